From an optimization exercise on the open Yosys and OpenROAD flow, aimed at small area; shortcuts taken in it are not production practice.
Function was checked by simulation only, so behaviour that the tests miss may differ from the original.
Runs are listed by start time; runs that overlapped did not see each other's results, and the first one shown may already differ from the original design.
Not every run is shown, and edits may drop behaviour that the tests do not exercise.
The clock cells of runs 9 to 14 come from the design's own scripts or RTL, not from TritonCTS.
The flow treats the clock pin as an ideal source. Dropping or thinning the clock tree relies on that and would not hold on a real chip.
Power is estimated from default activity; no workload was simulated.

--- design/flow/constraint.sdc ---
create_clock -name core_clock -period 5.5 [get_ports {clk}]
set_input_delay 1.1000 -clock core_clock [delete_from_list [all_inputs] [get_ports {clk}]]
set_output_delay 1.1000 -clock core_clock [all_outputs]
set_load 0.01 [all_outputs]
--- design/flow/run.sh ---
#!/bin/bash
# synth_recipe.tcl (not shown) runs the flow's synth.tcl, then flattens the netlist and writes it again
# the make line also repeats each setting of config.mk as NAME=value (left out here)
make -C /OpenROAD-flow-scripts/flow DESIGN_CONFIG=/design/flow/config.mk WORK_HOME=/design/flow/orfs CLKGATE_MAP_FILE= SYNTH_SCRIPT=/design/flow/synth_recipe.tcl finish
--- design/flow/config.mk ---
export PLATFORM = sky130hd
export DESIGN_NAME = cnn_accel_top
export DESIGN_NICKNAME = cnn_accel_top
export VERILOG_FILES = /design/flow/design.v
export SDC_FILE = /design/flow/constraint.sdc
export NUM_CORES = 4
export LEC_CHECK = 0
export CAP_MARGIN = 20
export CORE_MARGIN = 2
export CORE_UTILIZATION = 45
export SLEW_MARGIN = 20
--- design/flow/design.v ---
`timescale 1ns/1ps
module load_controller (
    input  logic       clk,
    input  logic       reset,
    input  logic       start_i,
    input  logic       weight_valid_i,
    input  logic [7:0] weight_data_i,
    input  logic       line_valid_i,
    input  logic [7:0] line_data_i,
    output logic       weight_wr_en_o,
    output logic       line_wr_en_o,
    output logic [3:0] wr_addr_o,
    output logic [7:0] wr_data_o,
    output logic       compute_o
);
    localparam int VEC_LEN = 16;
    localparam logic [1:0] IDLE         = 2'd0;
    localparam logic [1:0] LOAD_WEIGHTS = 2'd1;
    localparam logic [1:0] LOAD_LINE    = 2'd2;
    localparam logic [1:0] COMPUTE      = 2'd3;    
    logic [1:0] state_q;
    logic [3:0] elem_cnt_q;      
    logic       weight_en_q;
    logic       line_en_q;
    logic       compute_q;
    logic [3:0] wr_addr_q;
    logic [7:0] wr_data_q;       
    logic weight_take;
    logic line_take;
    logic last_elem;
    assign weight_take = (state_q == LOAD_WEIGHTS) && weight_valid_i;
    assign line_take   = (state_q == LOAD_LINE) && line_valid_i;
    assign last_elem   = (elem_cnt_q == 4'(VEC_LEN - 1));
    always_ff @(posedge clk or posedge reset) begin
        if (reset) begin
            state_q     <= IDLE;
            elem_cnt_q  <= '0;
            weight_en_q <= 1'b0;
            line_en_q   <= 1'b0;
            compute_q   <= 1'b0;
        end else begin
            weight_en_q <= weight_take;
            line_en_q   <= line_take;
            compute_q   <= 1'b0;
            if (weight_take || line_take) begin
                elem_cnt_q <= elem_cnt_q + 1'b1;     
            end
            case (state_q)
                IDLE: begin
                    elem_cnt_q <= '0;
                    if (start_i) begin
                        state_q <= LOAD_WEIGHTS;
                    end
                end
                LOAD_WEIGHTS: begin
                    if (weight_take && last_elem) begin
                        state_q <= LOAD_LINE;
                    end
                end
                LOAD_LINE: begin
                    if (line_take && last_elem) begin
                        state_q <= COMPUTE;
                    end
                end
                COMPUTE: begin
                    compute_q <= 1'b1;       
                    state_q   <= IDLE;
                end
                default: state_q <= IDLE;
            endcase
        end
    end
    always_ff @(posedge clk) begin
        if (weight_take || line_take) begin
            wr_addr_q <= elem_cnt_q;
            wr_data_q <= line_take ? line_data_i : weight_data_i;
        end
    end
    assign weight_wr_en_o = weight_en_q;
    assign line_wr_en_o   = line_en_q;
    assign wr_addr_o      = wr_addr_q;
    assign wr_data_o      = wr_data_q;
    assign compute_o      = compute_q;
endmodule
`timescale 1ns/1ps
module operand_buffer (
    input  logic         clk,
    input  logic         reset,
    input  logic         wr_en_i,
    input  logic [3:0]   wr_addr_i,
    input  logic [7:0]   wr_data_i,
    output logic [127:0] data_o
);
    localparam int VEC_LEN = 16;
    logic [7:0] mem_q [VEC_LEN];
    always_ff @(posedge clk or posedge reset) begin
        if (reset) begin
            for (int i = 0; i < VEC_LEN; i++) begin
                mem_q[i] <= '0;
            end
        end else if (wr_en_i) begin
            mem_q[wr_addr_i] <= wr_data_i;
        end
    end
    always_comb begin
        for (int i = 0; i < VEC_LEN; i++) begin
            data_o[i*8 +: 8] = mem_q[i];
        end
    end
endmodule
`timescale 1ns/1ps
module mac_array (
    input  logic         clk,
    input  logic         reset,
    input  logic         compute_i,
    input  logic [127:0] weight_i,
    input  logic [127:0] line_i,
    output logic         prod_valid_o,
    output logic [255:0] prod_o          
);
    localparam int VEC_LEN = 16;
    logic [255:0] prod_d;
    logic [255:0] prod_q;
    logic         valid_q;
    always_comb begin
        for (int i = 0; i < VEC_LEN; i++) begin
            prod_d[i*16 +: 16] = 16'(weight_i[i*8 +: 8]) * 16'(line_i[i*8 +: 8]);
        end
    end
    always_ff @(posedge clk or posedge reset) begin
        if (reset) begin
            valid_q <= 1'b0;
        end else begin
            valid_q <= compute_i;
        end
    end
    always_ff @(posedge clk) begin
        if (compute_i) begin
            prod_q <= prod_d;    
        end
    end
    assign prod_valid_o = valid_q;
    assign prod_o       = prod_q;
endmodule
`timescale 1ns/1ps
module adder_tree (
    input  logic         clk,
    input  logic         reset,
    input  logic         prod_valid_i,
    input  logic [255:0] prod_i,
    output logic         psum_valid_o,
    output logic [31:0]  psum_o          
);
    localparam int GROUP_LEN  = 8;
    localparam int NUM_GROUPS = 4;
    localparam int HALVES     = 2;       
    logic [31:0] psum_d;
    logic [31:0] psum_q;
    logic        valid_q;
    logic [7:0]  part [NUM_GROUPS][GROUP_LEN];
    always_comb begin
        for (int g = 0; g < NUM_GROUPS; g++) begin
            for (int i = 0; i < GROUP_LEN; i++) begin
                part[g][i] = prod_i[((g % HALVES) * GROUP_LEN + i) * 16
                                    + ((g / HALVES) != 0 ? 8 : 0) +: 8];
            end
            for (int w = GROUP_LEN / 2; w > 0; w = w / 2) begin
                for (int i = 0; i < w; i++) begin
                    part[g][i] = part[g][2*i] + part[g][2*i+1];
                end
            end
            psum_d[g*8 +: 8] = part[g][0];
        end
    end
    always_ff @(posedge clk or posedge reset) begin
        if (reset) begin
            valid_q <= 1'b0;
        end else begin
            valid_q <= prod_valid_i;
        end
    end
    always_ff @(posedge clk) begin
        if (prod_valid_i) begin
            psum_q <= psum_d;
        end
    end
    assign psum_valid_o = valid_q;
    assign psum_o       = psum_q;
endmodule
`timescale 1ns/1ps
module result_serializer #(
    parameter int NUM_RESULTS = 16
) (
    input  logic        clk,
    input  logic        reset,
    input  logic        psum_valid_i,
    input  logic [31:0] psum_i,
    output logic        result_valid_o,
    output logic [7:0]  result_data_o
);
    localparam int NUM_GROUPS = 4;
    localparam int CNT_W = (NUM_RESULTS > 1) ? $clog2(NUM_RESULTS) : 1;
    localparam logic SER_IDLE = 1'b0;
    localparam logic SER_EMIT = 1'b1;
    logic             state_q;
    logic [CNT_W-1:0] cnt_q;      
    logic [31:0]      cap_q;
    logic             last_byte;
    assign last_byte = (cnt_q == CNT_W'(NUM_RESULTS - 1));
    always_ff @(posedge clk or posedge reset) begin
        if (reset) begin
            state_q <= SER_IDLE;
            cnt_q   <= '0;
        end else begin
            case (state_q)
                SER_IDLE: begin
                    if (psum_valid_i) begin
                        state_q <= SER_EMIT;
                        cnt_q   <= '0;
                    end
                end
                SER_EMIT: begin
                    if (psum_valid_i) begin
                        cnt_q <= '0;             
                    end else if (last_byte) begin
                        state_q <= SER_IDLE;
                    end else begin
                        cnt_q <= cnt_q + 1'b1;
                    end
                end
                default: state_q <= SER_IDLE;
            endcase
        end
    end
    always_ff @(posedge clk) begin
        if (psum_valid_i) begin
            cap_q <= psum_i;
        end
    end
    assign result_valid_o = (state_q == SER_EMIT);
    assign result_data_o  = cap_q[(int'(cnt_q) % NUM_GROUPS) * 8 +: 8];
endmodule
`timescale 1ns/1ps
module cnn_accel_top #(
    parameter int NUM_RESULTS = 16
) (
    input  logic       clk,
    input  logic       reset,
    input  logic       start_i,
    input  logic       weight_valid_i,
    input  logic [7:0] weight_data_i,
    input  logic       line_valid_i,
    input  logic [7:0] line_data_i,
    output logic       result_valid_o,
    output logic [7:0] result_data_o,
    output logic       done_o
);
    logic         weight_wr_en;
    logic         line_wr_en;
    logic [3:0]   wr_addr;
    logic [7:0]   wr_data;
    logic         compute;
    logic [127:0] weight_vec;
    logic [127:0] line_vec;
    logic         prod_valid;
    logic [255:0] prod;
    logic         psum_valid;
    logic [31:0]  psum;
    load_controller load_ctrl_i (
        .clk            (clk),
        .reset          (reset),
        .start_i        (start_i),
        .weight_valid_i (weight_valid_i),
        .weight_data_i  (weight_data_i),
        .line_valid_i   (line_valid_i),
        .line_data_i    (line_data_i),
        .weight_wr_en_o (weight_wr_en),
        .line_wr_en_o   (line_wr_en),
        .wr_addr_o      (wr_addr),
        .wr_data_o      (wr_data),
        .compute_o      (compute)
    );
    operand_buffer weight_buf_i (
        .clk       (clk),
        .reset     (reset),
        .wr_en_i   (weight_wr_en),
        .wr_addr_i (wr_addr),
        .wr_data_i (wr_data),
        .data_o    (weight_vec)
    );
    operand_buffer line_buf_i (
        .clk       (clk),
        .reset     (reset),
        .wr_en_i   (line_wr_en),
        .wr_addr_i (wr_addr),
        .wr_data_i (wr_data),
        .data_o    (line_vec)
    );
    mac_array mac_array_i (
        .clk          (clk),
        .reset        (reset),
        .compute_i    (compute),
        .weight_i     (weight_vec),
        .line_i       (line_vec),
        .prod_valid_o (prod_valid),
        .prod_o       (prod)
    );
    adder_tree adder_tree_i (
        .clk          (clk),
        .reset        (reset),
        .prod_valid_i (prod_valid),
        .prod_i       (prod),
        .psum_valid_o (psum_valid),
        .psum_o       (psum)
    );
    assign done_o = psum_valid;      
    result_serializer #(
        .NUM_RESULTS (NUM_RESULTS)
    ) result_ser_i (
        .clk            (clk),
        .reset          (reset),
        .psum_valid_i   (psum_valid),
        .psum_i         (psum),
        .result_valid_o (result_valid_o),
        .result_data_o  (result_data_o)
    );
endmodule
==> summary.md, run 1 <==
| Metric | Value |
|---|---|
| EDFF count, synth | `332` |
| Commonest non-fill, non-tap cell in the layout | `inv_1` |
| CTS Buf Count | `a little under 80` |
| Post-Route Utilization | `0.4958` |
| Post-CTS Setup Inserts | `0` |
| Worst path cell trace | `and2_1 -> fa_1 -> fa_1 -> fa_1 -> inv_1 -> fa_1 -> inv_1 -> ha_1 -> or2_1 -> or3_1 -> o22ai_2 -> o21ai_2 -> or4_1 -> and3_1` |
| Ys async rst share | `0.4503` |
| Final worst-path cycle share | `0.8703` |
| Top Ports | `31` |
| Routed WL | `between 100000 and 150000 um` |
| Cells after Synth | `about 5300` |
| Post-route setup TNS | `0 ps` |
| Via/cell ratio | `around 5` |
| CTS clock-pin slew for the worst setup and hold paths | `60 ps` |
| Die Wd | `365.9 um` |
| Mapped Area | `0.05894 mm^2` |
| Root Buffer Master | `clkbuf_16` |
| Fin nets | `6796` |
| Max-slew headroom | `0.2647` |
| Clock Skew | `about 35 ps` |
| Detail Route Antenna Nets | `0` |
| # H-tree levels | `3` |
| Worst Hold Class | `reg2reg` |
| Avg Inst Size Synth | `11.05 um^2` |
| Met3 Usage GRT | `0.04157` |
| CP dominant cell by count | `fa_1` |
| Die H | `365.9 um` |
| Critical Path Sink Type | `flop` |
| Congestion Overflow GR | `0` |
| Status | `timing/DRC/antenna clean` |
| Clock period minus worst slack | `about 4800 ps` |
| Starting DRC count in detailed routing | `approximately 2200` |
| DRT Pass-1 Iters | `5` |
| Starting Density | `0.4540` |
| Sequential cell area | `approximately 0.017 mm^2` |
| Synth warn | `7` |
| Worst-Skew Late Latency | `~680 ps` |
| Commonest cells after routing, fill and taps aside | `inv_1 (1047), and2_1 (845), fa_1 (732), ha_1 (614), edfxtp_1 (332)` |
| Top_reg_cell synth | `edfxtp_1` |
| Row count | `between 100 and 150` |
| Residual DRC | `0` |
| First-pass GRT wire length | `roughly 220000 um` |
| Buffers on Ports | `30` |
| Worst path required time | `a little under 6000 ps` |
| Final std cells w/o fill | `7236` |
| GR Util met1 | `0.3001` |
| DP Wirelength | `~100000 um` |
| RSZ-0062 raised after global routing | `no` |
| Cell variety after synth | `around 70` |
| Pins Over Slew Limit | `0` |
| Fraction of layout cells with a size suffix above 1 | `0.07936` |
| Kind of critical path | `reg2reg` |
| Footprint of the multi-input gates | `around 0.038 mm^2` |
| # resized after CTS | `0` |
| Clock Sinks | `~600` |
| # diodes | `0` |
| Worst Path Arrival | `between 5000 and 6000 ps` |
| Largest net degree at the start of global routing | `approximately 130` |
| WL/cell | `about 18 um` |
| Largest fanout on the critical path | `9` |
| Fmax | `between 200 and 250 MHz` |
| RePlAce Congestion | `approximately 0.83` |
| Seq/Total Area, Yosys | `0.2846` |
| GRT met2 Usage | `0.3106` |
| Initial antenna violation count | `9` |
| Slowest-stage cell, CP | `fa_1` |
| GR peak layer | `met2` |
| Core Region | `between 0.1 and 0.15 mm^2` |
| # fillers | `11920` |
| Synthesized flop and latch total | `approximately 600` |
| GRT Total Usage | `0.2044` |
| Crit start category | `flop` |
| Final setup viols | `0` |
| Die area | `~0.13 mm^2` |
| Vias in the first global route | `between 30000 and 40000` |
| Max Cap Violations | `0` |
| Critical Path Max Stage Delay | `~550 ps` |
| CTS tree | `done` |
| Area growth, synth to finish | `9.194%` |
| Via count of the routed design | `between 30000 and 40000` |
| Syn nets | `between 6000 and 7000` |
| Final Hold Fails | `0` |
| Worst Max-Slew Pin Slew | `~1100 ps` |
| Hold Buf Count CTS | `0` |
| Clock Path Buffers | `3` |
| Post-Place Cells | `7090` |
[worst paths after layout]
kind / start / end / slack, ps / cells past startpoint
hold reg to reg: adder_tree_i.psum_q[21]$_DFFE_PP_ / result_ser_i.cap_q[21]$_DFFE_PP_ / 410 / 0
max in group asynchronous: reset / line_buf_i.mem_q[5][0]$_DFFE_PP0P_ / 3520 / 3
hold / removal: adder_tree_i.psum_q[21]$_DFFE_PP_ / result_ser_i.cap_q[21]$_DFFE_PP_ / 410 / 0
min in group asynchronous: reset / load_ctrl_i.weight_en_q$_DFF_PP0_ / 800 / 2
setup / recovery: line_buf_i.mem_q[15][5]$_DFFE_PP0P_ / mac_array_i.prod_q[255]$_DFFE_PP_ / 710 / 14
setup reg to reg: line_buf_i.mem_q[15][5]$_DFFE_PP0P_ / mac_array_i.prod_q[255]$_DFFE_PP_ / 710 / 14
[cell type report]
cell class              count  area share
flip-flops and latches    604      0.2607
multi-input cells        3649      0.5921
well taps                1742     0.03387
inverters                1048     0.06118
clock buffers              97     0.03404
repair buffers             47    0.007426
clock inverters            49     0.01069
[Yosys cell counts, types with 4 or more instances]
| cell type | n | area (um^2) |
|---|---|---|
| a311o_1 | 6 | 60.06 |
| and4_1 | 4 | 35.03 |
| o22a_1 | 4 | 35.03 |
| a31oi_1 | 16 | 100.1 |
| o2bb2ai_1 | 4 | 35.03 |
| or4_1 | 16 | 120.1 |
| xnor2_1 | 169 | 1480 |
| a211oi_1 | 22 | 165.2 |
| edfxtp_1 | 332 | 9970 |
| o31a_1 | 14 | 122.6 |
| fa_1 | 732 | 14650 |
| a2111oi_0 | 5 | 43.79 |
| a21o_1 | 44 | 330.3 |
| o311ai_0 | 9 | 78.83 |
| and3_1 | 15 | 93.84 |
| or3_1 | 13 | 81.33 |
| mux4_2 | 8 | 180.2 |
| a31o_2 | 4 | 35.03 |
| and2_1 | 845 | 5286 |
| nor2b_1 | 27 | 168.9 |
| inv_1 | 1048 | 3934 |
| o21a_1 | 52 | 390.4 |
| mux2i_1 | 7 | 70.07 |
| nor2_1 | 116 | 435.4 |
| o21bai_1 | 18 | 135.1 |
| nand2b_1 | 11 | 68.82 |
| nand4_1 | 10 | 62.56 |
| a21oi_1 | 106 | 530.5 |
| mux2_2 | 264 | 2973 |
| clkbuf_1 | 33 | 123.9 |
| o31ai_1 | 11 | 82.58 |
| nor3b_1 | 4 | 30.03 |
| dfrtp_1 | 272 | 6807 |
| nand2_1 | 236 | 885.9 |
| nor4_1 | 19 | 118.9 |
| xor2_1 | 56 | 490.5 |
| nor3_1 | 28 | 140.1 |
| ha_1 | 614 | 7682 |
| a21boi_0 | 6 | 45.04 |
| nand3_1 | 25 | 125.1 |
| o21ai_0 | 65 | 325.3 |
[layer usage]
layer | wire [um] | vias up
li1 | - | 17330
met1 | 63250 | 18470
met2 | 58480 | 671
met3 | 8325 | 135
met4 | 2451 | 2
met5 | 13 | -
[cells by family after synthesis]
logic type,after synthesis,share of synthesized area
adders and majority gates,1346,0.3790
buffers and inverters,1082,0.06891
AOI/OAI and AO/OA,414,0.04723
xor gates and xnor gates,225,0.03343
and+or+nand+nor,1385,0.1322
DFF,604,0.2846
muxes,279,0.05468
[critical path, delay by kind of cell, from the launching register on]
kind | cells | cell delay (ps)
adder cells (fa/ha/maj) | 5 | 2210
AO/OA/AOI/OAI | 2 | 310
AND/OR/NAND/NOR | 5 | 1430
buffers and inverters | 2 | 90
flip-flops | 1 | 480
[stage by stage]
stage	worst slack (ps)	area, um^2	hold WS (ps)
2_1_floorplan	500.3	58950	400.3
3_3_place_gp	750.7	61480	401.4
3_5_place_dp	749.3	61480	404.5
4_1_cts	702.6	64360	414.6
5_1_grt	446.6	64360	421.4
6_report	713.1	64360	413.5
[flip-flops by register name, summed over array words and instances (netlist names), 4 cells and up]
signal	flops
load_ctrl_i.wr_data_q	8
result_ser_i.cap_q	32
load_ctrl_i.elem_cnt_q	4
line_buf_i.mem_q	128
mac_array_i.prod_q	256
result_ser_i.cnt_q	4
adder_tree_i.psum_q	32
load_ctrl_i.wr_addr_q	4
weight_buf_i.mem_q	128
Power of run 1 is not shown: the default activity estimate is doubtful for this run.
==> inputs of run 2 (changes only) <==
==> design/flow/design.v (replaced) <==
`timescale 1ns/1ps
module cnn_accel_top #(
    parameter int NUM_RESULTS = 16
) (
    input  logic       clk,
    input  logic       reset,
    input  logic       start_i,
    input  logic       weight_valid_i,
    input  logic [7:0] weight_data_i,
    input  logic       line_valid_i,
    input  logic [7:0] line_data_i,
    output logic       result_valid_o,
    output logic [7:0] result_data_o,
    output logic       done_o
);
    localparam logic [1:0] IDLE         = 2'd0;
    localparam logic [1:0] LOAD_WEIGHTS = 2'd1;
    localparam logic [1:0] LOAD_LINE    = 2'd2;
    logic [1:0]   state_q;
    logic [3:0]   elem_cnt_q;    
    logic [4:0]   post_q;        
    logic [127:0] wsr_q;         
    logic [7:0]   sum_q [4];
    logic weight_take;
    logic line_take;
    logic last_elem;
    logic first_elem;
    logic [15:0] prod;
    logic [7:0]  acc_lo;
    logic [7:0]  acc_hi;
    assign weight_take = (state_q == LOAD_WEIGHTS) && weight_valid_i;
    assign line_take   = (state_q == LOAD_LINE) && line_valid_i;
    assign last_elem   = (elem_cnt_q == 4'd15);
    assign first_elem  = (elem_cnt_q[2:0] == 3'd0);
    always_ff @(posedge clk or posedge reset) begin
        if (reset) begin
            state_q <= IDLE;
        end else begin
            case (state_q)
                IDLE:         if (start_i && post_q != 5'd1) state_q <= LOAD_WEIGHTS;
                LOAD_WEIGHTS: if (weight_take && last_elem) state_q <= LOAD_LINE;
                LOAD_LINE:    if (line_take && last_elem) state_q <= IDLE;
                default:      state_q <= IDLE;
            endcase
        end
    end
    always_ff @(posedge clk) begin
        if (state_q == IDLE) begin
            elem_cnt_q <= '0;
        end else if (weight_take || line_take) begin
            elem_cnt_q <= elem_cnt_q + 1'b1;
        end
    end
    always_ff @(posedge clk or posedge reset) begin
        if (reset) begin
            post_q <= '0;
        end else if (line_take && last_elem) begin
            post_q <= 5'd1;
        end else if (post_q == 5'd20) begin
            post_q <= '0;
        end else if (post_q != 5'd0) begin
            post_q <= post_q + 1'b1;
        end
    end
    always_ff @(posedge clk) begin
        if (weight_take || line_take) begin
            wsr_q <= {weight_data_i, wsr_q[127:8]};
        end
    end
    assign prod   = 16'(wsr_q[7:0]) * 16'(line_data_i);
    assign acc_lo = (first_elem ? 8'd0 : sum_q[{1'b0, elem_cnt_q[3]}]) + prod[7:0];
    assign acc_hi = (first_elem ? 8'd0 : sum_q[{1'b1, elem_cnt_q[3]}]) + prod[15:8];
    always_ff @(posedge clk) begin
        if (line_take) begin
            sum_q[{1'b0, elem_cnt_q[3]}] <= acc_lo;
            sum_q[{1'b1, elem_cnt_q[3]}] <= acc_hi;
        end
    end
    assign done_o         = (post_q == 5'd4);
    assign result_valid_o = (post_q >= 5'd5) && (post_q <= 5'd20);
    assign result_data_o  = sum_q[2'(post_q[1:0] - 2'd1)];
endmodule
--- a/design/flow/config.mk
+++ b/design/flow/config.mk
@@ -8,4 +8,5 @@
 export CAP_MARGIN = 20
 export CORE_MARGIN = 2
 export CORE_UTILIZATION = 45
+export SETUP_SLACK_MARGIN = 0.15
 export SLEW_MARGIN = 20
==> run 2 against run 1 <==
- the layout now fails its checks (setup timing)
- utilization up 5.9 points
- non-clock buffer count up 41
- maximum frequency decreased by 13%
- sequential cell count decreased by 432
- design area is 84% lower
- highest routed layer is now met4
- critical path depth increased by 8
- clock skew is 26 ps lower
- global-route usage is 5.0 points lower
==> summary.md, run 2 <==
| Metric | Value |
|---|---|
| Most common cell in the netlist | `edfxtp_1` |
| Die H | `141.7 um (-61%)` |
| Post-place setup slack | `-903.1 ps (-1652 ps)` |
| Synth warn | `1 (-6)` |
| Initial antenna violation count | `0 (-9)` |
| Cells after Synth | `592 (-89%)` |
| Vias in the first global route | `4923 (-87%)` |
| Top cells by count, synth | `edfxtp_1 (160), inv_1 (64), ha_1 (55)` |
| Kind of critical path | `in2reg` |
| Status | `failed layout checks` |
| RSZ-0062 raised after global routing | `yes` |
| Top Ports | `31 (unchanged)` |
| Ys async rst share | `0.04070 (-0.4096)` |
| Worst Hold Class | `reg2reg` |
| Clock Path Buffers | `2 (-1)` |
| Root Buffer Master | `clkbuf_16` |
| Clock Sinks | `172 (-72%)` |
| Sequential cell area | `0.005080 mm^2 (-70%)` |
| Seq/Total Area, Yosys | `0.5955 (+0.3109)` |
| Register with the most flip-flops | `wsr_q` |
| Largest net degree at the start of global routing | `87 (-34%)` |
| Worst hold margin | `415.7 ps (+2.200 ps)` |
| Area growth, synth to finish | `21.16%` |
| DP Area | `0.009575 mm^2 (-84%)` |
| Buffers on Ports | `30 (unchanged)` |
| Max Cap Violations | `0 (unchanged)` |
| Avg Inst Size Synth | `14.41 um^2 (+30%)` |
| Syn nets | `706 (-89%)` |
| GRT met2 Usage | `0.2639 (-0.04672)` |
| First-pass GRT wire length | `23960 um (-89%)` |
| CTS Buf Count | `17 (-78%)` |
| Clock period minus worst slack | `5520 ps (+732.8 ps)` |
| Fmax | `181.2 MHz (-13%)` |
| Synthesized flop and latch total | `172 (-72%)` |
| Starting DRC count in detailed routing | `244 (-89%)` |
| Post-route cell area | `0.01034 mm^2 (-84%)` |
| Starting Density | `0.4576 (+0.003540)` |
| Final worst-path cycle share | `1.004 (+0.1332)` |
| Crit start category | `primary input` |
| EDFF count, synth | `160 (-52%)` |
| GR Util met1 | `0.1957 (-0.1044)` |
| # diodes | `0 (unchanged)` |
| Violated checks | `setup timing` |
| Die Wd | `141.7 um (-61%)` |
| CTS tree | `done` |
| WL/cell | `15.12 um (-17%)` |
| Worst Max-Slew Pin Slew | `815.8 ps (-283.0 ps)` |
| Die area | `0.02007 mm^2 (-85%)` |
| Via/cell ratio | `5.067 (+0.17%)` |
| R2R depth | `21 (+7)` |
| Congestion Overflow GR | `0 (unchanged)` |
| Row count | `50 (-62%)` |
| DP Wirelength | `10050 um (-90%)` |
| Final Hold Fails | `0 (unchanged)` |
| Pins Over Slew Limit | `0 (unchanged)` |
| Detail Route Antenna Nets | `0 (unchanged)` |
| Clock Skew | `8.914 ps (-26.27 ps)` |
| Synth top area cells | `edfxtp_1 (56%), fa_1 (8.9%), ha_1 (8.1%)` |
| Largest fanout on the critical path | `5 (-4)` |
| Top_reg_cell synth | `edfxtp_1` |
| Met3 Usage GRT | `0.03409 (-0.007488)` |
| Fin nets | `805 (-88%)` |
| Synth area leader | `edfxtp_1` |
| Commonest non-fill, non-tap cell in the layout | `edfxtp_1` |
| Reg2Reg Setup Slack | `170 ps (-540 ps)` |
| Mapped Area | `0.008531 mm^2 (-86%)` |
| Commonest cells after routing, fill and taps aside | `edfxtp_1 (160), inv_1 (60), buf_4 (59), and2_1 (48), ha_1 (46)` |
| Cell variety after synth | `43 (-37%)` |
| Max reg flops | `128 (-50%)` |
| # fillers | `1532 (-87%)` |
| Worst path required time | `5650 ps (-280 ps)` |
| Final setup viols | `2 (+2)` |
| Residual DRC | `0 (unchanged)` |
| GRT Total Usage | `0.1541 (-0.05034)` |
| Max-slew headroom | `0.4561 (+0.1914)` |
| DRT Pass-1 Iters | `6 (+1)` |
| RePlAce Congestion | `0.8433 (+1.3%)` |
| Core Region | `0.01864 mm^2 (-86%)` |
| Fraction of layout cells with a size suffix above 1 | `0.2003 (+0.1209)` |
| # H-tree levels | `4 (+1)` |
| Routed WL | `14180 um (-89%)` |
| Hold depth | `0 (unchanged)` |
| Top cell type's share of synthesized area | `0.5632 (+0.3146)` |
| Final WS setup | `-19.66 ps (-732.8 ps)` |
| CTS clock-pin slew for the worst setup and hold paths | `70 ps (about the same)` |
| GR peak layer | `met2` |
| Via count of the routed design | `4753 (-87%)` |
| Worst Path Arrival | `5670 ps (+460 ps)` |
| Critical Path Sink Type | `flop` |
| Footprint of the multi-input gates | `0.003403 mm^2 (-91%)` |
| Worst-Skew Late Latency | `420 ps (-260 ps)` |
## run 2: cell types whose count changed in the layout (fill, tap and decap cells not counted), sizes merged, moves of 50 or more
cell	delta
nand2	-209
xnor2	-148
and2	-794
edfxtp	-172
mux2	-264
clkbuf	-79
dfrtp	-265
a21oi	-90
fa	-694
o21a	-50
nor2	-80
o21ai	-52
ha	-559
inv	-982
## run 2: layer usage
layer | part of all wire | wire [um] | up-vias
li1 | - | - | 2299
met1 | 0.45 | 6439 | 2399
met2 | 0.51 | 7295 | 43
met3 | 0.022 | 318 | 12
met4 | 0.0090 | 127 | 0
met5 | 0 | 0 | -
## run 2: logic make-up after synthesis
group           Yosys count  synth area share
flops                   172            0.5955
simple gates            136           0.08170
fa+ha+maj                93            0.1698
buf+inv                  72           0.03212
compound gates           62           0.04694
xor+xnor                 32           0.03285
mux                      25           0.04107
## run 2: final timing paths
path,startpoint,to
min in group asynchronous,reset,post_q[3]$_DFFE_PP0P_
min,wsr_q[103]$_DFFE_PN_,wsr_q[95]$_DFFE_PN_
max reg2reg,wsr_q[4]$_DFFE_PN_,sum_q[2][7]$_DFFE_PP_
max,line_data_i[2],sum_q[2][7]$_DFFE_PP_
max in group asynchronous,reset,post_q[0]$_DFFE_PP0P_
min reg2reg,wsr_q[103]$_DFFE_PN_,wsr_q[95]$_DFFE_PN_
## run 2: through the flow
stage / util / std cells / TNS, ps
final: 0.5544 / 938 / -32.93
after floorplan: - / 592 / -226.4
after global routing: 0.5544 / 938 / -532.2
after detailed placement: 0.5136 / 903 / -10150
after CTS: 0.5475 / 936 / 0
after global placement: 0.5136 / 903 / -8843
## run 2: final cells by class
cell class / instances / area share
Clock buffer: 18 / 0.04152
Clock inverter: 14 / 0.01549
Inverter: 64 / 0.02324
Multi-Input combinational cell: 348 / 0.3293
Sequential cell: 172 / 0.4915
Tap cell: 234 / 0.02833
Timing Repair Buffer: 88 / 0.07069
## run 2: timing repair
item	in CTS	in global routing
hold buffers	0	0
pin swaps	14	12
setup endpoints to repair	16	10
hold endpoints to repair	0	0
setup buffers	1	2
gates cloned	0	0
resized for setup	34	18
## run 2: critical path, cell delays in order
cell	delay [ps]
buf_8	110
and2_4	150
fa_1	540
inv_2	40
fa_1	540
inv_2	40
fa_1	470
inv_1	50
fa_1	490
inv_2	50
ha_4	280
o21ai_4	60
o21ai_2	150
a21oi_2	80
or4b_1	480
o2111ai_2	100
ha_2	300
o21ai_1	80
nand2b_1	70
a31oi_1	210
xnor2_1	160
xnor2_1	120
Power of run 2 is left out: the tool's default activity adds up to more than one toggle a clock period on the data nets, which glitch-free logic cannot reach.
==> inputs of run 3 (changes only) <==
--- a/design/flow/design.v
+++ b/design/flow/design.v
@@ -1,3 +1,37 @@
+`timescale 1ns/1ps
+module cnn_fa (
+    input  logic a,
+    input  logic b,
+    input  logic c,
+    output logic s,
+    output logic co
+);
+    assign s  = a ^ b ^ c;
+    assign co = (a & b) | (a & c) | (b & c);
+endmodule
+module cnn_han (
+    input  logic a_n,
+    input  logic b_n,
+    output logic s_n,
+    output logic co_n
+);
+    cnn_xnor u_s (.a(a_n), .b(b_n), .y(s_n));
+    cnn_or   u_c (.a(a_n), .b(b_n), .y(co_n));
+endmodule
+module cnn_xnor (
+    input  logic a,
+    input  logic b,
+    output logic y
+);
+    assign y = ~(a ^ b);
+endmodule
+module cnn_or (
+    input  logic a,
+    input  logic b,
+    output logic y
+);
+    assign y = a | b;
+endmodule
 `timescale 1ns/1ps
 module cnn_accel_top #(
     parameter int NUM_RESULTS = 16
@@ -20,18 +54,22 @@
     logic [3:0]   elem_cnt_q;    
     logic [4:0]   post_q;        
     logic [127:0] wsr_q;         
-    logic [7:0]   sum_q [4];
+    logic [7:0]   line_q;        
+    logic         mac_q;         
+    logic         first_q;       
+    logic [7:0]   lo_n_q;        
+    logic [7:0]   hs_n_q;        
+    logic [7:1]   hc_n_q;        
+    logic [7:0]   hold_lo_n_q;   
+    logic [7:0]   hold_hi_n_q;   
     logic weight_take;
     logic line_take;
     logic last_elem;
-    logic first_elem;
-    logic [15:0] prod;
-    logic [7:0]  acc_lo;
-    logic [7:0]  acc_hi;
+    logic first_mac;
+    logic split_mac;
     assign weight_take = (state_q == LOAD_WEIGHTS) && weight_valid_i;
     assign line_take   = (state_q == LOAD_LINE) && line_valid_i;
     assign last_elem   = (elem_cnt_q == 4'd15);
-    assign first_elem  = (elem_cnt_q[2:0] == 3'd0);
     always_ff @(posedge clk or posedge reset) begin
         if (reset) begin
             state_q <= IDLE;
@@ -63,20 +101,103 @@
         end
     end
     always_ff @(posedge clk) begin
-        if (weight_take || line_take) begin
+        line_q  <= line_take ? line_data_i : 8'd0;
+        mac_q   <= line_take;
+        first_q <= line_take && (elem_cnt_q[2:0] == 3'd0);
+    end
+    always_ff @(posedge clk) begin
+        if (weight_take || mac_q) begin
             wsr_q <= {weight_data_i, wsr_q[127:8]};
         end
     end
-    assign prod   = 16'(wsr_q[7:0]) * 16'(line_data_i);
-    assign acc_lo = (first_elem ? 8'd0 : sum_q[{1'b0, elem_cnt_q[3]}]) + prod[7:0];
-    assign acc_hi = (first_elem ? 8'd0 : sum_q[{1'b1, elem_cnt_q[3]}]) + prod[15:8];
-    always_ff @(posedge clk) begin
-        if (line_take) begin
-            sum_q[{1'b0, elem_cnt_q[3]}] <= acc_lo;
-            sum_q[{1'b1, elem_cnt_q[3]}] <= acc_hi;
+    assign first_mac = first_q;
+    assign split_mac = first_q && elem_cnt_q[3];
+    logic [7:0] pp_n [8];        
+    logic [7:0] s_n  [8];        
+    logic [7:0] c_n  [8];        
+    logic [7:0] lo_g_n;          
+    logic [7:0] hs_g_n;
+    logic [7:1] hc_g_n;
+    logic [7:0] lo_d_n;
+    logic [7:0] lc_n;            
+    logic [7:0] hs_d_n;
+    logic [7:0] hc_d_n;          
+    logic [7:0] hi_n;            
+    logic [7:0] rc_n;            
+    always_comb begin
+        for (int i = 0; i < 8; i++) begin
+            for (int j = 0; j < 8; j++) begin
+                pp_n[i][j] = ~(wsr_q[j] & line_q[i]);
+            end
+        end
+        lo_g_n = lo_n_q | {8{first_mac}};
+        hs_g_n = hs_n_q | {8{first_mac}};
+        hc_g_n = hc_n_q | {7{first_mac}};
+    end
+    assign s_n[0] = pp_n[0];
+    assign c_n[0] = '0;
+    genvar gi, gj;
+    generate
+        for (gi = 1; gi < 8; gi++) begin : g_row
+            for (gj = 0; gj < 8; gj++) begin : g_col
+                if (gi == 1 && gj < 7) begin : g_h
+                    cnn_han u_add (.a_n(pp_n[gi][gj]), .b_n(s_n[gi-1][gj+1]),
+                                   .s_n(s_n[gi][gj]), .co_n(c_n[gi][gj]));
+                end else if (gi == 1) begin : g_h8
+                    cnn_han u_add (.a_n(pp_n[gi][gj]), .b_n(hs_g_n[0]),
+                                   .s_n(s_n[gi][gj]), .co_n(c_n[gi][gj]));
+                end else if (gj < 7) begin : g_f
+                    cnn_fa u_add (.a(pp_n[gi][gj]), .b(s_n[gi-1][gj+1]), .c(c_n[gi-1][gj]),
+                                  .s(s_n[gi][gj]), .co(c_n[gi][gj]));
+                end else begin : g_fl
+                    cnn_fa u_add (.a(pp_n[gi][gj]), .b(c_n[gi-1][gj]), .c(hs_g_n[gi-1]),
+                                  .s(s_n[gi][gj]), .co(c_n[gi][gj]));
+                end
+            end
+        end
+        cnn_han u_hs0 (.a_n(s_n[7][1]), .b_n(c_n[7][0]), .s_n(hs_d_n[0]), .co_n(hc_d_n[1]));
+        for (gj = 1; gj < 7; gj++) begin : g_hs
+            cnn_fa u_add (.a(s_n[7][gj+1]), .b(c_n[7][gj]), .c(hc_g_n[gj]),
+                          .s(hs_d_n[gj]), .co(hc_d_n[gj+1]));
+        end
+        assign hs_d_n[7] = c_n[7][7] ^ hc_g_n[7] ^ hs_g_n[7];
+        assign hc_d_n[0] = 1'b0;
+        cnn_han u_lo0 (.a_n(lo_g_n[0]), .b_n(s_n[0][0]), .s_n(lo_d_n[0]), .co_n(lc_n[0]));
+        for (gj = 1; gj < 7; gj++) begin : g_lo
+            cnn_fa u_add (.a(lo_g_n[gj]), .b(s_n[gj][0]), .c(lc_n[gj-1]),
+                          .s(lo_d_n[gj]), .co(lc_n[gj]));
+        end
+        assign lo_d_n[7] = lo_g_n[7] ^ s_n[7][0] ^ lc_n[6];
+        assign lc_n[7]   = 1'b0;
+        assign hi_n[0] = hs_n_q[0];
+        assign rc_n[0] = 1'b0;
+        cnn_han u_hi1 (.a_n(hs_n_q[1]), .b_n(hc_n_q[1]), .s_n(hi_n[1]), .co_n(rc_n[1]));
+        for (gj = 2; gj < 7; gj++) begin : g_hi
+            cnn_fa u_add (.a(hs_n_q[gj]), .b(hc_n_q[gj]), .c(rc_n[gj-1]),
+                          .s(hi_n[gj]), .co(rc_n[gj]));
+        end
+        assign hi_n[7] = hs_n_q[7] ^ hc_n_q[7] ^ rc_n[6];
+        assign rc_n[7] = 1'b0;
+    endgenerate
+    always_ff @(posedge clk) begin
+        lo_n_q <= lo_d_n;
+        hs_n_q <= hs_d_n;
+        hc_n_q <= hc_d_n[7:1];
+    end
+    always_ff @(posedge clk) begin
+        if (split_mac) begin
+            hold_lo_n_q <= lo_n_q;
+            hold_hi_n_q <= hi_n;
         end
     end
     assign done_o         = (post_q == 5'd4);
     assign result_valid_o = (post_q >= 5'd5) && (post_q <= 5'd20);
-    assign result_data_o  = sum_q[2'(post_q[1:0] - 2'd1)];
-endmodule
+    always_comb begin
+        case (post_q[1:0])
+            2'd1:    result_data_o = ~hold_lo_n_q;
+            2'd2:    result_data_o = ~lo_n_q;
+            2'd3:    result_data_o = ~hold_hi_n_q;
+            default: result_data_o = ~hi_n;
+        endcase
+    end
+endmodule
--- a/design/flow/config.mk
+++ b/design/flow/config.mk
@@ -8,5 +8,5 @@
 export CAP_MARGIN = 20
 export CORE_MARGIN = 2
 export CORE_UTILIZATION = 45
-export SETUP_SLACK_MARGIN = 0.15
 export SLEW_MARGIN = 20
+export SYNTH_HIERARCHICAL = 1
==> run 3 against run 2 <==
- the run now finishes clean
- synthesized cell count shrank 12%
- routed wire length is 18% lower
- maximum frequency up 12%
- via count decreased by 19%
- first-iteration DRC count fell by 28%
- sequential share of layout area is 7.9 points higher
- area after synthesis decreased by 5.3%
- non-clock buffer count shrank 56
- clock skew rose by 4.4 ps
- count of clock-buffer cells in the layout is 1 lower
- highest routed layer unchanged
- design area down 11%
==> summary.md, run 3 <==
| Metric | Value |
|---|---|
| WL/cell | `14.80 um (-2.1%)` |
| EDFF count, synth | `144 (-10%)` |
| Fin nets | `640 (-20%)` |
| Mapped Area | `0.008079 mm^2 (-5.3%)` |
| First-pass GRT wire length | `19290 um (-19%)` |
| Pwr dens | `463.7 mW/mm^2` |
| Core Region | `0.01742 mm^2 (-6.6%)` |
| Avg Inst Size Synth | `15.51 um^2 (+7.6%)` |
| Synth top area cells | `edfxtp_1 (54%), fa_1 (16%), dfxtp_1 (9.2%)` |
| Post-route setup TNS | `0 ps (+32.93 ps)` |
| R2r startpoint | `hs_n_q[0]$_DFF_P_` |
| # H-tree levels | `4 (unchanged)` |
| Top Ports | `31 (unchanged)` |
| # resized after CTS | `0 (-100%)` |
| Max rail drop VDD | `~0.28 mV` |
| Vias in the first global route | `3912 (-21%)` |
| Post-route cell area | `0.009186 mm^2 (-11%)` |
| Post-CTS Setup Inserts | `0 (-1)` |
| Clock period minus worst slack | `4944 ps (-575.6 ps)` |
| Max reg flops | `128 (unchanged)` |
| Starting DRC count in detailed routing | `175 (-28%)` |
| Pins Over Slew Limit | `0 (unchanged)` |
| Initial antenna violation count | `0 (unchanged)` |
| Detail Route Antenna Nets | `0 (unchanged)` |
| Synthesized flop and latch total | `188 (+9.3%)` |
| Fmax | `202.3 MHz (+12%)` |
| Syn nets | `614 (-13%)` |
| Commonest cells after routing, fill and taps aside | `edfxtp_1 (144), nand2_1 (69), fa_1 (65), dfxtp_1 (37), clkdlybuf4s50_1 (30)` |
| CTS Buf Count | `17 (unchanged)` |
| Root Buffer Master | `clkbuf_16` |
| # diodes | `0 (unchanged)` |
| Buffers on Ports | `30 (unchanged)` |
| Register with the most flip-flops | `wsr_q` |
| Top_reg_cell synth | `edfxtp_1` |
| Worst Max-Slew Pin Slew | `754.1 ps (-61.75 ps)` |
| GRT Total Usage | `0.1341 (-0.01995)` |
| Cell variety after synth | `42 (-2.3%)` |
| Final setup viols | `0 (-2)` |
| Congestion Overflow GR | `0 (unchanged)` |
| Hold depth | `0 (unchanged)` |
| Max-slew headroom | `0.4973 (+0.04117)` |
| Fraction of layout cells with a size suffix above 1 | `0.1071 (-0.09314)` |
| Hold Buf Count CTS | `0 (unchanged)` |
| Most common cell in the netlist | `edfxtp_1` |
| Via count of the routed design | `3870 (-19%)` |
| Final std cells w/o fill | `785 (-16%)` |
| Top cell type's share of synthesized area | `0.5352 (-0.02798)` |
| Final worst-path cycle share | `0.8989 (-0.1047)` |
| Pleak | `2.936 nW` |
| Ys async rst share | `0.03723 (-0.003464)` |
| Cells after Synth | `521 (-12%)` |
| CTS clock-pin slew for the worst setup and hold paths | `70 ps (about the same)` |
| Clock Skew | `13.29 ps (+4.379 ps)` |
| Clock Sinks | `188 (+9.3%)` |
| Die H | `138.0 um (-2.6%)` |
| Die area | `0.01904 mm^2 (-5.1%)` |
| Via/cell ratio | `4.930 (-2.7%)` |
| RePlAce Congestion | `0.8116 (-3.8%)` |
| Worst path required time | `4400 ps (-1250 ps)` |
| DP Wirelength | `7925 um (-21%)` |
| Worst Hold Class | `reg2reg` |
| Reg2Reg Setup Slack | `1040 ps (+870 ps)` |
| Worst Path Arrival | `3840 ps (-1830 ps)` |
| Area growth, synth to finish | `13.71%` |
| Die Wd | `138.0 um (-2.6%)` |
| Synth warn | `13 (+12)` |
| RSZ-0062 raised after global routing | `no` |
| Routed WL | `11620 um (-18%)` |
| Row count | `48 (-4.0%)` |
| Status | `timing/DRC/antenna clean` |
| Top cells by count, synth | `edfxtp_1 (144), nand2_1 (69), fa_1 (65)` |
| DRT Pass-1 Iters | `4 (-2)` |
| Max Cap Violations | `0 (unchanged)` |
| Post-Place Cells | `753 (-17%)` |
| Final Hold Fails | `0 (unchanged)` |
| HP Start | `wsr_q[106]$_DFFE_PP_` |
| Clock Path Buffers | `2 (unchanged)` |
| Commonest non-fill, non-tap cell in the layout | `edfxtp_1` |
| Synth area leader | `edfxtp_1` |
| Largest fanout on the critical path | `3 (-2)` |
| Worst R2R End | `hs_n_q[1]$_DFF_P_` |
| Hold EP | `wsr_q[98]$_DFFE_PP_` |
| CTS tree | `done` |
| Post-Route Utilization | `0.5274 (-0.02699)` |
| Largest net degree at the start of global routing | `129 (+48%)` |
| Residual DRC | `0 (unchanged)` |
| Kind of critical path | `reg2out` |
| Seq/Total Area, Yosys | `0.6486 (+0.05312)` |
| Starting Density | `0.4639 (+0.006281)` |
| R2R depth | `9 (-57%)` |
| Crit start category | `flop` |
| Worst-Skew Late Latency | `430 ps (about the same)` |
| DP Area | `0.008592 mm^2 (-10%)` |
| Critical Path Sink Type | `output pin` |
run 3: cell count changes after synthesis, sizes merged, moves of 19 or more:
cell / previous run / this run
and2: 51 / 10
dfxtp: 5 / 37
fa: 38 / 65
ha: 55 / 7
inv: 64 / 18
nand2: 27 / 69
nor2: 36 / 5
nor2b: 3 / 22
or2: 0 / 31
run 3: metal layers:
metal,routed length (um),vias up,global-route usage
li1,-,1844,-
met1,5561,1940,0.1828
met2,5452,67,0.2041
met3,382,19,0.03838
met4,224,0,0.05499
met5,0,-,0
run 3: stage by stage:
| stage | worst slack [ps] | total power, mW | hold WS, ps |
|---|---|---|---|
| floorplan | 662.8 | 2.793 | 400.3 |
| global placement | 1003 | 3.065 | 401.5 |
| detailed placement | 1018 | 3.109 | 404.5 |
| CTS | 531.9 | 4.325 | 414.4 |
| global route | 373.7 | 4.521 | 426.4 |
| finish | 555.9 | 4.260 | 418.0 |
run 3: logic make-up after synthesis:
logic type               share of synthesized area
AO/OA/AOI/OAI                              0.03717
XOR/XNOR                                   0.01735
flip-flops                                  0.6486
adder cells (fa/ha/maj)                     0.1719
buffers and inverters                      0.02122
multiplexers                              0.002633
AND/OR/NAND/NOR                             0.1011
run 3: final cells by class:
class / count / area (um^2)
Tap cell: 225 / 281.5
Fill cell: 1432 / 8230
Sequential cell: 188 / 5240
Inverter: 18 / 67.56
Clock inverter: 15 / 168.9
Clock buffer: 17 / 425.4
Timing Repair Buffer: 32 / 327.8
Multi-Input combinational cell: 290 / 2675
run 3: Yosys stat by module (local to each module, per instance), a selection:
module / copies in the design / cell area, um^2 / cells
cnn_or: 11 / 6.256 / 1
cnn_accel_top: 1 / 6613 / 434
cnn_fa: 65 / 20.02 / 1
cnn_xnor: 11 / 8.758 / 1
run 3: worst max-delay path, stage by stage (launching register included):
cell             delay, ps
dfxtp_1                330
or2_1                  240
fa_1                   390
fa_1                   390
fa_1                   400
fa_1                   390
fa_1                   390
xnor2_1                160
a21oi_1                170
clkdlybuf4s50_1        560
run 3: power by group:
group / total (mW) / internal, mW / switching (mW)
clock network: 1.20 / 0.614 / 0.582
registers: 2.17 / 1.97 / 0.202
logic: 0.889 / 0.428 / 0.461
total: 4.26 / 3.01 / 1.25
run 3: how the worst max path moves through the flow:
stage | endpoint | start | slack (ps) | depth (start not counted)
floorplan | wsr_q[0]$_DFFE_PP_ | weight_valid_i | 660 | 3
global placement | result_data_o[7] | hc_n_q[1]$_DFF_P_ | 1000 | 9
detailed placement | result_data_o[7] | hc_n_q[1]$_DFF_P_ | 1020 | 9
CTS | result_data_o[7] | hc_n_q[1]$_DFF_P_ | 530 | 9
global route | result_data_o[7] | hc_n_q[1]$_DFF_P_ | 370 | 9
finish | result_data_o[7] | hc_n_q[1]$_DFF_P_ | 560 | 9
==> inputs of run 4 (changes only) <==
--- a/design/flow/config.mk
+++ b/design/flow/config.mk
@@ -7,6 +7,7 @@
 export LEC_CHECK = 0
 export CAP_MARGIN = 20
 export CORE_MARGIN = 2
-export CORE_UTILIZATION = 45
+export CORE_UTILIZATION = 65
+export CTS_BUF_LIST = sky130_fd_sc_hd__clkbuf_8
 export SLEW_MARGIN = 20
 export SYNTH_HIERARCHICAL = 1
==> run 4 against run 3 <==
- still clean
- sequential power about the same
- area after synthesis unchanged
- cell count decreased by 7.3%
- via count decreased by 0.72%
- critical path depth unchanged
- clock skew increased by 1.1 ps
- synthesized cell count unchanged
- sequential share of layout area increased by 2.0 points
- clock power decreased by 33%
- register-to-register slack got worse by 60 ps
- setup slack improved by 20 ps
- utilization increased by 21 points
- highest routed layer unchanged
==> summary.md, run 4 <==
| Metric | Value |
|---|---|
| Area growth, synth to finish | `9.819%` |
| Top Ports | `31 (unchanged)` |
| Avg Inst Size Synth | `15.51 um^2 (unchanged)` |
| CTS clock-pin slew for the worst setup and hold paths | `90 ps (+20 ps)` |
| Post-Place Cells | `696 (-7.6%)` |
| DRT Pass-1 Iters | `4 (unchanged)` |
| CTS tree | `done` |
| Final Hold Fails | `0 (unchanged)` |
| Die H | `115.5 um (-16%)` |
| Max-slew headroom | `0.5200 (+0.02272)` |
| Worst path cell trace | `or2_1 -> fa_1 -> fa_1 -> fa_1 -> fa_1 -> fa_1 -> xnor2_1 -> a21oi_1 -> clkdlybuf4s50_1` |
| Critical Path Max Stage Delay | `550 ps (about the same)` |
| Crit start category | `flop` |
| Top cell type's share of synthesized area | `0.5352 (unchanged)` |
| # fillers | `788 (-45%)` |
| CTS Buf Count | `17 (unchanged)` |
| Register with the most flip-flops | `wsr_q` |
| Buffers on Ports | `30 (unchanged)` |
| Top_reg_cell synth | `edfxtp_1` |
| Synth area leader | `edfxtp_1` |
| Synthesized flop and latch total | `188 (unchanged)` |
| Row count | `40 (-17%)` |
| Routed WL | `11510 um (-0.96%)` |
| EDFF count, synth | `144 (unchanged)` |
| Commonest cells after routing, fill and taps aside | `edfxtp_1 (144), nand2_1 (69), fa_1 (65), dfxtp_1 (37), clkdlybuf4s50_1 (30)` |
| Synth warn | `13 (unchanged)` |
| Post-CTS Setup Inserts | `0 (unchanged)` |
| Largest fanout on the critical path | `3 (unchanged)` |
| Post-route setup TNS | `0 ps (unchanged)` |
| Core Region | `0.01206 mm^2 (-31%)` |
| CP dominant cell by count | `fa_1` |
| Final std cells w/o fill | `728 (-7.3%)` |
| Worst Path Arrival | `3820 ps (-20 ps)` |
| Kind of critical path | `reg2out` |
| Worst Hold Class | `reg2reg` |
| Residual DRC | `0 (unchanged)` |
| Fin nets | `640 (unchanged)` |
| P_int | `2.721 mW (-9.7%)` |
| Footprint of the multi-input gates | `0.002675 mm^2 (unchanged)` |
| Part of the power in registers | `0.564 (+0.054)` |
| Seq/Total Area, Yosys | `0.6486 (unchanged)` |
| Cells after Synth | `521 (unchanged)` |
| Fmax | `203.1 MHz (+0.40%)` |
| Pwr dens | `436.1 mW/mm^2 (-5.9%)` |
| Fraction of layout cells with a size suffix above 1 | `0.1036 (-0.003571)` |
| RSZ-0062 raised after global routing | `no` |
| Final setup viols | `0 (unchanged)` |
| GRT Total Usage | `0.1908 (+0.05667)` |
| RePlAce Congestion | `0.8151 (+0.43%)` |
| Top cells by count, synth | `edfxtp_1 (144), nand2_1 (69), fa_1 (65)` |
| Sequential cell area | `0.005240 mm^2 (unchanged)` |
| Die Wd | `115.5 um (-16%)` |
| Clock share of power | `0.208 (-0.073)` |
| Initial antenna violation count | `0 (unchanged)` |
| NetSw | `1.149 mW (-7.7%)` |
| Clock Sinks | `188 (unchanged)` |
| Largest net degree at the start of global routing | `122 (-5.4%)` |
| Worst path required time | `4400 ps (about the same)` |
| Starting Density | `0.6698 (+0.2059)` |
| Sw frac | `0.2969 (+0.004560)` |
| Pleak | `2.831 nW (-3.6%)` |
| DP Wirelength | `8121 um (+2.5%)` |
| Starting DRC count in detailed routing | `228 (+30%)` |
| Commonest non-fill, non-tap cell in the layout | `edfxtp_1` |
| Most common cell in the netlist | `edfxtp_1` |
| Worst-Skew Late Latency | `440 ps (about the same)` |
| Cell variety after synth | `42 (unchanged)` |
| Max reg flops | `128 (unchanged)` |
| Clock Path Buffers | `2 (unchanged)` |
| Clock Skew | `14.37 ps (+1.075 ps)` |
| Via/cell ratio | `5.277 (+7.0%)` |
| Synth top area cells | `edfxtp_1 (54%), fa_1 (16%), dfxtp_1 (9.2%)` |
| Max rail drop VDD | `0.3451 mV (+22%)` |
| Slowest-stage cell, CP | `clkdlybuf4s50_1` |
| Pins Over Slew Limit | `0 (unchanged)` |
| Hold Buf Count CTS | `0 (unchanged)` |
| Status | `timing/DRC/antenna clean` |
| Die area | `0.01334 mm^2 (-30%)` |
| # diodes | `0 (unchanged)` |
| # H-tree levels | `4 (unchanged)` |
| Comb pwr share | `0.228 (+0.019)` |
| Vias in the first global route | `3760 (-3.9%)` |
| # resized after CTS | `0 (unchanged)` |
| WL/cell | `15.81 um (+6.8%)` |
| First-pass GRT wire length | `18750 um (-2.8%)` |
| Critical Path Sink Type | `output pin` |
| Root Buffer Master | `clkbuf_8` |
| Final worst-path cycle share | `0.8953 (-0.003623)` |
| Syn nets | `614 (unchanged)` |
| Max Cap Violations | `0 (unchanged)` |
| Worst Max-Slew Pin Slew | `720.0 ps (-34.08 ps)` |
| Via count of the routed design | `3842 (-0.72%)` |
| Congestion Overflow GR | `0 (unchanged)` |
| Ys async rst share | `0.03723 (unchanged)` |
| Clock period minus worst slack | `4924 ps (-19.92 ps)` |
| Detail Route Antenna Nets | `0 (unchanged)` |
| Mapped Area | `0.008079 mm^2 (unchanged)` |
## run 4: cell counts after synthesis
No cell type changed its count.
## run 4: layer usage
metal | GRT usage | vias to the layer above | part of all wire
met5 | 0 | - | 0
met4 | 0.07309 | 0 | 0.0089
met3 | 0.04707 | 9 | 0.028
met2 | 0.3115 | 58 | 0.51
met1 | 0.2528 | 1936 | 0.46
li1 | - | 1839 | -
## run 4: final timing paths
kind | from | endpoint | slack [ps] | cells after the start
max | hc_n_q[1]$_DFF_P_ | result_data_o[7] | 580 | 9
min | wsr_q[10]$_DFFE_PP_ | wsr_q[2]$_DFFE_PP_ | 420 | 0
max reg2reg | hs_n_q[0]$_DFF_P_ | hs_n_q[1]$_DFF_P_ | 980 | 9
min reg2reg | wsr_q[10]$_DFFE_PP_ | wsr_q[2]$_DFFE_PP_ | 420 | 0
max in group asynchronous | reset | post_q[1]$_DFFE_PP0P_ | 4380 | 2
min in group asynchronous | reset | post_q[3]$_DFFE_PP0P_ | 890 | 2
## run 4: cell type report
class	count	share of cell area
repair buffers	32	0.03695
flip-flops and latches	188	0.5906
well taps	168	0.02369
multi-input cells	290	0.3015
clock buffers	17	0.02637
inverters	18	0.007615
clock inverters	15	0.01326
## run 4: modules after synthesis (local to each module, per instance), excerpt
module | area, um^2 | cells | copies in the design | flops+latches
cnn_accel_top | 6613 | 434 | 1 | 188
cnn_fa | 20.02 | 1 | 65 | 0
cnn_or | 6.256 | 1 | 11 | 0
cnn_xnor | 8.758 | 1 | 11 | 0
## run 4: metrics by stage
stage	area, um^2	utilization	power, mW	worst slack, ps	hold slack, ps
floorplan	8079	-	2.793	662.8	400.3
global placement	8521	0.7064	3.059	1043	400.7
detailed placement	8521	0.7064	3.110	976.0	404.5
CTS	8872	0.7356	3.920	538.9	423.1
global route	8872	0.7356	4.103	396.9	418.3
finish	8872	0.7356	3.870	575.8	418.0
## run 4: power groups by stage
stage               Sequential [mW]  Clock, mW  Combinational [mW]
floorplan                      2.12          0               0.671
global placement               2.20          0               0.862
detailed placement             2.21          0               0.900
CTS                            2.19      0.834               0.900
global route                   2.22      0.884               0.994
finish                         2.18      0.804               0.883
## run 4: worst max-delay path, delay by kind of cell, from the launching register on
family,cells,cell delay (ps)
and+or+nand+nor,1,240
xor gates and xnor gates,1,170
adders and majority gates,5,1950
buffers and inverters,1,550
AOI/OAI and AO/OA,1,160
DFF,1,330
## run 4: cells by family after synthesis
family,after synthesis,share of synthesized area
compound gates,44,0.03717
xor+xnor,16,0.01735
fa+ha+maj,72,0.1719
buf+inv,43,0.02122
flops,188,0.6486
mux,2,0.002633
simple gates,156,0.1011
==> inputs of run 5 (changes only) <==
==> design/flow/flow/run.sh (new file) <==
#!/bin/bash
# Layout flow: the standard ORFS flow (standard.sh, synthesis unchanged) with
#  - port buffers of the smallest buffer cell,
#  - clock tree synthesis without dummy loads,
#  - power recovery (downsizing gates off the critical paths) after global routing.
# The full make output goes to flow_make.log in the work folder; ORFS keeps each
# tool's own log under orfs/logs/.
set -euo pipefail
export BUFFER_PORTS_ARGS="-buffer_cell sky130_fd_sc_hd__buf_1"
export CTS_ARGS="-sink_clustering_enable -repair_clock_nets -dont_use_dummy_load -buf_list sky130_fd_sc_hd__clkbuf_8"
export RECOVER_POWER=100
bash standard.sh > flow_make.log 2>&1
==> design/flow/standard.sh (new file) <==
#!/bin/bash
# synth_recipe.tcl (not shown) runs the flow's synth.tcl, then flattens the netlist and writes it again
# the make line also repeats each setting of config.mk as NAME=value (left out here)
make -C /OpenROAD-flow-scripts/flow DESIGN_CONFIG=/design/flow/config.mk WORK_HOME=/design/flow/orfs CLKGATE_MAP_FILE= SYNTH_SCRIPT=/design/flow/synth_recipe.tcl "${@:-finish}"
removed: design/flow/run.sh
==> run 5 against run 4 <==
- the layout now fails its checks (capacitance limit, slew limit)
- sequential power about the same
- routed wire length is 2.1% lower
- non-clock buffer count is 1 higher
- maximum frequency up 5.0%
- power fell by 5.9%
- utilization down 2.8 points
- sequential share of layout area is 2.3 points higher
- via count shrank 0.29%
- cell count down 1.9%
- clock skew is 17 ps higher
- first-iteration DRC count rose by 8.8%
- critical path type is now reg2reg
==> summary.md, run 5 <==
| Metric | Value |
|---|---|
| Kind of critical path | `reg2reg` |
| Pwr dens | `426.3 mW/mm^2 (-2.3%)` |
| Worst Path Arrival | `4990 ps (+1170 ps)` |
| Violated checks | `capacitance limit, slew limit` |
| Congestion Overflow GR | `0 (unchanged)` |
| Seq/Total Area, Yosys | `0.6486 (unchanged)` |
| Largest family of logic cells by synthesized area | `adder cells` |
| Hold EP | `wsr_q[0]$_DFFE_PP_` |
| Clock Skew | `31.24 ps (+16.87 ps)` |
| Post-route setup TNS | `0 ps (unchanged)` |
| Mapped Area | `0.008079 mm^2 (unchanged)` |
| Die area | `0.01334 mm^2 (unchanged)` |
| Max-slew headroom | `-1.366 (-1.886)` |
| # resized after CTS | `0 (unchanged)` |
| Synth warn | `13 (unchanged)` |
| Fmax | `213.3 MHz (+5.0%)` |
| Final setup viols | `0 (unchanged)` |
| Syn nets | `614 (unchanged)` |
| Synth top area cells | `edfxtp_1 (54%), fa_1 (16%), dfxtp_1 (9.2%)` |
| Slowest-stage cell, CP | `clkbuf_1` |
| DP Wirelength | `7947 um (-2.1%)` |
| Hold depth | `0 (unchanged)` |
| Sw frac | `0.2870 (-0.009866)` |
| Area growth, synth to finish | `5.684%` |
| Hold Buf Count CTS | `0 (unchanged)` |
| Buffers on Ports | `30 (unchanged)` |
| Largest net degree at the start of global routing | `84 (-31%)` |
| Initial antenna violation count | `0 (unchanged)` |
| Area share of xor/xnor cells in the synthesized design | `0.01735 (unchanged)` |
| EDFF count, synth | `144 (unchanged)` |
| Ys async rst share | `0.03723 (unchanged)` |
| HP Start | `wsr_q[8]$_DFFE_PP_` |
| Via count of the routed design | `3831 (-0.29%)` |
| Total power | `3.639 mW (-5.9%)` |
| NetSw | `1.045 mW (-9.1%)` |
| Comb pwr share | `0.216 (-0.012)` |
| Max Cap Violations | `1 (+1)` |
| Post-synthesis simple-gate area fraction | `0.1011 (unchanged)` |
| Top cell type's share of synthesized area | `0.5352 (unchanged)` |
| Final std cells w/o fill | `714 (-1.9%)` |
| Top_reg_cell synth | `edfxtp_1` |
| Commonest non-fill, non-tap cell in the layout | `edfxtp_1` |
| CP dominant cell by count | `fa_1` |
| CTS Buf Count | `17 (unchanged)` |
| Residual DRC | `0 (unchanged)` |
| # H-tree levels | `4 (unchanged)` |
| Worst path cell trace | `clkbuf_1 -> or2_2 -> fa_1 -> fa_1 -> fa_1 -> fa_1 -> fa_1 -> fa_1 -> fa_1` |
| Pins Over Slew Limit | `84 (+84)` |
| WL/cell | `15.78 um (-0.17%)` |
| DRT Pass-1 Iters | `4 (unchanged)` |
| Row count | `40 (unchanged)` |
| Worst Max-Slew Pin Slew | `3549 ps (+2829 ps)` |
| Fraction of layout cells with a size suffix above 1 | `0.07692 (-0.02665)` |
| Register with the most flip-flops | `wsr_q` |
| Pleak | `2.674 nW (-5.6%)` |
| Critical Path Max Stage Delay | `600 ps (+50 ps)` |
| R2r startpoint | `first_q$_DFF_P_` |
| CTS tree | `done` |
| Root Buffer Master | `clkbuf_8` |
| Top Ports | `31 (unchanged)` |
| Routed WL | `11270 um (-2.1%)` |
| Synth area leader | `edfxtp_1` |
| CTS clock-pin slew for the worst setup and hold paths | `70 ps (-20 ps)` |
| Vias in the first global route | `3819 (+1.6%)` |
| Worst Hold Class | `reg2reg` |
| Worst-Skew Late Latency | `450 ps (about the same)` |
| Avg Inst Size Synth | `15.51 um^2 (unchanged)` |
| Clock Sinks | `188 (unchanged)` |
| Crit start category | `flop` |
| Top cells by count, synth | `edfxtp_1 (144), nand2_1 (69), fa_1 (65)` |
| Synthesized flop and latch total | `188 (unchanged)` |
| R2R depth | `9 (unchanged)` |
| Starting DRC count in detailed routing | `248 (+8.8%)` |
| Clock Path Buffers | `2 (unchanged)` |
| Compound-Gate Fraction of Synth Area | `0.03717 (unchanged)` |
| Sequential cell area | `0.005240 mm^2 (unchanged)` |
| Critical Path Sink Type | `flop` |
| Commonest cells after routing, fill and taps aside | `edfxtp_1 (144), nand2_1 (69), fa_1 (65), dfxtp_1 (37), buf_1 (29)` |
| Core Region | `0.01206 mm^2 (unchanged)` |
| # fillers | `812 (+3.0%)` |
| Post-route cell area | `0.008538 mm^2 (-3.8%)` |
| Die H | `115.5 um (unchanged)` |
| P_int | `2.595 mW (-4.6%)` |
| Clock share of power | `0.180 (-0.028)` |
| Max reg flops | `128 (unchanged)` |
| Clock period minus worst slack | `4689 ps (-235.3 ps)` |
| Max rail drop VDD | `0.3035 mV (-12%)` |
| Status | `failed layout checks` |
| GRT Total Usage | `0.1865 (-0.004332)` |
| Most common cell in the netlist | `edfxtp_1` |
| Worst R2R End | `hs_n_q[1]$_DFF_P_` |
| Post-Place Cells | `697 (+0.14%)` |
| Largest fanout on the critical path | `22 (+19)` |
| # diodes | `0 (unchanged)` |
| Post-synthesis mux area share | `0.002633 (unchanged)` |
| Post-CTS Setup Inserts | `0 (unchanged)` |
| Part of the power in registers | `0.604 (+0.040)` |
| Final Hold Fails | `0 (unchanged)` |
| Cell variety after synth | `42 (unchanged)` |
| Worst path required time | `5800 ps (+1400 ps)` |
| Detail Route Antenna Nets | `0 (unchanged)` |
| Footprint of the multi-input gates | `0.002655 mm^2 (-0.75%)` |
| Starting Density | `0.6698 (unchanged)` |
| Reg2Reg Setup Slack | `810 ps (-170 ps)` |
| Fin nets | `641 (+0.16%)` |
| First-pass GRT wire length | `18430 um (-1.7%)` |
| RSZ-0062 raised after global routing | `no` |
| Via/cell ratio | `5.366 (+1.7%)` |
| Die Wd | `115.5 um (unchanged)` |
| RePlAce Congestion | `0.7787 (-4.5%)` |
| Adder-Cell Fraction of Synth Area | `0.1719 (unchanged)` |
| DP Area | `0.008328 mm^2 (-2.3%)` |
| Final worst-path cycle share | `0.8525 (-0.04277)` |
| Cells after Synth | `521 (unchanged)` |
run 5: cell count changes in the layout (fill, tap and decap cells not counted), moves of 3 or more:
cell | before | now
inv_6 | 4 | 0
and2_1 | 10 | 4
or2_0 | 0 | 3
clkinv_2 | 4 | 0
or2_1 | 11 | 8
buf_1 | 0 | 29
clkdlybuf4s50_1 | 30 | 0
and2_0 | 0 | 6
run 5: stage by stage:
step,hold slack (ps),setup WS (ps),util
final,406.3,811.1,0.7079
after global routing,402.8,449.7,0.7079
after floorplan,400.3,662.8,-
after detailed placement,404.5,1004,0.6905
after global placement,403.5,1083,0.6905
after CTS,402.2,813.2,0.7099
run 5: kinds of logic (layout without fill, tap and decap cells):
family / Yosys count / in the layout
AOI/OAI and AO/OA: 44 / 44
and+or+nand+nor: 156 / 156
xor gates and xnor gates: 16 / 16
muxes: 2 / 2
adders and majority gates: 72 / 72
DFF: 188 / 188
buffers and inverters: 43 / 68
run 5: worst max-delay path: cells and delay by family (launching register included):
| kind | cells | cell delay (ps) |
|---|---|---|
| fa+ha+maj | 7 | 3390 |
| buf+inv | 1 | 600 |
| flops | 1 | 320 |
| simple gates | 1 | 240 |
run 5: worst max path at each step:
stage,startpoint,endpoint,slack [ps],cells past startpoint
after CTS,hs_n_q[1]$_DFF_P_,result_data_o[7],810,9
after floorplan,weight_valid_i,wsr_q[0]$_DFFE_PP_,660,3
final,first_q$_DFF_P_,hs_n_q[1]$_DFF_P_,810,9
after global placement,hs_n_q[0]$_DFF_P_,hs_n_q[1]$_DFF_P_,1080,9
after global routing,weight_valid_i,wsr_q[54]$_DFFE_PP_,450,5
after detailed placement,hs_n_q[0]$_DFF_P_,hs_n_q[1]$_DFF_P_,1000,9
run 5: cell type report:
| cell class | count | area share |
|---|---|---|
| inverter | 18 | 0.007913 |
| timing repair buffer | 33 | 0.01539 |
| tap | 168 | 0.02462 |
| sequential | 188 | 0.6137 |
| multi-input combinational | 290 | 0.3110 |
| clock buffer | 17 | 0.02740 |
run 5: layer usage:
layer,vias up,global-route usage,wire length [um]
met5,-,0,0
met4,0,0.07871,213
met3,18,0.05387,383
met2,62,0.2881,5457
met1,1931,0.2537,5215
li1,1820,-,-
run 5: per-module statistics from Yosys, one instance, submodules excluded, a selection:
| module | cells | times used | cell area, um^2 | flops+latches |
|---|---|---|---|---|
| cnn_xnor | 1 | 11 | 8.758 | 0 |
| cnn_fa | 1 | 65 | 20.02 | 0 |
| cnn_or | 1 | 11 | 6.256 | 0 |
| cnn_accel_top | 434 | 1 | 6613 | 188 |
run 5: power groups by stage:
stage               sequential [mW]  combinational, mW  clock [mW]
global placement               2.20              0.777           0
finish                         2.20              0.785       0.655
CTS                            2.19              0.808       0.682
floorplan                      2.12              0.671           0
global route                   2.24              0.894       0.725
detailed placement             2.21              0.808           0
==> inputs of run 6 (changes only) <==
==> design/flow/flow/run.sh (replaced) <==
#!/bin/bash
# Layout flow: the standard ORFS flow (standard.sh, synthesis unchanged) with
#  - port buffers of the smallest buffer cell,
#  - clock tree synthesis without dummy loads,

# The full make output goes to flow_make.log in the work folder; ORFS keeps each
# tool's own log under orfs/logs/.
set -euo pipefail
export BUFFER_PORTS_ARGS="-buffer_cell sky130_fd_sc_hd__buf_1"
export CTS_ARGS="-sink_clustering_enable -repair_clock_nets -dont_use_dummy_load -buf_list sky130_fd_sc_hd__clkbuf_8 -sink_clustering_size 18 -sink_clustering_max_diameter 60"
bash standard.sh > flow_make.log 2>&1
==> run 6 against run 5 <==
- the run now finishes clean
- sequential cell count is the same
- setup slack gained 50 ps
- clock skew is essentially flat
- synthesized cell count is the same
- area after synthesis is the same
- non-clock buffer count is the same
- utilization grew 0.20 points
- routed wire length shrank 0.21%
- count of clock-buffer cells in the layout is the same
- maximum frequency grew 1.1%
==> summary.md, run 6 <==
| Metric | Value |
|---|---|
| Most common cell in the netlist | `edfxtp_1` |
| Final Hold Fails | `0 (unchanged)` |
| Synth area leader | `edfxtp_1` |
| Largest net degree at the start of global routing | `84 (unchanged)` |
| Clock Path Buffers | `2 (unchanged)` |
| Synth warn | `13 (unchanged)` |
| Root Buffer Master | `clkbuf_8` |
| Clock Sinks | `188 (unchanged)` |
| Register with the most flip-flops | `wsr_q` |
| Die Wd | `115.5 um (unchanged)` |
| Worst path required time | `4400 ps (-1400 ps)` |
| Kind of critical path | `reg2out` |
| Total power | `3.635 mW (-0.13%)` |
| Clock Skew | `31.44 ps (+0.2042 ps)` |
| Reg2Reg Setup Slack | `1010 ps (+200 ps)` |
| WL/cell | `15.75 um (-0.21%)` |
| Via/cell ratio | `5.384 (+0.34%)` |
| Top_reg_cell synth | `edfxtp_1` |
| Mapped Area | `0.008079 mm^2 (unchanged)` |
| Clock period minus worst slack | `4639 ps (-49.76 ps)` |
| CTS tree | `done` |
| Final setup viols | `0 (unchanged)` |
| Cell variety after synth | `42 (unchanged)` |
| R2R depth | `9 (unchanged)` |
| Worst R2R End | `hs_n_q[1]$_DFF_P_` |
| Max Cap Violations | `0 (-1)` |
| Fraction of layout cells with a size suffix above 1 | `0.08425 (+0.007326)` |
| Hold depth | `0 (unchanged)` |
| Synthesized flop and latch total | `188 (unchanged)` |
| Initial antenna violation count | `0 (unchanged)` |
| Buffers on Ports | `30 (unchanged)` |
| Critical Path Max Stage Delay | `400 ps (-200 ps)` |
| Status | `timing/DRC/antenna clean` |
| RePlAce Congestion | `0.7787 (unchanged)` |
| Area growth, synth to finish | `5.978%` |
| Via count of the routed design | `3844 (+0.34%)` |
| Routed WL | `11250 um (-0.21%)` |
| Avg Inst Size Synth | `15.51 um^2 (unchanged)` |
| GRT Total Usage | `0.1865 (unchanged)` |
| DRT Pass-1 Iters | `4 (unchanged)` |
| Pins Over Slew Limit | `0 (-100%)` |
| HP Start | `wsr_q[8]$_DFFE_PP_` |
| Hold Buf Count CTS | `0 (unchanged)` |
| Commonest non-fill, non-tap cell in the layout | `edfxtp_1` |
| Residual DRC | `0 (unchanged)` |
| Slowest-stage cell, CP | `fa_1` |
| Starting DRC count in detailed routing | `244 (-1.6%)` |
| Critical Path Sink Type | `output pin` |
| Post-route setup TNS | `0 ps (unchanged)` |
| CTS clock-pin slew for the worst setup and hold paths | `80 ps (about the same)` |
| First-pass GRT wire length | `18430 um (unchanged)` |
| Top cell type's share of synthesized area | `0.5352 (unchanged)` |
| Max-slew headroom | `0.3135 (+1.679)` |
| Commonest cells after routing, fill and taps aside | `edfxtp_1 (144), nand2_1 (69), fa_1 (65), dfxtp_1 (37), buf_1 (30)` |
| Hold EP | `wsr_q[0]$_DFFE_PP_` |
| Worst Path Arrival | `3540 ps (-1450 ps)` |
| Fin nets | `641 (unchanged)` |
| Core Region | `0.01206 mm^2 (unchanged)` |
| Top cells by count, synth | `edfxtp_1 (144), nand2_1 (69), fa_1 (65)` |
| Row count | `40 (unchanged)` |
| Crit start category | `flop` |
| Max rail drop VDD | `0.3016 mV (-0.62%)` |
| CTS Buf Count | `17 (unchanged)` |
| Starting Density | `0.6698 (unchanged)` |
| Worst path cell trace | `or2_1 -> fa_1 -> fa_1 -> fa_1 -> fa_1 -> fa_1 -> xnor2_1 -> a21oi_1 -> buf_1` |
| Die H | `115.5 um (unchanged)` |
| Post-CTS Setup Inserts | `0 (unchanged)` |
| # H-tree levels | `4 (unchanged)` |
| Seq/Total Area, Yosys | `0.6486 (unchanged)` |
| Pleak | `2.687 nW (+0.48%)` |
| Largest fanout on the critical path | `3 (-86%)` |
| Worst Hold Class | `reg2reg` |
| R2r startpoint | `hs_n_q[0]$_DFF_P_` |
| Detail Route Antenna Nets | `0 (unchanged)` |
| # resized after CTS | `0 (unchanged)` |
| Synth top area cells | `edfxtp_1 (54%), fa_1 (16%), dfxtp_1 (9.2%)` |
| Congestion Overflow GR | `0 (unchanged)` |
| Final worst-path cycle share | `0.8435 (-0.009047)` |
| Max reg flops | `128 (unchanged)` |
| DP Wirelength | `7947 um (unchanged)` |
| # diodes | `0 (unchanged)` |
| Fmax | `215.6 MHz (+1.1%)` |
| Pwr dens | `424.5 mW/mm^2 (-0.41%)` |
| CP dominant cell by count | `fa_1` |
| Cells after Synth | `521 (unchanged)` |
| Syn nets | `614 (unchanged)` |
| Die area | `0.01334 mm^2 (unchanged)` |
| Top Ports | `31 (unchanged)` |
| Vias in the first global route | `3819 (unchanged)` |
| Worst Max-Slew Pin Slew | `1030 ps (-2519 ps)` |
| RSZ-0062 raised after global routing | `no` |
| EDFF count, synth | `144 (unchanged)` |
| Ys async rst share | `0.03723 (unchanged)` |
| Worst-Skew Late Latency | `450 ps (about the same)` |
run 6: per-module statistics from Yosys, one instance, submodules excluded, a selection:
module,times used,flip-flops and latches,cells,area [um^2]
cnn_fa,65,0,1,20.02
cnn_accel_top,1,188,434,6613
cnn_xnor,11,0,1,8.758
cnn_or,11,0,1,6.256
run 6: worst max-delay path, delay by kind of cell, from the launching register on:
| family | cells | cell delay, ps |
|---|---|---|
| buf+inv | 1 | 160 |
| xor+xnor | 1 | 300 |
| compound gates | 1 | 130 |
| fa+ha+maj | 5 | 1950 |
| simple gates | 1 | 230 |
| flops | 1 | 340 |
run 6: through the flow:
stage	util	worst slack [ps]	std cells	area, um^2	hold slack, ps
detailed placement	0.6905	1004	697	8328	404.5
global route	0.7099	678.7	714	8562	402.8
finish	0.7099	860.9	714	8562	405.4
global placement	0.6905	1083	697	8328	403.5
floorplan	-	662.8	521	8079	400.3
CTS	0.7099	813.2	714	8562	402.2
run 6: layout make-up:
type / instances / area (um^2)
flip-flops and latches: 188 / 5240
fillers: 809 / 3500
multi-input cells: 290 / 2675
clock buffers: 17 / 234.0
well taps: 168 / 210.2
repair buffers: 33 / 135.1
inverters: 18 / 67.56
run 6: worst max-delay path by stage:
stage	start	to	slack (ps)	cells past startpoint
3_3_place_gp	hs_n_q[0]$_DFF_P_	hs_n_q[1]$_DFF_P_	1080	9
4_1_cts	hs_n_q[1]$_DFF_P_	result_data_o[7]	810	9
2_1_floorplan	weight_valid_i	wsr_q[0]$_DFFE_PP_	660	3
3_5_place_dp	hs_n_q[0]$_DFF_P_	hs_n_q[1]$_DFF_P_	1000	9
5_1_grt	hs_n_q[1]$_DFF_P_	result_data_o[7]	680	9
6_report	hs_n_q[1]$_DFF_P_	result_data_o[7]	860	9
run 6: report_power, final:
group | total, mW | leakage (nW) | internal, mW | switching, mW
combinational | 0.792 | 0.788 | 0.337 | 0.455
sequential | 2.19 | 1.78 | 1.97 | 0.211
clock | 0.656 | 0.122 | 0.273 | 0.383
run 6: logic make-up (layout without fill, tap and decap cells):
family	after synthesis	count (layout)	synth area share
multiplexers	2	2	0.002633
flip-flops	188	188	0.6486
AND/OR/NAND/NOR	156	156	0.1011
adder cells (fa/ha/maj)	72	72	0.1719
AO/OA/AOI/OAI	44	44	0.03717
XOR/XNOR	16	16	0.01735
buffers and inverters	43	68	0.02122
run 6: metal layers:
metal,global-route usage,vias to the layer above,share of wire
met3,0.05387,20,0.036
met5,0,-,0
met2,0.2881,65,0.48
met4,0.07871,0,0.019
met1,0.2537,1937,0.46
li1,-,1822,-
==> inputs of run 7 (changes only) <==
--- a/design/flow/flow/run.sh
+++ b/design/flow/flow/run.sh
@@ -7,5 +7,5 @@
 # tool's own log under orfs/logs/.
 set -euo pipefail
 export BUFFER_PORTS_ARGS="-buffer_cell sky130_fd_sc_hd__buf_1"
-export CTS_ARGS="-sink_clustering_enable -repair_clock_nets -dont_use_dummy_load -buf_list sky130_fd_sc_hd__clkbuf_8 -sink_clustering_size 18 -sink_clustering_max_diameter 60"
+export CTS_ARGS="-sink_clustering_enable -repair_clock_nets -dont_use_dummy_load -buf_list sky130_fd_sc_hd__clkbuf_8"
 bash standard.sh > flow_make.log 2>&1
==> run 7 against run 6 <==
- power stayed put
- sequential share of layout area stayed put
- worst hold slack stayed put
- via count stayed put
- clock power hardly changed
- non-clock buffer count stayed put
- count of clock-buffer cells in the layout stayed put
- first-iteration DRC count stayed put
- area after synthesis stayed put
- maximum frequency stayed put
- cell count stayed put
- clock skew stayed put
==> summary.md, run 7 <==
| Metric | Value |
|---|---|
| RePlAce Congestion | `0.7787 (unchanged)` |
| Sw frac | `0.2889 (unchanged)` |
| Clock share of power | `0.181 (about the same)` |
| Worst Path Arrival | `3540 ps (about the same)` |
| Final worst-path cycle share | `0.8435 (unchanged)` |
| Row count | `40 (unchanged)` |
| Worst-Skew Late Latency | `450 ps (about the same)` |
| Area growth, synth to finish | `5.978% (unchanged)` |
| EDFF count, synth | `144 (unchanged)` |
| DP Wirelength | `7947 um (unchanged)` |
| Top cells by count, synth | `edfxtp_1 (144), nand2_1 (69), fa_1 (65)` |
| Final Hold Fails | `0 (unchanged)` |
| Routed WL | `11250 um (unchanged)` |
| # resized after CTS | `0 (unchanged)` |
| NetSw | `1.050 mW (unchanged)` |
| Hold Buf Count CTS | `0 (unchanged)` |
| P_int | `2.585 mW (unchanged)` |
| Comb pwr share | `0.218 (about the same)` |
| Starting DRC count in detailed routing | `244 (unchanged)` |
| Clock period minus worst slack | `4639 ps (unchanged)` |
| Crit start category | `flop` |
| Clock Skew | `31.44 ps (unchanged)` |
| Pleak | `2.687 nW (unchanged)` |
| Avg Inst Size Synth | `15.51 um^2 (unchanged)` |
| Congestion Overflow GR | `0 (unchanged)` |
| Status | `timing/DRC/antenna clean` |
| Fraction of layout cells with a size suffix above 1 | `0.08425 (unchanged)` |
| # diodes | `0 (unchanged)` |
| Pins Over Slew Limit | `0 (unchanged)` |
| Max reg flops | `128 (unchanged)` |
| Critical Path Sink Type | `output pin` |
| Seq/Total Area, Yosys | `0.6486 (unchanged)` |
| Cells after Synth | `521 (unchanged)` |
| Syn nets | `614 (unchanged)` |
| Commonest non-fill, non-tap cell in the layout | `edfxtp_1` |
| R2r startpoint | `hs_n_q[0]$_DFF_P_` |
| Commonest cells after routing, fill and taps aside | `edfxtp_1 (144), nand2_1 (69), fa_1 (65), dfxtp_1 (37), buf_1 (30)` |
| Vias in the first global route | `3819 (unchanged)` |
| Kind of critical path | `reg2out` |
| Fin nets | `641 (unchanged)` |
| Worst hold margin | `405.4 ps (unchanged)` |
| Post-route setup TNS | `0 ps (unchanged)` |
| Starting Density | `0.6698 (unchanged)` |
| HP Start | `wsr_q[8]$_DFFE_PP_` |
| Clock Sinks | `188 (unchanged)` |
| DRT Pass-1 Iters | `4 (unchanged)` |
| Via count of the routed design | `3844 (unchanged)` |
| First-pass GRT wire length | `18430 um (unchanged)` |
| Detail Route Antenna Nets | `0 (unchanged)` |
| WL/cell | `15.75 um (unchanged)` |
| Final WS setup | `860.9 ps (unchanged)` |
| Most common cell in the netlist | `edfxtp_1` |
| Worst path cell trace | `or2_1 -> fa_1 -> fa_1 -> fa_1 -> fa_1 -> fa_1 -> xnor2_1 -> a21oi_1 -> buf_1` |
| Top cell type's share of synthesized area | `0.5352 (unchanged)` |
| Root Buffer Master | `clkbuf_8` |
| Crit path launch | `hs_n_q[1]$_DFF_P_` |
| CTS tree | `done` |
| Post-CTS Setup Inserts | `0 (unchanged)` |
| Core Region | `0.01206 mm^2 (unchanged)` |
| # H-tree levels | `4 (unchanged)` |
| Critical Path Max Stage Delay | `400 ps (about the same)` |
| Top_reg_cell synth | `edfxtp_1` |
| CP dominant cell by count | `fa_1` |
| Residual DRC | `0 (unchanged)` |
| Slowest-stage cell, CP | `fa_1` |
| Largest fanout on the critical path | `3 (unchanged)` |
| Mapped Area | `0.008079 mm^2 (unchanged)` |
| Clock Path Buffers | `2 (unchanged)` |
| Post-Place Cells | `697 (unchanged)` |
| Post-place setup slack | `1004 ps (unchanged)` |
| Worst path required time | `4400 ps (about the same)` |
| CTS Buf Count | `17 (unchanged)` |
| Fmax | `215.6 MHz (unchanged)` |
| Final setup viols | `0 (unchanged)` |
| Buffers on Ports | `30 (unchanged)` |
| Cell variety after synth | `42 (unchanged)` |
| RSZ-0062 raised after global routing | `no` |
| Synth area leader | `edfxtp_1` |
| Top Ports | `31 (unchanged)` |
| Pwr dens | `424.5 mW/mm^2 (unchanged)` |
| Initial antenna violation count | `0 (unchanged)` |
| Via/cell ratio | `5.384 (unchanged)` |
| GRT Total Usage | `0.1865 (unchanged)` |
| Largest net degree at the start of global routing | `84 (unchanged)` |
| Synth top area cells | `edfxtp_1 (54%), fa_1 (16%), dfxtp_1 (9.2%)` |
| Max Cap Violations | `0 (unchanged)` |
| Die Wd | `115.5 um (unchanged)` |
| Synth warn | `13 (unchanged)` |
| Ys async rst share | `0.03723 (unchanged)` |
| CTS clock-pin slew for the worst setup and hold paths | `80 ps (about the same)` |
| Max rail drop VDD | `0.3016 mV (unchanged)` |
| Final std cells w/o fill | `714 (unchanged)` |
| Worst Max-Slew Pin Slew | `1030 ps (unchanged)` |
| Part of the power in registers | `0.601 (about the same)` |
| Register with the most flip-flops | `wsr_q` |
| Die area | `0.01334 mm^2 (unchanged)` |
| Max-slew headroom | `0.3135 (unchanged)` |
| Die H | `115.5 um (unchanged)` |
| Synthesized flop and latch total | `188 (unchanged)` |
| Worst Hold Class | `reg2reg` |
[run 7: power groups by stage]
stage	Sequential (mW)	Clock, mW	Combinational, mW
detailed placement	2.21	0	0.808
global route	2.23	0.725	0.900
finish	2.19	0.656	0.792
floorplan	2.12	0	0.671
global placement	2.20	0	0.777
CTS	2.19	0.682	0.808
[run 7: worst paths after layout]
kind,slack [ps],to,depth (start not counted)
worst max-delay path,860,result_data_o[7],9
worst min-delay path,410,wsr_q[0]$_DFFE_PP_,0
worst max register to register,1010,hs_n_q[1]$_DFF_P_,9
worst min register to register,410,wsr_q[0]$_DFFE_PP_,0
max in group asynchronous,4740,post_q[1]$_DFFE_PP0P_,2
min in group asynchronous,550,post_q[4]$_DFFE_PP0P_,2
[run 7: layout make-up]
type,instances,area [um^2]
timing repair buffer,33,135.1
inverter,18,67.56
tap,168,210.2
multi-input combinational,290,2675
fill,809,3500
clock buffer,17,234.0
sequential,188,5240
[run 7: Yosys stat by module (local to each module, per instance), a selection]
module	flip-flops and latches	copies in the design	cell area (um^2)
cnn_accel_top	188	1	6613
cnn_xnor	0	11	8.758
cnn_fa	0	65	20.02
cnn_or	0	11	6.256
[run 7: routing by layer]
layer,vias to the layer above,routed length [um],track usage
li1,1822,-,-
met1,1937,5181,0.2537
met2,65,5446,0.2881
met3,20,400,0.05387
met4,0,218,0.07871
met5,-,0,0
[run 7: per-stage QoR]
| stage | instance area (um^2) | power (mW) | util |
|---|---|---|---|
| final | 8562 | 3.635 | 0.7099 |
| after global routing | 8562 | 3.854 | 0.7099 |
| after CTS | 8562 | 3.681 | 0.7099 |
| after detailed placement | 8328 | 3.021 | 0.6905 |
| after global placement | 8328 | 2.978 | 0.6905 |
| after floorplan | 8079 | 2.793 | - |
[run 7: critical path, delay by kind of cell (launching register included)]
family	cells	cell delay, ps
xor gates and xnor gates	1	300
DFF	1	340
and+or+nand+nor	1	230
AOI/OAI and AO/OA	1	130
buffers and inverters	1	160
adders and majority gates	5	1950
[run 7: cell families (layout without fill, tap and decap cells)]
group / Yosys count / count (layout) / share of synthesized area
flip-flops: 188 / 188 / 0.6486
AND/OR/NAND/NOR: 156 / 156 / 0.1011
adder cells (fa/ha/maj): 72 / 72 / 0.1719
AO/OA/AOI/OAI: 44 / 44 / 0.03717
buffers and inverters: 43 / 68 / 0.02122
XOR/XNOR: 16 / 16 / 0.01735
multiplexers: 2 / 2 / 0.002633
==> inputs of run 8 (changes only) <==
--- a/design/flow/design.v
+++ b/design/flow/design.v
@@ -47,12 +47,11 @@
     output logic [7:0] result_data_o,
     output logic       done_o
 );
-    localparam logic [1:0] IDLE         = 2'd0;
-    localparam logic [1:0] LOAD_WEIGHTS = 2'd1;
-    localparam logic [1:0] LOAD_LINE    = 2'd2;
-    logic [1:0]   state_q;
+    logic         w_q;           
+    logic         l_q;           
     logic [3:0]   elem_cnt_q;    
-    logic [4:0]   post_q;        
+    logic [1:0]   ph_q;          
+    logic [2:0]   rnd_q;         
     logic [127:0] wsr_q;         
     logic [7:0]   line_q;        
     logic         mac_q;         
@@ -65,25 +64,36 @@
     logic weight_take;
     logic line_take;
     logic last_elem;
+    logic last_line;
     logic first_mac;
     logic split_mac;
-    assign weight_take = (state_q == LOAD_WEIGHTS) && weight_valid_i;
-    assign line_take   = (state_q == LOAD_LINE) && line_valid_i;
+    logic rnd0;                  
+    logic quiet;
+    assign weight_take = w_q && weight_valid_i;
+    assign line_take   = l_q && line_valid_i;
     assign last_elem   = (elem_cnt_q == 4'd15);
+    assign last_line   = line_take && last_elem;
+    assign rnd0        = !rnd_q[2] && !rnd_q[0];
+    assign quiet       = rnd_q[2] && !rnd_q[1];
     always_ff @(posedge clk or posedge reset) begin
         if (reset) begin
-            state_q <= IDLE;
+            w_q <= 1'b0;
+            l_q <= 1'b0;
         end else begin
-            case (state_q)
-                IDLE:         if (start_i && post_q != 5'd1) state_q <= LOAD_WEIGHTS;
-                LOAD_WEIGHTS: if (weight_take && last_elem) state_q <= LOAD_LINE;
-                LOAD_LINE:    if (line_take && last_elem) state_q <= IDLE;
-                default:      state_q <= IDLE;
-            endcase
-        end
-    end
-    always_ff @(posedge clk) begin
-        if (state_q == IDLE) begin
+            if (!w_q && !l_q && start_i && !(rnd0 && ph_q == 2'd0)) begin
+                w_q <= 1'b1;
+            end else if (weight_take && last_elem) begin
+                w_q <= 1'b0;
+            end
+            if (weight_take && last_elem) begin
+                l_q <= 1'b1;
+            end else if (last_line) begin
+                l_q <= 1'b0;
+            end
+        end
+    end
+    always_ff @(posedge clk or posedge reset) begin
+        if (reset) begin
             elem_cnt_q <= '0;
         end else if (weight_take || line_take) begin
             elem_cnt_q <= elem_cnt_q + 1'b1;
@@ -91,13 +101,18 @@
     end
     always_ff @(posedge clk or posedge reset) begin
         if (reset) begin
-            post_q <= '0;
-        end else if (line_take && last_elem) begin
-            post_q <= 5'd1;
-        end else if (post_q == 5'd20) begin
-            post_q <= '0;
-        end else if (post_q != 5'd0) begin
-            post_q <= post_q + 1'b1;
+            rnd_q <= 3'b100;
+        end else if (last_line) begin
+            rnd_q <= 3'b000;
+        end else if (ph_q == 2'd3 && !quiet) begin
+            rnd_q <= {rnd_q[1:0], !rnd_q[2]};
+        end
+    end
+    always_ff @(posedge clk) begin
+        if (last_line) begin
+            ph_q <= 2'd0;
+        end else begin
+            ph_q <= ph_q + 1'b1;
         end
     end
     always_ff @(posedge clk) begin
@@ -190,13 +205,13 @@
             hold_hi_n_q <= hi_n;
         end
     end
-    assign done_o         = (post_q == 5'd4);
-    assign result_valid_o = (post_q >= 5'd5) && (post_q <= 5'd20);
+    assign done_o         = rnd0 && ph_q == 2'd3;
+    assign result_valid_o = rnd_q[0] || rnd_q[1];
     always_comb begin
-        case (post_q[1:0])
-            2'd1:    result_data_o = ~hold_lo_n_q;
-            2'd2:    result_data_o = ~lo_n_q;
-            2'd3:    result_data_o = ~hold_hi_n_q;
+        case (ph_q)
+            2'd0:    result_data_o = ~hold_lo_n_q;
+            2'd1:    result_data_o = ~lo_n_q;
+            2'd2:    result_data_o = ~hold_hi_n_q;
             default: result_data_o = ~hi_n;
         endcase
     end
==> run 8 against run 7 <==
- die area down 3.4%
- largest cell class unchanged
- non-clock buffer count is the same
- area after synthesis is 3.6% lower
- synthesized cell count decreased by 9.0%
- via count fell by 7.8%
- largest power group unchanged
- worst hold slack worse by 2.1 ps
- design area is 3.5% lower
- critical path type unchanged
- cell count decreased by 9.5%
- critical endpoint unchanged
==> summary.md, run 8 <==
| Metric | Value |
|---|---|
| Synth top area cells | `edfxtp_1 (56%), fa_1 (17%), dfxtp_1 (9.0%)` |
| # resized after CTS | `0 (unchanged)` |
| # diodes | `0 (unchanged)` |
| Worst Hold Class | `reg2reg` |
| Worst Path Arrival | `3450 ps (-90 ps)` |
| DRT Pass-1 Iters | `4 (unchanged)` |
| Worst Max-Slew Pin Slew | `743.4 ps (-286.4 ps)` |
| Fmax | `219.7 MHz (+1.9%)` |
| Hold depth | `0 (unchanged)` |
| Synthesized flop and latch total | `188 (unchanged)` |
| CP dominant cell by count | `fa_1` |
| Final setup viols | `0 (unchanged)` |
| Clock Path Buffers | `2 (unchanged)` |
| Max reg flops | `128 (unchanged)` |
| R2R depth | `9 (unchanged)` |
| # fillers | `768 (-5.1%)` |
| Top cell type's share of synthesized area | `0.5550 (+0.01977)` |
| Final worst-path cycle share | `0.8277 (-0.01578)` |
| Worst-Skew Late Latency | `440 ps (about the same)` |
| Max-slew headroom | `0.5044 (+0.1909)` |
| Starting Density | `0.6737 (+0.003886)` |
| Slowest-stage cell, CP | `fa_1` |
| RePlAce Congestion | `0.8177 (+5.0%)` |
| Commonest non-fill, non-tap cell in the layout | `edfxtp_1` |
| Max Cap Violations | `0 (unchanged)` |
| CTS clock-pin slew for the worst setup and hold paths | `90 ps (about the same)` |
| Root Buffer Master | `clkbuf_8` |
| Largest fanout on the critical path | `3 (unchanged)` |
| Syn nets | `566 (-7.8%)` |
| Worst path required time | `4400 ps (about the same)` |
| Top_reg_cell synth | `edfxtp_1` |
| Fin nets | `597 (-6.9%)` |
| Post-route cell area | `0.008264 mm^2 (-3.5%)` |
| Die area | `0.01288 mm^2 (-3.4%)` |
| CTS Buf Count | `17 (unchanged)` |
| Register with the most flip-flops | `wsr_q` |
| Worst R2R End | `hs_n_q[1]$_DFF_P_` |
| Most common cell in the netlist | `edfxtp_1` |
| Worst path cell trace | `or2_1 -> fa_1 -> fa_1 -> fa_1 -> fa_1 -> fa_1 -> xnor2_1 -> a21oi_1 -> buf_1` |
| Congestion Overflow GR | `0 (unchanged)` |
| Top cells by count, synth | `edfxtp_1 (144), nand2_1 (76), fa_1 (65)` |
| First-pass GRT wire length | `17640 um (-4.3%)` |
| Core Region | `0.01156 mm^2 (-4.1%)` |
| Hold Buf Count CTS | `0 (unchanged)` |
| Crit path launch | `hc_n_q[1]$_DFF_P_` |
| Critical Path Max Stage Delay | `410 ps (about the same)` |
| WL/cell | `16.56 um (+5.1%)` |
| HP Start | `wsr_q[56]$_DFFE_PP_` |
| Clock period minus worst slack | `4552 ps (-86.78 ps)` |
| Synth area leader | `edfxtp_1` |
| Max rail drop VDD | `0.4048 mV (+34%)` |
| RSZ-0062 raised after global routing | `no` |
| Cell variety after synth | `32 (-24%)` |
| Detail Route Antenna Nets | `0 (unchanged)` |
| EDFF count, synth | `144 (unchanged)` |
| Die Wd | `113.5 um (-1.7%)` |
| Residual DRC | `0 (unchanged)` |
| Critical path buffer and inverter count | `1 (unchanged)` |
| Via/cell ratio | `5.486 (+1.9%)` |
| Hold EP | `wsr_q[48]$_DFFE_PP_` |
| Synth warn | `13 (unchanged)` |
| Ys async rst share | `0.04787 (+0.01064)` |
| Reg2Reg Setup Slack | `1050 ps (+40 ps)` |
| Initial antenna violation count | `0 (unchanged)` |
| Largest delay contributor family on the critical path | `adder cells` |
| Post-route setup TNS | `0 ps (unchanged)` |
| Row count | `39 (-2.5%)` |
| Mapped Area | `0.007791 mm^2 (-3.6%)` |
| Pins Over Slew Limit | `0 (unchanged)` |
| Stages on worst setup path | `9 (unchanged)` |
| Area growth, synth to finish | `6.070% (about the same)` |
| Via count of the routed design | `3544 (-7.8%)` |
| CTS tree | `done` |
| Kind of critical path | `reg2out` |
| Pleak | `2.713 nW (+0.97%)` |
| Status | `timing/DRC/antenna clean` |
| R2r startpoint | `hs_n_q[0]$_DFF_P_` |
| Final Hold Fails | `0 (unchanged)` |
| Clock Sinks | `188 (unchanged)` |
| DP Area | `0.008030 mm^2 (-3.6%)` |
| Vias in the first global route | `3598 (-5.8%)` |
| Top Ports | `31 (unchanged)` |
| Largest net degree at the start of global routing | `56 (-33%)` |
| Commonest cells after routing, fill and taps aside | `edfxtp_1 (144), nand2_1 (76), fa_1 (65), dfxtp_1 (35), buf_1 (30)` |
| DP Wirelength | `7738 um (-2.6%)` |
| Post-CTS Setup Inserts | `0 (unchanged)` |
| Critical Path Sink Type | `output pin` |
| # H-tree levels | `4 (unchanged)` |
| Avg Inst Size Synth | `16.44 um^2 (+6.0%)` |
| Pwr dens | `564.8 mW/mm^2 (+33%)` |
| Seq/Total Area, Yosys | `0.6740 (+0.02540)` |
| Clock Skew | `32.88 ps (+1.438 ps)` |
| GRT Total Usage | `0.1846 (-0.001871)` |
| Cells after Synth | `474 (-9.0%)` |
| Fraction of layout cells with a size suffix above 1 | `0.1074 (+0.02311)` |
| Starting DRC count in detailed routing | `210 (-14%)` |
| Buffers on Ports | `30 (unchanged)` |
| Die H | `113.5 um (-1.7%)` |
| Routed WL | `10700 um (-4.9%)` |
| Crit start category | `flop` |
## run 8: how the worst max path moves through the flow
stage                         end
2_1_floorplan  wsr_q[0]$_DFFE_PP_
3_3_place_gp    hs_n_q[1]$_DFF_P_
3_5_place_dp    hs_n_q[1]$_DFF_P_
4_1_cts          result_data_o[7]
5_1_grt          result_data_o[7]
6_report         result_data_o[7]
## run 8: layout make-up
class | instances | area (um^2) | share of cell area
tap | 143 | 178.9 | 0.02165
inverter | 10 | 37.54 | 0.004542
multi-input combinational | 255 | 2427 | 0.2937
timing repair buffer | 33 | 135.1 | 0.01635
sequential | 188 | 5251 | 0.6354
clock buffer | 17 | 234.0 | 0.02831
## run 8: cell families after synthesis
| group | share of synthesized area |
|---|---|
| adder cells (fa/ha/maj) | 0.1767 |
| flip-flops | 0.6740 |
| AND/OR/NAND/NOR | 0.08929 |
| buffers and inverters | 0.01542 |
| AO/OA/AOI/OAI | 0.02329 |
| XOR/XNOR | 0.02136 |
## run 8: per-layer routing
metal | up-vias | wire length (um) | GRT usage
li1 | 1662 | - | -
met1 | 1819 | 5099 | 0.2683
met2 | 52 | 5097 | 0.2798
met3 | 11 | 371 | 0.04410
met4 | 0 | 130 | 0.06829
met5 | - | 0 | 0
## run 8: where the power goes
part	total, mW	internal, mW	switching (mW)
logic	1.51	0.689	0.825
clock network	0.656	0.273	0.382
registers	2.50	2.21	0.284
## run 8: stage by stage
step | cells | setup slack, ps | hold slack, ps | power (mW) | util
final | 646 | 947.6 | 403.3 | 4.668 | 0.7146
after global routing | 646 | 812.7 | 405.9 | 5.055 | 0.7146
after global placement | 629 | 1090 | 400.7 | 3.972 | 0.6944
after detailed placement | 629 | 1025 | 404.5 | 4.082 | 0.6944
after CTS | 646 | 871.5 | 409.3 | 4.762 | 0.7146
after floorplan | 474 | 896.9 | 400.3 | 3.659 | -
## run 8: per-module statistics from Yosys, one instance, submodules excluded, a selection
module / flip-flops and latches / copies in the design
cnn_fa: 0 / 65
cnn_xnor: 0 / 11
cnn_or: 0 / 11
cnn_accel_top: 188 / 1
==> inputs of run 9 (changes only) <==
==> design/flow/flow/run.sh (replaced) <==
#!/bin/bash
# Layout flow: the standard ORFS flow (standard.sh, synthesis unchanged) with
#  - port buffers of the smallest buffer cell,
#  - its own clock tree (flow/own_cts.tcl): the clock port drives one root buffer that
#    drives one leaf buffer per cluster of about 16 flip-flops.
# The full make output goes to flow_make.log in the work folder; ORFS keeps each
# tool's own log under orfs/logs/.
set -euo pipefail
export BUFFER_PORTS_ARGS="-buffer_cell sky130_fd_sc_hd__buf_1"
export PRE_CTS_TCL="$PWD/flow/cts_pre.tcl"
bash standard.sh > flow_make.log 2>&1
==> design/flow/flow/cts_pre.tcl (new file) <==
# Sourced by ORFS's cts.tcl before clock tree synthesis (PRE_CTS_TCL): replaces
# clock_tree_synthesis with the flow's own two-level clock tree (own_cts.tcl).
source [file join [file dirname [info script]] own_cts.tcl]
rename clock_tree_synthesis orfs_clock_tree_synthesis
proc clock_tree_synthesis { args } {
  my_own_cts 12 sky130_fd_sc_hd__clkbuf_8 sky130_fd_sc_hd__clkbuf_8
}
==> design/flow/flow/own_cts.tcl (new file) <==
# Clock tree: the clock port drives one root buffer, which drives one leaf buffer per
# cluster of flip-flops; the clusters come from k-means on the flip-flops' positions.
proc my_own_cts { nleaf leaf_cell root_cell } {
  set db [ord::get_db]
  set block [ord::get_db_block]
  set clknet [$block findNet clk]
  set sinks {}
  foreach it [$clknet getITerms] {
    if { [$it isInputSignal] } { lappend sinks $it }
  }
  set n [llength $sinks]
  set xs {}; set ys {}
  foreach it $sinks {
    set bb [[$it getInst] getBBox]
    lappend xs [expr { ([$bb xMin] + [$bb xMax]) / 2.0 }]
    lappend ys [expr { ([$bb yMin] + [$bb yMax]) / 2.0 }]
  }
  # k-means, seeded along the sorted x then y order
  set order [lsort -integer -indices [lmap x $xs y $ys { expr { int($x + 1000 * $y) } }]]
  set cx {}; set cy {}
  for { set k 0 } { $k < $nleaf } { incr k } {
    set i [lindex $order [expr { int(($k + 0.5) * $n / $nleaf) }]]
    lappend cx [lindex $xs $i]; lappend cy [lindex $ys $i]
  }
  set cap [expr { int(ceil(double($n) / $nleaf)) + 2 }]
  for { set iter 0 } { $iter < 40 } { incr iter } {
    # assignment with a size cap: points in order of their best distance
    set cnt [lrepeat $nleaf 0]
    set asg [lrepeat $n -1]
    set pairs {}
    for { set i 0 } { $i < $n } { incr i } {
      set x [lindex $xs $i]; set y [lindex $ys $i]
      for { set k 0 } { $k < $nleaf } { incr k } {
        set d [expr { abs($x - [lindex $cx $k]) + abs($y - [lindex $cy $k]) }]
        lappend pairs [list $d $i $k]
      }
    }
    foreach p [lsort -real -index 0 $pairs] {
      lassign $p d i k
      if { [lindex $asg $i] >= 0 || [lindex $cnt $k] >= $cap } { continue }
      lset asg $i $k
      lset cnt $k [expr { [lindex $cnt $k] + 1 }]
    }
    set sx [lrepeat $nleaf 0.0]; set sy [lrepeat $nleaf 0.0]
    for { set i 0 } { $i < $n } { incr i } {
      set k [lindex $asg $i]
      lset sx $k [expr { [lindex $sx $k] + [lindex $xs $i] }]
      lset sy $k [expr { [lindex $sy $k] + [lindex $ys $i] }]
    }
    for { set k 0 } { $k < $nleaf } { incr k } {
      if { [lindex $cnt $k] > 0 } {
        lset cx $k [expr { [lindex $sx $k] / [lindex $cnt $k] }]
        lset cy $k [expr { [lindex $sy $k] / [lindex $cnt $k] }]
      }
    }
  }
  set leafm [$db findMaster $leaf_cell]
  set rootm [$db findMaster $root_cell]
  set rootnet [odb::dbNet_create $block clknet_root]
  $rootnet setSigType CLOCK
  set mx 0.0; set my 0.0
  for { set k 0 } { $k < $nleaf } { incr k } {
    set mx [expr { $mx + [lindex $cx $k] / $nleaf }]
    set my [expr { $my + [lindex $cy $k] / $nleaf }]
  }
  set root [odb::dbInst_create $block $rootm clkbuf_root]
  $root setLocation [expr { int($mx) }] [expr { int($my) }]
  $root setPlacementStatus PLACED
  set nets {}
  for { set k 0 } { $k < $nleaf } { incr k } {
    set net [odb::dbNet_create $block clknet_leaf_$k]
    $net setSigType CLOCK
    lappend nets $net
    set b [odb::dbInst_create $block $leafm clkbuf_leaf_$k]
    $b setLocation [expr { int([lindex $cx $k]) }] [expr { int([lindex $cy $k]) }]
    $b setPlacementStatus PLACED
    [$b findITerm X] connect $net
    [$b findITerm A] connect $rootnet
  }
  for { set i 0 } { $i < $n } { incr i } {
    set it [lindex $sinks $i]
    $it disconnect
    $it connect [lindex $nets [lindex $asg $i]]
  }
  [$root findITerm A] connect $clknet
  [$root findITerm X] connect $rootnet
  puts "my_own_cts: $n sinks, $nleaf leaves of $leaf_cell, sizes $cnt"
  set_propagated_clock [all_clocks]
}
==> run 9 against run 8 <==
- synthesized cell count stayed put
- area after synthesis is the same
- design area down 0.67%
- largest cell class unchanged
==> summary.md, run 9 <==
| Metric | Value |
|---|---|
| DP Wirelength | `7738 um (unchanged)` |
| Worst path required time | `4400 ps (about the same)` |
| Commonest cells after routing, fill and taps aside | `edfxtp_1 (144), nand2_1 (76), fa_1 (65), dfxtp_1 (35), buf_1 (30)` |
| Routed WL | `10570 um (-1.2%)` |
| Pwr dens | `558.8 mW/mm^2 (-1.1%)` |
| Detail Route Antenna Nets | `0 (unchanged)` |
| GRT Total Usage | `0.1697 (-0.01487)` |
| Top Ports | `31 (unchanged)` |
| Clock Skew | `22.43 ps (-10.45 ps)` |
| Largest fanout on the critical path | `3 (unchanged)` |
| Critical Path Sink Type | `output pin` |
| Die Wd | `113.5 um (unchanged)` |
| # diodes | `0 (unchanged)` |
| Largest delay contributor family on the critical path | `adder cells` |
| Commonest non-fill, non-tap cell in the layout | `edfxtp_1` |
| Final setup viols | `0 (unchanged)` |
| Via count of the routed design | `3517 (-0.76%)` |
| Residual DRC | `0 (unchanged)` |
| Area share of xor/xnor cells in the synthesized design | `0.02136 (unchanged)` |
| Top cells by count, synth | `edfxtp_1 (144), nand2_1 (76), fa_1 (65)` |
| Die H | `113.5 um (unchanged)` |
| Max reg flops | `128 (unchanged)` |
| Post-synthesis mux area share | `0 (unchanged)` |
| Adder-Cell Fraction of Synth Area | `0.1767 (unchanged)` |
| Syn nets | `566 (unchanged)` |
| Pleak | `2.684 nW (-1.1%)` |
| Worst Hold Class | `reg2reg` |
| Compound-Gate Fraction of Synth Area | `0.02329 (unchanged)` |
| Fraction of layout cells with a size suffix above 1 | `0.1002 (-0.007155)` |
| Ys async rst share | `0.04787 (unchanged)` |
| Synth area leader | `edfxtp_1` |
| Buffers on Ports | `30 (unchanged)` |
| Largest family of logic cells by synthesized area | `adder cells` |
| DRT Pass-1 Iters | `4 (unchanged)` |
| Worst Path Arrival | `3440 ps (about the same)` |
| Largest net degree at the start of global routing | `56 (unchanged)` |
| Die area | `0.01288 mm^2 (unchanged)` |
| Pins Over Slew Limit | `0 (unchanged)` |
| Final worst-path cycle share | `0.8254 (-0.002251)` |
| First-pass GRT wire length | `17460 um (-1.0%)` |
| Worst-Skew Late Latency | `430 ps (about the same)` |
| Cell variety after synth | `32 (unchanged)` |
| Area growth, synth to finish | `5.364%` |
| Worst Max-Slew Pin Slew | `753.7 ps (+10.33 ps)` |
| Crit start category | `flop` |
| Critical path buffer and inverter count | `1 (unchanged)` |
| Synth top area cells | `edfxtp_1 (56%), fa_1 (17%), dfxtp_1 (9.0%)` |
| Core Region | `0.01156 mm^2 (unchanged)` |
| Seq/Total Area, Yosys | `0.6740 (unchanged)` |
| Top cell type's share of synthesized area | `0.5550 (unchanged)` |
| Via/cell ratio | `5.478 (-0.14%)` |
| Top_reg_cell synth | `edfxtp_1` |
| Avg Inst Size Synth | `16.44 um^2 (unchanged)` |
| Fin nets | `593 (-0.67%)` |
| Synth warn | `13 (unchanged)` |
| Post-CTS Setup Inserts | `0 (unchanged)` |
| Post-synthesis simple-gate area fraction | `0.08929 (unchanged)` |
| Row count | `39 (unchanged)` |
| Final Hold Fails | `0 (unchanged)` |
| Most common cell in the netlist | `edfxtp_1` |
| Synthesized flop and latch total | `188 (unchanged)` |
| Starting Density | `0.6737 (unchanged)` |
| Initial antenna violation count | `0 (unchanged)` |
| Max rail drop VDD | `0.2798 mV (-31%)` |
| Critical Path Max Stage Delay | `410 ps (about the same)` |
| Max-slew headroom | `0.4975 (-0.006885)` |
| Kind of critical path | `reg2out` |
| Worst path cell trace | `or2_1 -> fa_1 -> fa_1 -> fa_1 -> fa_1 -> fa_1 -> xnor2_1 -> a21oi_1 -> buf_1` |
| Vias in the first global route | `3516 (-2.3%)` |
| CTS clock-pin slew for the worst setup and hold paths | `90 ps (about the same)` |
| EDFF count, synth | `144 (unchanged)` |
| Clock period minus worst slack | `4540 ps (-12.38 ps)` |
| Cells after Synth | `474 (unchanged)` |
| Post-route setup TNS | `0 ps (unchanged)` |
| WL/cell | `16.46 um (-0.59%)` |
| Register with the most flip-flops | `wsr_q` |
| Slowest-stage cell, CP | `fa_1` |
| Fmax | `220.3 MHz (+0.27%)` |
| Max Cap Violations | `0 (unchanged)` |
| RePlAce Congestion | `0.8177 (unchanged)` |
| Post-Route Utilization | `0.7098 (-0.004761)` |
| Mapped Area | `0.007791 mm^2 (unchanged)` |
| Congestion Overflow GR | `0 (unchanged)` |
| # resized after CTS | `0 (unchanged)` |
| Status | `timing/DRC/antenna clean` |
| CP dominant cell by count | `fa_1` |
| Hold Buf Count CTS | `0 (unchanged)` |
| RSZ-0062 raised after global routing | `no` |
| Starting DRC count in detailed routing | `226 (+7.6%)` |
run 9: cell counts after synthesis:
No cell type changed its count.
run 9: cell families (layout without fill, tap and decap cells):
group                    Yosys count  in the layout
flip-flops                       188            188
adder cells (fa/ha/maj)           71             71
AO/OA/AOI/OAI                     24             24
buffers and inverters             31             56
XOR/XNOR                          19             19
AND/OR/NAND/NOR                  141            141
run 9: Yosys stat by module (local to each module, per instance), a selection:
| module | copies in the design | cell area, um^2 | flops+latches | cells inside |
|---|---|---|---|---|
| cnn_fa | 65 | 20.02 | 0 | 1 |
| cnn_accel_top | 1 | 6325 | 188 | 387 |
| cnn_xnor | 11 | 8.758 | 0 | 1 |
| cnn_or | 11 | 6.256 | 0 | 1 |
run 9: per-layer routing:
layer / vias up / GRT usage / wire length (um)
met4: 0 / 0.02114 / 169
met3: 16 / 0.01860 / 345
met1: 1806 / 0.2681 / 5140
met2: 41 / 0.2723 / 4913
li1: 1654 / - / -
met5: - / 0 / 0
run 9: final timing paths:
path | startpoint | to | slack [ps] | cells past startpoint
max | hs_n_q[1]$_DFF_P_ | result_data_o[7] | 960 | 9
min | wsr_q[17]$_DFFE_PP_ | wsr_q[9]$_DFFE_PP_ | 420 | 0
max reg2reg | hs_n_q[0]$_DFF_P_ | hs_n_q[1]$_DFF_P_ | 1050 | 9
min reg2reg | wsr_q[17]$_DFFE_PP_ | wsr_q[9]$_DFFE_PP_ | 420 | 0
max in group asynchronous | reset | rnd_q[2]$_DFFE_PP1P_ | 4620 | 2
min in group asynchronous | reset | rnd_q[1]$_DFFE_PP0P_ | 590 | 2
run 9: layout make-up:
class | count | area [um^2]
inverters | 10 | 37.54
plain buffers | 13 | 178.9
multi-input cells | 255 | 2427
fillers | 783 | 3356
flip-flops and latches | 188 | 5251
well taps | 143 | 178.9
repair buffers | 33 | 135.1
run 9: stage by stage:
step                      instances  setup slack [ps]  power [mW]  hold WS [ps]  instance area [um^2]
after detailed placement        629              1025       4.082         404.5                  8030
after CTS                       642             881.1       4.672         417.2                  8209
after global routing            642             805.3       4.969         417.1                  8209
after global placement          629              1090       3.972         400.7                  8030
after floorplan                 474             896.9       3.659         400.3                  7791
final                           642             960.0       4.587         417.9                  8209
run 9: where the power goes:
group	total [mW]	internal, mW	switching (mW)
Clock	0.578	0.212	0.366
Combinational	1.51	0.688	0.825
Sequential	2.50	2.21	0.282
Total	4.59	3.11	1.47
==> inputs of run 10 (changes only) <==
==> design/flow/design.v (replaced) <==
`timescale 1ns/1ps
module cnn_fa (
    input  logic a,
    input  logic b,
    input  logic c,
    output logic s,
    output logic co
);
    assign s  = a ^ b ^ c;
    assign co = (a & b) | (a & c) | (b & c);
endmodule
module cnn_ha (
    input  logic a,
    input  logic b,
    output logic s,
    output logic co
);
    assign s  = a ^ b;
    assign co = a & b;
endmodule
module cnn_mux4 (
    input  logic [3:0] sel,
    input  logic [3:0] d,
    output logic       y
);
    logic abc_n;
    logic last_n;
    assign abc_n  = ~((sel[0] & d[0]) | (sel[1] & d[1]) | (sel[2] & d[2]));
    assign last_n = ~(sel[3] & d[3]);
    assign y      = ~(abc_n & last_n);
endmodule
`timescale 1ns/1ps
module cnn_accel_top #(
    parameter int NUM_RESULTS = 16
) (
    input  logic       clk,
    input  logic       reset,
    input  logic       start_i,
    input  logic       weight_valid_i,
    input  logic [7:0] weight_data_i,
    input  logic       line_valid_i,
    input  logic [7:0] line_data_i,
    output logic       result_valid_o,
    output logic [7:0] result_data_o,
    output logic       done_o
);
    logic         w_q;           
    logic         l_q;           
    logic [3:0]   elem_cnt_q;    
    logic [1:0]   ph_q;          
    logic [2:0]   rnd_q;         
    logic [127:0] wsr_n_q;       
    logic [7:0]   line_n_q;      
    logic         mac_q;         
    logic         first_q;       
    logic [7:0]   lo_q;          
    logic [7:0]   hs_q;          
    logic [7:1]   hc_q;          
    logic [7:0]   hold_lo_q;     
    logic [7:0]   hold_hi_q;     
    logic weight_take;
    logic line_take;
    logic last_elem;
    logic last_line;
    logic split_mac;
    logic rnd0;                  
    logic quiet;
    assign weight_take = w_q && weight_valid_i;
    assign line_take   = l_q && line_valid_i;
    assign last_elem   = (elem_cnt_q == 4'd15);
    assign last_line   = line_take && last_elem;
    assign rnd0        = !rnd_q[2] && !rnd_q[0];
    assign quiet       = rnd_q[2] && !rnd_q[1];
    always_ff @(posedge clk or posedge reset) begin
        if (reset) begin
            w_q <= 1'b0;
            l_q <= 1'b0;
        end else begin
            if (!w_q && !l_q && start_i && !(rnd0 && ph_q == 2'd0)) begin
                w_q <= 1'b1;
            end else if (weight_take && last_elem) begin
                w_q <= 1'b0;
            end
            if (weight_take && last_elem) begin
                l_q <= 1'b1;
            end else if (last_line) begin
                l_q <= 1'b0;
            end
        end
    end
    always_ff @(posedge clk or posedge reset) begin
        if (reset) begin
            elem_cnt_q <= '0;
        end else if (weight_take || line_take) begin
            elem_cnt_q <= elem_cnt_q + 1'b1;
        end
    end
    always_ff @(posedge clk or posedge reset) begin
        if (reset) begin
            rnd_q <= 3'b100;
        end else if (last_line) begin
            rnd_q <= 3'b000;
        end else if (ph_q == 2'd3 && !quiet) begin
            rnd_q <= {rnd_q[1:0], !rnd_q[2]};
        end
    end
    always_ff @(posedge clk) begin
        if (last_line) begin
            ph_q <= 2'd0;
        end else begin
            ph_q <= ph_q + 1'b1;
        end
    end
    always_ff @(posedge clk) begin
        line_n_q <= ~(line_data_i & {8{line_take}});
        mac_q    <= line_take;
        first_q  <= line_take && (elem_cnt_q[2:0] == 3'd0);
    end
    always_ff @(posedge clk) begin
        if (weight_take || mac_q) begin
            wsr_n_q <= {~weight_data_i, wsr_n_q[127:8]};
        end
    end
    assign split_mac = first_q && elem_cnt_q[3];
    logic [7:0] pp [8];          
    logic [7:0] s  [8];          
    logic [7:0] c  [8];          
    logic [7:0] lo_g;            
    logic [7:0] hs_g;
    logic [7:1] hc_g;
    logic [7:0] lo_d;
    logic [7:0] lc;              
    logic [7:0] hs_d;
    logic [7:0] hc_d;            
    logic [7:0] hi;              
    logic [7:0] rc;              
    always_comb begin
        for (int i = 0; i < 8; i++) begin
            for (int j = 0; j < 8; j++) begin
                pp[i][j] = ~(wsr_n_q[j] | line_n_q[i]);
            end
        end
        lo_g = lo_q & {8{!first_q}};
        hs_g = hs_q & {8{!first_q}};
        hc_g = hc_q & {7{!first_q}};
    end
    assign s[0] = pp[0];
    assign c[0] = '0;
    genvar gi, gj;
    generate
        for (gi = 1; gi < 8; gi++) begin : g_row
            for (gj = 0; gj < 8; gj++) begin : g_col
                if (gi == 1 && gj < 7) begin : g_h
                    cnn_ha u_add (.a(pp[gi][gj]), .b(s[gi-1][gj+1]),
                                  .s(s[gi][gj]), .co(c[gi][gj]));
                end else if (gi == 1) begin : g_h8
                    cnn_ha u_add (.a(pp[gi][gj]), .b(hs_g[0]),
                                  .s(s[gi][gj]), .co(c[gi][gj]));
                end else if (gj < 7) begin : g_f
                    cnn_fa u_add (.a(pp[gi][gj]), .b(s[gi-1][gj+1]), .c(c[gi-1][gj]),
                                  .s(s[gi][gj]), .co(c[gi][gj]));
                end else begin : g_fl
                    cnn_fa u_add (.a(pp[gi][gj]), .b(c[gi-1][gj]), .c(hs_g[gi-1]),
                                  .s(s[gi][gj]), .co(c[gi][gj]));
                end
            end
        end
        cnn_ha u_hs0 (.a(s[7][1]), .b(c[7][0]), .s(hs_d[0]), .co(hc_d[1]));
        for (gj = 1; gj < 7; gj++) begin : g_hs
            cnn_fa u_add (.a(s[7][gj+1]), .b(c[7][gj]), .c(hc_g[gj]),
                          .s(hs_d[gj]), .co(hc_d[gj+1]));
        end
        assign hs_d[7] = c[7][7] ^ hc_g[7] ^ hs_g[7];
        assign hc_d[0] = 1'b0;
        cnn_ha u_lo0 (.a(lo_g[0]), .b(s[0][0]), .s(lo_d[0]), .co(lc[0]));
        for (gj = 1; gj < 7; gj++) begin : g_lo
            cnn_fa u_add (.a(lo_g[gj]), .b(s[gj][0]), .c(lc[gj-1]),
                          .s(lo_d[gj]), .co(lc[gj]));
        end
        assign lo_d[7] = lo_g[7] ^ s[7][0] ^ lc[6];
        assign lc[7]   = 1'b0;
        assign hi[0] = hs_q[0];
        assign rc[0] = 1'b0;
        cnn_ha u_hi1 (.a(hs_q[1]), .b(hc_q[1]), .s(hi[1]), .co(rc[1]));
        for (gj = 2; gj < 7; gj++) begin : g_hi
            cnn_fa u_add (.a(hs_q[gj]), .b(hc_q[gj]), .c(rc[gj-1]),
                          .s(hi[gj]), .co(rc[gj]));
        end
        assign hi[7] = hs_q[7] ^ hc_q[7] ^ rc[6];
        assign rc[7] = 1'b0;
    endgenerate
    always_ff @(posedge clk) begin
        lo_q <= lo_d;
        hs_q <= hs_d;
        hc_q <= hc_d[7:1];
    end
    always_ff @(posedge clk) begin
        if (split_mac) begin
            hold_lo_q <= lo_q;
            hold_hi_q <= hi;
        end
    end
    assign done_o         = rnd0 && ph_q == 2'd3;
    assign result_valid_o = rnd_q[0] || rnd_q[1];
    logic [3:0] osel;
    assign osel = {ph_q == 2'd3, ph_q == 2'd2, ph_q == 2'd1, ph_q == 2'd0};
    generate
        for (gj = 0; gj < 8; gj++) begin : g_out
            cnn_mux4 u_mux (.sel(osel), .d({hi[gj], hold_hi_q[gj], lo_q[gj], hold_lo_q[gj]}),
                            .y(result_data_o[gj]));
        end
    endgenerate
endmodule
==> design/flow/flow/run.sh (replaced) <==
#!/bin/bash
# Layout flow: the standard ORFS flow (standard.sh, synthesis unchanged) with
#  - port buffers of the smallest buffer cell,
#  - its own clock tree (flow/own_cts.tcl): the clock port drives one root buffer that
#    drives one leaf buffer per cluster of about 16 flip-flops,
#  - power recovery after global routing, followed by a design repair (flow/grt_pre.tcl).
# The full make output goes to flow_make.log in the work folder; ORFS keeps each
# tool's own log under orfs/logs/.
set -euo pipefail
export BUFFER_PORTS_ARGS="-buffer_cell sky130_fd_sc_hd__buf_1"
export PRE_CTS_TCL="$PWD/flow/cts_pre.tcl"
export PRE_GLOBAL_ROUTE_TCL="$PWD/flow/grt_pre.tcl"
bash standard.sh > flow_make.log 2>&1
==> design/flow/flow/grt_pre.tcl (new file) <==
# Sourced by ORFS's global_route.tcl before global routing (PRE_GLOBAL_ROUTE_TCL):
# power recovery (downsizing gates off the critical paths), then a design repair so
# that no net it weakened is left with a slew or capacitance violation.
proc recover_power_helper { } {
  log_cmd repair_timing -verbose -recover_power 100
  log_cmd repair_design -verbose -cap_margin $::env(CAP_MARGIN) -slew_margin $::env(SLEW_MARGIN)
  log_cmd detailed_placement
}
==> run 10 against run 9 <==
- largest power group unchanged
- sequential share of layout area is 0.42 points higher
- global-route usage hardly changed
- via count is 2.5% lower
- critical path depth stayed put
- clock power is 0.7% lower
- design area is 0.66% lower
- worst hold slack worse by 30 ps
- critical path type is now reg2reg
==> summary.md, run 10 <==
| Metric | Value |
|---|---|
| Worst R2R End | `hs_q[1]$_DFF_P_` |
| # diodes | `0 (unchanged)` |
| Most common cell in the netlist | `edfxtp_1` |
| GRT Total Usage | `0.1699 (+0.0002151)` |
| Top cell type's share of synthesized area | `0.5604 (+0.005400)` |
| R2r startpoint | `first_q$_DFF_P_` |
| Die H | `113.0 um (-0.46%)` |
| DRT Pass-1 Iters | `16 (+12)` |
| Core Region | `0.01152 mm^2 (-0.42%)` |
| Crit start category | `flop` |
| Initial antenna violation count | `0 (unchanged)` |
| Final setup viols | `0 (unchanged)` |
| Top Ports | `31 (unchanged)` |
| Routed WL | `10090 um (-4.6%)` |
| Final WS setup | `718.6 ps (-241.4 ps)` |
| Synth top area cells | `edfxtp_1 (56%), fa_1 (17%), dfxtp_1 (9.1%)` |
| Largest net degree at the start of global routing | `82 (+46%)` |
| CTS clock-pin slew for the worst setup and hold paths | `100 ps (about the same)` |
| RSZ-0062 raised after global routing | `no` |
| Congestion Overflow GR | `0 (unchanged)` |
| Slowest-stage cell, CP | `clkbuf_1` |
| Cell variety after synth | `27 (-16%)` |
| Worst-Skew Late Latency | `430 ps (about the same)` |
| Detail Route Antenna Nets | `0 (unchanged)` |
| Critical path buffer and inverter count | `1 (unchanged)` |
| Critical Path Max Stage Delay | `610 ps (+200 ps)` |
| Avg Inst Size Synth | `16.77 um^2 (+2.1%)` |
| Max Cap Violations | `0 (unchanged)` |
| First-pass GRT wire length | `17460 um (unchanged)` |
| Synth area leader | `edfxtp_1` |
| Fin nets | `594 (+0.17%)` |
| WL/cell | `15.96 um (-3.0%)` |
| Seq/Total Area, Yosys | `0.6806 (+0.006557)` |
| Die Wd | `113.0 um (-0.46%)` |
| Vias in the first global route | `3592 (+2.2%)` |
| Final worst-path cycle share | `0.8693 (+0.04390)` |
| Pwr dens | `494.8 mW/mm^2 (-11%)` |
| Clock period minus worst slack | `4781 ps (+241.4 ps)` |
| Fraction of layout cells with a size suffix above 1 | `0.04090 (-0.05930)` |
| Starting DRC count in detailed routing | `206 (-8.8%)` |
| CP dominant cell by count | `fa_1` |
| Stages on worst setup path | `9 (unchanged)` |
| Top_reg_cell synth | `edfxtp_1` |
| # resized after CTS | `0 (unchanged)` |
| Area growth, synth to finish | `5.692%` |
| Fmax | `209.1 MHz (-5.0%)` |
| # fillers | `763 (-2.6%)` |
| Top cells by count, synth | `edfxtp_1 (144), nor2_1 (71), fa_1 (65)` |
| Worst Path Arrival | `5060 ps (+1620 ps)` |
| Final Hold Fails | `0 (unchanged)` |
| Reg2Reg Setup Slack | `720 ps (-330 ps)` |
| Synth warn | `13 (unchanged)` |
| Crit path capture | `hs_q[1]$_DFF_P_` |
| Max rail drop VDD | `0.3023 mV (+8.0%)` |
| Row count | `39 (unchanged)` |
| Via/cell ratio | `5.426 (-0.96%)` |
| Register with the most flip-flops | `wsr_n_q` |
| Status | `timing/DRC/antenna clean` |
| Worst Hold Class | `reg2reg` |
| Worst path required time | `5780 ps (+1380 ps)` |
| Largest fanout on the critical path | `22 (+19)` |
| Post-route setup TNS | `0 ps (unchanged)` |
| Buffers on Ports | `30 (unchanged)` |
| Residual DRC | `0 (unchanged)` |
| Via count of the routed design | `3429 (-2.5%)` |
| Die area | `0.01276 mm^2 (-0.92%)` |
| Largest delay contributor family on the critical path | `adder cells` |
| Starting Density | `0.6700 (-0.003664)` |
| Kind of critical path | `reg2reg` |
| Mapped Area | `0.007716 mm^2 (-0.96%)` |
| Ys async rst share | `0.04787 (unchanged)` |
| Crit path launch | `first_q$_DFF_P_` |
| Post-place setup slack | `1056 ps (+30.71 ps)` |
| Post-CTS Setup Inserts | `0 (unchanged)` |
| EDFF count, synth | `144 (unchanged)` |
| Worst Max-Slew Pin Slew | `803.5 ps (+49.77 ps)` |
| Synthesized flop and latch total | `188 (unchanged)` |
| Max reg flops | `128 (unchanged)` |
| Syn nets | `563 (-0.53%)` |
| Hold Buf Count CTS | `0 (unchanged)` |
| Clock Skew | `30.12 ps (+7.691 ps)` |
| RePlAce Congestion | `0.8217 (+0.49%)` |
| Commonest non-fill, non-tap cell in the layout | `edfxtp_1` |
| Critical Path Sink Type | `flop` |
| Worst path cell trace | `clkbuf_1 -> nor2b_1 -> fa_1 -> fa_1 -> fa_1 -> fa_1 -> fa_1 -> fa_1 -> fa_1` |
| Pins Over Slew Limit | `0 (unchanged)` |
| Total power | `4.035 mW (-12%)` |
| Max-slew headroom | `0.4644 (-0.03318)` |
| Cells after Synth | `460 (-3.0%)` |
| Pleak | `3.240 nW (+21%)` |
| R2R depth | `9 (unchanged)` |
| Commonest cells after routing, fill and taps aside | `edfxtp_1 (144), nor2_1 (72), fa_1 (65), dfxtp_1 (35), buf_1 (30)` |
| DP Wirelength | `7202 um (-6.9%)` |
-- run 10: cell types whose count changed after synthesis, sizes merged, moves of 10 or more --
cell / before / now
a22oi: 0 / 16
or2: 32 / 1
nand2: 76 / 21
and2b: 0 / 15
ha: 6 / 17
nor2: 8 / 72
xnor2: 17 / 7
-- run 10: metrics by stage --
stage	cell area, um^2	hold slack (ps)	util	std cells
floorplan	7716	400.3	-	460
global placement	7970	400.4	0.6921	618
detailed placement	7970	404.5	0.6921	618
CTS	8149	386.3	0.7076	631
global route	8155	387.3	0.7082	632
finish	8155	387.7	0.7082	632
-- run 10: Yosys stat by module (local to each module, per instance) --
module         flops+latches  cells  copies in the design
cnn_accel_top            188    360                     1
cnn_fa                     0      1                    65
cnn_mux4                   0      3                     8
cnn_ha                     0      1                    11
-- run 10: final cells by class --
type                            instances  area [um^2]  share of cell area
Timing Repair Buffer                   34        152.6             0.01872
Inverter                               15        56.30            0.006904
Multi-Input combinational cell        239         2337              0.2866
Buffer                                 13        178.9             0.02194
Sequential cell                       188         5251              0.6439
Tap cell                              143        178.9             0.02194
-- run 10: power by group --
| group | switching (mW) | internal [mW] |
|---|---|---|
| logic | 0.618 | 0.460 |
| registers | 0.234 | 2.15 |
| clock network | 0.362 | 0.211 |
| total | 1.21 | 2.82 |
-- run 10: worst min-delay path by stage --
stage	endpoint	slack, ps	from	cells after the start
floorplan	wsr_n_q[0]$_DFFE_PP_	400	wsr_n_q[8]$_DFFE_PP_	0
global placement	wsr_n_q[97]$_DFFE_PP_	400	wsr_n_q[105]$_DFFE_PP_	0
detailed placement	wsr_n_q[11]$_DFFE_PP_	400	wsr_n_q[19]$_DFFE_PP_	0
CTS	wsr_n_q[12]$_DFFE_PP_	390	wsr_n_q[20]$_DFFE_PP_	0
global route	wsr_n_q[12]$_DFFE_PP_	390	wsr_n_q[20]$_DFFE_PP_	0
finish	wsr_n_q[51]$_DFFE_PP_	390	wsr_n_q[59]$_DFFE_PP_	0
-- run 10: worst register-to-register path, cell delays in order (launching register included) --
cell      delay (ps)
dfxtp_1          330
clkbuf_1         610
nor2b_1          210
fa_1             570
fa_1             460
fa_1             550
fa_1             440
fa_1             550
fa_1             450
fa_1             490
-- run 10: cell families after synthesis --
kind of cell / after synthesis / synth area share
xor+xnor: 8 / 0.009081
simple gates: 124 / 0.07459
buf+inv: 33 / 0.01605
fa+ha+maj: 82 / 0.1962
compound gates: 25 / 0.02351
flops: 188 / 0.6806
-- run 10: per-layer routing --
| layer | share of wire | up-vias | GRT usage | routed length [um] |
|---|---|---|---|---|
| met5 | 0 | - | 0 | 0 |
| met4 | 0.011 | 0 | 0.02276 | 107 |
| met3 | 0.040 | 10 | 0.02089 | 407 |
| met2 | 0.47 | 54 | 0.2751 | 4699 |
| met1 | 0.48 | 1752 | 0.2640 | 4874 |
| li1 | - | 1613 | - | - |
==> inputs of run 11 (changes only) <==
==> design/flow/flow/run.sh (replaced) <==
#!/bin/bash
# Layout flow: the standard ORFS flow (standard.sh, synthesis unchanged) with
#  - port buffers of the smallest buffer cell,
#  - its own clock tree (flow/own_cts.tcl): the clock port drives one root buffer that
#    drives one leaf buffer per cluster of about 16 flip-flops.
# The full make output goes to flow_make.log in the work folder; ORFS keeps each
# tool's own log under orfs/logs/.
set -euo pipefail
export BUFFER_PORTS_ARGS="-buffer_cell sky130_fd_sc_hd__buf_1"
export PRE_CTS_TCL="$PWD/flow/cts_pre.tcl"
bash standard.sh > flow_make.log 2>&1
removed: design/flow/flow/grt_pre.tcl
==> run 11 against run 10 <==
- sequential power hardly changed
- design area barely moved
- clock power hardly changed
- via count shrank 0.29%
- largest cell class unchanged
- combinational power about the same
- critical path depth grew 1
- utilization down 0.054 points
- highest routed layer unchanged
- die area is the same
- area after synthesis did not move
- clock skew is essentially flat
==> summary.md, run 11 <==
| Metric | Value |
|---|---|
| Total power | `4.030 mW (-0.13%)` |
| Post-Route Utilization | `0.7076 (about the same)` |
| Top_reg_cell synth | `edfxtp_1` |
| Critical Path Sink Type | `output pin` |
| RePlAce Congestion | `0.8217 (unchanged)` |
| # diodes | `0 (unchanged)` |
| Top Ports | `31 (unchanged)` |
| Residual DRC | `0 (unchanged)` |
| Congestion Overflow GR | `0 (unchanged)` |
| First-pass GRT wire length | `17460 um (unchanged)` |
| Worst hold margin | `386.1 ps (-1.596 ps)` |
| Via/cell ratio | `5.418 (-0.13%)` |
| Synthesized flop and latch total | `188 (unchanged)` |
| Reg2Reg Setup Slack | `1070 ps (+350 ps)` |
| DRT Pass-1 Iters | `15 (-1)` |
| # resized after CTS | `0 (unchanged)` |
| CP dominant cell by count | `fa_1` |
| Largest delay contributor family on the critical path | `adder cells` |
| Syn nets | `563 (unchanged)` |
| Routed WL | `9999 um (-0.88%)` |
| Final setup viols | `0 (unchanged)` |
| Avg Inst Size Synth | `16.77 um^2 (unchanged)` |
| Commonest non-fill, non-tap cell in the layout | `edfxtp_1` |
| Detail Route Antenna Nets | `0 (unchanged)` |
| Starting DRC count in detailed routing | `222 (+7.8%)` |
| Fmax | `215.2 MHz (+2.9%)` |
| Synth area leader | `edfxtp_1` |
| Pwr dens | `494.6 mW/mm^2 (about the same)` |
| Most common cell in the netlist | `edfxtp_1` |
| Hold Buf Count CTS | `0 (unchanged)` |
| Kind of critical path | `reg2out` |
| Fraction of layout cells with a size suffix above 1 | `0.04713 (+0.006231)` |
| Final Hold Fails | `0 (unchanged)` |
| Post-CTS Setup Inserts | `0 (unchanged)` |
| Mapped Area | `0.007716 mm^2 (unchanged)` |
| Vias in the first global route | `3592 (unchanged)` |
| Sequential cell area | `0.005251 mm^2 (unchanged)` |
| Pleak | `3.237 nW (about the same)` |
| Critical path buffer and inverter count | `1 (unchanged)` |
| Via count of the routed design | `3419 (-0.29%)` |
| Synth warn | `13 (unchanged)` |
| Clock Skew | `30.31 ps (+0.1919 ps)` |
| Status | `timing/DRC/antenna clean` |
| Die H | `113.0 um (unchanged)` |
| Clock period minus worst slack | `4646 ps (-135.0 ps)` |
| Worst Max-Slew Pin Slew | `1028 ps (+224.5 ps)` |
| Largest net degree at the start of global routing | `82 (unchanged)` |
| Core Region | `0.01152 mm^2 (unchanged)` |
| Worst Hold Class | `reg2reg` |
| Worst path required time | `4400 ps (-1380 ps)` |
| Row count | `39 (unchanged)` |
| Cells after Synth | `460 (unchanged)` |
| Synth top area cells | `edfxtp_1 (56%), fa_1 (17%), dfxtp_1 (9.1%)` |
| Cell variety after synth | `27 (unchanged)` |
| Worst-Skew Late Latency | `430 ps (about the same)` |
| Critical Path Max Stage Delay | `410 ps (-200 ps)` |
| Top cell type's share of synthesized area | `0.5604 (unchanged)` |
| CTS clock-pin slew for the worst setup and hold paths | `100 ps (about the same)` |
| GRT Total Usage | `0.1699 (unchanged)` |
| Max Cap Violations | `0 (unchanged)` |
| Worst path cell trace | `ha_1 -> fa_1 -> fa_1 -> fa_1 -> fa_1 -> fa_1 -> xnor2_1 -> a22oi_1 -> nand2_1 -> buf_1` |
| Slowest-stage cell, CP | `fa_1` |
| Top cells by count, synth | `edfxtp_1 (144), nor2_1 (71), fa_1 (65)` |
| Buffers on Ports | `30 (unchanged)` |
| Ys async rst share | `0.04787 (unchanged)` |
| Max-slew headroom | `0.3147 (-0.1496)` |
| DP Wirelength | `7202 um (unchanged)` |
| Initial antenna violation count | `0 (unchanged)` |
| EDFF count, synth | `144 (unchanged)` |
| Footprint of the multi-input gates | `0.002349 mm^2 (+0.48%)` |
| Die area | `0.01276 mm^2 (unchanged)` |
| # fillers | `761 (-0.26%)` |
| Starting Density | `0.6700 (unchanged)` |
| Seq/Total Area, Yosys | `0.6806 (unchanged)` |
| Register with the most flip-flops | `wsr_n_q` |
| Final worst-path cycle share | `0.8448 (-0.02455)` |
| Max rail drop VDD | `0.3373 mV (+12%)` |
| Post-route setup TNS | `0 ps (unchanged)` |
| Die Wd | `113.0 um (unchanged)` |
| RSZ-0062 raised after global routing | `no` |
| Worst Path Arrival | `3550 ps (-1510 ps)` |
| Largest fanout on the critical path | `2 (-91%)` |
| Commonest cells after routing, fill and taps aside | `edfxtp_1 (144), nor2_1 (71), fa_1 (65), dfxtp_1 (35), buf_1 (30)` |
| Crit start category | `flop` |
| Fin nets | `593 (-0.17%)` |
| Max reg flops | `128 (unchanged)` |
| Pins Over Slew Limit | `0 (unchanged)` |
| Area growth, synth to finish | `5.611% (about the same)` |
| WL/cell | `15.85 um (-0.73%)` |
## run 11: cell counts after synthesis
No cell type changed its count.
## run 11: final timing paths
check / from / depth (start not counted) / endpoint
min: wsr_n_q[59]$_DFFE_PP_ / 0 / wsr_n_q[51]$_DFFE_PP_
max reg2reg: wsr_n_q[7]$_DFFE_PP_ / 9 / hs_q[1]$_DFF_P_
max: hc_q[1]$_DFF_P_ / 10 / result_data_o[7]
min reg2reg: wsr_n_q[59]$_DFFE_PP_ / 0 / wsr_n_q[51]$_DFFE_PP_
max in group asynchronous: reset / 2 / rnd_q[2]$_DFFE_PP1P_
min in group asynchronous: reset / 2 / elem_cnt_q[1]$_DFFE_PP0P_
## run 11: cell families (layout without fill, tap and decap cells)
kind of cell | count (synthesis) | in the layout | share of synthesized area
fa+ha+maj | 82 | 82 | 0.1962
simple gates | 124 | 124 | 0.07459
flops | 188 | 188 | 0.6806
compound gates | 25 | 25 | 0.02351
buf+inv | 33 | 61 | 0.01605
xor+xnor | 8 | 8 | 0.009081
## run 11: per-module statistics from Yosys, one instance, submodules excluded
module,cell area [um^2],times used
cnn_accel_top,6127,1
cnn_mux4,18.77,8
cnn_ha,12.51,11
cnn_fa,20.02,65
## run 11: where the power goes
| part | switching (mW) | internal (mW) | total, mW |
|---|---|---|---|
| clock network | 0.361 | 0.212 | 0.573 |
| logic | 0.616 | 0.455 | 1.07 |
| registers | 0.234 | 2.15 | 2.39 |
## run 11: layout make-up
class | count | area share
inverter | 15 | 0.006909
timing repair buffer | 33 | 0.01658
sequential | 188 | 0.6444
tap | 143 | 0.02196
multi-input combinational | 239 | 0.2882
buffer | 13 | 0.02196
## run 11: stage by stage
step	area [um^2]	std cells	setup slack, ps
final	8149	631	853.6
after global routing	8149	631	653.6
after CTS	8149	631	791.8
after detailed placement	7970	618	1056
after global placement	7970	618	1167
after floorplan	7716	460	901.3
## run 11: layer usage
metal | global-route usage | up-vias | part of all wire
met3 | 0.02089 | 8 | 0.039
met2 | 0.2751 | 53 | 0.47
met5 | 0 | - | 0
met4 | 0.02276 | 0 | 0.0093
met1 | 0.2640 | 1746 | 0.49
li1 | - | 1612 | -
==> inputs of run 12 (changes only) <==
--- a/design/flow/design.v
+++ b/design/flow/design.v
@@ -52,7 +52,6 @@
     logic [127:0] wsr_n_q;       
     logic [7:0]   line_n_q;      
     logic         mac_q;         
-    logic         first_q;       
     logic [7:0]   lo_q;          
     logic [7:0]   hs_q;          
     logic [7:1]   hc_q;          
@@ -114,14 +113,15 @@
     always_ff @(posedge clk) begin
         line_n_q <= ~(line_data_i & {8{line_take}});
         mac_q    <= line_take;
-        first_q  <= line_take && (elem_cnt_q[2:0] == 3'd0);
     end
     always_ff @(posedge clk) begin
         if (weight_take || mac_q) begin
             wsr_n_q <= {~weight_data_i, wsr_n_q[127:8]};
         end
     end
-    assign split_mac = first_q && elem_cnt_q[3];
+    logic first_mac;
+    assign first_mac = mac_q && (elem_cnt_q[2:0] == 3'd1);
+    assign split_mac = first_mac && elem_cnt_q[3];
     logic [7:0] pp [8];          
     logic [7:0] s  [8];          
     logic [7:0] c  [8];          
@@ -140,9 +140,9 @@
                 pp[i][j] = ~(wsr_n_q[j] | line_n_q[i]);
             end
         end
-        lo_g = lo_q & {8{!first_q}};
-        hs_g = hs_q & {8{!first_q}};
-        hc_g = hc_q & {7{!first_q}};
+        lo_g = lo_q & {8{!first_mac}};
+        hs_g = hs_q & {8{!first_mac}};
+        hc_g = hc_q & {7{!first_mac}};
     end
     assign s[0] = pp[0];
     assign c[0] = '0;
==> design/flow/flow/cts_pre.tcl (replaced) <==
# Sourced by ORFS's cts.tcl before clock tree synthesis (PRE_CTS_TCL): replaces
# clock_tree_synthesis with the flow's own two-level clock tree (own_cts.tcl).
source [file join [file dirname [info script]] own_cts.tcl]
rename clock_tree_synthesis orfs_clock_tree_synthesis
proc clock_tree_synthesis { args } {
  my_own_cts 12 sky130_fd_sc_hd__clkbuf_8 sky130_fd_sc_hd__clkbuf_4
}
==> run 12 against run 11 <==
- die area decreased by 0.34%
- register-to-register slack got worse by 470 ps
- routed wire length rose by 2.8%
- cell count fell by 0.32%
- clock power is 2% lower
- critical endpoint is now hs_q[1]$_DFF_P_
- largest power group unchanged
- highest routed layer unchanged
==> summary.md, run 12 <==
| Metric | Value |
|---|---|
| Max reg flops | `128 (unchanged)` |
| Congestion Overflow GR | `0 (unchanged)` |
| Post-Route Utilization | `0.7059 (-0.001680)` |
| Area growth, synth to finish | `5.289%` |
| Total power | `4.211 mW (+4.5%)` |
| Top cell type's share of synthesized area | `0.5624 (+0.002006)` |
| Buffers on Ports | `30 (unchanged)` |
| Cell variety after synth | `27 (unchanged)` |
| Fin nets | `591 (-0.34%)` |
| Pwr dens | `520.2 mW/mm^2 (+5.2%)` |
| Most common cell in the netlist | `edfxtp_1` |
| Clock period minus worst slack | `4898 ps (+251.8 ps)` |
| Top cells by count, synth | `edfxtp_1 (144), nor2_1 (72), fa_1 (65)` |
| Die Wd | `112.8 um (-0.17%)` |
| Final WS setup | `601.8 ps (-251.8 ps)` |
| Max rail drop VDD | `0.3988 mV (+18%)` |
| # resized after CTS | `0 (unchanged)` |
| Final std cells w/o fill | `629 (-0.32%)` |
| Fmax | `204.2 MHz (-5.1%)` |
| Crit start category | `flop` |
| Fraction of layout cells with a size suffix above 1 | `0.04527 (-0.001864)` |
| Post-synthesis mux area share | `0 (unchanged)` |
| Hold Buf Count CTS | `0 (unchanged)` |
| Wl on met1 | `4841 um (-0.35%)` |
| RSZ-0062 raised after global routing | `no` |
| DR WL met2 | `4875 um (+4.7%)` |
| Commonest non-fill, non-tap cell in the layout | `edfxtp_1` |
| Synth top area cells | `edfxtp_1 (56%), fa_1 (17%), dfxtp_1 (8.9%)` |
| Cells after Synth | `459 (-0.22%)` |
| Kind of critical path | `reg2reg` |
| Synth area leader | `edfxtp_1` |
| Post-synthesis simple-gate area fraction | `0.07193 (-0.002662)` |
| Clock Skew | `22.89 ps (-7.427 ps)` |
| Post-place setup slack | `583.2 ps (-472.7 ps)` |
| Max-slew headroom | `0.4036 (+0.08884)` |
| Top Ports | `31 (unchanged)` |
| Top_reg_cell synth | `edfxtp_1` |
| Max layer used | `met4` |
| Status | `timing/DRC/antenna clean` |
| Largest net degree at the start of global routing | `72 (-12%)` |
| # fillers | `723 (-5.0%)` |
| Worst Hold Class | `reg2reg` |
| DP Wirelength | `7463 um (+3.6%)` |
| Worst Max-Slew Pin Slew | `894.7 ps (-133.3 ps)` |
| Routed WL | `10280 um (+2.8%)` |
| DP Area | `0.007923 mm^2 (-0.60%)` |
| Synthesized flop and latch total | `187 (-0.53%)` |
| Die area | `0.01271 mm^2 (-0.34%)` |
| RePlAce Congestion | `0.8028 (-2.3%)` |
| Worst-Skew Late Latency | `560 ps (+130 ps)` |
| CTS clock-pin slew for the worst setup and hold paths | `100 ps (about the same)` |
| Worst Path Arrival | `5400 ps (+1850 ps)` |
| Row count | `39 (unchanged)` |
| Mapped Area | `0.007689 mm^2 (-0.36%)` |
| Worst hold margin | `418.1 ps (+31.97 ps)` |
| WL/cell | `16.34 um (+3.1%)` |
| Post-route cell area | `0.008095 mm^2 (-0.66%)` |
| Die H | `112.8 um (-0.17%)` |
| Register with the most flip-flops | `wsr_n_q` |
| Synth warn | `13 (unchanged)` |
| Syn nets | `562 (-0.18%)` |
| Final setup viols | `0 (unchanged)` |
| GRT Total Usage | `0.1659 (-0.004068)` |
| Area share of xor/xnor cells in the synthesized design | `0.009113 (+0.00003251)` |
| Largest fanout on the critical path | `23 (+21)` |
| Compound-Gate Fraction of Synth Area | `0.02360 (+0.00008418)` |
| Final worst-path cycle share | `0.8906 (+0.04578)` |
| Post-route setup TNS | `0 ps (unchanged)` |
| Starting DRC count in detailed routing | `180 (-19%)` |
| Commonest cells after routing, fill and taps aside | `edfxtp_1 (144), nor2_1 (71), fa_1 (65), dfxtp_1 (34), buf_1 (30)` |
| Avg Inst Size Synth | `16.75 um^2 (-0.14%)` |
| Post-CTS Setup Inserts | `0 (unchanged)` |
| DRT Pass-1 Iters | `4 (-11)` |
| Core Region | `0.01147 mm^2 (-0.42%)` |
| Residual DRC | `0 (unchanged)` |
| Initial antenna violation count | `0 (unchanged)` |
| Adder-Cell Fraction of Synth Area | `0.1969 (+0.0007024)` |
| Via count of the routed design | `3452 (+0.97%)` |
| Pleak | `3.215 nW (-0.70%)` |
| Final Hold Fails | `0 (unchanged)` |
| Largest family of logic cells by synthesized area | `adder cells` |
| EDFF count, synth | `144 (unchanged)` |
| Vias in the first global route | `3503 (-2.5%)` |
| First-pass GRT wire length | `17040 um (-2.4%)` |
| Detail Route Antenna Nets | `0 (unchanged)` |
| Post-Place Cells | `616 (-0.32%)` |
| Seq/Total Area, Yosys | `0.6804 (about the same)` |
| Starting Density | `0.6705 (about the same)` |
| # diodes | `0 (unchanged)` |
| Via/cell ratio | `5.488 (+1.3%)` |
| Met3 wire len | `359 um (-7.7%)` |
| Ys async rst share | `0.04813 (+0.0002560)` |
| Pins Over Slew Limit | `0 (unchanged)` |
| Critical Path Sink Type | `flop` |
| Worst path required time | `6000 ps (+1600 ps)` |
| Max Cap Violations | `0 (unchanged)` |
-- run 12: changes by cell type after synthesis, sizes merged, moves of 3 or more --
cell   before  now
and2b      15    0
xor2        1    4
nor2b       8    2
and2        1   20
xnor2       7    4
-- run 12: final timing paths --
check	cells after the start	from	slack, ps	to
max	12	elem_cnt_q[1]$_DFFE_PP0P_	600	hs_q[1]$_DFF_P_
min	0	wsr_n_q[75]$_DFFE_PP_	420	wsr_n_q[67]$_DFFE_PP_
max reg2reg	12	elem_cnt_q[1]$_DFFE_PP0P_	600	hs_q[1]$_DFF_P_
min reg2reg	0	wsr_n_q[75]$_DFFE_PP_	420	wsr_n_q[67]$_DFFE_PP_
max in group asynchronous	2	reset	4750	rnd_q[2]$_DFFE_PP1P_
min in group asynchronous	2	reset	450	w_q$_DFFE_PP0P_
-- run 12: power by group --
part	internal, mW	switching [mW]
logic	0.468	0.643
registers	2.25	0.289
clock network	0.201	0.360
-- run 12: cell type report --
| type | count | area (um^2) | share of cell area |
|---|---|---|---|
| Sequential cell | 187 | 5231 | 0.6462 |
| Multi-Input combinational cell | 239 | 2328 | 0.2876 |
| Tap cell | 143 | 178.9 | 0.02210 |
| Buffer | 13 | 172.7 | 0.02133 |
| Timing Repair Buffer | 32 | 127.6 | 0.01577 |
| Inverter | 15 | 56.30 | 0.006955 |
-- run 12: per-layer routing --
metal / GRT usage / vias to the layer above
met4: 0.03008 / 0
met5: 0 / -
met1: 0.2572 / 1774
met3: 0.01875 / 18
li1: - / 1609
met2: 0.2671 / 51
-- run 12: worst max-delay path: stages (launching register included) --
cell and delay, ps:
dfrtp_1 430, inv_1 70, ha_1 180, nand3b_4 210
and2_1 240, ha_1 300, fa_1 480, fa_1 430
fa_1 530, fa_1 440, fa_1 540, fa_1 440
fa_1 530
-- run 12: cell families (layout without fill, tap and decap cells) --
group                    Yosys count  in the layout
AND/OR/NAND/NOR                  124            124
AO/OA/AOI/OAI                     25             25
adder cells (fa/ha/maj)           82             82
flip-flops                       187            187
buffers and inverters             33             60
XOR/XNOR                           8              8
-- run 12: modules after synthesis (local to each module, per instance) --
module | flip-flops and latches | cell area [um^2]
cnn_accel_top | 187 | 6100
cnn_fa | 0 | 20.02
cnn_mux4 | 0 | 18.77
cnn_ha | 0 | 12.51
==> inputs of run 13 (changes only) <==
--- a/design/flow/config.mk
+++ b/design/flow/config.mk
@@ -7,7 +7,8 @@
 export LEC_CHECK = 0
 export CAP_MARGIN = 20
 export CORE_MARGIN = 2
-export CORE_UTILIZATION = 65
+export CORE_UTILIZATION = 80
 export CTS_BUF_LIST = sky130_fd_sc_hd__clkbuf_8
+export PLACE_DENSITY = 0.85
 export SLEW_MARGIN = 20
 export SYNTH_HIERARCHICAL = 1
==> run 13 against run 12 <==
- critical endpoint unchanged
- design area down 0.15%
- setup slack worse by 160 ps
- first-iteration DRC count up 18%
- routed wire length up 20%
- sequential share of layout area up 0.10 points
- sequential power about the same
- critical path depth unchanged
- largest power group unchanged
- die area down 18%
- via count up 6.9%
- power up 3.3%
- sequential cell count unchanged
- synthesized cell count unchanged
==> summary.md, run 13 <==
| Metric | Value |
|---|---|
| Status | `timing/DRC/antenna clean` |
| EDFF count, synth | `144 (unchanged)` |
| Synthesized flop and latch total | `187 (unchanged)` |
| Top Ports | `31 (unchanged)` |
| # fillers | `416 (-42%)` |
| Worst R2R End | `hs_q[1]$_DFF_P_` |
| GRT Total Usage | `0.2523 (+0.08642)` |
| Critical Path Sink Type | `flop` |
| Commonest cells after routing, fill and taps aside | `edfxtp_1 (144), nor2_1 (72), fa_1 (65), dfxtp_1 (34), buf_1 (30)` |
| Buffers on Ports | `30 (unchanged)` |
| Routed WL | `12320 um (+20%)` |
| Via count of the routed design | `3691 (+6.9%)` |
| Cell variety after synth | `27 (unchanged)` |
| Area growth, synth to finish | `5.126%` |
| Reg2Reg Setup Slack | `440 ps (-160 ps)` |
| Clock Skew | `18.92 ps (-3.963 ps)` |
| Via/cell ratio | `5.992 (+9.2%)` |
| Detail Route Antenna Nets | `0 (unchanged)` |
| Met3 wire len | `675 um (+88%)` |
| Syn nets | `562 (unchanged)` |
| Fin nets | `592 (+0.17%)` |
| Max Cap Violations | `0 (unchanged)` |
| Pwr dens | `538.2 mW/mm^2 (+3.5%)` |
| Wl on met1 | `4867 um (+0.54%)` |
| Core Region | `0.009284 mm^2 (-19%)` |
| Worst Path Arrival | `5510 ps (+110 ps)` |
| Max layer used | `met4` |
| # resized after CTS | `0 (unchanged)` |
| DRT Pass-1 Iters | `5 (+1)` |
| Mapped Area | `0.007689 mm^2 (unchanged)` |
| Final setup viols | `0 (unchanged)` |
| Commonest non-fill, non-tap cell in the layout | `edfxtp_1` |
| Most common cell in the netlist | `edfxtp_1` |
| WL/cell | `20.01 um (+22%)` |
| Hold EP | `wsr_n_q[86]$_DFFE_PP_` |
| Largest net degree at the start of global routing | `55 (-24%)` |
| Vias in the first global route | `3882 (+11%)` |
| Fmax | `197.7 MHz (-3.2%)` |
| Final worst-path cycle share | `0.9197 (+0.02912)` |
| First-pass GRT wire length | `19500 um (+14%)` |
| Residual DRC | `0 (unchanged)` |
| Worst Max-Slew Pin Slew | `677.7 ps (-217.0 ps)` |
| Row count | `35 (-10%)` |
| Worst-Skew Late Latency | `560 ps (about the same)` |
| Synth warn | `13 (unchanged)` |
| Largest fanout on the critical path | `23 (unchanged)` |
| Slowest-stage cell, CP | `fa_1` |
| Final WS setup | `441.6 ps (-160.2 ps)` |
| Starting DRC count in detailed routing | `213 (+18%)` |
| Pleak | `3.220 nW (+0.18%)` |
| Worst path required time | `5950 ps (-50 ps)` |
| Post-CTS Setup Inserts | `0 (unchanged)` |
| Top cells by count, synth | `edfxtp_1 (144), nor2_1 (72), fa_1 (65)` |
| Max-slew headroom | `0.5482 (+0.1447)` |
| Final Hold Fails | `0 (unchanged)` |
| RePlAce Congestion | `0.8403 (+4.7%)` |
| R2R depth | `12 (unchanged)` |
| Die Wd | `102.0 um (-9.5%)` |
| Ys async rst share | `0.04813 (unchanged)` |
| Kind of critical path | `reg2reg` |
| Hold depth | `0 (unchanged)` |
| Pins Over Slew Limit | `0 (unchanged)` |
| Die H | `102.0 um (-9.5%)` |
| Congestion Overflow GR | `0 (unchanged)` |
| Critical Path Max Stage Delay | `580 ps (+40 ps)` |
| Clock period minus worst slack | `5058 ps (+160.2 ps)` |
| Max reg flops | `128 (unchanged)` |
| Crit start category | `flop` |
| CP dominant cell by count | `fa_1` |
| Total power | `4.351 mW (+3.3%)` |
| Post-route setup TNS | `0 ps (unchanged)` |
| Synth top area cells | `edfxtp_1 (56%), fa_1 (17%), dfxtp_1 (8.9%)` |
| Worst path cell trace | `inv_1 -> ha_1 -> nand3b_4 -> and2_1 -> ha_1 -> fa_1 -> fa_1 -> fa_1 -> fa_1 -> fa_1 -> fa_1 -> fa_1` |
| Top cell type's share of synthesized area | `0.5624 (unchanged)` |
| Synth area leader | `edfxtp_1` |
| RSZ-0062 raised after global routing | `no` |
| Max rail drop VDD | `0.3506 mV (-12%)` |
| Starting Density | `0.8282 (+0.1577)` |
| Worst Hold Class | `reg2reg` |
| Hold Buf Count CTS | `0 (unchanged)` |
| R2r startpoint | `elem_cnt_q[1]$_DFFE_PP0P_` |
| DP Wirelength | `8395 um (+12%)` |
| Cells after Synth | `459 (unchanged)` |
| DR WL met2 | `6270 um (+29%)` |
| Top_reg_cell synth | `edfxtp_1` |
| HP Start | `wsr_n_q[94]$_DFFE_PP_` |
| # diodes | `0 (unchanged)` |
| Register with the most flip-flops | `wsr_n_q` |
| CTS clock-pin slew for the worst setup and hold paths | `100 ps (about the same)` |
| Fraction of layout cells with a size suffix above 1 | `0.04517 (-0.00009295)` |
| Post-place setup slack | `475.9 ps (-107.4 ps)` |
| Avg Inst Size Synth | `16.75 um^2 (unchanged)` |
| Die area | `0.01041 mm^2 (-18%)` |
| Seq/Total Area, Yosys | `0.6804 (unchanged)` |
| Initial antenna violation count | `0 (unchanged)` |
[run 13: worst max path at each step]
stage | cells past startpoint | startpoint | to
2_1_floorplan | 13 | elem_cnt_q[1]$_DFFE_PP0P_ | hs_q[1]$_DFF_P_
3_3_place_gp | 12 | elem_cnt_q[1]$_DFFE_PP0P_ | hs_q[1]$_DFF_P_
3_5_place_dp | 12 | elem_cnt_q[1]$_DFFE_PP0P_ | hs_q[1]$_DFF_P_
4_1_cts | 12 | elem_cnt_q[1]$_DFFE_PP0P_ | hs_q[1]$_DFF_P_
5_1_grt | 12 | elem_cnt_q[1]$_DFFE_PP0P_ | hs_q[1]$_DFF_P_
6_report | 12 | elem_cnt_q[1]$_DFFE_PP0P_ | hs_q[1]$_DFF_P_
[run 13: kinds of logic (layout without fill, tap and decap cells)]
family / count (synthesis) / after routing / share of synthesized area
buffers and inverters: 33 / 61 / 0.01806
and+or+nand+nor: 124 / 124 / 0.07193
AOI/OAI and AO/OA: 25 / 25 / 0.02360
adders and majority gates: 82 / 82 / 0.1969
DFF: 187 / 187 / 0.6804
xor gates and xnor gates: 8 / 8 / 0.009112
[run 13: final cells by class]
cell class / count / area [um^2] / share of cell area
sequential: 187 / 5231 / 0.6472
multi-input combinational: 239 / 2326 / 0.2878
buffer: 13 / 172.7 / 0.02136
tap: 129 / 161.4 / 0.01997
timing repair buffer: 33 / 135.1 / 0.01672
inverter: 15 / 56.30 / 0.006966
[run 13: Yosys stat by module (local to each module, per instance)]
module         cells  cell area (um^2)  copies in the design  flip-flops and latches
cnn_accel_top    359              6100                     1                     187
cnn_fa             1             20.02                    65                       0
cnn_ha             1             12.51                    11                       0
cnn_mux4           3             18.77                     8                       0
[run 13: critical path, delay by kind of cell (launching register included)]
family / cells / cell delay, ps
buffers and inverters: 1 / 90
flip-flops: 1 / 450
AND/OR/NAND/NOR: 2 / 470
adder cells (fa/ha/maj): 9 / 3940
[run 13: routing by layer]
layer	vias to the layer above	global-route usage
li1	1612	-
met1	1910	0.3377
met2	127	0.4337
met3	42	0.03830
met4	0	0.09128
met5	-	0
[run 13: where the power goes]
part	leakage (nW)	switching (mW)	internal (mW)	total (mW)
logic	1.34	0.721	0.494	1.21
clock network	0.0909	0.368	0.201	0.568
registers	1.79	0.317	2.25	2.57
[run 13: metrics by stage]
stage	instance area (um^2)	instances	util	hold slack, ps
CTS	8083	616	0.8706	414.4
global placement	7903	602	0.8512	400.2
detailed placement	7910	603	0.8520	404.5
finish	8083	616	0.8706	414.8
floorplan	7689	459	-	400.3
global route	8083	616	0.8706	418.9
==> inputs of run 14 (changes only) <==
==> design/flow/config.mk (replaced) <==
export PLATFORM = sky130hd
export DESIGN_NAME = cnn_accel_top
export DESIGN_NICKNAME = cnn_accel_top
export VERILOG_FILES = /design/flow/design.v
export SDC_FILE = /design/flow/constraint.sdc
export NUM_CORES = 4
export LEC_CHECK = 0
export CAP_MARGIN = 5
export CORE_MARGIN = 2
export CORE_UTILIZATION = 65
export CTS_BUF_LIST = sky130_fd_sc_hd__clkbuf_8
export SLEW_MARGIN = 5
export SYNTH_HIERARCHICAL = 1
==> run 14 against run 13 <==
- clock skew grew 9.1 ps
- routed wire length shrank 16%
- via count shrank 6.4%
- largest cell class unchanged
- utilization shrank 16 points
- register-to-register slack gained 170 ps
- power shrank 3.1%
- largest power group unchanged
- worst hold slack is essentially flat
- area after synthesis is the same
- first-iteration DRC count grew 2.8%
- synthesized cell count is the same
==> summary.md, run 14 <==
| Metric | Value |
|---|---|
| Via count of the routed design | `3455 (-6.4%)` |
| Final worst-path cycle share | `0.8894 (-0.03035)` |
| Status | `timing/DRC/antenna clean` |
| Met3 Usage GRT | `0.01875 (-0.01956)` |
| Top cell type's share of synthesized area | `0.5624 (unchanged)` |
| Post-route setup TNS | `0 ps (unchanged)` |
| Max-slew headroom | `0.4000 (-0.1483)` |
| Avg Inst Size Synth | `16.75 um^2 (unchanged)` |
| DRT Pass-1 Iters | `6 (+1)` |
| Crit start category | `flop` |
| Syn nets | `562 (unchanged)` |
| Ys async rst share | `0.04813 (unchanged)` |
| Worst Max-Slew Pin Slew | `900.0 ps (+222.4 ps)` |
| Die H | `112.8 um (+11%)` |
| Critical Path Sink Type | `flop` |
| Post-CTS Setup Inserts | `0 (unchanged)` |
| Commonest cells after routing, fill and taps aside | `edfxtp_1 (144), nor2_1 (71), fa_1 (65), dfxtp_1 (34), buf_1 (30)` |
| Residual DRC | `0 (unchanged)` |
| Area growth, synth to finish | `5.321%` |
| Max Cap Violations | `0 (unchanged)` |
| HP Start | `wsr_n_q[46]$_DFFE_PP_` |
| Pleak | `3.215 nW (-0.18%)` |
| Row count | `39 (+11%)` |
| Via/cell ratio | `5.484 (-8.5%)` |
| Max reg flops | `128 (unchanged)` |
| CTS clock-pin slew for the worst setup and hold paths | `100 ps (about the same)` |
| Pwr dens | `520.8 mW/mm^2 (-3.2%)` |
| Synth warn | `13 (unchanged)` |
| Starting Density | `0.6705 (-0.1577)` |
| Congestion Overflow GR | `0 (unchanged)` |
| Top cells by count, synth | `edfxtp_1 (144), nor2_1 (72), fa_1 (65)` |
| Worst-Skew Late Latency | `580 ps (+20 ps)` |
| Cell variety after synth | `27 (unchanged)` |
| Final setup viols | `0 (unchanged)` |
| Kind of critical path | `reg2reg` |
| DP Wirelength | `7423 um (-12%)` |
| Final Hold Fails | `0 (unchanged)` |
| GR peak layer | `met1` |
| Fmax | `204.4 MHz (+3.4%)` |
| Fin nets | `591 (-0.17%)` |
| Max rail drop VDD | `0.3787 mV (+8.0%)` |
| WL/cell | `16.39 um (-18%)` |
| Synth top area cells | `edfxtp_1 (56%), fa_1 (17%), dfxtp_1 (8.9%)` |
| GRT Total Usage | `0.1666 (-0.08571)` |
| R2r startpoint | `elem_cnt_q[1]$_DFFE_PP0P_` |
| Worst path required time | `6030 ps (+80 ps)` |
| RePlAce Congestion | `0.8028 (-4.5%)` |
| Largest net degree at the start of global routing | `72 (+31%)` |
| GRT met2 Usage | `0.2619 (-0.1718)` |
| Die Wd | `112.8 um (+11%)` |
| Top Ports | `31 (unchanged)` |
| Core Region | `0.01147 mm^2 (+24%)` |
| Fraction of layout cells with a size suffix above 1 | `0.04527 (+0.00009295)` |
| Most common cell in the netlist | `edfxtp_1` |
| Cells after Synth | `459 (unchanged)` |
| Routed WL | `10320 um (-16%)` |
| Worst hold margin | `414.5 ps (-0.3650 ps)` |
| Worst Path Arrival | `5420 ps (-90 ps)` |
| Detail Route Antenna Nets | `0 (unchanged)` |
| GR Util met1 | `0.2620 (-0.07569)` |
| Hold Buf Count CTS | `0 (unchanged)` |
| Starting DRC count in detailed routing | `219 (+2.8%)` |
| Worst Hold Class | `reg2reg` |
| RSZ-0062 raised after global routing | `no` |
| Synthesized flop and latch total | `187 (unchanged)` |
| Top_reg_cell synth | `edfxtp_1` |
| # resized after CTS | `0 (unchanged)` |
| Seq/Total Area, Yosys | `0.6804 (unchanged)` |
| Clock Skew | `28.04 ps (+9.115 ps)` |
| Vias in the first global route | `3484 (-10%)` |
| Pins Over Slew Limit | `0 (unchanged)` |
| Initial antenna violation count | `0 (unchanged)` |
| Mapped Area | `0.007689 mm^2 (unchanged)` |
| EDFF count, synth | `144 (unchanged)` |
| Die area | `0.01271 mm^2 (+22%)` |
| First-pass GRT wire length | `17090 um (-12%)` |
| Synth area leader | `edfxtp_1` |
| Buffers on Ports | `30 (unchanged)` |
| Largest fanout on the critical path | `23 (unchanged)` |
| Commonest non-fill, non-tap cell in the layout | `edfxtp_1` |
| Register with the most flip-flops | `wsr_n_q` |
| Crit path launch | `elem_cnt_q[1]$_DFFE_PP0P_` |
| Clock period minus worst slack | `4891 ps (-166.9 ps)` |
## run 14: cell counts after synthesis
No cell type changed its count.
## run 14: layer usage
| metal | vias up | wire (um) |
|---|---|---|
| met1 | 1759 | 4839 |
| met2 | 57 | 4800 |
| met3 | 26 | 405 |
| met5 | - | 0 |
| li1 | 1613 | - |
| met4 | 0 | 277 |
## run 14: where the power goes
group,total (mW),switching [mW],internal (mW),leakage (nW)
clock network,0.570,0.370,0.201,0.0909
logic,1.11,0.642,0.468,1.33
registers,2.54,0.287,2.25,1.79
total,4.22,1.30,2.92,3.21
## run 14: cell type report
type                       count  area, um^2
sequential                   187        5231
fill                         730        3369
timing repair buffer          32       127.6
antenna                        1       2.502
tap                          143       178.9
buffer                        13       172.7
inverter                      15       56.30
multi-input combinational    239        2328
## run 14: logic make-up after synthesis
family / share of synthesized area
fa+ha+maj: 0.1969
compound gates: 0.02360
flops: 0.6804
simple gates: 0.07193
buf+inv: 0.01806
xor+xnor: 0.009112
## run 14: final timing paths
check	endpoint	slack, ps	cells past startpoint
max reg2reg	hs_q[1]$_DFF_P_	610	12
max in group asynchronous	rnd_q[2]$_DFFE_PP1P_	4780	2
min	wsr_n_q[38]$_DFFE_PP_	410	0
max	hs_q[1]$_DFF_P_	610	12
min reg2reg	wsr_n_q[38]$_DFFE_PP_	410	0
min in group asynchronous	w_q$_DFFE_PP0P_	430	2
## run 14: worst max-delay path, stage by stage, from the launching register on
cell and delay [ps]:
dfrtp_1 430, inv_1 70, ha_1 180, nand3b_4 210, and2_1 240, ha_1 300
fa_1 490, fa_1 430, fa_1 530, fa_1 440, fa_1 540, fa_1 440
fa_1 540
## run 14: per-module statistics from Yosys (local to each module, per instance)
module | copies in the design | cells inside | area [um^2] | flip-flops and latches
cnn_mux4 | 8 | 3 | 18.77 | 0
cnn_fa | 65 | 1 | 20.02 | 0
cnn_accel_top | 1 | 359 | 6100 | 187
cnn_ha | 11 | 1 | 12.51 | 0
## run 14: per-stage QoR
step	total power [mW]	setup slack (ps)	utilization	area [um^2]	instances
6_report	4.217	608.6	0.7062	8098	630
5_1_grt	4.551	415.0	0.7059	8095	629
4_1_cts	4.294	578.7	0.7057	8093	629
3_5_place_dp	3.722	588.4	0.6907	7920	616
3_3_place_gp	3.637	696.7	0.6907	7920	616
2_1_floorplan	3.386	800.6	-	7689	459

-- static timing again, ports no longer ideal --
The flow's constraints put no driver on any port. The routed layouts listed below were extracted and timed again, unchanged, in two steps.
Step 1 sets driving cells, clkbuf_16 on the clock port and buf_2 on the other inputs (assumed; they add their load-dependent delay and slew).
Step 2 adds t to the input delays and takes it off the output delays; t is the mean of the earliest and latest rising clock arrival at the registers after step 1. Input paths then give back, and output paths get back, about the clock's delay inside the block.
Slacks: no drivers / after step 1 / after step 2; pairs: no drivers / after step 1.
run | t (ns) | setup slack, ns | worst hold slack (ns) | worst setup path after step 2 | clock arrival spread, ns
run 1 | 0.732 | 0.713 / 0.713 / 0.713 | 0.414 / 0.414 / 0.414 | register to register | 0.037 / 0.036
run 2 | 0.454 | -0.020 / -0.019 / -0.473 | 0.416 / 0.416 / 0.416 | input to register | 0.010 / 0.010
run 3 | 0.468 | 0.556 / 0.514 / 0.981 | 0.418 / 0.418 / 0.418 | register to output | 0.013 / 0.013
run 4 | 0.472 | 0.576 / 0.540 / 0.979 | 0.418 / 0.418 / 0.418 | register to register | 0.015 / 0.016
run 5 | 0.472 | 0.811 / 0.811 / 0.445 | 0.406 / 0.406 / 0.406 | input to register | 0.032 / 0.032
run 6 | 0.474 | 0.861 / 0.825 / 1.006 | 0.405 / 0.405 / 0.405 | register to register | 0.032 / 0.032
run 7 | 0.474 | 0.861 / 0.825 / 1.006 | 0.405 / 0.405 / 0.405 | register to register | 0.032 / 0.032
run 8 | 0.461 | 0.948 / 0.914 / 1.052 | 0.403 / 0.403 / 0.403 | register to register | 0.037 / 0.037
run 9 | 0.448 | 0.960 / 0.929 / 1.051 | 0.418 / 0.418 / 0.418 | register to register | 0.027 / 0.027
run 10 | 0.450 | 0.719 / 0.719 / 0.719 | 0.388 / 0.388 / 0.388 | register to register | 0.030 / 0.030
run 11 | 0.448 | 0.854 / 0.823 / 1.068 | 0.386 / 0.386 / 0.386 | register to register | 0.033 / 0.033
run 12 | 0.576 | 0.602 / 0.602 / 0.602 | 0.418 / 0.418 / 0.418 | register to register | 0.024 / 0.024
run 13 | 0.579 | 0.442 / 0.442 / 0.442 | 0.415 / 0.415 / 0.415 | register to register | 0.026 / 0.025
run 14 | 0.596 | 0.609 / 0.609 / 0.609 | 0.414 / 0.414 / 0.414 | register to register | 0.028 / 0.028
For run 2, which loses most, drivers alone change the setup slack by +0.001 ns; drivers and shift together by -0.453 ns.
